This design comes from an exercise in tuning for small area and a short achievable clock period on the open sky130 flow, not from production work.
Where RTL was checked, it was by simulation tests only, not by an equivalence proof against the original.
Runs are listed by start time; runs that overlapped did not see each other's results, and the first one shown may already differ from the original design.
The series may have gaps, and a smaller design here may also do less where the tests do not look.
The RTL of runs 3 to 7, 15 and 18 was laid out without a check of its function.
The clock port is modelled as an ideal driver; clocking choices that lean on that would not hold on a real chip.
Power is estimated from default activity; no workload was simulated.

==> design/flow/design.v <==
package isp_video_pkg;
    localparam int PIX_WIDTH  = 10;
    localparam int IMG_WIDTH  = 16;
    localparam int IMG_HEIGHT = 8;
    typedef logic [PIX_WIDTH-1:0]           pix_t;
    typedef logic [$clog2(IMG_WIDTH)-1:0]   col_t;
    typedef logic [$clog2(IMG_HEIGHT)-1:0]  row_t;
    typedef logic [PIX_WIDTH+3:0]           sum_t;
    typedef struct packed {
        pix_t data;
        logic user;
        logic last;
        logic valid;
    } pix_beat_t;
    typedef struct packed {
        pix_t p00;
        pix_t p01;
        pix_t p02;
        pix_t p10;
        pix_t p11;
        pix_t p12;
        pix_t p20;
        pix_t p21;
        pix_t p22;
        logic user;
        logic last;
        logic valid;
    } win3x3_t;
endpackage
package isp_ctrl_pkg;
    typedef logic [9:0] thresh_t;
    typedef struct packed {
        logic    dpc_en;
        thresh_t dpc_threshold;
        logic    gauss_en;
    } isp_cfg_t;
endpackage
`timescale 1ns/1ps
module isp_window_3x3
(
    input  logic      pixel_clk,
    input  logic      rst_n,
    input  logic      adv,
    input  isp_video_pkg::pix_beat_t pix_in,
    output isp_video_pkg::win3x3_t   win_out
);
    isp_video_pkg::pix_t line_buf1 [isp_video_pkg::IMG_WIDTH];
    isp_video_pkg::pix_t line_buf2 [isp_video_pkg::IMG_WIDTH];
    isp_video_pkg::col_t col_cnt;
    isp_video_pkg::row_t row_cnt;
    isp_video_pkg::col_t cur_col;
    isp_video_pkg::row_t cur_row;
    isp_video_pkg::pix_t col_new [3];
    isp_video_pkg::pix_t tap [3][3];
    logic win_valid;
    logic win_user;
    logic win_last;
    assign cur_col = pix_in.user ? '0 : col_cnt;
    assign cur_row = pix_in.user ? '0 : row_cnt;
    always_comb
    begin
        col_new[0] = (cur_row >= isp_video_pkg::row_t'(2)) ? line_buf2[cur_col] : '0;
        col_new[1] = (cur_row >= isp_video_pkg::row_t'(1)) ? line_buf1[cur_col] : '0;
        col_new[2] = pix_in.data;
    end
    always_ff @(posedge pixel_clk or negedge rst_n)
    begin
        if (!rst_n)
        begin
            col_cnt   <= '0;
            row_cnt   <= '0;
            win_valid <= 1'b0;
        end
        else if (adv)
        begin
            win_valid <= pix_in.valid;
            if (pix_in.valid)
            begin
                if (pix_in.last)
                begin
                    col_cnt <= '0;
                    row_cnt <= cur_row + isp_video_pkg::row_t'(1);
                end
                else
                begin
                    col_cnt <= cur_col + isp_video_pkg::col_t'(1);
                    row_cnt <= cur_row;
                end
            end
        end
    end
    always_ff @(posedge pixel_clk)
    begin
        if (adv)
        begin
            win_user <= pix_in.user;
            win_last <= pix_in.last;
            if (pix_in.valid)
            begin
                line_buf2[cur_col] <= line_buf1[cur_col];
                line_buf1[cur_col] <= pix_in.data;
                for (int r = 0; r < 3; r++)
                begin
                    tap[r][0] <= (cur_col >= isp_video_pkg::col_t'(2)) ? tap[r][1] : '0;
                    tap[r][1] <= (cur_col >= isp_video_pkg::col_t'(1)) ? tap[r][2] : '0;
                    tap[r][2] <= col_new[r];
                end
            end
        end
    end
    always_comb
    begin
        win_out.p00   = tap[0][0];
        win_out.p01   = tap[0][1];
        win_out.p02   = tap[0][2];
        win_out.p10   = tap[1][0];
        win_out.p11   = tap[1][1];
        win_out.p12   = tap[1][2];
        win_out.p20   = tap[2][0];
        win_out.p21   = tap[2][1];
        win_out.p22   = tap[2][2];
        win_out.user  = win_user;
        win_out.last  = win_last;
        win_out.valid = win_valid;
    end
endmodule
`timescale 1ns/1ps
module isp_dpc
(
    input  logic      pixel_clk,
    input  logic      rst_n,
    input  logic      adv,
    input  isp_ctrl_pkg::isp_cfg_t  cfg,
    input  isp_video_pkg::win3x3_t   win_in,
    output isp_video_pkg::pix_beat_t pix_out
);
    isp_video_pkg::pix_t nb [8];
    isp_video_pkg::pix_t nb_min;
    isp_video_pkg::pix_t nb_max;
    isp_video_pkg::sum_t orth_sum;
    isp_video_pkg::pix_t s1_min;
    isp_video_pkg::pix_t s1_max;
    isp_video_pkg::pix_t s1_mean;
    isp_video_pkg::pix_t s1_centre;
    logic s1_user;
    logic s1_last;
    logic s1_valid;
    logic [isp_video_pkg::PIX_WIDTH:0] hi_limit;
    logic [isp_video_pkg::PIX_WIDTH:0] lo_check;
    logic is_hot;
    logic is_cold;
    isp_video_pkg::pix_t out_data;
    logic out_user;
    logic out_last;
    logic out_valid;
    always_comb
    begin
        nb[0] = win_in.p00;
        nb[1] = win_in.p01;
        nb[2] = win_in.p02;
        nb[3] = win_in.p10;
        nb[4] = win_in.p12;
        nb[5] = win_in.p20;
        nb[6] = win_in.p21;
        nb[7] = win_in.p22;
        nb_min = nb[0];
        nb_max = nb[0];
        for (int i = 1; i < 8; i++)
        begin
            if (nb[i] < nb_min)
                nb_min = nb[i];
            if (nb[i] > nb_max)
                nb_max = nb[i];
        end
    end
    assign orth_sum = isp_video_pkg::sum_t'(win_in.p01) + isp_video_pkg::sum_t'(win_in.p10)
                    + isp_video_pkg::sum_t'(win_in.p12) + isp_video_pkg::sum_t'(win_in.p21);
    assign hi_limit = {1'b0, s1_max} + {1'b0, cfg.dpc_threshold};
    assign lo_check = {1'b0, s1_centre} + {1'b0, cfg.dpc_threshold};
    assign is_hot   = {1'b0, s1_centre} > hi_limit;
    assign is_cold  = lo_check < {1'b0, s1_min};
    always_ff @(posedge pixel_clk or negedge rst_n)
    begin
        if (!rst_n)
        begin
            s1_valid  <= 1'b0;
            out_valid <= 1'b0;
        end
        else if (adv)
        begin
            s1_valid  <= win_in.valid;
            out_valid <= s1_valid;
        end
    end
    always_ff @(posedge pixel_clk)
    begin
        if (adv)
        begin
            s1_min    <= nb_min;
            s1_max    <= nb_max;
            s1_mean   <= orth_sum[isp_video_pkg::PIX_WIDTH+1:2];
            s1_centre <= win_in.p11;
            s1_user   <= win_in.user;
            s1_last   <= win_in.last;
            out_data  <= (cfg.dpc_en && (is_hot || is_cold)) ? s1_mean : s1_centre;
            out_user  <= s1_user;
            out_last  <= s1_last;
        end
    end
    assign pix_out = {out_data, out_user, out_last, out_valid};
endmodule
`timescale 1ns/1ps
module isp_gauss
(
    input  logic      pixel_clk,
    input  logic      rst_n,
    input  logic      adv,
    input  isp_ctrl_pkg::isp_cfg_t  cfg,
    input  isp_video_pkg::win3x3_t   win_in,
    output isp_video_pkg::pix_beat_t pix_out
);
    isp_video_pkg::sum_t row0_sum;
    isp_video_pkg::sum_t row1_sum;
    isp_video_pkg::sum_t row2_sum;
    isp_video_pkg::pix_t s1_centre;
    logic s1_user;
    logic s1_last;
    logic s1_valid;
    isp_video_pkg::sum_t total;
    isp_video_pkg::pix_t out_data;
    logic out_user;
    logic out_last;
    logic out_valid;
    assign total = row0_sum + (row1_sum << 1) + row2_sum;
    always_ff @(posedge pixel_clk or negedge rst_n)
    begin
        if (!rst_n)
        begin
            s1_valid  <= 1'b0;
            out_valid <= 1'b0;
        end
        else if (adv)
        begin
            s1_valid  <= win_in.valid;
            out_valid <= s1_valid;
        end
    end
    always_ff @(posedge pixel_clk)
    begin
        if (adv)
        begin
            row0_sum  <= isp_video_pkg::sum_t'(win_in.p00) + (isp_video_pkg::sum_t'(win_in.p01) << 1) + isp_video_pkg::sum_t'(win_in.p02);
            row1_sum  <= isp_video_pkg::sum_t'(win_in.p10) + (isp_video_pkg::sum_t'(win_in.p11) << 1) + isp_video_pkg::sum_t'(win_in.p12);
            row2_sum  <= isp_video_pkg::sum_t'(win_in.p20) + (isp_video_pkg::sum_t'(win_in.p21) << 1) + isp_video_pkg::sum_t'(win_in.p22);
            s1_centre <= win_in.p11;
            s1_user   <= win_in.user;
            s1_last   <= win_in.last;
            out_data  <= cfg.gauss_en ? total[isp_video_pkg::PIX_WIDTH+3:4] : s1_centre;
            out_user  <= s1_user;
            out_last  <= s1_last;
        end
    end
    assign pix_out = {out_data, out_user, out_last, out_valid};
endmodule
`timescale 1ns/1ps
module isp_top
(
    input  logic    pixel_clk,
    input  logic    rst_n,
    input  isp_video_pkg::pix_t    s_axis_tdata,
    input  logic    s_axis_tuser,
    input  logic    s_axis_tlast,
    input  logic    s_axis_tvalid,
    output logic    s_axis_tready,
    output isp_video_pkg::pix_t    m_axis_tdata,
    output logic    m_axis_tuser,
    output logic    m_axis_tlast,
    output logic    m_axis_tvalid,
    input  logic    m_axis_tready,
    input  logic    dpc_en,
    input  isp_ctrl_pkg::thresh_t dpc_threshold,
    input  logic    gauss_en
);
    logic      adv;
    isp_ctrl_pkg::isp_cfg_t  cfg;
    isp_video_pkg::pix_t      in_data;
    logic      in_user;
    logic      in_last;
    logic      in_valid;
    isp_video_pkg::pix_beat_t in_beat;
    isp_video_pkg::win3x3_t   dpc_win;
    isp_video_pkg::pix_beat_t dpc_beat;
    isp_video_pkg::win3x3_t   gauss_win;
    isp_video_pkg::pix_beat_t gauss_beat;
    assign adv           = m_axis_tready;
    assign s_axis_tready = m_axis_tready;
    always_ff @(posedge pixel_clk or negedge rst_n)
    begin
        if (!rst_n)
            cfg <= '0;
        else
            cfg <= {dpc_en, dpc_threshold, gauss_en};
    end
    always_ff @(posedge pixel_clk or negedge rst_n)
    begin
        if (!rst_n)
            in_valid <= 1'b0;
        else if (adv)
            in_valid <= s_axis_tvalid;
    end
    always_ff @(posedge pixel_clk)
    begin
        if (adv)
        begin
            in_data <= s_axis_tdata;
            in_user <= s_axis_tuser;
            in_last <= s_axis_tlast;
        end
    end
    assign in_beat = {in_data, in_user, in_last, in_valid};
    isp_window_3x3 u_dpc_window (
        .pixel_clk (pixel_clk),
        .rst_n     (rst_n),
        .adv       (adv),
        .pix_in    (in_beat),
        .win_out   (dpc_win)
    );
    isp_dpc u_dpc (
        .pixel_clk (pixel_clk),
        .rst_n     (rst_n),
        .adv       (adv),
        .cfg       (cfg),
        .win_in    (dpc_win),
        .pix_out   (dpc_beat)
    );
    isp_window_3x3 u_gauss_window (
        .pixel_clk (pixel_clk),
        .rst_n     (rst_n),
        .adv       (adv),
        .pix_in    (dpc_beat),
        .win_out   (gauss_win)
    );
    isp_gauss u_gauss (
        .pixel_clk (pixel_clk),
        .rst_n     (rst_n),
        .adv       (adv),
        .cfg       (cfg),
        .win_in    (gauss_win),
        .pix_out   (gauss_beat)
    );
    assign m_axis_tdata  = gauss_beat.data;
    assign m_axis_tuser  = gauss_beat.user;
    assign m_axis_tlast  = gauss_beat.last;
    assign m_axis_tvalid = gauss_beat.valid;
endmodule
==> design/flow/run.sh <==
#!/bin/bash
# synth_recipe.tcl (not shown) runs the flow's synth.tcl, then flattens the netlist and writes it again
# the make line also repeats each setting of config.mk as NAME=value (left out here)
make -C /OpenROAD-flow-scripts/flow DESIGN_CONFIG=/design/flow/config.mk WORK_HOME=/design/flow/orfs CLKGATE_MAP_FILE= SYNTH_SCRIPT=/design/flow/synth_recipe.tcl finish
==> design/flow/config.mk <==
export PLATFORM = sky130hd
export DESIGN_NAME = isp_top
export DESIGN_NICKNAME = isp_top
export VERILOG_FILES = /design/flow/design.v
export SDC_FILE = /design/flow/constraint.sdc
export NUM_CORES = 4
export LEC_CHECK = 0
export CAP_MARGIN = 20
export CORE_MARGIN = 2
export CORE_UTILIZATION = 40
export SLEW_MARGIN = 20
==> design/flow/constraint.sdc <==
create_clock -name core_clock -period 16.0 [get_ports {pixel_clk}]
set_input_delay 3.2000 -clock core_clock [delete_from_list [all_inputs] [get_ports {pixel_clk}]]
set_output_delay 3.2000 -clock core_clock [all_outputs]
set_load 0.01 [all_outputs]
==> results of run 1 <==
==> cells by family (layout without fill, tap and decap cells) <==
| group | Yosys count | count (layout) | synth area share |
|---|---|---|---|
| DFF | 985 | 985 | 0.619 |
| AOI/OAI and AO/OA | 754 | 754 | 0.106 |
| and+or+nand+nor | 662 | 662 | 0.0731 |
| buffers and inverters | 354 | 540 | 0.0284 |
| muxes | 340 | 340 | 0.0741 |
| adders and majority gates | 289 | 289 | 0.0823 |
| xor gates and xnor gates | 91 | 91 | 0.0169 |
| other | 0 | 3 | 0 |
==> stage by stage <==
step                instances  total power, W  hold WS [ps]  setup slack (ps)
CTS                      5181         0.00913           395              63.3
detailed placement       4984         0.00665           407              40.7
global placement         4984         0.00661           402               375
floorplan                3475         0.00578           400               510
finish                   5200         0.00924           412               872
global route             5197         0.00979           402             -49.1
==> path summary, 6_finish.rpt <==
check	start	endpoint	slack, ps	depth (start not counted)
min in group asynchronous	rst_n	cfg[3]	2570	2
max in group asynchronous	rst_n	u_dpc_window.col_cnt[0]	12930	2
max reg2reg	u_dpc_window.tap[1][8]	u_dpc.s1_max[3]	870	78
max	u_dpc_window.tap[1][8]	u_dpc.s1_max[3]	870	78
min reg2reg	u_dpc.s1_last	u_dpc.out_last	410	0
min	u_dpc.s1_last	u_dpc.out_last	410	0
==> flip-flops by register name, indices dropped and copies added (netlist names), 12 cells and up <==
name	cells
cfg	12
u_dpc_window.line_buf1	160
u_dpc_window.line_buf2	160
u_dpc_window.tap	90
u_gauss.row0_sum	13
u_gauss.row1_sum	12
u_gauss.row2_sum	13
u_gauss_window.line_buf1	160
u_gauss_window.line_buf2	160
u_gauss_window.tap	90
==> final cells by class <==
cell class	count	area (um^2)
well taps	1536	1920
fillers	10400	64100
clock buffers	118	2640
repair buffers	133	1140
diodes	3	7.51
multi-input cells	2136	17100
inverters	214	813
clock inverters	75	766
flip-flops and latches	985	29400
==> power groups by stage <==
stage | clock, W | sequential [W] | combinational [W]
4_1_cts | 0.00248 | 0.00347 | 0.00318
6_report | 0.00243 | 0.00347 | 0.00335
5_1_grt | 0.00258 | 0.00350 | 0.00371
3_5_place_dp | 0 | 0.00353 | 0.00313
2_1_floorplan | 0 | 0.00340 | 0.00238
3_3_place_gp | 0 | 0.00352 | 0.00309
==> critical path: cells and delay by family (launching register included) <==
family / cells / cell delay [ps]
AOI/OAI and AO/OA: 38 / 6930
muxes: 5 / 1510
and+or+nand+nor: 21 / 3110
buffers and inverters: 7 / 740
adders and majority gates: 7 / 2030
DFF: 1 / 500
==> metal layers <==
metal | share of wire | up-vias | wire length [um]
met5 | 0 | - | 0
met4 | 0.028 | 0 | 3250
met2 | 0.47 | 658 | 54200
met1 | 0.46 | 14000 | 53200
met3 | 0.049 | 164 | 5690
li1 | - | 13300 | -
==> cell usage in the layout (no fill, tap or decap), drive strengths merged, types with 39 or more instances in the layout <==
| master | synthesis | final |
|---|---|---|
| a211oi | 115 | 115 |
| a21oi | 293 | 293 |
| and2 | 69 | 69 |
| buf | 31 | 94 |
| clkbuf | 109 | 118 |
| clkdlybuf4s50 | 0 | 39 |
| clkinv | 2 | 53 |
| edfxtp | 952 | 952 |
| fa | 39 | 39 |
| ha | 250 | 250 |
| inv | 212 | 222 |
| mux2 | 95 | 95 |
| mux2i | 245 | 245 |
| nand2 | 112 | 112 |
| nor2 | 172 | 172 |
| nor2b | 180 | 180 |
| o21ai | 63 | 63 |
| o21bai | 49 | 49 |
| xnor2 | 75 | 75 |
==> timing repair <==
action,CTS,global route
setup buffers,4,14
resized for setup,1,52
endpoints found under the hold margin,0,0
cloned,0,2
pin swaps,0,5
setup endpoints to repair,1,20
==> impl_metrics.env, run 1 <==
export IMPL_outcome="complete, no violations"
export IMPL_grt_use_total=0.190
export IMPL_gp_congestion=0.894
export IMPL_synth_main_ff_cell="edfxtp_1"
export IMPL_slowest_stage="edfxtp_1"
export IMPL_pwr_share_seq=0.375
export IMPL_avgViaCountPerCell=5.40
export IMPL_fmax_mhz=66.1
export IMPL_synth_edf_count=952
export IMPL_final_setup_tns_ps=0
export IMPL_syn_mean_instance_area_um2=13.7
export IMPL_rows=126
export IMPL_die_area_mm2=0.122
export IMPL_drt_iter0_drc=1965
export IMPL_wl_per_cell_um=22.4
export IMPL_power_leakage_nw=19.3
export IMPL_synthTopCellsByArea="edfxtp_1 (60%), ha_1 (6.6%), mux2i_1 (5.2%)"
export IMPL_ys_types=91
export IMPL_synth_async_reset_ratio=0.0335
export IMPL_powerDensity_mw_per_mm2=172
export IMPL_dpl_cell_area_mm2=0.0500
export IMPL_worstMarginPinSlew_ps=1030
export IMPL_wl_mm=116
export IMPL_grt_use_met3=0.0285
export IMPL_final_area_mm2=0.0538
export IMPL_htreeDepth=3
export IMPL_cts_hold_buffers_added=0
export IMPL_yosys_area_top_type="edfxtp_1"
export IMPL_finalSetupViolCount=0
export IMPL_grt_max_degree=89
export IMPL_dieHeight_um=349
export IMPL_busiest_layer="met2"
export IMPL_period_share=0.946
export IMPL_cts_tree="done"
export IMPL_hold_path_class="reg2reg"
export IMPL_finalClockSkew_ps=33.3
export IMPL_maxCapViolations=0
export IMPL_p_sw_w=0.00309
export IMPL_yosysMostFrequentCell="edfxtp_1"
export IMPL_internal_power_w=0.00615
export IMPL_ant_nets=0
export IMPL_swShare=0.334
export IMPL_grt_remaining_overflow=0
export IMPL_grt_pass1_vias=27500
export IMPL_start_util=0.403
export IMPL_io_pins=42
export IMPL_drc_errors=0
export IMPL_use_met1=0.264
export IMPL_power_share_combinational=0.362
export IMPL_cp_common_cell="ha_1"
export IMPL_crit_path_start_kind="register"
export IMPL_yosys_top_cells_count="edfxtp_1 (952), a21oi_1 (291), ha_1 (250)"
export IMPL_clock_sinks=985
export IMPL_finish_utilization=0.456
export IMPL_cts_buffers=103
export IMPL_yosysSeqAreaShare=0.619
export IMPL_worstPathMaxFanout=9
export IMPL_core_mm2=0.118
export IMPL_cts_max_path_buffers=3
export IMPL_area_delta_synth_final_pct=13.3
export IMPL_synth_cells=3475
export IMPL_finalNetCount=3890
export IMPL_synth_warnings=7
export IMPL_post_dp_hpwl_mm=75.8
export IMPL_fp_dieW_um=349
export IMPL_synth_seq_cells=985
export IMPL_syn_num_nets=3792
export IMPL_irDropWorstVdd_v=0.000129
export IMPL_worstPathArrival_ps=15580
export IMPL_setup_worst_path_end_class="register"
export IMPL_grt_pass1_wl_mm=174
export IMPL_vias=28100
export IMPL_firstDrtPassIters=5
export IMPL_drive_gt1_frac=0.131
export IMPL_root_buffer="clkbuf_16"
export IMPL_use_met2=0.308
export IMPL_slew_headroom=0.311
export IMPL_clk_pin_slew_ps=60
export IMPL_clk_latency_ps=730
export IMPL_synth_top_area_frac=0.602
export IMPL_syn_cell_area_mm2=0.0475
export IMPL_numPortBuffers=41
export IMPL_cp_required_ps=16450
export IMPL_slew_viol_final=0
export IMPL_antenna_found_initial=3
export IMPL_hold_violations=0
export IMPL_cpPeakStageDelay_ps=500
export IMPL_fin_crit_ps=15130
export IMPL_pwr_share_clk=0.263
export IMPL_crit_type="reg2reg"
==> run 2, diff against run 1 <==
==> design/flow/design.v (replaced) <==
package isp_video_pkg;
    localparam int PIX_WIDTH  = 10;
    localparam int IMG_WIDTH  = 16;
    localparam int IMG_HEIGHT = 8;
    typedef logic [PIX_WIDTH-1:0]           pix_t;
    typedef logic [$clog2(IMG_WIDTH)-1:0]   col_t;
    typedef logic [$clog2(IMG_HEIGHT)-1:0]  row_t;
    typedef logic [PIX_WIDTH+3:0]           sum_t;
    typedef struct packed {
        pix_t data;
        logic user;
        logic last;
        logic valid;
    } pix_beat_t;
    typedef struct packed {
        pix_t p00;
        pix_t p01;
        pix_t p02;
        pix_t p10;
        pix_t p11;
        pix_t p12;
        pix_t p20;
        pix_t p21;
        pix_t p22;
        logic user;
        logic last;
        logic valid;
    } win3x3_t;
endpackage
package isp_ctrl_pkg;
    typedef logic [9:0] thresh_t;
    typedef struct packed {
        logic    dpc_en;
        thresh_t dpc_threshold;
        logic    gauss_en;
    } isp_cfg_t;
endpackage
`timescale 1ns/1ps
module isp_window_3x3
#(
    parameter int DEPTH = 34
)
(
    input  logic                  pixel_clk,
    input  logic                  shift,
    input  logic [9:0]            pix_in,
    output logic [DEPTH:1][9:0]   dl
);
    always_ff @(posedge pixel_clk)
    begin
        if (shift)
            dl <= {dl[DEPTH-1:1], pix_in};
    end
endmodule
`timescale 1ns/1ps
module isp_dpc
(
    input  logic       dpc_en,
    input  logic [9:0] dpc_threshold,
    input  logic [9:0] p00,
    input  logic [9:0] p01,
    input  logic [9:0] p02,
    input  logic [9:0] p10,
    input  logic [9:0] p11,
    input  logic [9:0] p12,
    input  logic [9:0] p20,
    input  logic [9:0] p21,
    input  logic [9:0] p22,
    output logic [9:0] mid
);
    logic [7:0][9:0] nb;
    logic [10:0] lo_lim;
    logic [10:0] hi_lim;
    logic [7:0] below;
    logic [7:0] above;
    logic [11:0] orth_sum;
    assign nb = {p00, p01, p02, p10, p12, p20, p21, p22};
    assign lo_lim = {1'b0, p11} - {1'b0, dpc_threshold};
    assign hi_lim = {1'b0, p11} + {1'b0, dpc_threshold};
    always_comb
    begin
        for (int i = 0; i < 8; i++)
        begin
            below[i] = nb[i] < lo_lim[9:0];
            above[i] = nb[i] > hi_lim[9:0];
        end
    end
    assign orth_sum = {2'b00, p01} + {2'b00, p10} + {2'b00, p12} + {2'b00, p21};
    assign mid = (dpc_en && ((!lo_lim[10] && (&below)) || (!hi_lim[10] && (&above))))
               ? orth_sum[11:2] : p11;
endmodule
`timescale 1ns/1ps
module isp_gauss
(
    input  logic        gauss_en,
    input  logic [9:0]  m_top,       
    input  logic [9:0]  m_mid,       
    input  logic [9:0]  m_new,       
    input  logic [11:0] v_c1,        
    input  logic [11:0] v_c2,        
    input  logic [9:0]  m_ctr,       
    output logic [11:0] v_c0,        
    output logic [9:0]  out
);
    logic [13:0] total;
    assign v_c0  = {2'b00, m_top} + {1'b0, m_mid, 1'b0} + {2'b00, m_new};
    assign total = {2'b00, v_c2} + {1'b0, v_c1, 1'b0} + {2'b00, v_c0};
    assign out = gauss_en ? total[13:4] : m_ctr;
endmodule
`timescale 1ns/1ps
module isp_top
(
    input  logic    pixel_clk,
    input  logic    rst_n,
    input  logic [9:0]    s_axis_tdata,
    input  logic    s_axis_tuser,
    input  logic    s_axis_tlast,
    input  logic    s_axis_tvalid,
    output logic    s_axis_tready,
    output logic [9:0]    m_axis_tdata,
    output logic    m_axis_tuser,
    output logic    m_axis_tlast,
    output logic    m_axis_tvalid,
    input  logic    m_axis_tready,
    input  logic    dpc_en,
    input  isp_ctrl_pkg::thresh_t dpc_threshold,
    input  logic    gauss_en
);
    localparam int W = isp_video_pkg::IMG_WIDTH;
    logic adv;
    logic take;
    logic [9:0] thr;
    logic [9:0] in_data;
    logic in_user, in_last, in_valid;
    logic in_c1, in_c2, in_r1, in_r2;
    logic [9:0] m_data;
    logic m_user, m_last, m_valid;
    logic m_c1, m_c2, m_r1, m_r2;
    logic [2*W+2:1][9:0] dl_in;
    logic [2*W:1][9:0] dl_m;
    logic [9:0] mid;
    logic [11:0] v_c0, v_c1, v_c2;
    logic [9:0] smooth;
    logic [9:0] out_data;
    logic out_user, out_last, out_valid;
    assign adv           = m_axis_tready;
    assign s_axis_tready = m_axis_tready;
    assign take          = adv && s_axis_tvalid;
    always_ff @(posedge pixel_clk)
        thr <= dpc_threshold;
    always_ff @(posedge pixel_clk or negedge rst_n)
    begin
        if (!rst_n)
        begin
            in_valid  <= 1'b0;
            m_valid   <= 1'b0;
            out_valid <= 1'b0;
        end
        else if (adv)
        begin
            in_valid  <= s_axis_tvalid;
            m_valid   <= in_valid;
            out_valid <= m_valid;
        end
    end
    always_ff @(posedge pixel_clk)
    begin
        if (take)
        begin
            in_data <= s_axis_tdata;
            in_user <= s_axis_tuser;
            in_last <= s_axis_tlast;
            if (s_axis_tuser)
            begin
                in_c1 <= 1'b0;
                in_c2 <= 1'b0;
                in_r1 <= 1'b0;
                in_r2 <= 1'b0;
            end
            else if (in_last)
            begin
                in_c1 <= 1'b0;
                in_c2 <= 1'b0;
                in_r1 <= 1'b1;
                in_r2 <= in_r1;
            end
            else
            begin
                in_c1 <= 1'b1;
                in_c2 <= in_c1;
            end
        end
    end
    isp_window_3x3 #(.DEPTH(2*W+2)) u_dl_in (
        .pixel_clk (pixel_clk),
        .shift     (adv && in_valid),
        .pix_in    (in_data),
        .dl        (dl_in)
    );
    isp_dpc u_dpc (
        .dpc_en        (dpc_en),
        .dpc_threshold (thr),
        .p00 (dl_in[2*W+2] & {10{in_r2 & in_c2}}),
        .p01 (dl_in[2*W+1] & {10{in_r2 & in_c1}}),
        .p02 (dl_in[2*W]   & {10{in_r2}}),
        .p10 (dl_in[W+2]   & {10{in_r1 & in_c2}}),
        .p11 (dl_in[W+1]   & {10{in_r1 & in_c1}}),
        .p12 (dl_in[W]     & {10{in_r1}}),
        .p20 (dl_in[2]     & {10{in_c2}}),
        .p21 (dl_in[1]     & {10{in_c1}}),
        .p22 (in_data),
        .mid (mid)
    );
    always_ff @(posedge pixel_clk)
    begin
        if (adv)
        begin
            m_data <= mid;
            m_user <= in_user;
            m_last <= in_last;
            m_c1   <= in_c1;
            m_c2   <= in_c2;
            m_r1   <= in_r1;
            m_r2   <= in_r2;
        end
    end
    isp_window_3x3 #(.DEPTH(2*W)) u_dl_m (
        .pixel_clk (pixel_clk),
        .shift     (adv && m_valid),
        .pix_in    (m_data),
        .dl        (dl_m)
    );
    always_ff @(posedge pixel_clk)
    begin
        if (adv && m_valid)
        begin
            v_c1 <= v_c0;
            v_c2 <= v_c1;
        end
    end
    isp_gauss u_gauss (
        .gauss_en (gauss_en),
        .m_top    (dl_m[2*W] & {10{m_r2}}),
        .m_mid    (dl_m[W]   & {10{m_r1}}),
        .m_new    (m_data),
        .v_c1     (v_c1 & {12{m_c1}}),
        .v_c2     (v_c2 & {12{m_c2}}),
        .m_ctr    (dl_m[W+1] & {10{m_r1 & m_c1}}),
        .v_c0     (v_c0),
        .out      (smooth)
    );
    always_ff @(posedge pixel_clk)
    begin
        if (adv)
        begin
            out_data <= smooth;
            out_user <= m_user;
            out_last <= m_last;
        end
    end
    assign m_axis_tdata  = out_data;
    assign m_axis_tuser  = out_user;
    assign m_axis_tlast  = out_last;
    assign m_axis_tvalid = out_valid;
endmodule
==> run 2 against run 1 <==
  * Combinational power down 87%
  * Still clean
  * Fmax up 99%
  * Critical endpoint is now s_axis_tready
  * Clock skew up 4.5 ps
  * Final cell count down 44%
  * Worst setup slack better by 7500 ps
  * Non-clock buffer count down 74
==> impl_metrics.env, run 2 <==
export IMPL_numPortBuffers=41
export IMPL_fp_dieW_um=277
export IMPL_regMostFlops="u_dl_in.dl"
export IMPL_clock_sinks=741
export IMPL_pwr_share_clk=0.385
export IMPL_crit_path_cell_trace="buf_2 > buf_4 > clkdlybuf4s50_1"
export IMPL_power_leakage_nw=12.7
export IMPL_ant_nets=0
export IMPL_worstPathArrival_ps=4420
export IMPL_gp_congestion=0.851
export IMPL_powerDensity_mw_per_mm2=132
export IMPL_worstMarginPinSlew_ps=1130
export IMPL_finish_utilization=0.458
export IMPL_finalClockSkew_ps=37.9
export IMPL_root_buffer="clkbuf_16"
export IMPL_setup_worst_path_end_class="output pin"
export IMPL_synth_warnings=4
export IMPL_cts_setup_buffers=0
export IMPL_vias=14900
export IMPL_cpPeakStageDelay_ps=700
export IMPL_synth_edf_count=728
export IMPL_outcome="complete, no violations"
export IMPL_cts_resized=0
export IMPL_cts_tree="done"
export IMPL_irDropWorstVdd_v=0.000104
export IMPL_wl_mm=57.1
export IMPL_yosys_top_cells_count="edfxtp_1 (728), ha_1 (199), inv_1 (134)"
export IMPL_die_area_mm2=0.0770
export IMPL_slew_viol_final=0
export IMPL_synth_top_area_frac=0.731
export IMPL_wl_per_cell_um=19.6
export IMPL_htreeDepth=3
export IMPL_grt_pass1_wl_mm=87.9
export IMPL_clk_pin_slew_ps=60
export IMPL_post_dp_hpwl_mm=37.6
export IMPL_swShare=0.234
export IMPL_slew_headroom=0.246
export IMPL_synth_main_ff_cell="edfxtp_1"
export IMPL_syn_num_nets=2040
export IMPL_syn_mean_instance_area_um2=16.8
export IMPL_synth_async_reset_ratio=0.00405
export IMPL_grt_setup_unrepaired="false"
export IMPL_synth_cells=1780
export IMPL_finalNetCount=2148
export IMPL_syn_cell_area_mm2=0.0299
export IMPL_crit_path_start_kind="primary input"
export IMPL_maxCapViolations=0
export IMPL_firstDrtPassIters=6
export IMPL_grt_remaining_overflow=0
export IMPL_final_cell_mix="edfxtp_1 (728), ha_1 (199), inv_1 (134)"
export IMPL_fin_crit_ps=7620
export IMPL_area_delta_synth_final_pct=13.6
export IMPL_finalSetupViolCount=0
export IMPL_core_mm2=0.0742
export IMPL_hold_violations=0
export IMPL_yosys_area_top_type="edfxtp_1"
export IMPL_yosysMostFrequentCell="edfxtp_1"
export IMPL_power_share_combinational=0.098
export IMPL_internal_power_w=0.00344
export IMPL_reg_top3="u_dl_in.dl (340), u_dl_m.dl (320)"
export IMPL_avgViaCountPerCell=5.10
export IMPL_synth_seq_cells=741
export IMPL_slowest_stage="clkdlybuf4s50_1"
export IMPL_cts_max_path_buffers=3
export IMPL_start_util=0.403
export IMPL_p_sw_w=0.00105
export IMPL_largest_reg_flops=340
export IMPL_pwr_share_seq=0.517
export IMPL_grt_max_degree=204
export IMPL_drive_gt1_frac=0.0832
export IMPL_dieHeight_um=277
export IMPL_final_setup_tns_ps=0
export IMPL_yosysSeqAreaShare=0.740
export IMPL_worstPathMaxFanout=35
export IMPL_cts_hold_buffers_added=0
export IMPL_cts_buffers=75
export IMPL_rows=100
export IMPL_antenna_found_initial=2
export IMPL_grt_use_total=0.149
export IMPL_crit_type="in2out"
export IMPL_io_pins=42
export IMPL_cp_required_ps=12800
export IMPL_hold_path_class="reg2reg"
export IMPL_fmax_mhz=131
export IMPL_clk_latency_ps=620
export IMPL_drt_iter0_drc=1136
export IMPL_period_share=0.476
export IMPL_synthTopCellsByArea="edfxtp_1 (73%), ha_1 (8.3%), fa_1 (2.2%)"
export IMPL_grt_pass1_vias=15100
export IMPL_drc_errors=0
export IMPL_ys_types=78
export IMPL_final_common_cell="edfxtp_1"
-- run 2: cell type report --
cell class	count	area, um^2
fillers	6371	40200
flip-flops and latches	741	22100
multi-input cells	877	7090
clock buffers	90	1940
well taps	969	1210
repair buffers	59	566
clock inverters	47	519
inverters	134	503
diodes	1	2.50
-- run 2: logic make-up (layout without fill, tap and decap cells) --
logic type	Yosys count	count (layout)	synth area share
DFF	741	741	0.740
and+or+nand+nor	353	353	0.0626
AOI/OAI and AO/OA	246	246	0.0552
adders and majority gates	235	235	0.106
buffers and inverters	162	330	0.0230
xor gates and xnor gates	41	41	0.0120
muxes	2	2	0.000753
other	0	1	0
-- run 2: critical path: cells and delay by family --
kind / cells / cell delay [ps]
buffers and inverters: 3 / 1190
-- run 2: path summary, 6_finish.rpt --
check / start / end / slack, ps / cells after the start
worst min-delay path: u_dl_in.dl[250] / u_dl_in.dl[260] / 390 / 0
min in group asynchronous: rst_n / in_valid / 2760 / 1
worst min register to register: u_dl_in.dl[250] / u_dl_in.dl[260] / 390 / 0
max in group asynchronous: rst_n / m_valid / 13090 / 1
worst max register to register: in_c1 / m_data[3] / 9910 / 21
worst max-delay path: m_axis_tready / s_axis_tready / 8380 / 3
-- run 2: power by group through the flow --
stage,combinational (W),clock (W),sequential (W)
6_report,0.000441,0.00173,0.00232
5_1_grt,0.000495,0.00186,0.00233
4_1_cts,0.000442,0.00179,0.00232
3_5_place_dp,0.000440,0,0.00236
3_3_place_gp,0.000428,0,0.00236
2_1_floorplan,0.000299,0,0.00238
-- run 2: stage by stage --
step                worst slack, ps  power (W)  instances  area [um^2]  hold slack, ps
global placement               8350    0.00279       2780        31500             401
detailed placement             8340    0.00280       2780        31500             405
global route                   8290    0.00469       2917        34000             391
CTS                            8340    0.00456       2917        34000             386
floorplan                      4300    0.00268       1780        29900             400
finish                         8380    0.00449       2918        34000             389
-- run 2: per-layer routing --
layer,track usage,vias to the layer above,share of wire
met5,0,-,0.00023
met4,0.0450,2,0.020
met3,0.0307,96,0.047
met2,0.232,320,0.45
met1,0.211,7474,0.48
li1,-,6991,-
==> run 3, diff against run 2 <==
--- a/design/flow/design.v
+++ b/design/flow/design.v
@@ -58,4 +58,6 @@
     input  logic       dpc_en,
     input  logic [9:0] dpc_threshold,
+    input  logic       top_ok,
+    input  logic       left_ok,
     input  logic [9:0] p00,
     input  logic [9:0] p01,
@@ -69,22 +71,39 @@
     output logic [9:0] mid
 );
+    logic [9:0] q01;
+    logic [9:0] q10;
     logic [7:0][9:0] nb;
+    logic [7:0] nb_ok;
     logic [10:0] lo_lim;
     logic [10:0] hi_lim;
+    logic zero_below;
     logic [7:0] below;
     logic [7:0] above;
     logic [11:0] orth_sum;
-    assign nb = {p00, p01, p02, p10, p12, p20, p21, p22};
+    assign q01 = p01 & {10{top_ok}};
+    assign q10 = p10 & {10{left_ok}};
+    assign nb    = {p00, q01, p02, q10, p12, p20, p21, p22};
+    assign nb_ok = {top_ok && left_ok, 1'b1, top_ok, 1'b1, 1'b1, left_ok, 1'b1, 1'b1};
     assign lo_lim = {1'b0, p11} - {1'b0, dpc_threshold};
     assign hi_lim = {1'b0, p11} + {1'b0, dpc_threshold};
+    assign zero_below = !lo_lim[10] && (|lo_lim[9:0]);
+    logic [7:0][10:0] lt_c;
+    logic [7:0][10:0] gt_c;
     always_comb
     begin
         for (int i = 0; i < 8; i++)
         begin
-            below[i] = nb[i] < lo_lim[9:0];
-            above[i] = nb[i] > hi_lim[9:0];
-        end
-    end
-    assign orth_sum = {2'b00, p01} + {2'b00, p10} + {2'b00, p12} + {2'b00, p21};
+            lt_c[i][0] = 1'b0;
+            gt_c[i][0] = 1'b0;
+            for (int b = 0; b < 10; b++)
+            begin
+                lt_c[i][b+1] = (!nb[i][b] && lo_lim[b]) || ((!nb[i][b] || lo_lim[b]) && lt_c[i][b]);
+                gt_c[i][b+1] = (nb[i][b] && !hi_lim[b]) || ((nb[i][b] || !hi_lim[b]) && gt_c[i][b]);
+            end
+            below[i] = nb_ok[i] ? lt_c[i][10] : zero_below;
+            above[i] = nb_ok[i] && gt_c[i][10];
+        end
+    end
+    assign orth_sum = {2'b00, q01} + {2'b00, q10} + {2'b00, p12} + {2'b00, p21};
     assign mid = (dpc_en && ((!lo_lim[10] && (&below)) || (!hi_lim[10] && (&above))))
                ? orth_sum[11:2] : p11;
@@ -113,10 +132,10 @@
     input  logic    pixel_clk,
     input  logic    rst_n,
-    input  logic [9:0]    s_axis_tdata,
+    input  isp_video_pkg::pix_t    s_axis_tdata,
     input  logic    s_axis_tuser,
     input  logic    s_axis_tlast,
     input  logic    s_axis_tvalid,
     output logic    s_axis_tready,
-    output logic [9:0]    m_axis_tdata,
+    output isp_video_pkg::pix_t    m_axis_tdata,
     output logic    m_axis_tuser,
     output logic    m_axis_tlast,
@@ -127,17 +146,18 @@
     input  logic    gauss_en
 );
-    localparam int W = isp_video_pkg::IMG_WIDTH;
+    localparam int W = 16;
     logic adv;
     logic take;
     logic [9:0] thr;
-    logic [9:0] in_data;
-    logic in_user, in_last, in_valid;
-    logic in_c1, in_c2, in_r1, in_r2;
+    logic lp_last;
+    logic lp_c1, lp_c2, lp_r1, lp_r2;
+    logic nt_c1, nt_c2, nt_r1, nt_r2;
+    logic cur_c1, cur_c2, cur_r1, cur_r2;
     logic [9:0] m_data;
     logic m_user, m_last, m_valid;
-    logic m_c1, m_c2, m_r1, m_r2;
+    logic m_ok, m_c2, m_r2;
     logic [2*W+2:1][9:0] dl_in;
     logic [2*W:1][9:0] dl_m;
-    logic [9:0] mid;
+    logic [9:0] dpc_mid;
     logic [11:0] v_c0, v_c1, v_c2;
     logic [9:0] smooth;
@@ -153,5 +173,4 @@
         if (!rst_n)
         begin
-            in_valid  <= 1'b0;
             m_valid   <= 1'b0;
             out_valid <= 1'b0;
@@ -159,41 +178,31 @@
         else if (adv)
         begin
-            in_valid  <= s_axis_tvalid;
-            m_valid   <= in_valid;
+            m_valid   <= s_axis_tvalid;
             out_valid <= m_valid;
         end
     end
+    assign nt_c1 = !lp_last;
+    assign nt_c2 = !lp_last && lp_c1;
+    assign nt_r1 = lp_last || lp_r1;
+    assign nt_r2 = lp_last ? lp_r1 : lp_r2;
+    assign cur_c1 = nt_c1 && !s_axis_tuser;
+    assign cur_c2 = nt_c2 && !s_axis_tuser;
+    assign cur_r1 = nt_r1 && !s_axis_tuser;
+    assign cur_r2 = nt_r2 && !s_axis_tuser;
     always_ff @(posedge pixel_clk)
     begin
         if (take)
         begin
-            in_data <= s_axis_tdata;
-            in_user <= s_axis_tuser;
-            in_last <= s_axis_tlast;
-            if (s_axis_tuser)
-            begin
-                in_c1 <= 1'b0;
-                in_c2 <= 1'b0;
-                in_r1 <= 1'b0;
-                in_r2 <= 1'b0;
-            end
-            else if (in_last)
-            begin
-                in_c1 <= 1'b0;
-                in_c2 <= 1'b0;
-                in_r1 <= 1'b1;
-                in_r2 <= in_r1;
-            end
-            else
-            begin
-                in_c1 <= 1'b1;
-                in_c2 <= in_c1;
-            end
+            lp_last <= s_axis_tlast;
+            lp_c1   <= cur_c1;
+            lp_c2   <= cur_c2;
+            lp_r1   <= cur_r1;
+            lp_r2   <= cur_r2;
         end
     end
     isp_window_3x3 #(.DEPTH(2*W+2)) u_dl_in (
         .pixel_clk (pixel_clk),
-        .shift     (adv && in_valid),
-        .pix_in    (in_data),
+        .shift     (take),
+        .pix_in    (s_axis_tdata),
         .dl        (dl_in)
     );
@@ -201,14 +210,16 @@
         .dpc_en        (dpc_en),
         .dpc_threshold (thr),
-        .p00 (dl_in[2*W+2] & {10{in_r2 & in_c2}}),
-        .p01 (dl_in[2*W+1] & {10{in_r2 & in_c1}}),
-        .p02 (dl_in[2*W]   & {10{in_r2}}),
-        .p10 (dl_in[W+2]   & {10{in_r1 & in_c2}}),
-        .p11 (dl_in[W+1]   & {10{in_r1 & in_c1}}),
-        .p12 (dl_in[W]     & {10{in_r1}}),
-        .p20 (dl_in[2]     & {10{in_c2}}),
-        .p21 (dl_in[1]     & {10{in_c1}}),
-        .p22 (in_data),
-        .mid (mid)
+        .top_ok        (nt_r2),
+        .left_ok       (nt_c2),
+        .p00 (dl_in[2*W+2]),
+        .p01 (dl_in[2*W+1]),
+        .p02 (dl_in[2*W]),
+        .p10 (dl_in[W+2]),
+        .p11 (dl_in[W+1]),
+        .p12 (dl_in[W]),
+        .p20 (dl_in[2]),
+        .p21 (dl_in[1]),
+        .p22 (s_axis_tdata),
+        .mid (dpc_mid)
     );
     always_ff @(posedge pixel_clk)
@@ -216,11 +227,10 @@
         if (adv)
         begin
-            m_data <= mid;
-            m_user <= in_user;
-            m_last <= in_last;
-            m_c1   <= in_c1;
-            m_c2   <= in_c2;
-            m_r1   <= in_r1;
-            m_r2   <= in_r2;
+            m_data <= dpc_mid & {10{cur_r1 && cur_c1}};
+            m_user <= s_axis_tuser;
+            m_last <= s_axis_tlast;
+            m_ok   <= cur_r1 && cur_c1;
+            m_c2   <= cur_c2;
+            m_r2   <= cur_r2;
         end
     end
@@ -242,9 +252,9 @@
         .gauss_en (gauss_en),
         .m_top    (dl_m[2*W] & {10{m_r2}}),
-        .m_mid    (dl_m[W]   & {10{m_r1}}),
+        .m_mid    (dl_m[W]),
         .m_new    (m_data),
-        .v_c1     (v_c1 & {12{m_c1}}),
+        .v_c1     (v_c1),
         .v_c2     (v_c2 & {12{m_c2}}),
-        .m_ctr    (dl_m[W+1] & {10{m_r1 & m_c1}}),
+        .m_ctr    (dl_m[W+1]),
         .v_c0     (v_c0),
         .out      (smooth)
@@ -254,5 +264,5 @@
         if (adv)
         begin
-            out_data <= smooth;
+            out_data <= smooth & {10{m_ok}};
             out_user <= m_user;
             out_last <= m_last;
==> run 3 against run 2 <==
  * Count of clock-buffer cells in the layout is 6 higher
  * Final area is 6.3% lower
  * Sequential power is 3% lower
  * Routed wire length is 10% lower
  * Area after synthesis is 6.4% lower
  * Worst setup slack better by 110 ps
  * Non-clock buffer count is 4 lower
  * Critical path type unchanged
==> impl_metrics.env, run 3 <==
export IMPL_power_leakage_nw=10.9
export IMPL_wl_per_cell_um=19.3
export IMPL_grt_pass1_vias=13300
export IMPL_drc_errors=0
export IMPL_synth_comb_area_leader="compound AO/OA/AOI/OAI gates"
export IMPL_crit_path_start_kind="primary input"
export IMPL_cp_required_ps=12800
export IMPL_final_cells=2662
export IMPL_synth_cells=1580
export IMPL_vias=13600
export IMPL_slew_viol_final=0
export IMPL_start_util=0.402
export IMPL_slowest_stage="clkdlybuf4s50_1"
export IMPL_drive_gt1_frac=0.0958
export IMPL_finalSetupViolCount=0
export IMPL_ys_types=96
export IMPL_crit_type="in2out"
export IMPL_syn_cell_area_mm2=0.0280
export IMPL_synth_mux_area_fraction=0.00451
export IMPL_irDropWorstVdd_v=0.000110
export IMPL_yosys_top_cells_count="edfxtp_1 (715), inv_1 (95), a21oi_1 (59), nand2_1 (59), ha_1 (52)"
export IMPL_critical_path_top_delay_family="buffers and inverters"
export IMPL_grt_max_degree=91
export IMPL_grt_remaining_overflow=0
export IMPL_grt_pass1_wl_mm=77.9
export IMPL_num_antenna_cells=0
export IMPL_crit_path_cell_trace="buf_2 > buf_4 > clkdlybuf4s50_1"
export IMPL_outcome="complete, no violations"
export IMPL_place_inst=2531
export IMPL_worstPathArrival_ps=4310
export IMPL_area_delta_synth_final_pct=13.7
export IMPL_cts_buffers=73
export IMPL_holdWs_ps=406
export IMPL_rrSetupSlack_ps=10520
export IMPL_final_area_mm2=0.0318
export IMPL_clk_pin_slew_ps=60
export IMPL_cts_hold_buffers_added=0
export IMPL_htreeDepth=3
export IMPL_synth_seq_cells=727
export IMPL_powerDensity_mw_per_mm2=137
export IMPL_synth_warnings=4
export IMPL_ant_nets=0
export IMPL_root_buffer="clkbuf_16"
export IMPL_synth_compound_area_frac=0.0732
export IMPL_dieHeight_um=269
export IMPL_dpl_cell_area_mm2=0.0295
export IMPL_fin_crit_ps=7510
export IMPL_io_pins=42
export IMPL_synth_top_area_frac=0.767
export IMPL_regMostFlops="u_dl_in.dl"
export IMPL_yosys_area_top_type="edfxtp_1"
export IMPL_clock_sinks=727
export IMPL_maxCapViolations=0
export IMPL_synth_simple_area_share=0.0467
export IMPL_cts_setup_buffers=0
export IMPL_core_mm2=0.0697
export IMPL_reg_top3="u_dl_in.dl (340), u_dl_m.dl (320)"
export IMPL_final_setup_tns_ps=0
export IMPL_avgViaCountPerCell=5.12
export IMPL_drt_iter0_drc=1484
export IMPL_post_dp_hpwl_mm=32.7
export IMPL_cts_tree="done"
export IMPL_period_share=0.470
export IMPL_synthTopCellsByArea="edfxtp_1 (77%), fa_1 (3.1%), ha_1 (2.3%)"
export IMPL_slew_headroom=0.281
export IMPL_yosysSeqAreaShare=0.776
export IMPL_hold_path_class="reg2reg"
export IMPL_rows=97
export IMPL_synth_main_ff_cell="edfxtp_1"
export IMPL_final_cell_mix="edfxtp_1 (715), inv_1 (95), clkbuf_16 (74)"
export IMPL_crit_buf_inv=3
export IMPL_clk_latency_ps=610
export IMPL_grt_use_total=0.144
export IMPL_synth_xor_area_frac=0.0121
export IMPL_cpPeakStageDelay_ps=630
export IMPL_syn_mean_instance_area_um2=17.7
export IMPL_finalNetCount=1789
export IMPL_cp_num_cells=3
export IMPL_r2r_cells=13
export IMPL_crit_end="s_axis_tready"
export IMPL_worstPathMaxFanout=32
export IMPL_regToRegEndpoint="m_data[3]"
export IMPL_finish_utilization=0.457
export IMPL_yosysMostFrequentCell="edfxtp_1"
export IMPL_largest_reg_flops=340
export IMPL_fmax_mhz=133
export IMPL_numPortBuffers=41
export IMPL_synth_edf_count=715
export IMPL_hold_violations=0
export IMPL_worstMarginPinSlew_ps=1080
export IMPL_finalClockSkew_ps=19.7
export IMPL_synth_async_reset_ratio=0.00275
export IMPL_grt_setup_unrepaired="false"
export IMPL_final_common_cell="edfxtp_1"
export IMPL_crit_path_start="m_axis_tready"
export IMPL_syn_num_nets=1703
export IMPL_fp_dieW_um=269
export IMPL_gp_congestion=0.872
export IMPL_antenna_found_initial=1
export IMPL_wl_mm=51.3
export IMPL_cts_resized=0
export IMPL_cts_max_path_buffers=3
export IMPL_rr_startpoint="u_dl_in.dl[164]"
export IMPL_synthAdderAreaFrac=0.0673
export IMPL_firstDrtPassIters=6
export IMPL_die_area_mm2=0.0721
export IMPL_setup_worst_path_end_class="output pin"
[run 3: metrics by stage]
stage                     power [W]  worst slack [ps]
after floorplan             0.00265              4300
after global placement      0.00275              8440
after detailed placement    0.00276              8440
after CTS                   0.00444              8440
after global routing        0.00457              8410
final                       0.00437              8490
[run 3: cell type report]
class                           instances  area (um^2)
Sequential cell                       727        21700
Multi-Input combinational cell        714         5740
Clock inverter                         35          349
Clock buffer                           96         1980
Fill cell                            5985        37800
Inverter                               95          357
Timing Repair Buffer                   55          518
Tap cell                              940         1180
[run 3: logic make-up after synthesis]
family	Yosys count
AO/OA/AOI/OAI	287
XOR/XNOR	36
adder cells (fa/ha/maj)	131
buffers and inverters	139
flip-flops	727
multiplexers	12
AND/OR/NAND/NOR	248
[run 3: where the power goes]
| part | switching, W | internal, W |
|---|---|---|
| clock network | 0.000690 | 0.000960 |
| registers | 0.0000457 | 0.00221 |
| logic | 0.000282 | 0.000187 |
[run 3: worst min-delay path by stage]
stage                          from               to  depth (start not counted)  slack [ps]
floorplan                    m_last         out_last                          0         400
global placement    u_dl_in.dl[132]  u_dl_in.dl[142]                          0         400
detailed placement  u_dl_in.dl[142]  u_dl_in.dl[152]                          0         400
CTS                 u_dl_in.dl[276]  u_dl_in.dl[286]                          0         410
global route        u_dl_in.dl[297]  u_dl_in.dl[307]                          0         420
finish               u_dl_in.dl[87]   u_dl_in.dl[97]                          0         410
[run 3: per-layer routing]
layer | up-vias | wire, um | part of all wire | GRT usage
li1 | 6263 | - | - | -
met1 | 6932 | 24100 | 0.47 | 0.207
met2 | 341 | 23400 | 0.46 | 0.219
met3 | 82 | 2610 | 0.051 | 0.0308
met4 | 0 | 1180 | 0.023 | 0.0453
met5 | - | 0 | 0 | 0
==> run 4, diff against run 3 <==
==> design/flow/flow/run.sh (new file) <==
#!/bin/bash
# The standard ORFS layout, with repair_timing (floorplan, CTS and global
# route stages) aiming at a setup slack of SETUP_SLACK_MARGIN ns instead of
# 0 ns, so the layout is optimised towards a shorter clock period than the
# 16 ns it is constrained and signed off at.
set -euo pipefail
export SETUP_SLACK_MARGIN=9.4
bash standard.sh > standard.log 2>&1
==> design/flow/standard.sh (new file) <==
#!/bin/bash
# synth_recipe.tcl (not shown) runs the flow's synth.tcl, then flattens the netlist and writes it again
# the make line also repeats each setting of config.mk as NAME=value (left out here)
make -C /OpenROAD-flow-scripts/flow DESIGN_CONFIG=/design/flow/config.mk WORK_HOME=/design/flow/orfs CLKGATE_MAP_FILE= SYNTH_SCRIPT=/design/flow/synth_recipe.tcl "${@:-finish}"
removed: design/flow/run.sh
==> run 4 against run 3 <==
  * Power hardly changed
  * Utilization is 0.19 points higher
  * Final area is 0.41% higher
  * Clock power hardly changed
  * Worst setup slack better by 780 ps
  * Critical path type unchanged
  * Largest cell class unchanged
==> impl_metrics.env, run 4 <==
export IMPL_powerDensity_mw_per_mm2=137
export IMPL_cp_required_ps=12800
export IMPL_wl_per_cell_um=19.7
export IMPL_synth_mux_area_fraction=0.00451
export IMPL_worstPathMaxFanout=2
export IMPL_clk_pin_slew_ps=60
export IMPL_hold_violations=0
export IMPL_drc_errors=0
export IMPL_yosysMostFrequentCell="edfxtp_1"
export IMPL_slew_headroom=0.266
export IMPL_setup_worst_path_end_class="output pin"
export IMPL_drive_gt1_frac=0.102
export IMPL_yosys_area_top_type="edfxtp_1"
export IMPL_crit_path_cell_trace="buf_8 > buf_12 > buf_6"
export IMPL_avgViaCountPerCell=5.12
export IMPL_yosys_top_cells_count="edfxtp_1 (715), inv_1 (95), a21oi_1 (59), nand2_1 (59), ha_1 (52)"
export IMPL_dieHeight_um=269
export IMPL_synth_async_reset_ratio=0.00275
export IMPL_synth_xor_area_frac=0.0121
export IMPL_grt_max_degree=99
export IMPL_core_mm2=0.0697
export IMPL_cts_buffers=74
export IMPL_final_common_cell="edfxtp_1"
export IMPL_synth_edf_count=715
export IMPL_antenna_found_initial=2
export IMPL_largest_reg_flops=340
export IMPL_grt_pass1_wl_mm=80.6
export IMPL_synth_compound_area_frac=0.0732
export IMPL_synth_top_area_frac=0.767
export IMPL_cts_max_path_buffers=3
export IMPL_crit_path_start="m_axis_tready"
export IMPL_synthAdderAreaFrac=0.0673
export IMPL_clock_sinks=727
export IMPL_vias=13700
export IMPL_start_util=0.402
export IMPL_firstDrtPassIters=5
export IMPL_min_delay_start="u_dl_in.dl[266]"
export IMPL_period_share=0.421
export IMPL_finish_utilization=0.459
export IMPL_synth_warnings=4
export IMPL_syn_mean_instance_area_um2=17.7
export IMPL_outcome="complete, no violations"
export IMPL_regMostFlops="u_dl_in.dl"
export IMPL_wl_mm=52.6
export IMPL_slowest_stage="buf_12"
export IMPL_finalPower_w=0.00437
export IMPL_root_buffer="clkbuf_16"
export IMPL_fp_dieW_um=269
export IMPL_num_antenna_cells=0
export IMPL_final_setup_tns_ps=0
export IMPL_rr_startpoint="m_r2"
export IMPL_synth_main_ff_cell="edfxtp_1"
export IMPL_worstPathArrival_ps=3530
export IMPL_grt_use_total=0.148
export IMPL_hold_path_class="reg2reg"
export IMPL_syn_cell_area_mm2=0.0280
export IMPL_yosysSeqAreaShare=0.776
export IMPL_crit_buf_inv=3
export IMPL_n_fill_cell=6014
export IMPL_fin_crit_ps=6730
export IMPL_worstMarginPinSlew_ps=1100
export IMPL_area_delta_synth_final_pct=14.2
export IMPL_cpPeakStageDelay_ps=120
export IMPL_crit_type="in2out"
export IMPL_critical_path_top_delay_family="buffers and inverters"
export IMPL_synth_cells=1580
export IMPL_numPortBuffers=41
export IMPL_io_pins=42
export IMPL_power_leakage_nw=11.0
export IMPL_grt_remaining_overflow=0
export IMPL_synth_comb_area_leader="compound AO/OA/AOI/OAI gates"
export IMPL_rows=97
export IMPL_gp_congestion=0.879
export IMPL_ant_nets=0
export IMPL_fmax_mhz=149
export IMPL_synth_simple_area_share=0.0467
export IMPL_maxCapViolations=0
export IMPL_die_area_mm2=0.0721
export IMPL_synth_seq_cells=727
export IMPL_drt_iter0_drc=1249
export IMPL_crit_path_start_kind="primary input"
export IMPL_post_dp_hpwl_mm=33.0
export IMPL_htreeDepth=3
export IMPL_cts_tree="done"
export IMPL_slew_viol_final=0
export IMPL_ys_types=96
export IMPL_final_cell_mix="edfxtp_1 (715), inv_1 (95), clkbuf_16 (74)"
export IMPL_grt_pass1_vias=13700
export IMPL_grt_setup_unrepaired="true"
export IMPL_finalSetupViolCount=0
export IMPL_synthTopCellsByArea="edfxtp_1 (77%), fa_1 (3.1%), ha_1 (2.3%)"
export IMPL_finalNetCount=1795
export IMPL_syn_num_nets=1703
export IMPL_clk_latency_ps=630
export IMPL_reg_top3="u_dl_in.dl (340), u_dl_m.dl (320)"
export IMPL_finalClockSkew_ps=27.7
export IMPL_irDropWorstVdd_v=0.0000826
## run 4: cell counts after synthesis
No cell type changed its count.
## run 4: cell type report
class                   instances  area [um^2]  area share
clock buffers                  91         1930      0.0602
clock inverters                46          428      0.0134
inverters                      95          357      0.0112
multi-input cells             714         5740       0.179
flip-flops and latches        727        21700       0.679
well taps                     940         1180      0.0368
repair buffers                 60          628      0.0196
## run 4: timing repair
item                                   4_1_cts  5_1_grt
endpoints found under the hold margin        0        0
setup buffers                                2        0
setup endpoints to repair                    1        1
gates cloned                                 1        0
gates resized for setup                     11        0
hold buffers                                 0        0
## run 4: final timing paths
| kind | to | slack, ps | depth (start not counted) |
|---|---|---|---|
| max | s_axis_tready | 9270 | 3 |
| min | u_dl_in.dl[276] | 400 | 0 |
| max reg2reg | out_data[8] | 10450 | 19 |
| min reg2reg | u_dl_in.dl[276] | 400 | 0 |
| max in group asynchronous | out_valid | 13140 | 1 |
| min in group asynchronous | m_valid | 2740 | 1 |
## run 4: cell families after synthesis
kind of cell / Yosys count
simple gates: 248
compound gates: 287
fa+ha+maj: 131
buf+inv: 139
xor+xnor: 36
flops: 727
mux: 12
## run 4: report_power, final
part	internal [W]	switching, W
Combinational	0.000190	0.000286
Sequential	0.00221	0.0000454
Clock	0.000909	0.000731
## run 4: per-layer routing
layer  routed length [um]  vias to the layer above  GRT usage
met2                23700                      343      0.223
met5                    8                        -          0
met3                 2360                      113     0.0321
met4                 1810                        2     0.0599
met1                24800                     6942      0.211
li1                     -                     6277          -
## run 4: metrics by stage
| stage | std cells | hold WS (ps) | area (um^2) | setup WS, ps |
|---|---|---|---|---|
| after detailed placement | 2532 | 405 | 29500 | 8440 |
| final | 2673 | 395 | 32000 | 9270 |
| after CTS | 2672 | 390 | 31900 | 9260 |
| after global placement | 2532 | 401 | 29500 | 8450 |
| after global routing | 2673 | 406 | 32000 | 9250 |
| after floorplan | 1580 | 400 | 28000 | 9480 |
==> run 5, diff against run 4 <==
==> design/flow/run.sh (new file) <==
#!/bin/bash
# synth_recipe.tcl (not shown) runs the flow's synth.tcl, then flattens the netlist and writes it again
# the make line also repeats each setting of config.mk as NAME=value (left out here)
make -C /OpenROAD-flow-scripts/flow DESIGN_CONFIG=/design/flow/config.mk WORK_HOME=/design/flow/orfs CLKGATE_MAP_FILE= SYNTH_SCRIPT=/design/flow/synth_recipe.tcl finish
--- a/design/flow/config.mk
+++ b/design/flow/config.mk
@@ -8,4 +8,6 @@
 export CAP_MARGIN = 20
 export CORE_MARGIN = 2
-export CORE_UTILIZATION = 40
+export CORE_UTILIZATION = 70
+export CTS_BUF_LIST = sky130_fd_sc_hd__clkbuf_8
+export CTS_CLUSTER_SIZE = 30
 export SLEW_MARGIN = 20
removed: design/flow/flow/run.sh
removed: design/flow/standard.sh
==> run 5 against run 4 <==
  * Sequential share of layout area up 2.5 points
  * Worst hold slack better by 6.9 ps
  * First-iteration DRC count up 6.0%
  * Power down 8.0%
  * Area after synthesis unchanged
  * Register-to-register slack worse by 110 ps
  * Non-clock buffer count down 4
  * Sequential power about the same
  * Die area down 42%
  * Worst setup slack worse by 1100 ps
  * Final cell count down 14%
  * Fmax down 14%
  * Largest power group unchanged
==> impl_metrics.env, run 5 <==
export IMPL_outcome="complete, no violations"
export IMPL_holdWs_ps=402
export IMPL_cts_max_path_buffers=3
export IMPL_place_inst=2116
export IMPL_synth_cells=1580
export IMPL_place_ws_ps=8120
export IMPL_slew_headroom=0.297
export IMPL_final_cells=2300
export IMPL_root_buffer="clkbuf_8"
export IMPL_syn_cell_area_mm2=0.0280
export IMPL_ant_nets=0
export IMPL_crit_path_cell_trace="clkdlybuf4s50_1 > buf_4 > clkdlybuf4s50_1"
export IMPL_rrSetupSlack_ps=10340
export IMPL_hold_path_class="reg2reg"
export IMPL_antenna_found_initial=0
export IMPL_worstPathMaxFanout=32
export IMPL_whs_path_depth=0
export IMPL_cpPeakStageDelay_ps=630
export IMPL_maxCapViolations=0
export IMPL_grt_setup_unrepaired="false"
export IMPL_setup_worst_path_end_class="output pin"
export IMPL_clk_latency_ps=690
export IMPL_core_mm2=0.0396
export IMPL_fmax_mhz=127
export IMPL_grt_pass1_vias=13500
export IMPL_synth_async_reset_ratio=0.00275
export IMPL_synth_top_area_frac=0.767
export IMPL_synthTopCellsByArea="edfxtp_1 (77%), fa_1 (3.1%), ha_1 (2.3%)"
export IMPL_period_share=0.492
export IMPL_cts_setup_buffers=0
export IMPL_start_util=0.706
export IMPL_crit_path_start_kind="primary input"
export IMPL_power_share_combinational=0.117
export IMPL_r2r_cells=19
export IMPL_internal_power_w=0.00304
export IMPL_min_to="u_dl_m.dl[55]"
export IMPL_ys_types=96
export IMPL_drt_iter0_drc=1324
export IMPL_synth_edf_count=715
export IMPL_avgViaCountPerCell=6.02
export IMPL_pwr_share_clk=0.322
export IMPL_numPortBuffers=41
export IMPL_wl_mm=49.0
export IMPL_cp_required_ps=12800
export IMPL_synth_warnings=4
export IMPL_pwr_share_seq=0.561
export IMPL_drive_gt1_frac=0.104
export IMPL_swShare=0.243
export IMPL_num_antenna_cells=0
export IMPL_min_delay_start="u_dl_m.dl[45]"
export IMPL_rr_startpoint="m_r2"
export IMPL_gp_congestion=0.923
export IMPL_cts_hold_buffers_added=0
export IMPL_synth_seq_cells=727
export IMPL_yosysSeqAreaShare=0.776
export IMPL_power_leakage_nw=10.9
export IMPL_grt_pass1_wl_mm=74.7
export IMPL_syn_mean_instance_area_um2=17.7
export IMPL_final_setup_tns_ps=0
export IMPL_syn_num_nets=1703
export IMPL_finalSetupViolCount=0
export IMPL_grt_use_total=0.240
export IMPL_yosys_area_top_type="edfxtp_1"
export IMPL_powerDensity_mw_per_mm2=130
export IMPL_critical_path_top_delay_family="buffers and inverters"
export IMPL_crit_type="in2out"
export IMPL_vias=13800
export IMPL_worstPathArrival_ps=4670
export IMPL_final_common_cell="edfxtp_1"
export IMPL_cts_buffers=105
export IMPL_grt_max_degree=175
export IMPL_synth_main_ff_cell="edfxtp_1"
export IMPL_slew_viol_final=0
export IMPL_crit_buf_inv=3
export IMPL_clock_sinks=727
export IMPL_fp_dieW_um=204
export IMPL_hold_violations=0
export IMPL_final_cell_mix="edfxtp_1 (715), inv_1 (136), clkbuf_8 (109)"
export IMPL_cts_tree="done"
export IMPL_dieHeight_um=204
export IMPL_irDropWorstVdd_v=0.000114
export IMPL_yosys_top_cells_count="edfxtp_1 (715), inv_1 (95), a21oi_1 (59), nand2_1 (59), ha_1 (52)"
export IMPL_fin_crit_ps=7870
export IMPL_cp_common_cell="clkdlybuf4s50_1"
export IMPL_wl_per_cell_um=21.3
export IMPL_die_area_mm2=0.0416
export IMPL_largest_reg_flops=340
export IMPL_firstDrtPassIters=7
export IMPL_crit_path_start="m_axis_tready"
export IMPL_finalNetCount=1822
export IMPL_cts_resized=0
export IMPL_post_dp_hpwl_mm=30.8
export IMPL_regToRegEndpoint="out_data[8]"
export IMPL_grt_remaining_overflow=0
export IMPL_reg_top3="u_dl_in.dl (340), u_dl_m.dl (320)"
export IMPL_area_delta_synth_final_pct=10.2
export IMPL_regMostFlops="u_dl_in.dl"
export IMPL_rows=73
export IMPL_htreeDepth=3
export IMPL_io_pins=42
export IMPL_p_sw_w=0.000976
export IMPL_clk_pin_slew_ps=60
export IMPL_slowest_stage="clkdlybuf4s50_1"
export IMPL_n_fill_cell=2095
export IMPL_worstMarginPinSlew_ps=1050
export IMPL_finalClockSkew_ps=37.2
export IMPL_yosysMostFrequentCell="edfxtp_1"
export IMPL_drc_errors=0
export IMPL_worst_slack_ps=8130
==> run 5: cell counts after synthesis <==
Identical to the previous run, type by type.
==> run 5: cells by family after synthesis <==
family          Yosys count  share of synthesized area
fa+ha+maj               131                     0.0673
mux                      12                    0.00451
flops                   727                      0.776
buf+inv                 139                     0.0203
simple gates            248                     0.0467
xor+xnor                 36                     0.0121
compound gates          287                     0.0732
==> run 5: layout make-up <==
cell class | count | area (um^2) | area share
sequential | 727 | 21700 | 0.704
multi-input combinational | 714 | 5720 | 0.185
clock buffer | 109 | 1500 | 0.0486
tap | 525 | 657 | 0.0213
timing repair buffer | 56 | 548 | 0.0178
inverter | 95 | 357 | 0.0116
clock inverter | 74 | 348 | 0.0113
==> run 5: power groups by stage <==
stage	registers, W	clock network, W	logic, W
after floorplan	0.00231	0	0.000345
final	0.00226	0.00129	0.000469
after global placement	0.00229	0	0.000445
after global routing	0.00226	0.00141	0.000521
after detailed placement	0.00229	0	0.000462
after CTS	0.00226	0.00134	0.000464
==> run 5: how the worst max path moves through the flow <==
stage	end	slack [ps]	cells past startpoint
floorplan	lp_c1	4300	1
global placement	s_axis_tready	8140	3
detailed placement	s_axis_tready	8120	3
CTS	s_axis_tready	8120	3
global route	s_axis_tready	8070	3
finish	s_axis_tready	8130	3
==> run 5: metal layers <==
metal | vias to the layer above | track usage | wire (um)
met5 | - | 0 | 0
met2 | 458 | 0.371 | 23300
met1 | 6966 | 0.350 | 21600
met4 | 0 | 0.0870 | 1130
met3 | 88 | 0.0482 | 2950
li1 | 6331 | - | -
==> run 5: through the flow <==
step | util | power (W) | cell area (um^2)
after detailed placement | 0.731 | 0.00276 | 29000
after global placement | 0.731 | 0.00274 | 29000
after global routing | 0.778 | 0.00420 | 30900
after floorplan | - | 0.00265 | 28000
final | 0.778 | 0.00402 | 30900
after CTS | 0.778 | 0.00406 | 30800
==> run 6, diff against run 5 <==
--- a/design/flow/design.v
+++ b/design/flow/design.v
@@ -85,29 +85,100 @@
     assign nb    = {p00, q01, p02, q10, p12, p20, p21, p22};
     assign nb_ok = {top_ok && left_ok, 1'b1, top_ok, 1'b1, 1'b1, left_ok, 1'b1, 1'b1};
-    assign lo_lim = {1'b0, p11} - {1'b0, dpc_threshold};
-    assign hi_lim = {1'b0, p11} + {1'b0, dpc_threshold};
+    logic [10:0] lo_c;
+    logic [10:0] hi_c;
+    always_comb
+    begin
+        lo_c[0] = 1'b1;
+        hi_c[0] = 1'b0;
+        for (int b = 0; b < 10; b++)
+        begin
+            lo_lim[b]  = p11[b] ^ !dpc_threshold[b] ^ lo_c[b];
+            lo_c[b+1]  = (p11[b] & !dpc_threshold[b]) | (p11[b] & lo_c[b]) | (!dpc_threshold[b] & lo_c[b]);
+            hi_lim[b]  = p11[b] ^ dpc_threshold[b] ^ hi_c[b];
+            hi_c[b+1]  = (p11[b] & dpc_threshold[b]) | (p11[b] & hi_c[b]) | (dpc_threshold[b] & hi_c[b]);
+        end
+        lo_lim[10] = !lo_c[10];
+        hi_lim[10] = hi_c[10];
+    end
     assign zero_below = !lo_lim[10] && (|lo_lim[9:0]);
+    logic [9:0] lo_n;
+    logic [9:0] hi_n;
     logic [7:0][10:0] lt_c;
     logic [7:0][10:0] gt_c;
+    assign lo_n = ~lo_lim[9:0];
+    assign hi_n = ~hi_lim[9:0];
     always_comb
     begin
         for (int i = 0; i < 8; i++)
         begin
-            lt_c[i][0] = 1'b0;
+            lt_c[i][0] = 1'b1;
             gt_c[i][0] = 1'b0;
             for (int b = 0; b < 10; b++)
             begin
-                lt_c[i][b+1] = (!nb[i][b] && lo_lim[b]) || ((!nb[i][b] || lo_lim[b]) && lt_c[i][b]);
-                gt_c[i][b+1] = (nb[i][b] && !hi_lim[b]) || ((nb[i][b] || !hi_lim[b]) && gt_c[i][b]);
+                lt_c[i][b+1] = (nb[i][b] & lo_n[b]) | (nb[i][b] & lt_c[i][b]) | (lo_n[b] & lt_c[i][b]);
+                gt_c[i][b+1] = (nb[i][b] & hi_n[b]) | (nb[i][b] & gt_c[i][b]) | (hi_n[b] & gt_c[i][b]);
             end
-            below[i] = nb_ok[i] ? lt_c[i][10] : zero_below;
+            below[i] = nb_ok[i] ? !lt_c[i][10] : zero_below;
             above[i] = nb_ok[i] && gt_c[i][10];
         end
     end
-    assign orth_sum = {2'b00, q01} + {2'b00, q10} + {2'b00, p12} + {2'b00, p21};
+    logic [11:0] cs_s1, cs_k1, cs_s2, cs_k2;
+    logic [12:0] cs_r;
+    always_comb
+    begin
+        cs_s1 = '0;
+        cs_k1 = '0;
+        cs_s2 = '0;
+        cs_k2 = '0;
+        for (int b = 0; b < 10; b++)
+        begin
+            cs_s1[b]   = q01[b] ^ q10[b] ^ p12[b];
+            cs_k1[b+1] = (q01[b] & q10[b]) | (q01[b] & p12[b]) | (q10[b] & p12[b]);
+        end
+        for (int b = 0; b < 11; b++)
+        begin
+            cs_s2[b]   = cs_s1[b] ^ cs_k1[b] ^ (b < 10 ? p21[b] : 1'b0);
+            cs_k2[b+1] = (cs_s1[b] & cs_k1[b]) | ((cs_s1[b] | cs_k1[b]) & (b < 10 ? p21[b] : 1'b0));
+        end
+        cs_r[0] = 1'b0;
+        for (int b = 0; b < 12; b++)
+        begin
+            orth_sum[b] = cs_s2[b] ^ cs_k2[b] ^ cs_r[b];
+            cs_r[b+1]   = (cs_s2[b] & cs_k2[b]) | (cs_s2[b] & cs_r[b]) | (cs_k2[b] & cs_r[b]);
+        end
+    end
     assign mid = (dpc_en && ((!lo_lim[10] && (&below)) || (!hi_lim[10] && (&above))))
                ? orth_sum[11:2] : p11;
 endmodule
 `timescale 1ns/1ps
+module isp_add3
+#(
+    parameter int N = 12
+)
+(
+    input  logic [N-1:0] a,
+    input  logic [N-1:0] b,
+    input  logic [N-1:0] c,
+    output logic [N-1:0] y
+);
+    logic [N-1:0] s;
+    logic [N:0]   k;
+    logic [N:0]   r;
+    always_comb
+    begin
+        k[0] = 1'b0;
+        for (int i = 0; i < N; i++)
+        begin
+            s[i]   = a[i] ^ b[i] ^ c[i];
+            k[i+1] = (a[i] & b[i]) | (a[i] & c[i]) | (b[i] & c[i]);
+        end
+        r[0] = 1'b0;
+        for (int i = 0; i < N; i++)
+        begin
+            y[i]   = s[i] ^ k[i] ^ r[i];
+            r[i+1] = (s[i] & k[i]) | (s[i] & r[i]) | (k[i] & r[i]);
+        end
+    end
+endmodule
 module isp_gauss
 (
@@ -123,6 +194,16 @@
 );
     logic [13:0] total;
-    assign v_c0  = {2'b00, m_top} + {1'b0, m_mid, 1'b0} + {2'b00, m_new};
-    assign total = {2'b00, v_c2} + {1'b0, v_c1, 1'b0} + {2'b00, v_c0};
+    isp_add3 #(.N(12)) u_vsum (
+        .a ({2'b00, m_top}),
+        .b ({1'b0, m_mid, 1'b0}),
+        .c ({2'b00, m_new}),
+        .y (v_c0)
+    );
+    isp_add3 #(.N(14)) u_hsum (
+        .a ({2'b00, v_c2}),
+        .b ({1'b0, v_c1, 1'b0}),
+        .c ({2'b00, v_c0}),
+        .y (total)
+    );
     assign out = gauss_en ? total[13:4] : m_ctr;
 endmodule
@@ -150,11 +231,10 @@
     logic take;
     logic [9:0] thr;
-    logic lp_last;
-    logic lp_c1, lp_c2, lp_r1, lp_r2;
+    logic [9:0] m_data;
+    logic m_last, m_valid;
+    logic m_c1, m_c2, m_r1, m_r2;
+    logic m_user, m_ok;
     logic nt_c1, nt_c2, nt_r1, nt_r2;
     logic cur_c1, cur_c2, cur_r1, cur_r2;
-    logic [9:0] m_data;
-    logic m_user, m_last, m_valid;
-    logic m_ok, m_c2, m_r2;
     logic [2*W+2:1][9:0] dl_in;
     logic [2*W:1][9:0] dl_m;
@@ -182,23 +262,12 @@
         end
     end
-    assign nt_c1 = !lp_last;
-    assign nt_c2 = !lp_last && lp_c1;
-    assign nt_r1 = lp_last || lp_r1;
-    assign nt_r2 = lp_last ? lp_r1 : lp_r2;
+    assign nt_c1 = !m_last;
+    assign nt_c2 = !m_last && m_c1;
+    assign nt_r1 = m_last || m_r1;
+    assign nt_r2 = m_last ? m_r1 : m_r2;
     assign cur_c1 = nt_c1 && !s_axis_tuser;
     assign cur_c2 = nt_c2 && !s_axis_tuser;
     assign cur_r1 = nt_r1 && !s_axis_tuser;
     assign cur_r2 = nt_r2 && !s_axis_tuser;
-    always_ff @(posedge pixel_clk)
-    begin
-        if (take)
-        begin
-            lp_last <= s_axis_tlast;
-            lp_c1   <= cur_c1;
-            lp_c2   <= cur_c2;
-            lp_r1   <= cur_r1;
-            lp_r2   <= cur_r2;
-        end
-    end
     isp_window_3x3 #(.DEPTH(2*W+2)) u_dl_in (
         .pixel_clk (pixel_clk),
@@ -225,28 +294,24 @@
     always_ff @(posedge pixel_clk)
     begin
-        if (adv)
+        if (take)
         begin
             m_data <= dpc_mid & {10{cur_r1 && cur_c1}};
-            m_user <= s_axis_tuser;
             m_last <= s_axis_tlast;
-            m_ok   <= cur_r1 && cur_c1;
+            m_c1   <= cur_c1;
             m_c2   <= cur_c2;
+            m_r1   <= cur_r1;
             m_r2   <= cur_r2;
+            v_c1   <= v_c0;
+            v_c2   <= v_c1;
         end
     end
+    assign m_user = !m_r1 && !m_c1;
+    assign m_ok   = m_r1 && m_c1;
     isp_window_3x3 #(.DEPTH(2*W)) u_dl_m (
         .pixel_clk (pixel_clk),
-        .shift     (adv && m_valid),
+        .shift     (take),
         .pix_in    (m_data),
         .dl        (dl_m)
     );
-    always_ff @(posedge pixel_clk)
-    begin
-        if (adv && m_valid)
-        begin
-            v_c1 <= v_c0;
-            v_c2 <= v_c1;
-        end
-    end
     isp_gauss u_gauss (
         .gauss_en (gauss_en),
==> design/flow/flow/run.sh (new file) <==
#!/bin/bash
# The standard ORFS layout, with repair_timing (floorplan, CTS and global
# route stages) aiming at a setup slack of SETUP_SLACK_MARGIN ns instead of
# 0 ns, so the layout is optimised towards a shorter clock period than the
# 16 ns it is constrained and signed off at; and a leaner clock tree.
set -euo pipefail
export SETUP_SLACK_MARGIN=9.6
export CTS_ARGS="-sink_clustering_enable -repair_clock_nets -sink_clustering_size 20 -buf_list sky130_fd_sc_hd__clkbuf_4 -dont_use_dummy_load"
bash standard.sh > standard.log 2>&1
==> design/flow/standard.sh (new file) <==
#!/bin/bash
# synth_recipe.tcl (not shown) runs the flow's synth.tcl, then flattens the netlist and writes it again
# the make line also repeats each setting of config.mk as NAME=value (left out here)
make -C /OpenROAD-flow-scripts/flow DESIGN_CONFIG=/design/flow/config.mk WORK_HOME=/design/flow/orfs CLKGATE_MAP_FILE= SYNTH_SCRIPT=/design/flow/synth_recipe.tcl "${@:-finish}"
--- a/design/flow/config.mk
+++ b/design/flow/config.mk
@@ -8,6 +8,4 @@
 export CAP_MARGIN = 20
 export CORE_MARGIN = 2
-export CORE_UTILIZATION = 70
-export CTS_BUF_LIST = sky130_fd_sc_hd__clkbuf_8
-export CTS_CLUSTER_SIZE = 30
+export CORE_UTILIZATION = 60
 export SLEW_MARGIN = 20
removed: design/flow/run.sh
==> run 6 against run 5 <==
  * Utilization decreased by 10 points
  * Critical endpoint is now out_data[8]
  * Die area grew 11%
  * Still clean on timing, DRC and antenna
  * Critical path type is now reg2reg
  * Largest power group unchanged
  * Via count down 8.8%
  * Power shrank 8.7%
  * Clock skew grew 49 ps
  * Worst hold slack worse by 72 ps
  * Final cell count shrank 3.1%
==> impl_metrics.env, run 6 <==
export IMPL_grt_pass1_wl_mm=72.2
export IMPL_firstDrtPassIters=5
export IMPL_fmax_mhz=145
export IMPL_grt_max_degree=194
export IMPL_final_cell_mix="edfxtp_1 (711), clkbuf_4 (175), inv_1 (110)"
export IMPL_die_area_mm2=0.0464
export IMPL_largest_reg_flops=340
export IMPL_pwr_share_seq=0.601
export IMPL_final_setup_tns_ps=0
export IMPL_place_ws_ps=7920
export IMPL_irDropWorstVdd_v=0.0000850
export IMPL_hold_path_class="reg2reg"
export IMPL_slew_headroom=0.276
export IMPL_start_util=0.608
export IMPL_synth_seq_cells=723
export IMPL_htreeDepth=4
export IMPL_crit_type="reg2reg"
export IMPL_whs_path_depth=0
export IMPL_syn_mean_instance_area_um2=19.0
export IMPL_final_area_mm2=0.0298
export IMPL_gp_congestion=0.897
export IMPL_dpl_cell_area_mm2=0.0279
export IMPL_cts_tree="done"
export IMPL_fp_dieW_um=215
export IMPL_yosysMostFrequentCell="edfxtp_1"
export IMPL_ys_types=62
export IMPL_drt_iter0_drc=1099
export IMPL_syn_num_nets=1530
export IMPL_grt_setup_unrepaired="true"
export IMPL_holdWs_ps=330
export IMPL_synth_top_area_frac=0.796
export IMPL_grt_pass1_vias=12700
export IMPL_synth_cells=1414
export IMPL_period_share=0.432
export IMPL_yosysSeqAreaShare=0.806
export IMPL_drc_errors=0
export IMPL_synth_async_reset_ratio=0.00277
export IMPL_post_dp_hpwl_mm=28.9
export IMPL_core_mm2=0.0441
export IMPL_outcome="complete, no violations"
export IMPL_slew_viol_final=0
export IMPL_powerDensity_mw_per_mm2=123
export IMPL_power_leakage_nw=10.2
export IMPL_avgViaCountPerCell=5.66
export IMPL_rows=77
export IMPL_cts_max_path_buffers=3
export IMPL_grt_use_total=0.213
export IMPL_pwr_share_clk=0.298
export IMPL_vias=12600
export IMPL_worstMarginPinSlew_ps=1090
export IMPL_n_fill_cell=3043
export IMPL_cp_required_ps=16660
export IMPL_cts_buffers=175
export IMPL_drive_gt1_frac=0.176
export IMPL_finalSetupViolCount=0
export IMPL_finalNetCount=1748
export IMPL_ant_nets=0
export IMPL_r2r_cells=24
export IMPL_worstPathArrival_ps=7580
export IMPL_synth_edf_count=711
export IMPL_swShare=0.235
export IMPL_antenna_found_initial=2
export IMPL_clk_latency_ps=950
export IMPL_final_common_cell="edfxtp_1"
export IMPL_rrSetupSlack_ps=9080
export IMPL_numPortBuffers=41
export IMPL_synth_warnings=6
export IMPL_io_pins=42
export IMPL_wl_mm=47.5
export IMPL_finalPower_w=0.00367
export IMPL_area_delta_synth_final_pct=11.0
export IMPL_grt_remaining_overflow=0
export IMPL_regMostFlops="u_dl_in.dl"
export IMPL_wl_per_cell_um=21.3
export IMPL_hold_violations=0
export IMPL_clk_pin_slew_ps=60
export IMPL_yosys_area_top_type="edfxtp_1"
export IMPL_synth_main_ff_cell="edfxtp_1"
export IMPL_power_share_combinational=0.101
export IMPL_dieHeight_um=215
export IMPL_finalClockSkew_ps=86.6
export IMPL_fin_crit_ps=6920
export IMPL_clock_sinks=723
export IMPL_internal_power_w=0.00281
export IMPL_worstPathMaxFanout=4
export IMPL_reg_top3="u_dl_in.dl (340), u_dl_m.dl (320)"
export IMPL_root_buffer="clkbuf_4"
export IMPL_syn_cell_area_mm2=0.0268
export IMPL_crit_path_start_kind="register"
export IMPL_setup_worst_path_end_class="register"
export IMPL_worst_slack_ps=9080
export IMPL_synthTopCellsByArea="edfxtp_1 (80%), fa_1 (6.2%), inv_1 (1.7%)"
export IMPL_p_sw_w=0.000862
export IMPL_maxCapViolations=0
export IMPL_cts_hold_buffers_added=0
export IMPL_yosys_top_cells_count="edfxtp_1 (711), inv_1 (120), fa_1 (83)"
==> run 6: changes by cell type after synthesis, moves of 15 or more <==
| cell | change |
|---|---|
| o21ai_0 | -29 |
| fa_1 | +40 |
| buf_2 | -15 |
| xnor2_1 | -22 |
| a21oi_1 | -24 |
| ha_1 | -47 |
| inv_1 | +25 |
==> run 6: area by class of cell <==
class	instances	area (um^2)	area share
sequential	723	21600	0.726
timing repair buffer	74	769	0.0259
tap	592	741	0.0249
multi-input combinational	535	4860	0.163
inverter	123	462	0.0155
antenna	7	17.5	0.000589
clock buffer	175	1310	0.0441
==> run 6: per-stage QoR <==
stage	std cells	utilization
after global routing	2227	0.674
after detailed placement	2021	0.633
after floorplan	1414	-
final	2229	0.674
after CTS	2205	0.667
after global placement	2021	0.633
==> run 6: critical path, stage by stage, from the launching register on <==
cell      delay, ps
edfxtp_1        450
and2_4          180
fa_1            540
ha_2            170
inv_2            40
fa_2            330
inv_2            60
fa_2            190
inv_2            40
fa_2            340
fa_2            530
inv_2            50
fa_1            530
inv_2            50
fa_2            370
fa_2            370
fa_2            350
fa_2            360
fa_2            360
fa_2            340
fa_2            340
inv_2            60
fa_1            400
mux2i_1         140
nor2_1           60
==> run 6: cell families (layout without fill, tap and decap cells) <==
kind of cell               after synthesis  in the layout  synth area share
muxes                                   24             24           0.00910
and+or+nand+nor                        220            220            0.0417
other                                    0              7                 0
AOI/OAI and AO/OA                      174            174            0.0456
xor gates and xnor gates                 1              1          0.000327
DFF                                    723            723             0.806
buffers and inverters                  156            372            0.0226
adders and majority gates              116            116            0.0749
==> run 6: timing repair <==
| item | in CTS | in global routing |
|---|---|---|
| cloned | 1 | 1 |
| pin swaps | 18 | 25 |
| endpoints found under the setup margin | 15 | 15 |
| gates resized for setup | 33 | 43 |
| setup buffers | 8 | 16 |
==> run 6: final timing paths <==
path / start / endpoint
min in group asynchronous: rst_n / m_valid
worst max-delay path: m_r2 / out_data[8]
worst max register to register: m_r2 / out_data[8]
worst min-delay path: u_dl_in.dl[259] / u_dl_in.dl[269]
max in group asynchronous: rst_n / out_valid
worst min register to register: u_dl_in.dl[259] / u_dl_in.dl[269]
==> run 6: power groups by stage <==
stage | clock [W] | combinational [W] | sequential [W]
final | 0.00109 | 0.000369 | 0.00221
after global routing | 0.00125 | 0.000416 | 0.00221
after CTS | 0.00115 | 0.000353 | 0.00221
after detailed placement | 0 | 0.000343 | 0.00225
after global placement | 0 | 0.000337 | 0.00224
after floorplan | 0 | 0.000240 | 0.00224
==> run 6: routing by layer <==
| metal | share of wire | GRT usage | wire, um | up-vias |
|---|---|---|---|---|
| met5 | 0 | 0 | 0 | - |
| met4 | 0.029 | 0.105 | 1370 | 0 |
| met3 | 0.062 | 0.0600 | 2950 | 87 |
| met2 | 0.46 | 0.303 | 21700 | 401 |
| met1 | 0.45 | 0.307 | 21500 | 6351 |
| li1 | - | - | - | 5785 |
==> run 7, diff against run 6 <==
==> design/flow/flow/run.sh (replaced) <==
#!/bin/bash
# The standard ORFS layout, with repair_timing (floorplan, CTS and global
# route stages) aiming at a setup slack of SETUP_SLACK_MARGIN ns instead of
# 0 ns, so the layout is optimised towards a shorter clock period than the
# 16 ns it is constrained and signed off at; and a leaner clock tree.
set -euo pipefail
export SETUP_SLACK_MARGIN=9.4
export CTS_ARGS="-sink_clustering_enable -repair_clock_nets -sink_clustering_size 30 -buf_list sky130_fd_sc_hd__clkbuf_8 -dont_use_dummy_load"
bash standard.sh > standard.log 2>&1
==> run 7 against run 6 <==
  * Count of clock-buffer cells in the layout is 67 lower
  * Die area did not move
  * Synthesized cell count stayed put
  * Sequential power about the same
  * Clock power is 7% higher
  * Combinational power fell by 3%
  * Worst hold slack got worse by 8.0 ps
  * Power increased by 1.9%
  * Still clean
  * Final area grew 0.35%
  * Via count decreased by 2.3%
  * Highest routed layer unchanged
  * Critical endpoint unchanged
  * Register-to-register slack lost 20 ps
  * Sequential share of layout area is 0.25 points lower
==> impl_metrics.env, run 7 <==
export IMPL_die_area_mm2=0.0464
export IMPL_core_mm2=0.0441
export IMPL_post_dp_hpwl_mm=28.9
export IMPL_dpl_cell_area_mm2=0.0279
export IMPL_cts_max_path_buffers=3
export IMPL_clk_latency_ps=680
export IMPL_drc_errors=0
export IMPL_drt_iter0_drc=1229
export IMPL_final_cells=2158
export IMPL_final_cell_mix="edfxtp_1 (711), inv_1 (109), clkbuf_8 (108)"
export IMPL_synth_top_area_frac=0.796
export IMPL_finalSetupViolCount=0
export IMPL_fp_dieW_um=215
export IMPL_wl_per_cell_um=21.8
export IMPL_cts_tree="done"
export IMPL_finalClockSkew_ps=98.7
export IMPL_slew_headroom=0.245
export IMPL_hold_path_class="reg2reg"
export IMPL_fin_crit_ps=6940
export IMPL_worstPathArrival_ps=7330
export IMPL_synth_async_reset_ratio=0.00277
export IMPL_synth_seq_cells=723
export IMPL_min_delay_start="u_dl_in.dl[185]"
export IMPL_fmax_mhz=144
export IMPL_finalPower_w=0.00374
export IMPL_grt_use_total=0.206
export IMPL_crit_path_start_kind="register"
export IMPL_irDropWorstVdd_v=0.0000956
export IMPL_multi_input_area_mm2=0.00480
export IMPL_ant_nets=0
export IMPL_outcome="complete, no violations"
export IMPL_yosysSeqAreaShare=0.806
export IMPL_r2r_cells=24
export IMPL_worst_slack_ps=9060
export IMPL_yosysMostFrequentCell="edfxtp_1"
export IMPL_root_buffer="clkbuf_8"
export IMPL_regMostFlops="u_dl_in.dl"
export IMPL_htreeDepth=3
export IMPL_cp_required_ps=16400
export IMPL_synth_cells=1414
export IMPL_numPortBuffers=41
export IMPL_regArea_mm2=0.0216
export IMPL_worstMarginPinSlew_ps=1130
export IMPL_wl_mm=47.0
export IMPL_syn_cell_area_mm2=0.0268
export IMPL_ys_types=62
export IMPL_clock_sinks=723
export IMPL_final_area_mm2=0.0299
export IMPL_slew_viol_final=0
export IMPL_regToRegEndpoint="out_data[8]"
export IMPL_min_to="u_dl_in.dl[195]"
export IMPL_rows=77
export IMPL_whs_path_depth=0
export IMPL_synth_edf_count=711
export IMPL_gp_congestion=0.888
export IMPL_grt_pass1_vias=12300
export IMPL_grt_max_degree=211
export IMPL_grt_pass1_wl_mm=70.9
export IMPL_syn_num_nets=1530
export IMPL_firstDrtPassIters=5
export IMPL_final_common_cell="edfxtp_1"
export IMPL_synth_main_ff_cell="edfxtp_1"
export IMPL_cts_hold_buffers_added=0
export IMPL_syn_mean_instance_area_um2=19.0
export IMPL_dieHeight_um=215
export IMPL_worstPathMaxFanout=4
export IMPL_place_inst=2020
export IMPL_finalNetCount=1683
export IMPL_cts_buffers=108
export IMPL_powerDensity_mw_per_mm2=125
export IMPL_maxCapViolations=0
export IMPL_rr_startpoint="m_r2"
export IMPL_yosys_area_top_type="edfxtp_1"
export IMPL_crit_type="reg2reg"
export IMPL_rrSetupSlack_ps=9060
export IMPL_largest_reg_flops=340
export IMPL_start_util=0.608
export IMPL_yosys_top_cells_count="edfxtp_1 (711), inv_1 (120), fa_1 (83)"
export IMPL_grt_remaining_overflow=0
export IMPL_power_leakage_nw=10.2
export IMPL_synth_warnings=6
export IMPL_place_ws_ps=7930
export IMPL_period_share=0.434
export IMPL_area_delta_synth_final_pct=11.4
export IMPL_vias=12300
export IMPL_reg_top3="u_dl_in.dl (340), u_dl_m.dl (320)"
export IMPL_clk_pin_slew_ps=50
export IMPL_grt_setup_unrepaired="true"
export IMPL_antenna_found_initial=1
export IMPL_avgViaCountPerCell=5.71
export IMPL_drive_gt1_frac=0.137
export IMPL_io_pins=42
export IMPL_final_setup_tns_ps=0
export IMPL_setup_worst_path_end_class="register"
export IMPL_synthTopCellsByArea="edfxtp_1 (80%), fa_1 (6.2%), inv_1 (1.7%)"
export IMPL_hold_violations=0
export IMPL_n_fill_cell=2952
[run 7: cell counts after synthesis]
Identical to the previous run, type by type.
[run 7: cell families (layout without fill, tap and decap cells)]
group / Yosys count / after routing / share of synthesized area
simple gates: 220 / 220 / 0.0417
flops: 723 / 723 / 0.806
fa+ha+maj: 116 / 116 / 0.0749
xor+xnor: 1 / 1 / 0.000327
compound gates: 174 / 174 / 0.0456
other cells: 0 / 1 / 0
mux: 24 / 24 / 0.00910
buf+inv: 156 / 307 / 0.0226
[run 7: final cells by class]
cell class / instances / area share
diodes: 1 / 0.0000838
clock buffers: 108 / 0.0498
inverters: 123 / 0.0155
multi-input cells: 535 / 0.161
flip-flops and latches: 723 / 0.723
well taps: 592 / 0.0248
repair buffers: 76 / 0.0258
[run 7: through the flow]
| stage | util | hold WS, ps |
|---|---|---|
| after global placement | 0.633 | 401 |
| after global routing | 0.677 | 329 |
| after detailed placement | 0.633 | 405 |
| after floorplan | - | 400 |
| after CTS | 0.671 | 312 |
| final | 0.677 | 322 |
[run 7: layer usage]
metal	global-route usage	vias up	share of wire	wire length (um)
met2	0.302	364	0.46	21600
li1	-	5573	-	-
met5	0	-	0	0
met4	0.0786	0	0.030	1390
met1	0.307	6292	0.46	21400
met3	0.0476	100	0.056	2640
[run 7: how the worst max path moves through the flow]
stage               cells past startpoint           from       endpoint  slack, ps
floorplan                               1  m_axis_tready           m_c1       7530
detailed placement                      2  m_axis_tready  s_axis_tready       7930
global route                           24           m_r2    out_data[8]       8850
global placement                        2  m_axis_tready  s_axis_tready       8000
CTS                                     2  m_axis_tready  s_axis_tready       9050
finish                                 24           m_r2    out_data[8]       9060
[run 7: critical path: stages (launching register included)]
cell	delay [ps]
edfxtp_1	450
and2_4	180
fa_1	540
ha_2	170
inv_2	30
fa_2	330
inv_2	60
fa_2	190
inv_2	40
fa_2	340
fa_2	350
fa_2	350
fa_2	530
inv_2	40
fa_1	520
inv_2	50
fa_2	380
fa_2	360
fa_2	350
fa_2	350
fa_2	350
inv_2	80
fa_2	430
mux2i_1	140
nor2_1	60
[run 7: report_power, final]
part / internal (W) / leakage (nW) / switching, W
clock network: 0.000592 / 0.777 / 0.000581
logic: 0.000142 / 2.60 / 0.000217
registers: 0.00217 / 6.80 / 0.0000404
total: 0.00290 / 10.2 / 0.000838
[run 7: repair_timing]
item                                    CTS  global route
pin swaps                                13            12
setup buffers                            10            17
endpoints found under the setup margin   23            14
resized for setup                        46            23
gates cloned                              1             1
==> run 8, diff against run 7 <==
--- a/design/flow/design.v
+++ b/design/flow/design.v
@@ -85,19 +85,39 @@
     assign nb    = {p00, q01, p02, q10, p12, p20, p21, p22};
     assign nb_ok = {top_ok && left_ok, 1'b1, top_ok, 1'b1, 1'b1, left_ok, 1'b1, 1'b1};
-    logic [10:0] lo_c;
-    logic [10:0] hi_c;
+    logic [9:0]  thr_n;
+    logic [5:0]  lo_c, hi_c;
+    logic [5:0]  lo_c0, lo_c1, hi_c0, hi_c1;
+    logic [4:0]  lo_u0, lo_u1, hi_u0, hi_u1;
+    assign thr_n = ~dpc_threshold;
     always_comb
     begin
         lo_c[0] = 1'b1;
         hi_c[0] = 1'b0;
-        for (int b = 0; b < 10; b++)
+        for (int b = 0; b < 5; b++)
         begin
-            lo_lim[b]  = p11[b] ^ !dpc_threshold[b] ^ lo_c[b];
-            lo_c[b+1]  = (p11[b] & !dpc_threshold[b]) | (p11[b] & lo_c[b]) | (!dpc_threshold[b] & lo_c[b]);
-            hi_lim[b]  = p11[b] ^ dpc_threshold[b] ^ hi_c[b];
-            hi_c[b+1]  = (p11[b] & dpc_threshold[b]) | (p11[b] & hi_c[b]) | (dpc_threshold[b] & hi_c[b]);
-        end
-        lo_lim[10] = !lo_c[10];
-        hi_lim[10] = hi_c[10];
+            lo_lim[b] = p11[b] ^ thr_n[b] ^ lo_c[b];
+            lo_c[b+1] = (p11[b] & thr_n[b]) | (p11[b] & lo_c[b]) | (thr_n[b] & lo_c[b]);
+            hi_lim[b] = p11[b] ^ dpc_threshold[b] ^ hi_c[b];
+            hi_c[b+1] = (p11[b] & dpc_threshold[b]) | (p11[b] & hi_c[b]) | (dpc_threshold[b] & hi_c[b]);
+        end
+        lo_c0[0] = 1'b0;
+        lo_c1[0] = 1'b1;
+        hi_c0[0] = 1'b0;
+        hi_c1[0] = 1'b1;
+        for (int b = 0; b < 5; b++)
+        begin
+            lo_u0[b]   = p11[b+5] ^ thr_n[b+5] ^ lo_c0[b];
+            lo_c0[b+1] = (p11[b+5] & thr_n[b+5]) | (p11[b+5] & lo_c0[b]) | (thr_n[b+5] & lo_c0[b]);
+            lo_u1[b]   = p11[b+5] ^ thr_n[b+5] ^ lo_c1[b];
+            lo_c1[b+1] = (p11[b+5] & thr_n[b+5]) | (p11[b+5] & lo_c1[b]) | (thr_n[b+5] & lo_c1[b]);
+            hi_u0[b]   = p11[b+5] ^ dpc_threshold[b+5] ^ hi_c0[b];
+            hi_c0[b+1] = (p11[b+5] & dpc_threshold[b+5]) | (p11[b+5] & hi_c0[b]) | (dpc_threshold[b+5] & hi_c0[b]);
+            hi_u1[b]   = p11[b+5] ^ dpc_threshold[b+5] ^ hi_c1[b];
+            hi_c1[b+1] = (p11[b+5] & dpc_threshold[b+5]) | (p11[b+5] & hi_c1[b]) | (dpc_threshold[b+5] & hi_c1[b]);
+        end
+        lo_lim[9:5] = lo_c[5] ? lo_u1 : lo_u0;
+        lo_lim[10]  = !(lo_c[5] ? lo_c1[5] : lo_c0[5]);
+        hi_lim[9:5] = hi_c[5] ? hi_u1 : hi_u0;
+        hi_lim[10]  = hi_c[5] ? hi_c1[5] : hi_c0[5];
     end
     assign zero_below = !lo_lim[10] && (|lo_lim[9:0]);
@@ -152,33 +172,4 @@
 endmodule
 `timescale 1ns/1ps
-module isp_add3
-#(
-    parameter int N = 12
-)
-(
-    input  logic [N-1:0] a,
-    input  logic [N-1:0] b,
-    input  logic [N-1:0] c,
-    output logic [N-1:0] y
-);
-    logic [N-1:0] s;
-    logic [N:0]   k;
-    logic [N:0]   r;
-    always_comb
-    begin
-        k[0] = 1'b0;
-        for (int i = 0; i < N; i++)
-        begin
-            s[i]   = a[i] ^ b[i] ^ c[i];
-            k[i+1] = (a[i] & b[i]) | (a[i] & c[i]) | (b[i] & c[i]);
-        end
-        r[0] = 1'b0;
-        for (int i = 0; i < N; i++)
-        begin
-            y[i]   = s[i] ^ k[i] ^ r[i];
-            r[i+1] = (s[i] & k[i]) | (s[i] & r[i]) | (k[i] & r[i]);
-        end
-    end
-endmodule
 module isp_gauss
 (
@@ -193,17 +184,65 @@
     output logic [9:0]  out
 );
+    logic [11:0] vs, vk;
+    logic [13:0] as, ak, bs, bk, hs, hk;
     logic [13:0] total;
-    isp_add3 #(.N(12)) u_vsum (
-        .a ({2'b00, m_top}),
-        .b ({1'b0, m_mid, 1'b0}),
-        .c ({2'b00, m_new}),
-        .y (v_c0)
-    );
-    isp_add3 #(.N(14)) u_hsum (
-        .a ({2'b00, v_c2}),
-        .b ({1'b0, v_c1, 1'b0}),
-        .c ({2'b00, v_c0}),
-        .y (total)
-    );
+    logic [12:0] vr;
+    logic [7:0]  lo_c;
+    logic [6:0]  hi0, hi1;
+    logic [7:0]  hc0, hc1;
+    logic [10:0] va, vb, vc;
+    logic [12:0] bc;
+    assign va = {1'b0, m_top};
+    assign vb = {m_mid, 1'b0};
+    assign vc = {1'b0, m_new};
+    assign bc = {v_c1, 1'b0};
+    always_comb
+    begin
+        vs = '0;
+        vk = '0;
+        for (int i = 0; i < 11; i++)
+        begin
+            vs[i]   = va[i] ^ vb[i] ^ vc[i];
+            vk[i+1] = (va[i] & vb[i]) | (va[i] & vc[i]) | (vb[i] & vc[i]);
+        end
+        vr[0] = 1'b0;
+        for (int i = 0; i < 12; i++)
+        begin
+            v_c0[i] = vs[i] ^ vk[i] ^ vr[i];
+            vr[i+1] = (vs[i] & vk[i]) | (vs[i] & vr[i]) | (vk[i] & vr[i]);
+        end
+        as = '0;
+        ak = '0;
+        for (int i = 0; i < 12; i++)
+        begin
+            as[i]   = vs[i] ^ vk[i] ^ v_c2[i];
+            ak[i+1] = (vs[i] & vk[i]) | (vs[i] & v_c2[i]) | (vk[i] & v_c2[i]);
+        end
+        bs = '0;
+        bk = '0;
+        for (int i = 0; i < 13; i++)
+        begin
+            bs[i]   = as[i] ^ ak[i] ^ bc[i];
+            bk[i+1] = (as[i] & ak[i]) | (as[i] & bc[i]) | (ak[i] & bc[i]);
+        end
+        hs = bs;
+        hk = bk;
+        lo_c[0] = 1'b0;
+        for (int i = 0; i < 7; i++)
+        begin
+            total[i]  = hs[i] ^ hk[i] ^ lo_c[i];
+            lo_c[i+1] = (hs[i] & hk[i]) | (hs[i] & lo_c[i]) | (hk[i] & lo_c[i]);
+        end
+        hc0[0] = 1'b0;
+        hc1[0] = 1'b1;
+        for (int i = 0; i < 7; i++)
+        begin
+            hi0[i]   = hs[i+7] ^ hk[i+7] ^ hc0[i];
+            hc0[i+1] = (hs[i+7] & hk[i+7]) | (hs[i+7] & hc0[i]) | (hk[i+7] & hc0[i]);
+            hi1[i]   = hs[i+7] ^ hk[i+7] ^ hc1[i];
+            hc1[i+1] = (hs[i+7] & hk[i+7]) | (hs[i+7] & hc1[i]) | (hk[i+7] & hc1[i]);
+        end
+        total[13:7] = lo_c[7] ? hi1 : hi0;
+    end
     assign out = gauss_en ? total[13:4] : m_ctr;
 endmodule
==> run 8 against run 7 <==
  * Routed wire length rose by 7.3%
  * First-iteration DRC count down 1.9%
  * Synthesized cell count increased by 6.2%
  * Critical path depth fell by 21
  * Non-clock buffer count shrank 23
  * Clock skew down 27 ps
  * Fmax is 3.1% higher
  * Via count rose by 5.4%
  * Sequential power is essentially flat
  * Largest power group unchanged
  * Highest routed layer unchanged
==> impl_metrics.env, run 8 <==
export IMPL_final_common_cell="edfxtp_1"
export IMPL_final_area_mm2=0.0301
export IMPL_synth_cells=1501
export IMPL_cpPeakStageDelay_ps=120
export IMPL_worstPathMaxFanout=2
export IMPL_clk_pin_slew_ps=60
export IMPL_finish_utilization=0.665
export IMPL_core_mm2=0.0453
export IMPL_final_setup_tns_ps=0
export IMPL_hold_violations=0
export IMPL_drc_errors=0
export IMPL_synth_warnings=5
export IMPL_cp_required_ps=12800
export IMPL_firstDrtPassIters=5
export IMPL_yosysSeqAreaShare=0.785
export IMPL_start_util=0.608
export IMPL_gp_congestion=0.932
export IMPL_maxCapViolations=0
export IMPL_critical_path_top_delay_family="buffers and inverters"
export IMPL_cp_common_cell="buf_6"
export IMPL_grt_use_met3=0.0450
export IMPL_cts_max_path_buffers=3
export IMPL_numPortBuffers=41
export IMPL_use_met2=0.343
export IMPL_drive_gt1_frac=0.0970
export IMPL_final_cell_mix="edfxtp_1 (711), clkbuf_8 (106), inv_1 (90)"
export IMPL_largest_reg_flops=340
export IMPL_synth_main_ff_cell="edfxtp_1"
export IMPL_dieHeight_um=218
export IMPL_yosys_area_top_type="edfxtp_1"
export IMPL_power_leakage_nw=10.2
export IMPL_ant_nets=0
export IMPL_slew_viol_final=0
export IMPL_clk_latency_ps=680
export IMPL_avgViaCountPerCell=5.86
export IMPL_worst_slack_ps=9270
export IMPL_busiest_layer="met2"
export IMPL_synth_top_area_frac=0.776
export IMPL_clock_sinks=723
export IMPL_yosysMostFrequentCell="edfxtp_1"
export IMPL_worstPathArrival_ps=3530
export IMPL_synth_xor_area_frac=0.00700
export IMPL_ys_types=85
export IMPL_synth_compound_area_frac=0.0628
export IMPL_reg_top3="u_dl_in.dl (340), u_dl_m.dl (320)"
export IMPL_finalSetupViolCount=0
export IMPL_multi_input_area_mm2=0.00543
export IMPL_cts_hold_buffers_added=0
export IMPL_crit_path_cell_trace="buf_6 > buf_12 > buf_6"
export IMPL_syn_cell_area_mm2=0.0275
export IMPL_dpl_cell_area_mm2=0.0286
export IMPL_fin_crit_ps=6730
export IMPL_hold_path_class="reg2reg"
export IMPL_crit_path_start_kind="primary input"
export IMPL_synth_edf_count=711
export IMPL_cts_tree="done"
export IMPL_outcome="complete, no violations"
export IMPL_synthTopCellsByArea="edfxtp_1 (78%), fa_1 (5.4%), inv_1 (1.2%)"
export IMPL_grt_max_degree=207
export IMPL_synth_simple_area_share=0.0496
export IMPL_synth_mux_area_fraction=0.00414
export IMPL_grt_pass1_wl_mm=76.7
export IMPL_period_share=0.421
export IMPL_grt_use_total=0.220
export IMPL_synth_seq_cells=723
export IMPL_worstMarginPinSlew_ps=1090
export IMPL_synth_async_reset_ratio=0.00277
export IMPL_num_antenna_cells=0
export IMPL_finalClockSkew_ps=71.6
export IMPL_wl_per_cell_um=22.7
export IMPL_wl_mm=50.5
export IMPL_cts_buffers=106
export IMPL_place_ws_ps=8280
export IMPL_crit_type="in2out"
export IMPL_grt_pass1_vias=13100
export IMPL_syn_mean_instance_area_um2=18.3
export IMPL_slew_headroom=0.273
export IMPL_synth_comb_area_leader="adder cells"
export IMPL_n_fill_cell=2997
export IMPL_drt_iter0_drc=1206
export IMPL_syn_num_nets=1628
export IMPL_post_dp_hpwl_mm=32.3
export IMPL_htreeDepth=3
export IMPL_vias=13000
export IMPL_synthAdderAreaFrac=0.0725
export IMPL_grt_setup_unrepaired="true"
export IMPL_yosys_top_cells_count="edfxtp_1 (711), inv_1 (90), fa_1 (74)"
export IMPL_setup_worst_path_end_class="output pin"
export IMPL_antenna_found_initial=1
export IMPL_use_met1=0.318
export IMPL_fp_dieW_um=218
export IMPL_powerDensity_mw_per_mm2=124
export IMPL_root_buffer="clkbuf_8"
export IMPL_regArea_mm2=0.0216
export IMPL_final_cells=2219
export IMPL_io_pins=42
export IMPL_regMostFlops="u_dl_in.dl"
export IMPL_die_area_mm2=0.0476
export IMPL_finalNetCount=1748
export IMPL_crit_buf_inv=3
export IMPL_place_inst=2112
export IMPL_grt_remaining_overflow=0
export IMPL_fmax_mhz=149
export IMPL_irDropWorstVdd_v=0.0000915
export IMPL_rows=78
export IMPL_slowest_stage="buf_12"
export IMPL_area_delta_synth_final_pct=9.43
[run 8: cell count changes after synthesis, sizes merged, moves of 10 or more]
| cell | change |
|---|---|
| nor2 | +14 |
| or2 | +13 |
| xnor2 | +13 |
| o21ai | +10 |
| inv | -30 |
| ha | +20 |
| nor3 | +10 |
| mux2i | -13 |
| a211oi | +11 |
| nand2b | -14 |
[run 8: path summary, 6_finish.rpt]
check	from	end	slack [ps]	depth (start not counted)
max	m_axis_tready	s_axis_tready	9270	3
min	u_dl_in.dl[217]	u_dl_in.dl[227]	360	0
max reg2reg	m_r2	m_data[8]	9750	17
min reg2reg	u_dl_in.dl[217]	u_dl_in.dl[227]	360	0
max in group asynchronous	rst_n	out_valid	13140	1
min in group asynchronous	rst_n	m_valid	2730	1
[run 8: kinds of logic (layout without fill, tap and decap cells)]
kind of cell               count (synthesis)  after routing
adders and majority gates                119            119
muxes                                     11             11
xor gates and xnor gates                  22             22
DFF                                      723            723
AOI/OAI and AO/OA                        232            232
and+or+nand+nor                          263            263
buffers and inverters                    131            249
[run 8: metal layers]
| layer | part of all wire | vias to the layer above | wire, um |
|---|---|---|---|
| li1 | - | 5940 | - |
| met1 | 0.44 | 6622 | 22400 |
| met2 | 0.48 | 363 | 24100 |
| met3 | 0.059 | 75 | 2980 |
| met4 | 0.020 | 0 | 1010 |
| met5 | 0 | - | 0 |
[run 8: what timing repair did]
item,CTS,global route
endpoints found under the setup margin,1,11
setup buffers,1,0
gates resized for setup,13,5
cloned,0,0
[run 8: final cells by class]
class | count | share of cell area
inverter | 90 | 0.0112
multi-input combinational | 647 | 0.180
tap | 600 | 0.0249
clock buffer | 106 | 0.0484
sequential | 723 | 0.717
timing repair buffer | 53 | 0.0181
[run 8: power breakdown]
part | internal, W | switching [W] | total [W]
Sequential | 0.00217 | 0.0000408 | 0.00221
Clock | 0.000581 | 0.000587 | 0.00117
Combinational | 0.000145 | 0.000226 | 0.000372
[run 8: metrics by stage]
step / power (W) / hold WS [ps]
floorplan: 0.00250 / 400
global placement: 0.00261 / 400
detailed placement: 0.00262 / 405
CTS: 0.00379 / 336
global route: 0.00391 / 339
finish: 0.00375 / 356
==> run 9, diff against run 8 <==
==> design/flow/flow/run.sh (replaced) <==
#!/bin/bash
# Layout flow: the standard ORFS flow (standard.sh) with three changes.
#  - ABC maps the logic with an area-oriented script (abc_area_nf.script) in
#    place of ORFS's abc_speed.script; ORFS's scripts are copied to a local
#    folder and only that one file is replaced.
#  - repair_timing (floorplan, CTS and global-route stages) aims at a setup
#    slack of SETUP_SLACK_MARGIN ns, optimising towards a shorter period
#    than the 16 ns the design is constrained and signed off at.
#  - a leaner clock tree: larger sink clusters, clkbuf_8, no dummy loads.
#  - port buffers are buf_1 (repair upsizes those on critical paths).
# Each tool's output goes to the ORFS logs under orfs/logs; make's output
# goes to standard.log.
set -euo pipefail
rm -rf scripts_local
cp -r "$FLOW_HOME/scripts" scripts_local
cp flow/abc_area_nf.script scripts_local/abc_speed.script
export SETUP_SLACK_MARGIN=9.4
export CTS_ARGS="-sink_clustering_enable -repair_clock_nets -sink_clustering_size 18 -sink_clustering_max_diameter 80 -buf_list sky130_fd_sc_hd__clkbuf_8 -dont_use_dummy_load"
export BUFFER_PORTS_ARGS="-buffer_cell sky130_fd_sc_hd__buf_1"
bash standard.sh SCRIPTS_DIR="$PWD/scripts_local" finish > standard.log 2>&1
==> design/flow/flow/abc_area_nf.script (new file) <==
&get -n
&st
&dc2
&dch -f
&nf -R 1000
&put
topo
stime -c
==> run 9 against run 8 <==
  * Still clean
  * Global-route usage decreased by 3.8 points
  * Utilization shrank 1.8 points
  * Sequential share of layout area grew 5.9 points
  * Worst setup slack improved by 26 ps
  * Flip-flop and latch count stayed put
  * Routed wire length shrank 20%
  * Clock power fell by 34%
  * Clock skew down 39 ps
  * First-iteration DRC count up 5.3%
  * Synthesized cell count decreased by 14%
  * Critical endpoint unchanged
  * Largest power group unchanged
==> impl_metrics.env, run 9 <==
export IMPL_numPortBuffers=41
export IMPL_syn_mean_instance_area_um2=20.3
export IMPL_io_pins=42
export IMPL_wl_mm=40.6
export IMPL_crit_path_start_kind="primary input"
export IMPL_grt_max_degree=192
export IMPL_power_leakage_nw=8.82
export IMPL_synth_cells=1288
export IMPL_antenna_found_initial=0
export IMPL_cts_max_path_buffers=3
export IMPL_synth_seq_cells=723
export IMPL_finalPower_w=0.00326
export IMPL_largest_reg_flops=340
export IMPL_htreeDepth=2
export IMPL_worstPathMaxFanout=2
export IMPL_post_dp_hpwl_mm=24.9
export IMPL_wl_per_cell_um=20.5
export IMPL_final_common_cell="edfxtp_1"
export IMPL_outcome="complete, no violations"
export IMPL_finalClockSkew_ps=32.1
export IMPL_ant_nets=0
export IMPL_hold_path_class="reg2reg"
export IMPL_regMostFlops="u_dl_in.dl"
export IMPL_rows=76
export IMPL_yosys_top_cells_count="edfxtp_1 (711), clkinv_1 (76), fa_1 (74)"
export IMPL_slew_viol_final=0
export IMPL_clk_pin_slew_ps=100
export IMPL_synth_warnings=5
export IMPL_synth_edf_count=711
export IMPL_syn_num_nets=1415
export IMPL_cts_buffers=46
export IMPL_crit_type="in2out"
export IMPL_slew_headroom=0.310
export IMPL_final_cell_mix="edfxtp_1 (711), clkinv_1 (76), fa_1 (74)"
export IMPL_cp_required_ps=12800
export IMPL_synthTopCellsByArea="edfxtp_1 (82%), fa_1 (5.7%), a22oi_1 (1.2%)"
export IMPL_die_area_mm2=0.0452
export IMPL_powerDensity_mw_per_mm2=117
export IMPL_yosysSeqAreaShare=0.827
export IMPL_gp_congestion=0.871
export IMPL_grt_remaining_overflow=0
export IMPL_worstPathArrival_ps=3500
export IMPL_yosys_area_top_type="edfxtp_1"
export IMPL_hold_violations=0
export IMPL_worstMarginPinSlew_ps=1040
export IMPL_setup_worst_path_end_class="output pin"
export IMPL_holdWs_ps=406
export IMPL_fin_crit_ps=6700
export IMPL_grt_pass1_wl_mm=61.2
export IMPL_irDropWorstVdd_v=0.000100
export IMPL_avgViaCountPerCell=5.76
export IMPL_drt_iter0_drc=1270
export IMPL_root_buffer="clkbuf_8"
export IMPL_grt_setup_unrepaired="true"
export IMPL_cts_tree="done"
export IMPL_finalNetCount=1523
export IMPL_grt_use_total=0.182
export IMPL_synth_main_ff_cell="edfxtp_1"
export IMPL_vias=11400
export IMPL_finish_utilization=0.648
export IMPL_firstDrtPassIters=6
export IMPL_clk_latency_ps=640
export IMPL_synth_top_area_frac=0.817
export IMPL_area_delta_synth_final_pct=6.53
export IMPL_syn_cell_area_mm2=0.0261
export IMPL_core_mm2=0.0430
export IMPL_fmax_mhz=149
export IMPL_yosysMostFrequentCell="edfxtp_1"
export IMPL_synth_async_reset_ratio=0.00277
export IMPL_grt_pass1_vias=10900
export IMPL_drive_gt1_frac=0.0509
export IMPL_dieHeight_um=213
export IMPL_clock_sinks=723
export IMPL_start_util=0.608
export IMPL_ys_types=41
export IMPL_finalSetupViolCount=0
export IMPL_drc_errors=0
export IMPL_final_setup_tns_ps=0
export IMPL_maxCapViolations=0
export IMPL_reg_top3="u_dl_in.dl (340), u_dl_m.dl (320)"
export IMPL_period_share=0.419
export IMPL_fp_dieW_um=213
## run 9: changes by cell type after synthesis, moves of 32 or more
cell      previous run  this run
a22oi_1             10        43
and2_1              41         0
inv_1               90         0
nand2_1             57        22
clkinv_1             0        76
o22ai_1             14        46
and2_0               2        38
## run 9: metal layers
metal	share of wire	vias up	track usage
met3	0.057	66	0.0319
li1	-	5219	-
met2	0.46	343	0.275
met5	0	-	0
met4	0.023	0	0.0584
met1	0.46	5774	0.276
## run 9: metrics by stage
step	setup WS (ps)	cells	area (um^2)
2_1_floorplan	7530	1288	26100
6_report	9300	1980	27800
3_3_place_gp	9090	1929	27100
5_1_grt	9280	1979	27800
4_1_cts	9290	1976	27800
3_5_place_dp	9070	1929	27100
## run 9: area by class of cell
| type | instances | area, um^2 |
|---|---|---|
| sequential | 723 | 21600 |
| fill | 2960 | 15100 |
| multi-input combinational | 488 | 4250 |
| tap | 585 | 732 |
| clock buffer | 46 | 633 |
| timing repair buffer | 61 | 328 |
| inverter | 76 | 285 |
| antenna | 1 | 2.50 |
## run 9: repair_timing
item                                    in CTS  in global routing
hold endpoints to repair                     0                  0
setup buffers                                1                  3
gates resized for setup                      4                  1
hold buffers                                 0                  0
endpoints found under the setup margin       2                  6
## run 9: cell families after synthesis
group           count (synthesis)  share of synthesized area
compound gates                247                     0.0627
xor+xnor                       19                    0.00637
fa+ha+maj                     100                     0.0691
buf+inv                        77                     0.0112
flops                         723                      0.827
mux                             3                    0.00129
simple gates                  119                     0.0226
## run 9: worst paths after layout
| kind | to | slack (ps) | depth (start not counted) | startpoint |
|---|---|---|---|---|
| min in group asynchronous | m_valid | 2320 | 1 | rst_n |
| setup / recovery | s_axis_tready | 9300 | 3 | m_axis_tready |
| hold / removal | u_dl_in.dl[224] | 410 | 0 | u_dl_in.dl[214] |
| setup reg to reg | m_data[8] | 9730 | 17 | m_last |
| max in group asynchronous | out_valid | 13550 | 1 | rst_n |
| hold reg to reg | u_dl_in.dl[224] | 410 | 0 | u_dl_in.dl[214] |
## run 9: report_power, final
group          internal, W  switching, W
clock network     0.000260      0.000509
registers          0.00216     0.0000349
logic             0.000111      0.000186
total              0.00253      0.000730
## run 9: critical path, stage by stage
cell	delay, ps
buf_1	80
buf_6	110
buf_6	110
==> run 10, diff against run 9 <==
--- a/design/flow/flow/run.sh
+++ b/design/flow/flow/run.sh
@@ -8,5 +8,4 @@
 #    than the 16 ns the design is constrained and signed off at.
 #  - a leaner clock tree: larger sink clusters, clkbuf_8, no dummy loads.
-#  - port buffers are buf_1 (repair upsizes those on critical paths).
 # Each tool's output goes to the ORFS logs under orfs/logs; make's output
 # goes to standard.log.
@@ -16,5 +15,4 @@
 cp flow/abc_area_nf.script scripts_local/abc_speed.script
 export SETUP_SLACK_MARGIN=9.4
-export CTS_ARGS="-sink_clustering_enable -repair_clock_nets -sink_clustering_size 18 -sink_clustering_max_diameter 80 -buf_list sky130_fd_sc_hd__clkbuf_8 -dont_use_dummy_load"
-export BUFFER_PORTS_ARGS="-buffer_cell sky130_fd_sc_hd__buf_1"
+export CTS_ARGS="-sink_clustering_enable -repair_clock_nets -sink_clustering_size 30 -buf_list sky130_fd_sc_hd__clkbuf_8 -dont_use_dummy_load"
 bash standard.sh SCRIPTS_DIR="$PWD/scripts_local" finish > standard.log 2>&1
==> run 10 against run 9 <==
  * Area after synthesis unchanged
  * Power increased by 14%
  * Count of clock-buffer cells in the layout grew 63
  * Sequential power about the same
  * Non-clock buffer count shrank 1
  * Via count grew 2.2%
  * Critical endpoint unchanged
==> impl_metrics.env, run 10 <==
export IMPL_avgViaCountPerCell=5.71
export IMPL_die_area_mm2=0.0452
export IMPL_crit_path_cell_trace="buf_16 > buf_6"
export IMPL_area_delta_synth_final_pct=10.9
export IMPL_wl_per_cell_um=20.5
export IMPL_clock_sinks=723
export IMPL_root_buffer="clkbuf_8"
export IMPL_holdWs_ps=385
export IMPL_start_util=0.608
export IMPL_slew_viol_final=0
export IMPL_grt_pass1_vias=11700
export IMPL_outcome="complete, no violations"
export IMPL_powerDensity_mw_per_mm2=128
export IMPL_hold_path_class="reg2reg"
export IMPL_drc_errors=0
export IMPL_post_dp_hpwl_mm=24.7
export IMPL_n_fill_cell=2877
export IMPL_yosys_area_top_type="edfxtp_1"
export IMPL_worstMarginPinSlew_ps=1070
export IMPL_regMostFlops="u_dl_in.dl"
export IMPL_grt_use_total=0.193
export IMPL_yosysMostFrequentCell="edfxtp_1"
export IMPL_slowest_stage="buf_6"
export IMPL_worstPathArrival_ps=3410
export IMPL_dieHeight_um=213
export IMPL_synth_top_area_frac=0.817
export IMPL_crit_buf_inv=2
export IMPL_antenna_found_initial=0
export IMPL_fin_crit_ps=6610
export IMPL_vias=11700
export IMPL_synth_edf_count=711
export IMPL_numPortBuffers=41
export IMPL_grt_pass1_wl_mm=65.0
export IMPL_cts_max_path_buffers=3
export IMPL_synthTopCellsByArea="edfxtp_1 (82%), fa_1 (5.7%), a22oi_1 (1.2%)"
export IMPL_num_antenna_cells=0
export IMPL_firstDrtPassIters=5
export IMPL_reg_top3="u_dl_in.dl (340), u_dl_m.dl (320)"
export IMPL_fp_dieW_um=213
export IMPL_worstPathMaxFanout=3
export IMPL_final_cell_mix="edfxtp_1 (711), clkbuf_8 (109), clkinv_1 (76)"
export IMPL_grt_remaining_overflow=0
export IMPL_finalNetCount=1585
export IMPL_grt_setup_unrepaired="true"
export IMPL_drt_iter0_drc=1082
export IMPL_slew_headroom=0.285
export IMPL_cts_hold_buffers_added=0
export IMPL_largest_reg_flops=340
export IMPL_power_leakage_nw=9.40
export IMPL_synth_async_reset_ratio=0.00277
export IMPL_yosysSeqAreaShare=0.827
export IMPL_syn_num_nets=1415
export IMPL_cts_buffers=109
export IMPL_io_pins=42
export IMPL_setup_worst_path_end_class="output pin"
export IMPL_gp_congestion=0.864
export IMPL_rows=76
export IMPL_irDropWorstVdd_v=0.0000940
export IMPL_cpPeakStageDelay_ps=110
export IMPL_syn_cell_area_mm2=0.0261
export IMPL_yosys_top_cells_count="edfxtp_1 (711), clkinv_1 (76), fa_1 (74)"
export IMPL_wl_mm=41.9
export IMPL_fmax_mhz=151
export IMPL_crit_path_start_kind="primary input"
export IMPL_htreeDepth=3
export IMPL_period_share=0.413
export IMPL_ant_nets=0
export IMPL_synth_seq_cells=723
export IMPL_syn_mean_instance_area_um2=20.3
export IMPL_cp_required_ps=12800
export IMPL_synth_main_ff_cell="edfxtp_1"
export IMPL_ys_types=41
export IMPL_hold_violations=0
export IMPL_final_setup_tns_ps=0
export IMPL_crit_type="in2out"
export IMPL_finalClockSkew_ps=34.2
export IMPL_clk_pin_slew_ps=50
export IMPL_clk_latency_ps=650
export IMPL_core_mm2=0.0430
export IMPL_final_common_cell="edfxtp_1"
export IMPL_critical_path_top_delay_family="buffers and inverters"
export IMPL_drive_gt1_frac=0.0920
export IMPL_synth_cells=1288
export IMPL_maxCapViolations=0
export IMPL_cts_tree="done"
export IMPL_synth_warnings=5
export IMPL_grt_max_degree=196
export IMPL_finalSetupViolCount=0
-- run 10: cell counts after synthesis --
Identical to the previous run, type by type.
-- run 10: path summary, 6_finish.rpt --
check	startpoint	end	slack, ps	depth (start not counted)
worst max-delay path	m_axis_tready	s_axis_tready	9390	2
worst min-delay path	u_dl_in.dl[225]	u_dl_in.dl[235]	380	0
worst max register to register	m_last	m_data[8]	9740	17
worst min register to register	u_dl_in.dl[225]	u_dl_in.dl[235]	380	0
max in group asynchronous	rst_n	out_valid	13180	1
min in group asynchronous	rst_n	m_valid	2710	1
-- run 10: stage by stage --
step	total power [W]	area [um^2]	utilization	instances	setup slack (ps)
after floorplan	0.00246	26100	-	1288	7530
after global placement	0.00255	27400	0.637	1928	7910
after detailed placement	0.00256	27400	0.637	1928	7870
after CTS	0.00376	28900	0.673	2038	9320
after global routing	0.00387	29000	0.674	2041	9380
final	0.00371	29000	0.674	2041	9390
-- run 10: timing repair --
| item | CTS | global route |
|---|---|---|
| resized for setup | 16 | 7 |
| endpoints found under the setup margin | 171 | 179 |
| setup buffers | 1 | 3 |
| gates cloned | 0 | 0 |
-- run 10: layer usage --
layer  vias to the layer above  global-route usage  part of all wire
li1                       5350                   -                 -
met1                      5874               0.290              0.47
met2                       333               0.278              0.45
met3                        96              0.0468             0.053
met4                         0              0.0735             0.028
met5                         -                   0                 0
-- run 10: area by class of cell --
| cell class | count | area (um^2) | share of cell area |
|---|---|---|---|
| Clock buffer | 109 | 1500 | 0.0518 |
| Multi-Input combinational cell | 488 | 4250 | 0.147 |
| Tap cell | 585 | 732 | 0.0253 |
| Sequential cell | 723 | 21600 | 0.745 |
| Timing Repair Buffer | 60 | 603 | 0.0208 |
| Inverter | 76 | 285 | 0.00985 |
-- run 10: logic make-up after synthesis --
group,synth area share
buf+inv,0.0112
flops,0.827
mux,0.00129
compound gates,0.0627
simple gates,0.0226
xor+xnor,0.00637
fa+ha+maj,0.0691
-- run 10: report_power, final --
| part | switching, W | total (W) | leakage, nW | internal, W |
|---|---|---|---|---|
| Sequential | 0.0000351 | 0.00220 | 6.79 | 0.00217 |
| Combinational | 0.000194 | 0.000316 | 1.82 | 0.000123 |
| Clock | 0.000590 | 0.00119 | 0.784 | 0.000597 |
==> run 11, diff against run 10 <==
--- a/design/flow/design.v
+++ b/design/flow/design.v
@@ -60,4 +60,5 @@
     input  logic       top_ok,
     input  logic       left_ok,
+    input  logic       ctr_above,
     input  logic [9:0] p00,
     input  logic [9:0] p01,
@@ -75,9 +76,4 @@
     logic [7:0][9:0] nb;
     logic [7:0] nb_ok;
-    logic [10:0] lo_lim;
-    logic [10:0] hi_lim;
-    logic zero_below;
-    logic [7:0] below;
-    logic [7:0] above;
     logic [11:0] orth_sum;
     assign q01 = p01 & {10{top_ok}};
@@ -85,64 +81,52 @@
     assign nb    = {p00, q01, p02, q10, p12, p20, p21, p22};
     assign nb_ok = {top_ok && left_ok, 1'b1, top_ok, 1'b1, 1'b1, left_ok, 1'b1, 1'b1};
-    logic [9:0]  thr_n;
-    logic [5:0]  lo_c, hi_c;
-    logic [5:0]  lo_c0, lo_c1, hi_c0, hi_c1;
-    logic [4:0]  lo_u0, lo_u1, hi_u0, hi_u1;
-    assign thr_n = ~dpc_threshold;
+    logic [9:0]  t;
+    logic [9:0]  lim;
+    logic        lim_bad;
+    logic [5:0]  lc;
+    logic [5:0]  lc0, lc1;
+    logic [4:0]  lu0, lu1;
+    assign t = dpc_threshold ^ {10{ctr_above}};
     always_comb
     begin
-        lo_c[0] = 1'b1;
-        hi_c[0] = 1'b0;
+        lc[0] = ctr_above;
         for (int b = 0; b < 5; b++)
         begin
-            lo_lim[b] = p11[b] ^ thr_n[b] ^ lo_c[b];
-            lo_c[b+1] = (p11[b] & thr_n[b]) | (p11[b] & lo_c[b]) | (thr_n[b] & lo_c[b]);
-            hi_lim[b] = p11[b] ^ dpc_threshold[b] ^ hi_c[b];
-            hi_c[b+1] = (p11[b] & dpc_threshold[b]) | (p11[b] & hi_c[b]) | (dpc_threshold[b] & hi_c[b]);
-        end
-        lo_c0[0] = 1'b0;
-        lo_c1[0] = 1'b1;
-        hi_c0[0] = 1'b0;
-        hi_c1[0] = 1'b1;
+            lim[b]  = p11[b] ^ t[b] ^ lc[b];
+            lc[b+1] = (p11[b] & t[b]) | (p11[b] & lc[b]) | (t[b] & lc[b]);
+        end
+        lc0[0] = 1'b0;
+        lc1[0] = 1'b1;
         for (int b = 0; b < 5; b++)
         begin
-            lo_u0[b]   = p11[b+5] ^ thr_n[b+5] ^ lo_c0[b];
-            lo_c0[b+1] = (p11[b+5] & thr_n[b+5]) | (p11[b+5] & lo_c0[b]) | (thr_n[b+5] & lo_c0[b]);
-            lo_u1[b]   = p11[b+5] ^ thr_n[b+5] ^ lo_c1[b];
-            lo_c1[b+1] = (p11[b+5] & thr_n[b+5]) | (p11[b+5] & lo_c1[b]) | (thr_n[b+5] & lo_c1[b]);
-            hi_u0[b]   = p11[b+5] ^ dpc_threshold[b+5] ^ hi_c0[b];
-            hi_c0[b+1] = (p11[b+5] & dpc_threshold[b+5]) | (p11[b+5] & hi_c0[b]) | (dpc_threshold[b+5] & hi_c0[b]);
-            hi_u1[b]   = p11[b+5] ^ dpc_threshold[b+5] ^ hi_c1[b];
-            hi_c1[b+1] = (p11[b+5] & dpc_threshold[b+5]) | (p11[b+5] & hi_c1[b]) | (dpc_threshold[b+5] & hi_c1[b]);
-        end
-        lo_lim[9:5] = lo_c[5] ? lo_u1 : lo_u0;
-        lo_lim[10]  = !(lo_c[5] ? lo_c1[5] : lo_c0[5]);
-        hi_lim[9:5] = hi_c[5] ? hi_u1 : hi_u0;
-        hi_lim[10]  = hi_c[5] ? hi_c1[5] : hi_c0[5];
+            lu0[b]   = p11[b+5] ^ t[b+5] ^ lc0[b];
+            lc0[b+1] = (p11[b+5] & t[b+5]) | (p11[b+5] & lc0[b]) | (t[b+5] & lc0[b]);
+            lu1[b]   = p11[b+5] ^ t[b+5] ^ lc1[b];
+            lc1[b+1] = (p11[b+5] & t[b+5]) | (p11[b+5] & lc1[b]) | (t[b+5] & lc1[b]);
+        end
+        lim[9:5] = lc[5] ? lu1 : lu0;
+        lim_bad  = (lc[5] ? lc1[5] : lc0[5]) ^ ctr_above;
     end
-    assign zero_below = !lo_lim[10] && (|lo_lim[9:0]);
-    logic [9:0] lo_n;
-    logic [9:0] hi_n;
-    logic [7:0][10:0] lt_c;
-    logic [7:0][10:0] gt_c;
-    assign lo_n = ~lo_lim[9:0];
-    assign hi_n = ~hi_lim[9:0];
+    logic [9:0] x;
+    logic [7:0][10:0] cy;
+    logic [7:0] pass;
+    assign x = ~lim;
     always_comb
     begin
         for (int i = 0; i < 8; i++)
         begin
-            lt_c[i][0] = 1'b1;
-            gt_c[i][0] = 1'b0;
+            cy[i][0] = ctr_above;
             for (int b = 0; b < 10; b++)
-            begin
-                lt_c[i][b+1] = (nb[i][b] & lo_n[b]) | (nb[i][b] & lt_c[i][b]) | (lo_n[b] & lt_c[i][b]);
-                gt_c[i][b+1] = (nb[i][b] & hi_n[b]) | (nb[i][b] & gt_c[i][b]) | (hi_n[b] & gt_c[i][b]);
-            end
-            below[i] = nb_ok[i] ? !lt_c[i][10] : zero_below;
-            above[i] = nb_ok[i] && gt_c[i][10];
+                cy[i][b+1] = (nb[i][b] & x[b]) | (nb[i][b] & cy[i][b]) | (x[b] & cy[i][b]);
+            if (nb_ok[i])
+                pass[i] = cy[i][10] ^ ctr_above;
+            else
+                pass[i] = ctr_above && (|lim);
         end
     end
     logic [11:0] cs_s1, cs_k1, cs_s2, cs_k2;
-    logic [12:0] cs_r;
+    logic [6:0]  cs_r;
+    logic [6:0]  cs_h0, cs_h1;
+    logic [5:0]  cs_u0, cs_u1;
     always_comb
     begin
@@ -162,11 +146,21 @@
         end
         cs_r[0] = 1'b0;
-        for (int b = 0; b < 12; b++)
+        for (int b = 0; b < 6; b++)
         begin
             orth_sum[b] = cs_s2[b] ^ cs_k2[b] ^ cs_r[b];
             cs_r[b+1]   = (cs_s2[b] & cs_k2[b]) | (cs_s2[b] & cs_r[b]) | (cs_k2[b] & cs_r[b]);
         end
+        cs_h0[0] = 1'b0;
+        cs_h1[0] = 1'b1;
+        for (int b = 0; b < 6; b++)
+        begin
+            cs_u0[b]   = cs_s2[b+6] ^ cs_k2[b+6] ^ cs_h0[b];
+            cs_h0[b+1] = (cs_s2[b+6] & cs_k2[b+6]) | (cs_s2[b+6] & cs_h0[b]) | (cs_k2[b+6] & cs_h0[b]);
+            cs_u1[b]   = cs_s2[b+6] ^ cs_k2[b+6] ^ cs_h1[b];
+            cs_h1[b+1] = (cs_s2[b+6] & cs_k2[b+6]) | (cs_s2[b+6] & cs_h1[b]) | (cs_k2[b+6] & cs_h1[b]);
+        end
+        orth_sum[11:6] = cs_r[6] ? cs_u1 : cs_u0;
     end
-    assign mid = (dpc_en && ((!lo_lim[10] && (&below)) || (!hi_lim[10] && (&above))))
+    assign mid = (dpc_en && (&pass) && !lim_bad)
                ? orth_sum[11:2] : p11;
 endmodule
@@ -270,4 +264,5 @@
     logic take;
     logic [9:0] thr;
+    logic ctr_above;
     logic [9:0] m_data;
     logic m_last, m_valid;
@@ -320,4 +315,5 @@
         .top_ok        (nt_r2),
         .left_ok       (nt_c2),
+        .ctr_above     (ctr_above),
         .p00 (dl_in[2*W+2]),
         .p01 (dl_in[2*W+1]),
@@ -333,4 +329,9 @@
     always_ff @(posedge pixel_clk)
     begin
+        if (take)
+            ctr_above <= dl_in[W] > dl_in[W-1];
+    end
+    always_ff @(posedge pixel_clk)
+    begin
         if (take)
         begin
--- a/design/flow/flow/run.sh
+++ b/design/flow/flow/run.sh
@@ -8,4 +8,5 @@
 #    than the 16 ns the design is constrained and signed off at.
 #  - a leaner clock tree: larger sink clusters, clkbuf_8, no dummy loads.
+#  - port buffers are buf_1 (repair upsizes those on critical paths).
 # Each tool's output goes to the ORFS logs under orfs/logs; make's output
 # goes to standard.log.
@@ -14,5 +15,6 @@
 cp -r "$FLOW_HOME/scripts" scripts_local
 cp flow/abc_area_nf.script scripts_local/abc_speed.script
-export SETUP_SLACK_MARGIN=9.4
-export CTS_ARGS="-sink_clustering_enable -repair_clock_nets -sink_clustering_size 30 -buf_list sky130_fd_sc_hd__clkbuf_8 -dont_use_dummy_load"
+export SETUP_SLACK_MARGIN=9.6
+export CTS_ARGS="-sink_clustering_enable -repair_clock_nets -sink_clustering_size 18 -sink_clustering_max_diameter 80 -buf_list sky130_fd_sc_hd__clkbuf_8 -dont_use_dummy_load"
+export BUFFER_PORTS_ARGS="-buffer_cell sky130_fd_sc_hd__buf_1"
 bash standard.sh SCRIPTS_DIR="$PWD/scripts_local" finish > standard.log 2>&1
==> run 11 against run 10 <==
  * Utilization down 2.5 points
  * Sequential share of layout area up 4.7 points
  * Sequential power about the same
  * Count of clock-buffer cells in the layout down 63
  * Register-to-register slack better by 530 ps
  * Fmax down 1.3%
  * Synthesized cell count down 5.2%
  * Critical path type unchanged
  * Largest power group unchanged
==> impl_metrics.env, run 11 <==
export IMPL_synth_compound_area_frac=0.0399
export IMPL_whs_path_depth=0
export IMPL_avgViaCountPerCell=5.61
export IMPL_wl_per_cell_um=20.2
export IMPL_numPortBuffers=41
export IMPL_crit_path_start_kind="primary input"
export IMPL_holdWs_ps=410
export IMPL_powerDensity_mw_per_mm2=119
export IMPL_final_common_cell="edfxtp_1"
export IMPL_post_dp_hpwl_mm=23.3
export IMPL_synth_edf_count=712
export IMPL_finalPower_w=0.00326
export IMPL_finalClockSkew_ps=53.1
export IMPL_r2r_cells=22
export IMPL_root_buffer="clkbuf_8"
export IMPL_drc_errors=0
export IMPL_firstDrtPassIters=4
export IMPL_clock_sinks=724
export IMPL_synth_top_area_frac=0.834
export IMPL_slew_headroom=0.312
export IMPL_slowest_stage="buf_6"
export IMPL_synth_xor_area_frac=0.0106
export IMPL_cp_num_cells=3
export IMPL_worstMarginPinSlew_ps=1030
export IMPL_synth_warnings=5
export IMPL_period_share=0.419
export IMPL_syn_mean_instance_area_um2=21.0
export IMPL_grt_pass1_wl_mm=58.1
export IMPL_outcome="complete, no violations"
export IMPL_drt_iter0_drc=828
export IMPL_die_area_mm2=0.0444
export IMPL_ys_types=39
export IMPL_synth_simple_area_share=0.0239
export IMPL_cts_buffers=46
export IMPL_htreeDepth=2
export IMPL_wl_mm=37.7
export IMPL_clk_pin_slew_ps=100
export IMPL_cpPeakStageDelay_ps=110
export IMPL_syn_cell_area_mm2=0.0256
export IMPL_grt_max_degree=188
export IMPL_min_delay_start="u_dl_in.dl[249]"
export IMPL_regMostFlops="u_dl_in.dl"
export IMPL_crit_type="in2out"
export IMPL_finish_utilization=0.649
export IMPL_slew_viol_final=0
export IMPL_hold_violations=0
export IMPL_synth_comb_area_leader="adder cells"
export IMPL_start_util=0.610
export IMPL_worstPathArrival_ps=3500
export IMPL_rr_startpoint="m_r2"
export IMPL_final_setup_tns_ps=0
export IMPL_crit_buf_inv=3
export IMPL_fin_crit_ps=6700
export IMPL_antenna_found_initial=0
export IMPL_crit_path_start="m_axis_tready"
export IMPL_vias=10500
export IMPL_grt_setup_unrepaired="true"
export IMPL_cts_hold_buffers_added=0
export IMPL_place_ws_ps=9080
export IMPL_grt_remaining_overflow=0
export IMPL_power_leakage_nw=8.82
export IMPL_n_fill_cell=2824
export IMPL_yosysMostFrequentCell="edfxtp_1"
export IMPL_maxCapViolations=0
export IMPL_critical_path_top_delay_family="buffers and inverters"
export IMPL_gp_congestion=0.856
export IMPL_area_delta_synth_final_pct=6.46
export IMPL_io_pins=42
export IMPL_cts_tree="done"
export IMPL_hold_path_class="reg2reg"
export IMPL_num_antenna_cells=0
export IMPL_fmax_mhz=149
export IMPL_yosys_top_cells_count="edfxtp_1 (712), clkinv_1 (76), fa_1 (68)"
export IMPL_dieHeight_um=211
export IMPL_finalNetCount=1458
export IMPL_syn_num_nets=1348
export IMPL_synth_mux_area_fraction=0.00210
export IMPL_largest_reg_flops=340
export IMPL_cts_max_path_buffers=3
export IMPL_finalSetupViolCount=0
export IMPL_synthTopCellsByArea="edfxtp_1 (83%), fa_1 (5.3%), ha_1 (1.5%)"
export IMPL_cp_required_ps=12800
export IMPL_drive_gt1_frac=0.0534
export IMPL_worst_slack_ps=9300
export IMPL_final_cell_mix="edfxtp_1 (712), clkinv_1 (76), fa_1 (68)"
export IMPL_synth_seq_cells=724
export IMPL_crit_path_cell_trace="buf_1 > buf_6 > buf_6"
export IMPL_fp_dieW_um=211
export IMPL_synth_async_reset_ratio=0.00276
export IMPL_clk_latency_ps=660
export IMPL_setup_worst_path_end_class="output pin"
export IMPL_worstPathMaxFanout=2
export IMPL_cp_common_cell="buf_6"
export IMPL_grt_pass1_vias=10300
export IMPL_synth_cells=1221
export IMPL_rows=75
export IMPL_core_mm2=0.0420
export IMPL_yosys_area_top_type="edfxtp_1"
export IMPL_ant_nets=0
export IMPL_synth_main_ff_cell="edfxtp_1"
export IMPL_yosysSeqAreaShare=0.844
export IMPL_synthAdderAreaFrac=0.0682
export IMPL_reg_top3="u_dl_in.dl (340), u_dl_m.dl (320)"
export IMPL_irDropWorstVdd_v=0.0000878
export IMPL_grt_use_total=0.175
run 11: cell types whose count changed after synthesis, sizes merged, moves of 8 or more:
cell    delta
o21ai     -10
o22ai     -24
xnor2      +8
a22oi     -23
o221ai    -11
nor2      +11
a221oi    -11
run 11: logic make-up (layout without fill, tap and decap cells):
family | after synthesis | in the layout
buffers and inverters | 77 | 185
XOR/XNOR | 31 | 31
flip-flops | 724 | 724
AND/OR/NAND/NOR | 126 | 126
multiplexers | 5 | 5
adder cells (fa/ha/maj) | 99 | 99
AO/OA/AOI/OAI | 159 | 159
run 11: through the flow:
stage | cell area (um^2) | instances
final | 27300 | 1868
after global routing | 27300 | 1868
after CTS | 27200 | 1863
after detailed placement | 26600 | 1814
after global placement | 26600 | 1814
after floorplan | 25600 | 1221
run 11: cell type report:
| type | instances | area [um^2] | area share |
|---|---|---|---|
| inverters | 76 | 285 | 0.0105 |
| clock buffers | 46 | 633 | 0.0232 |
| repair buffers | 63 | 347 | 0.0127 |
| flip-flops and latches | 724 | 21600 | 0.793 |
| multi-input cells | 420 | 3720 | 0.136 |
| well taps | 539 | 674 | 0.0247 |
run 11: layer usage:
layer / up-vias / track usage / share of wire
met2: 211 / 0.256 / 0.45
met3: 58 / 0.0308 / 0.044
met4: 0 / 0.0634 / 0.027
met1: 5357 / 0.271 / 0.48
li1: 4854 / - / -
met5: - / 0 / 0
run 11: report_power, final:
part           internal (W)  switching [W]  leakage [nW]
sequential          0.00217      0.0000319          6.80
combinational      0.000112       0.000184          1.69
clock              0.000260       0.000506         0.331
run 11: worst register-to-register path, delay by kind of cell, from the launching register on:
kind | cells | cell delay (ps)
simple gates | 5 | 630
compound gates | 9 | 1270
buf+inv | 2 | 310
fa+ha+maj | 6 | 2770
flops | 1 | 480
run 11: path summary, 6_finish.rpt:
check / slack, ps / end
min in group asynchronous: 2360 / out_valid
max in group asynchronous: 13510 / m_valid
worst min-delay path: 410 / u_dl_in.dl[259]
worst max register to register: 10270 / out_data[9]
worst max-delay path: 9300 / s_axis_tready
worst min register to register: 410 / u_dl_in.dl[259]
run 11: repair_timing:
action                                 in CTS  in global routing
pin swaps                                   1                  0
setup buffers                               3                  5
setup endpoints to repair                  11                 12
endpoints found under the hold margin       0                  0
gates resized for setup                     4                  0
cloned                                      0                  0
==> run 12, diff against run 11 <==
==> design/flow/flow/run.sh (replaced) <==
#!/bin/bash
# Layout flow: the standard ORFS flow (standard.sh) with these changes.
#  - ABC maps the logic with an area-oriented script (abc_area_nf.script) in
#    place of ORFS's abc_speed.script; ORFS's scripts are copied to a local
#    folder and only that one file is replaced.
#  - repair_timing (floorplan, CTS and global-route stages) aims at a setup
#    slack of SETUP_SLACK_MARGIN ns, optimising towards a shorter period
#    than the 16 ns the design is constrained and signed off at.
#  - a leaner clock tree: larger sink clusters, clkbuf_8, no dummy loads.
#  - port buffers are buf_1 (repair upsizes those on critical paths).
#  - after CTS, s_axis_tready's output buffer is driven straight from
#    m_axis_tready's input buffer (post_cts.tcl, ft_eco.tcl).
# Each tool's output goes to the ORFS logs under orfs/logs; make's output
# goes to standard.log.
set -euo pipefail
rm -rf scripts_local
cp -r "$FLOW_HOME/scripts" scripts_local
cp flow/abc_area_nf.script scripts_local/abc_speed.script
export SETUP_SLACK_MARGIN=9.4
export CTS_ARGS="-sink_clustering_enable -repair_clock_nets -sink_clustering_size 15 -sink_clustering_max_diameter 70 -buf_list sky130_fd_sc_hd__clkbuf_8 -dont_use_dummy_load"
export BUFFER_PORTS_ARGS="-buffer_cell sky130_fd_sc_hd__buf_1"
export POST_CTS_TCL="$PWD/flow/post_cts.tcl"
bash standard.sh SCRIPTS_DIR="$PWD/scripts_local" finish > standard.log 2>&1
==> design/flow/flow/ft_eco.tcl (new file) <==
# Feed-through ECO: drive s_axis_tready's output buffer straight from
# m_axis_tready's input buffer, so the path between the two ports is just
# those two buffers, and size both for speed.
proc ft_eco {{icell sky130_fd_sc_hd__buf_4} {ocell sky130_fd_sc_hd__buf_4}} {
  set in_net [get_nets m_axis_tready]
  set out_net [get_nets s_axis_tready]
  set ibuf_pin [lindex [get_pins -of_objects $in_net -filter "direction==input"] 0]
  set obuf_pin [lindex [get_pins -of_objects $out_net -filter "direction==output"] 0]
  if {$ibuf_pin eq "" || $obuf_pin eq ""} { puts "ft_eco: ports not buffered, skipped"; return }
  set ibuf [get_cells -of_objects $ibuf_pin]
  set obuf [get_cells -of_objects $obuf_pin]
  set ibuf_out [lindex [get_pins -of_objects $ibuf -filter "direction==output"] 0]
  set obuf_in [lindex [get_pins -of_objects $obuf -filter "direction==input"] 0]
  set src_net [get_nets -of_objects $ibuf_out]
  set cur_net [get_nets -of_objects $obuf_in]
  puts "ft_eco: input buffer [get_full_name $ibuf] ([get_property $ibuf ref_name]) net [get_full_name $src_net]"
  puts "ft_eco: output buffer [get_full_name $obuf] ([get_property $obuf ref_name]) net [get_full_name $cur_net]"
  if {[get_full_name $src_net] ne [get_full_name $cur_net]} {
    disconnect_pin $cur_net $obuf_in
    connect_pin $src_net $obuf_in
    puts "ft_eco: reconnected output buffer to [get_full_name $src_net]"
  }
  replace_cell $ibuf $icell
  replace_cell $obuf $ocell
}
==> design/flow/flow/post_cts.tcl (new file) <==
# POST_CTS hook: the feed-through ECO (ft_eco.tcl), then legalise placement.
source [file join [file dirname [info script]] ft_eco.tcl]
ft_eco sky130_fd_sc_hd__buf_6 sky130_fd_sc_hd__buf_4
detailed_placement
check_placement -verbose
estimate_parasitics -placement
==> run 12 against run 11 <==
  * Routed wire length shrank 0.17%
  * Clock power rose by 8.0%
  * Critical path depth fell by 1
  * Combinational power is essentially flat
  * Utilization rose by 0.17 points
  * Clock skew shrank 25 ps
  * Critical path type unchanged
  * Register-to-register slack got worse by 330 ps
  * Count of clock-buffer cells in the layout is 9 higher
==> impl_metrics.env, run 12 <==
export IMPL_firstDrtPassIters=5
export IMPL_outcome="complete, no violations"
export IMPL_crit_buf_inv=2
export IMPL_synth_warnings=5
export IMPL_crit_path_start_kind="primary input"
export IMPL_largest_reg_flops=340
export IMPL_n_fill_cell=2892
export IMPL_cp_required_ps=12800
export IMPL_wl_mm=37.6
export IMPL_yosysMostFrequentCell="edfxtp_1"
export IMPL_regArea_mm2=0.0216
export IMPL_slew_viol_final=0
export IMPL_yosys_top_cells_count="edfxtp_1 (712), clkinv_1 (76), fa_1 (68)"
export IMPL_powerDensity_mw_per_mm2=121
export IMPL_finalPower_w=0.00332
export IMPL_grt_setup_unrepaired="true"
export IMPL_synth_cells=1221
export IMPL_fmax_mhz=151
export IMPL_irDropWorstVdd_v=0.0000800
export IMPL_syn_mean_instance_area_um2=21.0
export IMPL_wl_per_cell_um=20.1
export IMPL_finalSetupViolCount=0
export IMPL_clk_latency_ps=660
export IMPL_cts_tree="done"
export IMPL_place_inst=1812
export IMPL_regToRegEndpoint="out_data[9]"
export IMPL_final_cell_mix="edfxtp_1 (712), clkinv_1 (76), fa_1 (68)"
export IMPL_reg_top3="u_dl_in.dl (340), u_dl_m.dl (320)"
export IMPL_start_util=0.610
export IMPL_synth_seq_cells=724
export IMPL_grt_max_degree=212
export IMPL_whs_path_depth=0
export IMPL_rows=75
export IMPL_clock_sinks=724
export IMPL_gp_congestion=0.834
export IMPL_cpPeakStageDelay_ps=110
export IMPL_io_pins=42
export IMPL_fp_dieW_um=211
export IMPL_worstPathArrival_ps=3410
export IMPL_fin_crit_ps=6610
export IMPL_crit_type="in2out"
export IMPL_num_antenna_cells=0
export IMPL_multi_input_area_mm2=0.00371
export IMPL_vias=10500
export IMPL_grt_use_total=0.175
export IMPL_numPortBuffers=41
export IMPL_syn_num_nets=1348
export IMPL_final_setup_tns_ps=0
export IMPL_slew_headroom=0.267
export IMPL_yosys_area_top_type="edfxtp_1"
export IMPL_drive_gt1_frac=0.0541
export IMPL_avgViaCountPerCell=5.63
export IMPL_rrSetupSlack_ps=9940
export IMPL_maxCapViolations=0
export IMPL_clk_pin_slew_ps=90
export IMPL_core_mm2=0.0420
export IMPL_dieHeight_um=211
export IMPL_post_dp_hpwl_mm=22.8
export IMPL_hold_violations=0
export IMPL_worstPathMaxFanout=2
export IMPL_holdWs_ps=401
export IMPL_rr_startpoint="m_r2"
export IMPL_cp_num_cells=2
export IMPL_min_to="u_dl_m.dl[204]"
export IMPL_crit_path_cell_trace="buf_8 > buf_6"
export IMPL_synth_edf_count=712
export IMPL_regMostFlops="u_dl_in.dl"
export IMPL_grt_pass1_vias=10400
export IMPL_die_area_mm2=0.0444
export IMPL_min_delay_start="u_dl_m.dl[194]"
export IMPL_critical_path_top_delay_family="buffers and inverters"
export IMPL_grt_pass1_wl_mm=58.2
export IMPL_finish_utilization=0.651
export IMPL_final_cells=1869
export IMPL_synth_top_area_frac=0.834
export IMPL_ys_types=39
export IMPL_antenna_found_initial=2
export IMPL_r2r_cells=22
export IMPL_synthTopCellsByArea="edfxtp_1 (83%), fa_1 (5.3%), ha_1 (1.5%)"
export IMPL_finalNetCount=1459
export IMPL_worstMarginPinSlew_ps=1090
export IMPL_final_common_cell="edfxtp_1"
export IMPL_setup_worst_path_end_class="output pin"
export IMPL_syn_cell_area_mm2=0.0256
export IMPL_hold_path_class="reg2reg"
export IMPL_period_share=0.413
export IMPL_drt_iter0_drc=938
export IMPL_power_leakage_nw=8.85
export IMPL_synth_main_ff_cell="edfxtp_1"
export IMPL_grt_remaining_overflow=0
export IMPL_ant_nets=0
export IMPL_yosysSeqAreaShare=0.844
export IMPL_area_delta_synth_final_pct=6.75
export IMPL_finalClockSkew_ps=27.9
export IMPL_drc_errors=0
export IMPL_slowest_stage="buf_6"
export IMPL_synth_async_reset_ratio=0.00276
## run 12: cell counts after synthesis
Identical to the previous run, type by type.
## run 12: layer usage
layer	vias to the layer above	track usage	share of wire	wire length [um]
li1	4853	-	-	-
met1	5409	0.273	0.48	18100
met2	202	0.257	0.45	17000
met3	65	0.0275	0.039	1480
met4	0	0.0612	0.026	977
met5	-	0	0	0
## run 12: cell families (layout without fill, tap and decap cells)
kind of cell    Yosys count  count (layout)  synth area share
flops                   724             724             0.844
mux                       5               5           0.00210
xor+xnor                 31              31            0.0106
compound gates          159             159            0.0399
simple gates            126             126            0.0239
buf+inv                  77             186            0.0114
fa+ha+maj                99              99            0.0682
## run 12: through the flow
step	cell area, um^2	setup WS [ps]
after floorplan	25600	7520
after global placement	26600	8680
after detailed placement	26600	8600
after global routing	27400	9390
final	27400	9390
## run 12: worst register-to-register path, cell delays in order (launching register included)
cell      delay (ps)
edfxtp_1         720
and2_0           300
fa_1             560
fa_1             570
clkinv_1          80
fa_1             470
clkinv_1          70
o21ai_0           60
a21oi_1          120
a22oi_1          100
fa_1             390
fa_1             390
fa_1             450
nand2_1           80
o21ai_0          170
a21oi_1          300
o21bai_1         150
a21oi_1          250
a21oi_1           60
nor2_1           160
a21oi_1           60
nor3b_1          200
nor2_1            80
## run 12: cell type report
cell class | instances | share of cell area
Sequential cell | 724 | 0.791
Multi-Input combinational cell | 420 | 0.136
Clock buffer | 55 | 0.0277
Tap cell | 539 | 0.0246
Timing Repair Buffer | 55 | 0.0111
Inverter | 76 | 0.0104
## run 12: worst max-delay path by stage
stage / slack (ps) / endpoint / startpoint
finish: 9390 / s_axis_tready / m_axis_tready
global route: 9390 / s_axis_tready / m_axis_tready
detailed placement: 8600 / u_dl_m.dl[248] / m_axis_tready
global placement: 8680 / s_axis_tready / m_axis_tready
floorplan: 7520 / ctr_above / m_axis_tready
## run 12: where the power goes
group,total (W),internal [W],switching (W),leakage [nW]
sequential,0.00220,0.00217,0.0000335,6.80
clock,0.000827,0.000307,0.000520,0.395
combinational,0.000293,0.000111,0.000181,1.65
==> run 13, diff against run 12 <==
--- a/design/flow/config.mk
+++ b/design/flow/config.mk
@@ -8,4 +8,5 @@
 export CAP_MARGIN = 20
 export CORE_MARGIN = 2
-export CORE_UTILIZATION = 60
+export CORE_UTILIZATION = 75
+export PLACE_DENSITY = 0.75
 export SLEW_MARGIN = 20
==> run 13 against run 12 <==
  * Critical path depth unchanged
  * Power decreased by 0.15%
  * First-iteration DRC count increased by 23%
  * Area after synthesis unchanged
  * Flip-flop and latch count unchanged
  * Global-route usage increased by 5.3 points
  * Non-clock buffer count unchanged
  * Worst setup slack got worse by 2.9 ps
  * Worst hold slack got worse by 20 ps
  * Count of clock-buffer cells in the layout decreased by 1
==> impl_metrics.env, run 13 <==
export IMPL_place_inst=1720
export IMPL_powerDensity_mw_per_mm2=122
export IMPL_final_setup_tns_ps=0
export IMPL_maxCapViolations=0
export IMPL_crit_path_cell_trace="buf_8 > buf_6"
export IMPL_worstPathArrival_ps=3410
export IMPL_crit_path_start="m_axis_tready"
export IMPL_period_share=0.413
export IMPL_area_delta_synth_final_pct=6.38
export IMPL_regMostFlops="u_dl_in.dl"
export IMPL_synth_main_ff_cell="edfxtp_1"
export IMPL_synth_warnings=5
export IMPL_clock_sinks=724
export IMPL_synth_cells=1221
export IMPL_grt_setup_unrepaired="true"
export IMPL_fmax_mhz=151
export IMPL_rrSetupSlack_ps=9780
export IMPL_synth_comb_area_leader="adder cells"
export IMPL_slowest_stage="buf_6"
export IMPL_finish_utilization=0.811
export IMPL_cp_num_cells=2
export IMPL_syn_cell_area_mm2=0.0256
export IMPL_crit_type="in2out"
export IMPL_synth_compound_area_frac=0.0399
export IMPL_io_pins=42
export IMPL_crit_buf_inv=2
export IMPL_synth_mux_area_fraction=0.00210
export IMPL_yosys_area_top_type="edfxtp_1"
export IMPL_finalNetCount=1458
export IMPL_worstMarginPinSlew_ps=1100
export IMPL_dpl_cell_area_mm2=0.0265
export IMPL_regToRegEndpoint="out_data[8]"
export IMPL_yosys_top_cells_count="edfxtp_1 (712), clkinv_1 (76), fa_1 (68)"
export IMPL_fin_crit_ps=6610
export IMPL_setup_worst_path_end_class="output pin"
export IMPL_die_area_mm2=0.0357
export IMPL_wl_per_cell_um=22.0
export IMPL_drc_errors=0
export IMPL_crit_end="s_axis_tready"
export IMPL_drive_gt1_frac=0.0549
export IMPL_wl_mm=39.0
export IMPL_grt_remaining_overflow=0
export IMPL_clk_pin_slew_ps=80
export IMPL_final_cell_mix="edfxtp_1 (712), clkinv_1 (76), fa_1 (68)"
export IMPL_syn_num_nets=1348
export IMPL_final_common_cell="edfxtp_1"
export IMPL_crit_path_start_kind="primary input"
export IMPL_cts_tree="done"
export IMPL_r2r_cells=21
export IMPL_irDropWorstVdd_v=0.000105
export IMPL_syn_mean_instance_area_um2=21.0
export IMPL_cp_required_ps=12800
export IMPL_reg_top3="u_dl_in.dl (340), u_dl_m.dl (320)"
export IMPL_power_leakage_nw=8.85
export IMPL_avgViaCountPerCell=6.06
export IMPL_antenna_found_initial=0
export IMPL_grt_max_degree=214
export IMPL_synth_edf_count=712
export IMPL_rr_startpoint="m_r2"
export IMPL_grt_use_total=0.228
export IMPL_final_area_mm2=0.0273
export IMPL_slew_viol_final=0
export IMPL_ys_types=39
export IMPL_hold_violations=0
export IMPL_critical_path_top_delay_family="buffers and inverters"
export IMPL_cpPeakStageDelay_ps=110
export IMPL_grt_pass1_vias=10700
export IMPL_synth_simple_area_share=0.0239
export IMPL_finalSetupViolCount=0
export IMPL_outcome="complete, no violations"
export IMPL_fp_dieW_um=189
export IMPL_synth_xor_area_frac=0.0106
export IMPL_ant_nets=0
export IMPL_rows=67
export IMPL_yosysMostFrequentCell="edfxtp_1"
export IMPL_synth_async_reset_ratio=0.00276
export IMPL_synth_seq_cells=724
export IMPL_finalClockSkew_ps=35.7
export IMPL_final_cells=1777
export IMPL_core_mm2=0.0336
export IMPL_synth_top_area_frac=0.834
export IMPL_dieHeight_um=189
export IMPL_synthAdderAreaFrac=0.0682
export IMPL_post_dp_hpwl_mm=24.5
export IMPL_firstDrtPassIters=6
export IMPL_drt_iter0_drc=1157
export IMPL_numPortBuffers=41
export IMPL_start_util=0.763
export IMPL_slew_headroom=0.270
export IMPL_gp_congestion=0.903
export IMPL_worstPathMaxFanout=2
export IMPL_yosysSeqAreaShare=0.844
export IMPL_grt_pass1_wl_mm=59.8
export IMPL_synthTopCellsByArea="edfxtp_1 (83%), fa_1 (5.3%), ha_1 (1.5%)"
export IMPL_vias=10800
export IMPL_num_antenna_cells=0
export IMPL_clk_latency_ps=640
export IMPL_hold_path_class="reg2reg"
export IMPL_largest_reg_flops=340
run 13: changes by cell type in the layout (fill, tap and decap cells not counted), sizes merged:
cell | before | now
clkbuf | 55 | 54
run 13: how the worst min path moves through the flow:
stage	from	to	slack [ps]	cells after the start
2_1_floorplan	u_dl_in.dl[90]	u_dl_in.dl[100]	400	0
3_3_place_gp	u_dl_in.dl[199]	u_dl_in.dl[209]	400	0
3_5_place_dp	u_dl_in.dl[122]	u_dl_in.dl[132]	400	0
5_1_grt	u_dl_in.dl[30]	u_dl_in.dl[40]	380	0
6_report	u_dl_in.dl[30]	u_dl_in.dl[40]	380	0
run 13: final cells by class:
| class | count | area, um^2 |
|---|---|---|
| timing repair buffer | 55 | 310 |
| clock buffer | 54 | 743 |
| fill | 1554 | 6350 |
| multi-input combinational | 420 | 3740 |
| inverter | 76 | 285 |
| sequential | 724 | 21600 |
| tap | 448 | 561 |
run 13: metal layers:
layer,vias up,global-route usage,routed length (um)
met5,-,0,0
met4,0,0.0604,767
li1,4851,-,-
met2,383,0.351,18600
met3,54,0.0428,2680
met1,5481,0.350,17000
run 13: cell families after synthesis:
group | after synthesis
flops | 724
compound gates | 159
simple gates | 126
fa+ha+maj | 99
buf+inv | 77
xor+xnor | 31
mux | 5
run 13: through the flow:
stage,power (W),hold WS (ps),worst slack (ps)
2_1_floorplan,0.00246,400,7520
3_3_place_gp,0.00252,400,9100
3_5_place_dp,0.00254,405,9080
5_1_grt,0.00345,379,9390
6_report,0.00331,381,9390
run 13: power breakdown:
part	switching (W)	internal [W]	total, W
logic	0.000191	0.000114	0.000305
clock network	0.000506	0.000302	0.000808
registers	0.0000355	0.00217	0.00220
==> run 14, diff against run 13 <==
--- a/design/flow/flow/run.sh
+++ b/design/flow/flow/run.sh
@@ -11,4 +11,5 @@
 #  - after CTS, s_axis_tready's output buffer is driven straight from
 #    m_axis_tready's input buffer (post_cts.tcl, ft_eco.tcl).
+#  - net fanout is capped at 40 before repair_design (pre_resize.tcl).
 # Each tool's output goes to the ORFS logs under orfs/logs; make's output
 # goes to standard.log.
@@ -21,3 +22,4 @@
 export BUFFER_PORTS_ARGS="-buffer_cell sky130_fd_sc_hd__buf_1"
 export POST_CTS_TCL="$PWD/flow/post_cts.tcl"
+export PRE_RESIZE_TCL="$PWD/flow/pre_resize.tcl"
 bash standard.sh SCRIPTS_DIR="$PWD/scripts_local" finish > standard.log 2>&1
==> design/flow/flow/pre_resize.tcl (new file) <==
# PRE_RESIZE hook: cap net fanout so repair_design splits the enable nets
# (several hundred flip-flop enable pins) into smaller buffered nets.
set_max_fanout 40 [current_design]
--- a/design/flow/config.mk
+++ b/design/flow/config.mk
@@ -8,5 +8,4 @@
 export CAP_MARGIN = 20
 export CORE_MARGIN = 2
-export CORE_UTILIZATION = 75
-export PLACE_DENSITY = 0.75
+export CORE_UTILIZATION = 60
 export SLEW_MARGIN = 20
==> run 14 against run 13 <==
  * Still clean
  * Worst setup slack worse by 2.8 ps
  * Combinational power down 3%
  * Critical path depth unchanged
  * Routed wire length down 1.0%
  * Largest power group unchanged
==> impl_metrics.env, run 14 <==
export IMPL_outcome="complete, no violations"
export IMPL_worstMarginPinSlew_ps=1050
export IMPL_syn_num_nets=1348
export IMPL_io_pins=42
export IMPL_crit_path_start_kind="primary input"
export IMPL_drive_gt1_frac=0.0695
export IMPL_post_dp_hpwl_mm=24.3
export IMPL_syn_cell_area_mm2=0.0256
export IMPL_irDropWorstVdd_v=0.0000793
export IMPL_avgViaCountPerCell=5.62
export IMPL_swShare=0.223
export IMPL_antenna_found_initial=1
export IMPL_power_share_combinational=0.089
export IMPL_core_mm2=0.0420
export IMPL_setup_worst_path_end_class="output pin"
export IMPL_hold_path_class="reg2reg"
export IMPL_power_leakage_nw=8.97
export IMPL_firstDrtPassIters=5
export IMPL_yosys_area_top_type="edfxtp_1"
export IMPL_synth_main_ff_cell="edfxtp_1"
export IMPL_finalPower_w=0.00333
export IMPL_synth_warnings=5
export IMPL_cpPeakStageDelay_ps=110
export IMPL_pwr_share_clk=0.250
export IMPL_rows=75
export IMPL_die_area_mm2=0.0444
export IMPL_drc_errors=0
export IMPL_hold_violations=0
export IMPL_cts_tree="done"
export IMPL_syn_mean_instance_area_um2=21.0
export IMPL_synth_seq_cells=724
export IMPL_yosysMostFrequentCell="edfxtp_1"
export IMPL_wl_per_cell_um=20.4
export IMPL_n_fill_cell=2879
export IMPL_yosys_top_cells_count="edfxtp_1 (712), clkinv_1 (76), fa_1 (68)"
export IMPL_crit_buf_inv=2
export IMPL_reg_top3="u_dl_in.dl (340), u_dl_m.dl (320)"
export IMPL_cp_required_ps=12800
export IMPL_grt_setup_unrepaired="true"
export IMPL_synth_top_area_frac=0.834
export IMPL_internal_power_w=0.00259
export IMPL_worstPathArrival_ps=3410
export IMPL_grt_remaining_overflow=0
export IMPL_slowest_stage="buf_6"
export IMPL_clk_pin_slew_ps=90
export IMPL_dieHeight_um=211
export IMPL_vias=10600
export IMPL_ys_types=39
export IMPL_yosysSeqAreaShare=0.844
export IMPL_grt_pass1_vias=10600
export IMPL_ant_nets=0
export IMPL_maxCapViolations=0
export IMPL_drt_iter0_drc=920
export IMPL_period_share=0.413
export IMPL_slew_headroom=0.297
export IMPL_finalClockSkew_ps=28.0
export IMPL_synthTopCellsByArea="edfxtp_1 (83%), fa_1 (5.3%), ha_1 (1.5%)"
export IMPL_p_sw_w=0.000742
export IMPL_synth_edf_count=712
export IMPL_synth_async_reset_ratio=0.00276
export IMPL_worstPathMaxFanout=4
export IMPL_num_antenna_cells=0
export IMPL_fp_dieW_um=211
export IMPL_largest_reg_flops=340
export IMPL_gp_congestion=0.834
export IMPL_numPortBuffers=41
export IMPL_area_delta_synth_final_pct=7.26
export IMPL_final_setup_tns_ps=0
export IMPL_start_util=0.610
export IMPL_fmax_mhz=151
export IMPL_finalSetupViolCount=0
export IMPL_regMostFlops="u_dl_in.dl"
export IMPL_crit_path_cell_trace="buf_8 > buf_6"
export IMPL_fin_crit_ps=6610
export IMPL_final_cell_mix="edfxtp_1 (712), clkinv_1 (76), fa_1 (68)"
export IMPL_crit_type="in2out"
export IMPL_pwr_share_seq=0.661
export IMPL_grt_use_total=0.180
export IMPL_wl_mm=38.6
export IMPL_final_common_cell="edfxtp_1"
export IMPL_synth_cells=1221
export IMPL_finalNetCount=1482
export IMPL_clock_sinks=724
export IMPL_clk_latency_ps=650
export IMPL_grt_max_degree=41
export IMPL_slew_viol_final=0
export IMPL_powerDensity_mw_per_mm2=121
export IMPL_grt_pass1_wl_mm=59.7
export IMPL_critical_path_top_delay_family="buffers and inverters"
run 14: cell count changes in the layout (fill, tap and decap cells not counted), sizes merged:
cell	before	now
buf	55	77
clkbuf	54	55
dlymetal6s2s	0	1
run 14: final timing paths:
path                                     from             to  slack (ps)  cells past startpoint
worst max-delay path            m_axis_tready  s_axis_tready        9390                      2
worst min-delay path             u_dl_m.dl[3]  u_dl_m.dl[13]         410                      0
min in group asynchronous               rst_n      out_valid        2330                      1
max in group asynchronous               rst_n        m_valid       13540                      1
worst min register to register   u_dl_m.dl[3]  u_dl_m.dl[13]         410                      0
worst max register to register           m_r2    out_data[9]        9970                     22
run 14: cells by family after synthesis:
logic type | synth area share
AOI/OAI and AO/OA | 0.0399
and+or+nand+nor | 0.0239
DFF | 0.844
xor gates and xnor gates | 0.0106
buffers and inverters | 0.0114
adders and majority gates | 0.0682
muxes | 0.00210
run 14: power by group through the flow:
| stage | sequential [W] | clock, W | combinational (W) |
|---|---|---|---|
| 2_1_floorplan | 0.00224 | 0 | 0.000215 |
| 3_3_place_gp | 0.00224 | 0 | 0.000287 |
| 3_5_place_dp | 0.00224 | 0 | 0.000298 |
| 5_1_grt | 0.00221 | 0.000929 | 0.000340 |
| 6_report | 0.00220 | 0.000833 | 0.000297 |
run 14: worst reg2reg max path, delay by kind of cell, from the launching register on:
kind | cells | cell delay (ps)
AO/OA/AOI/OAI | 9 | 1270
adder cells (fa/ha/maj) | 6 | 2830
AND/OR/NAND/NOR | 5 | 790
buffers and inverters | 2 | 140
flip-flops | 1 | 730
run 14: through the flow:
stage	setup slack [ps]	instance area [um^2]	instances	utilization	hold slack [ps]
2_1_floorplan	7520	25600	1221	-	400
3_3_place_gp	8680	26600	1812	0.632	401
3_5_place_dp	7910	26700	1831	0.634	405
5_1_grt	9380	27500	1892	0.654	410
6_report	9390	27500	1892	0.654	406
run 14: metal layers:
layer  part of all wire  wire length, um  vias to the layer above  track usage
li1                   -                -                     4906            -
met1               0.48            18600                     5470        0.279
met2               0.45            17500                      188        0.266
met3              0.040             1540                       61       0.0290
met4              0.026              989                        0       0.0636
met5                  0                0                        -            0
run 14: final cells by class:
type	instances	area, um^2	share of cell area
Clock buffer	55	757	0.0275
Inverter	76	285	0.0104
Multi-Input combinational cell	420	3710	0.135
Sequential cell	724	21600	0.787
Tap cell	539	674	0.0245
Timing Repair Buffer	78	435	0.0158
==> run 15, diff against run 14 <==
--- a/design/flow/design.v
+++ b/design/flow/design.v
@@ -181,5 +181,5 @@
     logic [13:0] as, ak, bs, bk, hs, hk;
     logic [13:0] total;
-    logic [12:0] vr;
+    logic [6:0]  vr;
     logic [7:0]  lo_c;
     logic [6:0]  hi0, hi1;
@@ -187,4 +187,9 @@
     logic [10:0] va, vb, vc;
     logic [12:0] bc;
+    logic [12:0] ac, cc;
+    logic [6:0]  vq0, vq1;
+    logic [5:0]  vu0, vu1;
+    assign ac = {1'b0, v_c2};
+    assign cc = {1'b0, v_c0};
     assign va = {1'b0, m_top};
     assign vb = {m_mid, 1'b0};
@@ -201,25 +206,26 @@
         end
         vr[0] = 1'b0;
-        for (int i = 0; i < 12; i++)
+        for (int i = 0; i < 6; i++)
         begin
             v_c0[i] = vs[i] ^ vk[i] ^ vr[i];
             vr[i+1] = (vs[i] & vk[i]) | (vs[i] & vr[i]) | (vk[i] & vr[i]);
         end
-        as = '0;
-        ak = '0;
-        for (int i = 0; i < 12; i++)
+        vq0[0] = 1'b0;
+        vq1[0] = 1'b1;
+        for (int i = 0; i < 6; i++)
         begin
-            as[i]   = vs[i] ^ vk[i] ^ v_c2[i];
-            ak[i+1] = (vs[i] & vk[i]) | (vs[i] & v_c2[i]) | (vk[i] & v_c2[i]);
+            vu0[i]   = vs[i+6] ^ vk[i+6] ^ vq0[i];
+            vq0[i+1] = (vs[i+6] & vk[i+6]) | (vs[i+6] & vq0[i]) | (vk[i+6] & vq0[i]);
+            vu1[i]   = vs[i+6] ^ vk[i+6] ^ vq1[i];
+            vq1[i+1] = (vs[i+6] & vk[i+6]) | (vs[i+6] & vq1[i]) | (vk[i+6] & vq1[i]);
         end
-        bs = '0;
-        bk = '0;
+        v_c0[11:6] = vr[6] ? vu1 : vu0;
+        hs = '0;
+        hk = '0;
         for (int i = 0; i < 13; i++)
         begin
-            bs[i]   = as[i] ^ ak[i] ^ bc[i];
-            bk[i+1] = (as[i] & ak[i]) | (as[i] & bc[i]) | (ak[i] & bc[i]);
+            hs[i]   = ac[i] ^ bc[i] ^ cc[i];
+            hk[i+1] = (ac[i] & bc[i]) | (ac[i] & cc[i]) | (bc[i] & cc[i]);
         end
-        hs = bs;
-        hk = bk;
         lo_c[0] = 1'b0;
         for (int i = 0; i < 7; i++)
==> run 15 against run 14 <==
  * Critical endpoint unchanged
  * Synthesized cell count is 0.90% higher
  * Via count is 0.42% lower
  * Register-to-register slack worse by 190 ps
  * Flip-flop and latch count stayed put
  * Fmax is 0.17% higher
==> impl_metrics.env, run 15 <==
export IMPL_finalClockSkew_ps=47.6
export IMPL_cp_required_ps=12800
export IMPL_ant_nets=0
export IMPL_pwr_share_seq=0.659
export IMPL_slew_viol_final=0
export IMPL_crit_type="in2out"
export IMPL_worstPathMaxFanout=2
export IMPL_gp_congestion=0.760
export IMPL_irDropWorstVdd_v=0.0000862
export IMPL_area_delta_synth_final_pct=7.36
export IMPL_maxCapViolations=0
export IMPL_cts_tree="done"
export IMPL_core_mm2=0.0419
export IMPL_critical_path_top_delay_family="buffers and inverters"
export IMPL_drt_iter0_drc=901
export IMPL_rrSetupSlack_ps=9780
export IMPL_crit_end="s_axis_tready"
export IMPL_vias=10600
export IMPL_io_pins=42
export IMPL_start_util=0.609
export IMPL_syn_num_nets=1351
export IMPL_rows=75
export IMPL_wl_mm=38.7
export IMPL_hold_violations=0
export IMPL_dpl_cell_area_mm2=0.0266
export IMPL_grt_max_degree=41
export IMPL_yosys_top_cells_count="edfxtp_1 (712), clkinv_1 (87), nor2_1 (60)"
export IMPL_internal_power_w=0.00259
export IMPL_crit_path_start="m_axis_tready"
export IMPL_syn_mean_instance_area_um2=20.7
export IMPL_grt_pass1_wl_mm=59.4
export IMPL_final_area_mm2=0.0274
export IMPL_fmax_mhz=151
export IMPL_cp_num_cells=2
export IMPL_power_leakage_nw=8.90
export IMPL_num_antenna_cells=0
export IMPL_cpPeakStageDelay_ps=110
export IMPL_regMostFlops="u_dl_in.dl"
export IMPL_final_common_cell="edfxtp_1"
export IMPL_p_sw_w=0.000746
export IMPL_fin_crit_ps=6600
export IMPL_ys_types=39
export IMPL_yosysSeqAreaShare=0.847
export IMPL_firstDrtPassIters=5
export IMPL_yosys_area_top_type="edfxtp_1"
export IMPL_crit_buf_inv=2
export IMPL_crit_path_cell_trace="buf_6 > buf_6"
export IMPL_drive_gt1_frac=0.0719
export IMPL_synth_top_area_frac=0.837
export IMPL_clk_pin_slew_ps=80
export IMPL_finalPower_w=0.00334
export IMPL_finalSetupViolCount=0
export IMPL_grt_pass1_vias=10600
export IMPL_drc_errors=0
export IMPL_yosysMostFrequentCell="edfxtp_1"
export IMPL_avgViaCountPerCell=5.56
export IMPL_worstPathArrival_ps=3400
export IMPL_worst_slack_ps=9400
export IMPL_period_share=0.413
export IMPL_rr_startpoint="m_r2"
export IMPL_swShare=0.224
export IMPL_powerDensity_mw_per_mm2=122
export IMPL_cp_common_cell="buf_6"
export IMPL_outcome="complete, no violations"
export IMPL_hold_path_class="reg2reg"
export IMPL_slew_headroom=0.376
export IMPL_slowest_stage="buf_6"
export IMPL_dieHeight_um=210
export IMPL_grt_use_total=0.179
export IMPL_largest_reg_flops=340
export IMPL_min_delay_start="u_dl_in.dl[83]"
export IMPL_synth_warnings=5
export IMPL_synth_edf_count=712
export IMPL_regToRegEndpoint="out_data[9]"
export IMPL_final_setup_tns_ps=0
export IMPL_synthTopCellsByArea="edfxtp_1 (84%), fa_1 (4.2%), ha_1 (1.9%)"
export IMPL_multi_input_area_mm2=0.00360
export IMPL_synth_async_reset_ratio=0.00276
export IMPL_clock_sinks=724
export IMPL_n_fill_cell=2866
export IMPL_clk_latency_ps=670
export IMPL_synth_cells=1232
export IMPL_wl_per_cell_um=20.4
export IMPL_crit_path_start_kind="primary input"
export IMPL_final_cell_mix="edfxtp_1 (712), clkinv_1 (87), nor2_1 (59)"
export IMPL_die_area_mm2=0.0442
export IMPL_numPortBuffers=41
export IMPL_regArea_mm2=0.0216
export IMPL_post_dp_hpwl_mm=24.0
export IMPL_grt_setup_unrepaired="true"
export IMPL_grt_remaining_overflow=0
export IMPL_pwr_share_clk=0.248
export IMPL_fp_dieW_um=210
export IMPL_setup_worst_path_end_class="output pin"
export IMPL_synth_main_ff_cell="edfxtp_1"
export IMPL_reg_top3="u_dl_in.dl (340), u_dl_m.dl (320)"
export IMPL_syn_cell_area_mm2=0.0255
export IMPL_power_share_combinational=0.093
export IMPL_finalNetCount=1484
export IMPL_place_ws_ps=7680
export IMPL_r2r_cells=27
export IMPL_worstMarginPinSlew_ps=935
export IMPL_antenna_found_initial=0
export IMPL_synth_seq_cells=724
run 15: area by class of cell:
| class | count | share of cell area |
|---|---|---|
| multi-input combinational | 420 | 0.131 |
| clock buffer | 55 | 0.0276 |
| inverter | 87 | 0.0119 |
| timing repair buffer | 77 | 0.0157 |
| tap | 539 | 0.0246 |
| sequential | 724 | 0.789 |
run 15: logic make-up after synthesis:
group,Yosys count,share of synthesized area
AO/OA/AOI/OAI,144,0.0372
XOR/XNOR,33,0.0113
adder cells (fa/ha/maj),98,0.0629
buffers and inverters,88,0.0131
flip-flops,724,0.847
multiplexers,7,0.00289
AND/OR/NAND/NOR,138,0.0258
run 15: worst min-delay path by stage:
stage                            endpoint  cells past startpoint
after floorplan           u_dl_in.dl[100]                      0
after global placement    u_dl_in.dl[247]                      0
after global routing       u_dl_in.dl[93]                      0
final                      u_dl_in.dl[93]                      0
after detailed placement  u_dl_in.dl[110]                      0
run 15: metal layers:
metal | GRT usage | share of wire | vias to the layer above
met5 | 0 | 0 | -
met4 | 0.0553 | 0.019 | 0
met3 | 0.0295 | 0.038 | 57
met2 | 0.271 | 0.46 | 168
met1 | 0.275 | 0.48 | 5433
li1 | - | - | 4922
run 15: power by group through the flow:
stage / Sequential [W] / Combinational (W) / Clock, W
6_report: 0.00220 / 0.000310 / 0.000828
5_1_grt: 0.00221 / 0.000353 / 0.000925
3_5_place_dp: 0.00224 / 0.000310 / 0
3_3_place_gp: 0.00224 / 0.000300 / 0
2_1_floorplan: 0.00224 / 0.000224 / 0
run 15: stage by stage:
stage,hold WS [ps],utilization,std cells
detailed placement,405,0.634,1843
finish,362,0.654,1902
floorplan,400,-,1232
global placement,401,0.632,1825
global route,365,0.654,1902
==> run 16, diff against run 15 <==
--- a/design/flow/design.v
+++ b/design/flow/design.v
@@ -179,5 +179,5 @@
 );
     logic [11:0] vs, vk;
-    logic [13:0] as, ak, bs, bk, hs, hk;
+    logic [13:0] hs, hk;
     logic [13:0] total;
     logic [6:0]  vr;
==> run 16 against run 15 <==
  * Synthesized cell count unchanged
  * Global-route usage is the same
  * Critical endpoint unchanged
  * Die area unchanged
  * Sequential power barely moved
  * Final cell count did not move
  * Worst setup slack is the same
  * Highest routed layer unchanged
  * Worst hold slack unchanged
  * Utilization did not move
  * Critical path depth unchanged
==> impl_metrics.env, run 16 <==
export IMPL_outcome="complete, no violations"
export IMPL_slowest_stage="buf_6"
export IMPL_largest_reg_flops=340
export IMPL_cp_required_ps=12800
export IMPL_antenna_found_initial=0
export IMPL_power_leakage_nw=8.90
export IMPL_whs_path_depth=0
export IMPL_finalNetCount=1484
export IMPL_rr_startpoint="m_r2"
export IMPL_fmax_mhz=151
export IMPL_io_pins=42
export IMPL_dieHeight_um=210
export IMPL_grt_use_total=0.179
export IMPL_hold_path_class="reg2reg"
export IMPL_crit_type="in2out"
export IMPL_grt_remaining_overflow=0
export IMPL_reg_top3="u_dl_in.dl (340), u_dl_m.dl (320)"
export IMPL_regMostFlops="u_dl_in.dl"
export IMPL_finalSetupViolCount=0
export IMPL_grt_pass1_wl_mm=59.4
export IMPL_irDropWorstVdd_v=0.0000862
export IMPL_synth_warnings=5
export IMPL_wl_mm=38.7
export IMPL_core_mm2=0.0419
export IMPL_ys_types=39
export IMPL_powerDensity_mw_per_mm2=122
export IMPL_place_inst=1843
export IMPL_drc_errors=0
export IMPL_regArea_mm2=0.0216
export IMPL_worstPathMaxFanout=2
export IMPL_area_delta_synth_final_pct=7.36
export IMPL_yosysSeqAreaShare=0.847
export IMPL_yosysMostFrequentCell="edfxtp_1"
export IMPL_start_util=0.609
export IMPL_final_setup_tns_ps=0
export IMPL_post_dp_hpwl_mm=24.0
export IMPL_grt_setup_unrepaired="true"
export IMPL_wl_per_cell_um=20.4
export IMPL_final_common_cell="edfxtp_1"
export IMPL_setup_worst_path_end_class="output pin"
export IMPL_final_cells=1902
export IMPL_regToRegEndpoint="out_data[9]"
export IMPL_slew_viol_final=0
export IMPL_maxCapViolations=0
export IMPL_synth_top_area_frac=0.837
export IMPL_cp_common_cell="buf_6"
export IMPL_die_area_mm2=0.0442
export IMPL_r2r_cells=27
export IMPL_rows=75
export IMPL_avgViaCountPerCell=5.56
export IMPL_n_fill_cell=2866
export IMPL_worstPathArrival_ps=3400
export IMPL_clk_latency_ps=670
export IMPL_slew_headroom=0.376
export IMPL_min_to="u_dl_in.dl[93]"
export IMPL_syn_num_nets=1351
export IMPL_multi_input_area_mm2=0.00360
export IMPL_crit_path_cell_trace="buf_6 > buf_6"
export IMPL_yosys_top_cells_count="edfxtp_1 (712), clkinv_1 (87), nor2_1 (60)"
export IMPL_finalClockSkew_ps=47.6
export IMPL_drt_iter0_drc=901
export IMPL_worstMarginPinSlew_ps=935
export IMPL_min_delay_start="u_dl_in.dl[83]"
export IMPL_gp_congestion=0.760
export IMPL_cts_tree="done"
export IMPL_synth_cells=1232
export IMPL_crit_buf_inv=2
export IMPL_syn_cell_area_mm2=0.0255
export IMPL_synth_async_reset_ratio=0.00276
export IMPL_numPortBuffers=41
export IMPL_crit_path_start_kind="primary input"
export IMPL_dpl_cell_area_mm2=0.0266
export IMPL_synth_seq_cells=724
export IMPL_drive_gt1_frac=0.0719
export IMPL_final_cell_mix="edfxtp_1 (712), clkinv_1 (87), nor2_1 (59)"
export IMPL_critical_path_top_delay_family="buffers and inverters"
export IMPL_synth_edf_count=712
export IMPL_grt_pass1_vias=10600
export IMPL_synth_main_ff_cell="edfxtp_1"
export IMPL_clk_pin_slew_ps=80
export IMPL_cpPeakStageDelay_ps=110
export IMPL_num_antenna_cells=0
export IMPL_yosys_area_top_type="edfxtp_1"
export IMPL_fp_dieW_um=210
export IMPL_fin_crit_ps=6600
export IMPL_vias=10600
export IMPL_rrSetupSlack_ps=9780
export IMPL_synthTopCellsByArea="edfxtp_1 (84%), fa_1 (4.2%), ha_1 (1.9%)"
export IMPL_ant_nets=0
export IMPL_firstDrtPassIters=5
export IMPL_period_share=0.413
export IMPL_finalPower_w=0.00334
export IMPL_syn_mean_instance_area_um2=20.7
export IMPL_final_area_mm2=0.0274
export IMPL_hold_violations=0
export IMPL_grt_max_degree=41
export IMPL_clock_sinks=724
## run 16: worst max path at each step
stage,start,end,slack (ps),depth (start not counted)
final,m_axis_tready,s_axis_tready,9400,2
after global routing,m_axis_tready,s_axis_tready,9390,2
after detailed placement,m_axis_tready,u_dl_m.dl[129],7680,8
after global placement,m_axis_tready,u_dl_in.dl[37],8460,5
after floorplan,m_axis_tready,ctr_above,7520,1
## run 16: cell families after synthesis
family / after synthesis / synth area share
buffers and inverters: 88 / 0.0131
flip-flops: 724 / 0.847
adder cells (fa/ha/maj): 98 / 0.0629
XOR/XNOR: 33 / 0.0113
AND/OR/NAND/NOR: 138 / 0.0258
AO/OA/AOI/OAI: 144 / 0.0372
multiplexers: 7 / 0.00289
## run 16: per-layer routing
metal | vias up | GRT usage | wire [um]
met2 | 168 | 0.271 | 17800
met4 | 0 | 0.0553 | 734
met1 | 5433 | 0.275 | 18800
met3 | 57 | 0.0295 | 1460
li1 | 4922 | - | -
met5 | - | 0 | 0
## run 16: cell type report
type,count,area share
flip-flops and latches,724,0.789
multi-input cells,420,0.131
clock buffers,55,0.0276
well taps,539,0.0246
repair buffers,77,0.0157
inverters,87,0.0119
## run 16: stage by stage
stage	hold WS, ps	util	worst slack [ps]
finish	362	0.654	9400
global route	365	0.654	9390
detailed placement	405	0.634	7680
global placement	401	0.632	8460
floorplan	400	-	7520
## run 16: power by group
group | internal (W) | switching (W)
logic | 0.000119 | 0.000191
registers | 0.00217 | 0.0000330
clock network | 0.000307 | 0.000522
==> run 17, diff against run 16 <==
--- a/design/flow/flow/run.sh
+++ b/design/flow/flow/run.sh
@@ -11,5 +11,5 @@
 #  - after CTS, s_axis_tready's output buffer is driven straight from
 #    m_axis_tready's input buffer (post_cts.tcl, ft_eco.tcl).
-#  - net fanout is capped at 40 before repair_design (pre_resize.tcl).
+#  - net fanout is capped at 50 before repair_design (pre_resize.tcl).
 # Each tool's output goes to the ORFS logs under orfs/logs; make's output
 # goes to standard.log.
@@ -19,5 +19,5 @@
 cp flow/abc_area_nf.script scripts_local/abc_speed.script
 export SETUP_SLACK_MARGIN=9.4
-export CTS_ARGS="-sink_clustering_enable -repair_clock_nets -sink_clustering_size 15 -sink_clustering_max_diameter 70 -buf_list sky130_fd_sc_hd__clkbuf_8 -dont_use_dummy_load"
+export CTS_ARGS="-sink_clustering_enable -repair_clock_nets -sink_clustering_size 17 -sink_clustering_max_diameter 70 -buf_list sky130_fd_sc_hd__clkbuf_8 -dont_use_dummy_load"
 export BUFFER_PORTS_ARGS="-buffer_cell sky130_fd_sc_hd__buf_1"
 export POST_CTS_TCL="$PWD/flow/post_cts.tcl"
==> design/flow/flow/pre_resize.tcl (replaced) <==
# PRE_RESIZE hook: cap net fanout so repair_design splits the enable nets
# (several hundred flip-flop enable pins) into smaller buffered nets.
set_max_fanout 50 [current_design]
==> run 17 against run 16 <==
  * Register-to-register slack about the same
  * Final area fell by 0.30%
  * Area after synthesis is the same
  * Via count shrank 0.21%
  * First-iteration DRC count is 0.44% lower
  * Combinational power about the same
  * Flip-flop and latch count unchanged
  * Final cell count fell by 0.42%
  * Sequential share of layout area is 0.24 points higher
  * Routed wire length decreased by 1.3%
  * Worst hold slack improved by 16 ps
  * Non-clock buffer count is 2 lower
  * Critical path type unchanged
==> impl_metrics.env, run 17 <==
export IMPL_outcome="complete, no violations"
export IMPL_powerDensity_mw_per_mm2=120
export IMPL_synth_async_reset_ratio=0.00276
export IMPL_regToRegEndpoint="out_data[9]"
export IMPL_syn_num_nets=1351
export IMPL_finalSetupViolCount=0
export IMPL_reg_top3="u_dl_in.dl (340), u_dl_m.dl (320)"
export IMPL_cp_required_ps=12800
export IMPL_drc_errors=0
export IMPL_synthTopCellsByArea="edfxtp_1 (84%), fa_1 (4.2%), ha_1 (1.9%)"
export IMPL_dieHeight_um=210
export IMPL_final_cell_mix="edfxtp_1 (712), clkinv_1 (87), nor2_1 (59)"
export IMPL_internal_power_w=0.00256
export IMPL_period_share=0.413
export IMPL_area_delta_synth_final_pct=7.04
export IMPL_synth_cells=1232
export IMPL_final_area_mm2=0.0273
export IMPL_dpl_cell_area_mm2=0.0266
export IMPL_cts_tree="done"
export IMPL_finalClockSkew_ps=40.0
export IMPL_largest_reg_flops=340
export IMPL_synth_warnings=5
export IMPL_io_pins=42
export IMPL_r2r_cells=27
export IMPL_start_util=0.609
export IMPL_cp_common_cell="buf_6"
export IMPL_final_setup_tns_ps=0
export IMPL_worstPathMaxFanout=2
export IMPL_post_dp_hpwl_mm=23.9
export IMPL_fp_dieW_um=210
export IMPL_yosys_top_cells_count="edfxtp_1 (712), clkinv_1 (87), nor2_1 (60)"
export IMPL_ant_nets=0
export IMPL_rr_startpoint="m_r2"
export IMPL_worstPathArrival_ps=3400
export IMPL_wl_mm=38.2
export IMPL_pwr_share_seq=0.668
export IMPL_hold_path_class="reg2reg"
export IMPL_multi_input_area_mm2=0.00360
export IMPL_hold_violations=0
export IMPL_avgViaCountPerCell=5.57
export IMPL_core_mm2=0.0419
export IMPL_wl_per_cell_um=20.2
export IMPL_grt_pass1_vias=10600
export IMPL_syn_cell_area_mm2=0.0255
export IMPL_grt_remaining_overflow=0
export IMPL_pwr_share_clk=0.238
export IMPL_drt_iter0_drc=897
export IMPL_crit_path_cell_trace="buf_6 > buf_6"
export IMPL_gp_congestion=0.760
export IMPL_regMostFlops="u_dl_in.dl"
export IMPL_n_fill_cell=2838
export IMPL_use_met1=0.273
export IMPL_syn_mean_instance_area_um2=20.7
export IMPL_irDropWorstVdd_v=0.0000860
export IMPL_crit_path_start_kind="primary input"
export IMPL_fin_crit_ps=6600
export IMPL_power_share_combinational=0.094
export IMPL_use_met2=0.272
export IMPL_setup_worst_path_end_class="output pin"
export IMPL_critical_path_top_delay_family="buffers and inverters"
export IMPL_crit_buf_inv=2
export IMPL_clk_latency_ps=650
export IMPL_fmax_mhz=151
export IMPL_grt_setup_unrepaired="true"
export IMPL_crit_end="s_axis_tready"
export IMPL_yosysMostFrequentCell="edfxtp_1"
export IMPL_rrSetupSlack_ps=9790
export IMPL_grt_pass1_wl_mm=59.2
export IMPL_p_sw_w=0.000731
export IMPL_synth_edf_count=712
export IMPL_num_antenna_cells=0
export IMPL_die_area_mm2=0.0442
export IMPL_regArea_mm2=0.0216
export IMPL_maxCapViolations=0
export IMPL_swShare=0.222
export IMPL_worstMarginPinSlew_ps=1050
export IMPL_grt_use_met3=0.0338
export IMPL_rows=75
export IMPL_crit_path_start="m_axis_tready"
export IMPL_synth_seq_cells=724
export IMPL_crit_type="in2out"
export IMPL_numPortBuffers=41
export IMPL_antenna_found_initial=1
export IMPL_slew_headroom=0.302
export IMPL_slew_viol_final=0
export IMPL_firstDrtPassIters=5
export IMPL_busiest_layer="met1"
export IMPL_slowest_stage="buf_6"
export IMPL_final_common_cell="edfxtp_1"
export IMPL_grt_max_degree=51
export IMPL_holdWs_ps=379
export IMPL_clock_sinks=724
export IMPL_finalNetCount=1476
export IMPL_synth_top_area_frac=0.837
export IMPL_drive_gt1_frac=0.0672
export IMPL_cp_num_cells=2
export IMPL_grt_use_total=0.179
export IMPL_power_leakage_nw=8.86
export IMPL_synth_main_ff_cell="edfxtp_1"
export IMPL_yosysSeqAreaShare=0.847
export IMPL_yosys_area_top_type="edfxtp_1"
export IMPL_clk_pin_slew_ps=100
export IMPL_ys_types=39
export IMPL_cpPeakStageDelay_ps=110
export IMPL_vias=10600
==> run 17: metrics by stage <==
stage	util	instances	total power (W)	setup slack (ps)
after floorplan	-	1232	0.00247	7520
after global placement	0.632	1825	0.00254	8460
after detailed placement	0.633	1839	0.00255	7250
after global routing	0.652	1894	0.00345	9350
final	0.652	1894	0.00329	9400
==> run 17: cell type report <==
type	count	area share
inverter	87	0.0119
tap	539	0.0247
clock buffer	49	0.0247
timing repair buffer	75	0.0158
sequential	724	0.791
multi-input combinational	420	0.132
==> run 17: worst min-delay path by stage <==
stage                     slack [ps]             from  cells after the start               to
after floorplan                  400   u_dl_in.dl[90]                      0  u_dl_in.dl[100]
after global placement           400  u_dl_in.dl[237]                      0  u_dl_in.dl[247]
after detailed placement         400  u_dl_in.dl[100]                      0  u_dl_in.dl[110]
after global routing             390   u_dl_in.dl[61]                      0   u_dl_in.dl[71]
final                            380   u_dl_in.dl[61]                      0   u_dl_in.dl[71]
==> run 17: power groups by stage <==
stage,logic [W],registers [W],clock network (W)
6_report,0.000311,0.00220,0.000782
5_1_grt,0.000354,0.00221,0.000886
3_5_place_dp,0.000310,0.00224,0
3_3_place_gp,0.000300,0.00224,0
2_1_floorplan,0.000224,0.00224,0
==> run 17: logic make-up after synthesis <==
| logic type | synth area share |
|---|---|
| AOI/OAI and AO/OA | 0.0372 |
| xor gates and xnor gates | 0.0113 |
| adders and majority gates | 0.0629 |
| buffers and inverters | 0.0131 |
| DFF | 0.847 |
| muxes | 0.00289 |
| and+or+nand+nor | 0.0258 |
==> run 17: per-layer routing <==
layer,wire (um),vias up
met5,0,-
met4,742,0
met3,1660,52
met2,17600,217
met1,18200,5381
li1,-,4908
==> run 18, diff against run 17 <==
--- a/design/flow/design.v
+++ b/design/flow/design.v
@@ -333,8 +333,16 @@
         .mid (dpc_mid)
     );
+    logic [10:0] above_c;
+    always_comb
+    begin
+        above_c[0] = 1'b0;
+        for (int b = 0; b < 10; b++)
+            above_c[b+1] = (dl_in[W][b] & !dl_in[W-1][b]) | (dl_in[W][b] & above_c[b])
+                         | (!dl_in[W-1][b] & above_c[b]);
+    end
     always_ff @(posedge pixel_clk)
     begin
         if (take)
-            ctr_above <= dl_in[W] > dl_in[W-1];
+            ctr_above <= above_c[10];
     end
     always_ff @(posedge pixel_clk)
--- a/design/flow/flow/run.sh
+++ b/design/flow/flow/run.sh
@@ -3,5 +3,7 @@
 #  - ABC maps the logic with an area-oriented script (abc_area_nf.script) in
 #    place of ORFS's abc_speed.script; ORFS's scripts are copied to a local
-#    folder and only that one file is replaced.
+#    folder and only that one file is replaced. Yosys's synth runs with
+#    -noabc (SYNTH_ARGS), so the full adders written out in the RTL reach
+#    extract_fa as written rather than restructured by a first ABC pass.
 #  - repair_timing (floorplan, CTS and global-route stages) aims at a setup
 #    slack of SETUP_SLACK_MARGIN ns, optimising towards a shorter period
@@ -11,5 +13,5 @@
 #  - after CTS, s_axis_tready's output buffer is driven straight from
 #    m_axis_tready's input buffer (post_cts.tcl, ft_eco.tcl).
-#  - net fanout is capped at 50 before repair_design (pre_resize.tcl).
+#  - net fanout is capped at 40 before repair_design (pre_resize.tcl).
 # Each tool's output goes to the ORFS logs under orfs/logs; make's output
 # goes to standard.log.
@@ -18,6 +20,7 @@
 cp -r "$FLOW_HOME/scripts" scripts_local
 cp flow/abc_area_nf.script scripts_local/abc_speed.script
+export SYNTH_ARGS="-noabc"
 export SETUP_SLACK_MARGIN=9.4
-export CTS_ARGS="-sink_clustering_enable -repair_clock_nets -sink_clustering_size 17 -sink_clustering_max_diameter 70 -buf_list sky130_fd_sc_hd__clkbuf_8 -dont_use_dummy_load"
+export CTS_ARGS="-sink_clustering_enable -repair_clock_nets -sink_clustering_size 15 -sink_clustering_max_diameter 70 -buf_list sky130_fd_sc_hd__clkbuf_8 -dont_use_dummy_load"
 export BUFFER_PORTS_ARGS="-buffer_cell sky130_fd_sc_hd__buf_1"
 export POST_CTS_TCL="$PWD/flow/post_cts.tcl"
==> design/flow/flow/pre_resize.tcl (replaced) <==
# PRE_RESIZE hook: cap net fanout so repair_design splits the enable nets
# (several hundred flip-flop enable pins) into smaller buffered nets.
set_max_fanout 40 [current_design]
==> run 18 against run 17 <==
  * Non-clock buffer count is 10 higher
  * Combinational power is 2% higher
  * Power is 1.5% higher
  * Final cell count is 2.5% lower
  * Utilization is 0.39 points higher
  * Fmax is 0.43% lower
  * Critical endpoint unchanged
==> impl_metrics.env, run 18 <==
export IMPL_outcome="complete, no violations"
export IMPL_clock_sinks=724
export IMPL_grt_pass1_wl_mm=58.2
export IMPL_synth_edf_count=712
export IMPL_power_leakage_nw=8.92
export IMPL_grt_setup_unrepaired="true"
export IMPL_slew_headroom=0.311
export IMPL_drive_gt1_frac=0.0911
export IMPL_reg_top3="u_dl_in.dl (340), u_dl_m.dl (320)"
export IMPL_finish_utilization=0.656
export IMPL_crit_path_start_kind="primary input"
export IMPL_gp_congestion=0.824
export IMPL_period_share=0.415
export IMPL_yosysMostFrequentCell="edfxtp_1"
export IMPL_whs_path_depth=0
export IMPL_finalPower_w=0.00334
export IMPL_crit_buf_inv=2
export IMPL_slew_viol_final=0
export IMPL_fmax_mhz=151
export IMPL_slowest_stage="buf_6"
export IMPL_ys_types=41
export IMPL_wl_per_cell_um=20.7
export IMPL_synth_seq_cells=724
export IMPL_powerDensity_mw_per_mm2=122
export IMPL_crit_path_cell_trace="buf_12 > buf_6"
export IMPL_rows=75
export IMPL_clk_pin_slew_ps=90
export IMPL_drt_iter0_drc=1021
export IMPL_final_common_cell="edfxtp_1"
export IMPL_largest_reg_flops=340
export IMPL_synth_cells=1168
export IMPL_synthTopCellsByArea="edfxtp_1 (85%), fa_1 (4.4%), ha_1 (1.5%)"
export IMPL_fin_crit_ps=6630
export IMPL_fp_dieW_um=209
export IMPL_synth_warnings=5
export IMPL_finalSetupViolCount=0
export IMPL_internal_power_w=0.00260
export IMPL_dieHeight_um=209
export IMPL_yosys_top_cells_count="edfxtp_1 (712), nor2_1 (60), fa_1 (55)"
export IMPL_finalNetCount=1421
export IMPL_swShare=0.223
export IMPL_vias=10400
export IMPL_cp_required_ps=12800
export IMPL_clk_latency_ps=660
export IMPL_worstPathMaxFanout=2
export IMPL_pwr_share_clk=0.247
export IMPL_antenna_found_initial=0
export IMPL_drc_errors=0
export IMPL_setup_worst_path_end_class="output pin"
export IMPL_final_cell_mix="edfxtp_1 (712), nor2_1 (58), clkbuf_8 (54)"
export IMPL_io_pins=42
export IMPL_syn_cell_area_mm2=0.0253
export IMPL_yosys_area_top_type="edfxtp_1"
export IMPL_start_util=0.606
export IMPL_r2r_cells=22
export IMPL_pwr_share_seq=0.658
export IMPL_synth_async_reset_ratio=0.00276
export IMPL_grt_remaining_overflow=0
export IMPL_grt_pass1_vias=10400
export IMPL_worstPathArrival_ps=3430
export IMPL_maxCapViolations=0
export IMPL_p_sw_w=0.000745
export IMPL_grt_use_total=0.176
export IMPL_finalClockSkew_ps=40.6
export IMPL_grt_max_degree=41
export IMPL_final_cells=1846
export IMPL_synth_top_area_frac=0.846
export IMPL_critical_path_top_delay_family="buffers and inverters"
export IMPL_area_delta_synth_final_pct=8.30
export IMPL_post_dp_hpwl_mm=23.1
export IMPL_hold_violations=0
export IMPL_hold_path_class="reg2reg"
export IMPL_regMostFlops="u_dl_in.dl"
export IMPL_yosysSeqAreaShare=0.855
export IMPL_dpl_cell_area_mm2=0.0263
export IMPL_numPortBuffers=41
export IMPL_syn_mean_instance_area_um2=21.6
export IMPL_ant_nets=0
export IMPL_die_area_mm2=0.0438
export IMPL_place_inst=1775
export IMPL_worstMarginPinSlew_ps=1030
export IMPL_avgViaCountPerCell=5.64
export IMPL_wl_mm=38.1
export IMPL_final_area_mm2=0.0274
export IMPL_irDropWorstVdd_v=0.0000762
export IMPL_synth_main_ff_cell="edfxtp_1"
export IMPL_cpPeakStageDelay_ps=120
export IMPL_firstDrtPassIters=5
export IMPL_syn_num_nets=1281
export IMPL_cts_tree="done"
export IMPL_power_share_combinational=0.095
export IMPL_crit_type="in2out"
export IMPL_final_setup_tns_ps=0
export IMPL_core_mm2=0.0418
export IMPL_cp_num_cells=2
## run 18: changes by cell type in the layout (fill, tap and decap cells not counted), sizes merged, moves of 8 or more
cell	previous run	this run
clkinv	87	35
ha	38	30
a22oi	20	11
a21oi	34	25
## run 18: area by class of cell
type,instances,area (um^2)
diodes,1,2.50
clock buffers,54,743
fillers,2756,14400
inverters,36,144
multi-input cells,407,3620
flip-flops and latches,724,21600
well taps,539,674
repair buffers,85,573
## run 18: power by group through the flow
stage	clock network, W	registers, W	logic, W
6_report	0.000825	0.00220	0.000317
5_1_grt	0.000924	0.00221	0.000357
3_5_place_dp	0	0.00224	0.000299
3_3_place_gp	0	0.00224	0.000288
2_1_floorplan	0	0.00224	0.000221
## run 18: worst paths after layout
kind	from	end	slack, ps
worst min register to register	u_dl_in.dl[71]	u_dl_in.dl[81]	400
worst min-delay path	u_dl_in.dl[71]	u_dl_in.dl[81]	400
worst max-delay path	m_axis_tready	s_axis_tready	9370
worst max register to register	ctr_above	m_data[0]	9660
min in group asynchronous	rst_n	m_valid	2320
max in group asynchronous	rst_n	out_valid	13570
## run 18: routing by layer
layer	GRT usage	up-vias	wire [um]
li1	-	4799	-
met1	0.275	5340	18600
met2	0.260	213	17100
met3	0.0274	58	1560
met4	0.0613	0	860
met5	0	-	0
## run 18: cells by family after synthesis
logic type	synth area share
simple gates	0.0258
buf+inv	0.00564
flops	0.855
mux	0.00332
fa+ha+maj	0.0635
compound gates	0.0358
xor+xnor	0.0104
## run 18: through the flow
stage | hold slack (ps) | setup slack, ps
detailed placement | 405 | 8290
global placement | 400 | 8820
global route | 406 | 9350
finish | 404 | 9370
floorplan | 400 | 7520

what the ideal ports hide:
In the flow no input, the clock included, has a driving cell. The finished layouts below were timed again as built, in two steps. Step 1: set_driving_cell puts a clkbuf_16 on pixel_clk and a buf_2 on each other input, an assumption about the parent block. Step 2, shift: input delay + t, output delay - t, t = (earliest + latest rising clock arrival at the registers) / 2. This alone moves slack from input paths to output paths. Slacks: ideal ports / drivers / drivers and shift; pairs: ideal ports / drivers.
run	t (ns)	setup slack, ns	worst setup path at the end
run 1	0.783	0.872 / 0.872 / 0.872	register to register
run 2	0.672	8.381 / 8.344 / 8.344	input to output
run 3	0.656	8.487 / 8.466 / 8.466	input to output
run 4	0.680	9.267 / 9.225 / 8.938	input to register
run 5	0.726	8.127 / 8.100 / 8.100	input to output
run 6	0.967	9.083 / 9.083 / 9.083	register to register
run 7	0.688	9.061 / 9.061 / 9.061	register to register
run 8	0.693	9.271 / 9.231 / 9.184	input to register
run 9	0.675	9.297 / 9.270 / 9.246	input to register
run 10	0.700	9.387 / 9.325 / 9.019	input to register
run 11	0.684	9.299 / 9.277 / 9.277	input to output
run 12	0.692	9.392 / 9.351 / 9.166	input to register
run 13	0.668	9.389 / 9.345 / 9.247	input to register
run 14	0.693	9.386 / 9.345 / 9.171	input to register
run 15	0.679	9.398 / 9.363 / 9.022	input to register
run 16	0.679	9.398 / 9.363 / 9.022	input to register
run 17	0.684	9.396 / 9.358 / 9.068	input to register
run 18	0.685	9.367 / 9.318 / 8.960	input to register
After both steps setup and hold are still met in every run listed. The setup slack of run 18, which loses most, moves by -0.049 ns with the drivers and by -0.407 ns with both steps.
